Source: an optimization exercise on an open RTL-to-GDS flow (aim: small area, a short achievable clock period and few clock cycles). Production flows keep margins and buffers that such runs may drop. Where RTL was checked, it was by simulation tests only, not by an equivalence proof against the original. The runs stand in the order in which they began. Some may have run side by side, so a run need not build on the results above it, and the first need not be the original design. The series may have gaps, and a smaller design here may also do less where the tests do not look. Only the layout flow was run in runs 3 and 4; the RTL was not checked for function there. Power and IR drop assume default switching activity.

`design/flow/run.sh`:
```
#!/bin/bash
# synth_recipe.tcl (not shown) runs the flow's synth.tcl, then flattens the netlist and writes it again
# the make line also repeats each setting of config.mk as NAME=value (left out here)
make -C /OpenROAD-flow-scripts/flow DESIGN_CONFIG=/design/flow/config.mk WORK_HOME=/design/flow/orfs CLKGATE_MAP_FILE= SYNTH_SCRIPT=/design/flow/synth_recipe.tcl finish
```
`design/flow/config.mk`:
```
export PLATFORM = sky130hd
export DESIGN_NAME = bmp_pixel_stream_blitter_core
export DESIGN_NICKNAME = bmp_pixel_stream_blitter_core
export VERILOG_FILES = /design/flow/design.v
export SDC_FILE = /design/flow/constraint.sdc
export NUM_CORES = 4
export LEC_CHECK = 0
export CAP_MARGIN = 20
export CORE_MARGIN = 2
export CORE_UTILIZATION = 40
export SLEW_MARGIN = 20
```
`design/flow/constraint.sdc`:
```
create_clock -name core_clock -period 8.0 [get_ports {clk}]
set_input_delay 1.6000 -clock core_clock [delete_from_list [all_inputs] [get_ports {clk}]]
set_output_delay 1.6000 -clock core_clock [all_outputs]
set_load 0.01 [all_outputs]
```
`design/flow/design.v`:
```
`timescale 1ns / 1ps
`default_nettype none
package bpsb_pkg;
  localparam int MaxImageDim = 4096;
  localparam int FramebufferBpp = 32;
  localparam int PIXEL_W = 8;
  localparam int DIM_W = 13;
  localparam int HEIGHT_W = 14;
  localparam int COL_W = 12;
  localparam int ROW_W = 13;
  localparam int ORIGIN_W = 12;
  localparam int SHIFTS_W = 20;
  localparam int ADDR_W = 26;
  localparam int WORD_W = FramebufferBpp;
  localparam int CFG_IDX_W = 3;
  localparam int CFG_DATA_W = SHIFTS_W;
  localparam int QueueDepth = 2;
  localparam int QPTR_W = $clog2(QueueDepth);
  localparam int QCNT_W = $clog2(QueueDepth + 1);
  typedef enum logic [CFG_IDX_W-1:0] {
    REG_DEPTH_MODE,
    REG_IMAGE_WIDTH,
    REG_IMAGE_HEIGHT,
    REG_X_ORIGIN,
    REG_Y_ORIGIN,
    REG_LINE_PITCH,
    REG_CHANNEL_SHIFTS
  } reg_index_t;
  typedef struct packed {
    logic                       depth_mode;
    logic [DIM_W-1:0]           image_width;
    logic signed [HEIGHT_W-1:0] image_height;
    logic [ORIGIN_W-1:0]        x_origin;
    logic [ORIGIN_W-1:0]        y_origin;
    logic [DIM_W-1:0]           line_pitch;
    logic [SHIFTS_W-1:0]        channel_shifts;
  } cfg_t;
  typedef struct packed {
    logic [PIXEL_W-1:0] blue;
    logic [PIXEL_W-1:0] green;
    logic [PIXEL_W-1:0] red;
    logic [PIXEL_W-1:0] alpha;
    logic [ROW_W-1:0]   row;
    logic [COL_W-1:0]   col;
    logic               final_write;
  } job_t;
  typedef struct packed {
    logic empty;
    logic full;
  } q_stat_t;
endpackage
`default_nettype wire
`timescale 1ns / 1ps
`default_nettype none
import bpsb_pkg::*;
module bpsb_front (
  input  logic              clk,
  input  logic              rst,
  input  logic              pixels_valid,
  output logic              pixels_ready,
  input  logic [7:0]        pixels_pixel_byte,
  input  logic              pixels_image_start,
  input  bpsb_pkg::cfg_t    cfg,
  input  bpsb_pkg::q_stat_t q_stat,
  output logic              job_push,
  output bpsb_pkg::job_t    job
);
  function automatic logic [DIM_W-1:0] eff_width(input logic [DIM_W-1:0] width);
    eff_width = (width > DIM_W'(MaxImageDim)) ? DIM_W'(MaxImageDim) : width;
  endfunction
  function automatic logic height_negative(input logic [HEIGHT_W-1:0] height);
    height_negative = height[HEIGHT_W-1];
  endfunction
  function automatic logic [DIM_W-1:0] eff_height(input logic [HEIGHT_W-1:0] height);
    logic [HEIGHT_W-1:0] h;
    logic [HEIGHT_W-1:0] m;
    h = height;
    m = h[HEIGHT_W-1] ? (HEIGHT_W'(0) - h) : h;
    eff_height = (m > HEIGHT_W'(MaxImageDim)) ? DIM_W'(MaxImageDim) : m[DIM_W-1:0];
  endfunction
  logic [1:0]       byte_position, byte_position_next;
  logic [23:0]      pixel_assembly, pixel_assembly_next;
  logic [COL_W-1:0] column_count, column_count_next;
  logic [ROW_W-1:0] row_count, row_count_next;
  logic [1:0]       padding_left, padding_left_next;
  logic             image_done, image_done_next;
  logic               accept;
  logic [DIM_W-1:0]   w;
  logic [DIM_W-1:0]   h;
  logic [1:0]         last_pos;
  logic [PIXEL_W-1:0] b;
  logic [1:0]         pos0;
  logic [23:0]        asm0;
  logic [COL_W-1:0]   col0;
  logic [ROW_W-1:0]   row0;
  logic [1:0]         pad0;
  logic               done0;
  logic [COL_W:0]     col_inc;
  logic [ROW_W:0]     row_inc;
  logic               fin;
  assign pixels_ready = !q_stat.full;
  assign accept = pixels_valid && pixels_ready;
  assign w = eff_width(cfg.image_width);
  assign h = eff_height(cfg.image_height);
  assign last_pos = cfg.depth_mode ? 2'd3 : 2'd2;
  assign b = pixels_pixel_byte;
  always_comb begin
    if (pixels_image_start) begin
      pos0 = '0;
      asm0 = '0;
      col0 = '0;
      row0 = '0;
      pad0 = '0;
      done0 = (w == '0) || (h == '0);
    end else begin
      pos0 = byte_position;
      asm0 = pixel_assembly;
      col0 = column_count;
      row0 = row_count;
      pad0 = padding_left;
      done0 = image_done;
    end
  end
  always_comb begin
    byte_position_next = byte_position;
    pixel_assembly_next = pixel_assembly;
    column_count_next = column_count;
    row_count_next = row_count;
    padding_left_next = padding_left;
    image_done_next = image_done;
    job_push = 1'b0;
    fin = 1'b0;
    col_inc = {1'b0, col0} + (COL_W+1)'(1);
    row_inc = {1'b0, row0} + (ROW_W+1)'(1);
    if (accept) begin
      byte_position_next = pos0;
      pixel_assembly_next = asm0;
      column_count_next = col0;
      row_count_next = row0;
      padding_left_next = pad0;
      image_done_next = done0;
      if (!done0) begin
        if (pad0 != 2'd0) begin
          padding_left_next = pad0 - 2'd1;
        end else if (pos0 < last_pos) begin
          case (pos0)
            2'd0: pixel_assembly_next[7:0] = b;
            2'd1: pixel_assembly_next[15:8] = b;
            default: pixel_assembly_next[23:16] = b;
          endcase
          byte_position_next = pos0 + 2'd1;
        end else begin
          job_push = 1'b1;
          byte_position_next = 2'd0;
          if (col_inc >= w) begin
            column_count_next = '0;
            row_count_next = row_inc[ROW_W-1:0];
            if (row_inc >= {1'b0, h}) begin
              fin = 1'b1;
              image_done_next = 1'b1;
            end else begin
              padding_left_next = cfg.depth_mode ? 2'd0 : w[1:0];
            end
          end else begin
            column_count_next = col_inc[COL_W-1:0];
          end
        end
      end
    end
  end
  assign job = {asm0[7:0], asm0[15:8], cfg.depth_mode ? asm0[23:16] : b,
                cfg.depth_mode ? b : PIXEL_W'(0), row0, col0, fin};
  always_ff @(posedge clk) begin
    if (rst) begin
      byte_position <= '0;
      pixel_assembly <= '0;
      column_count <= '0;
      row_count <= '0;
      padding_left <= '0;
      image_done <= 1'b1;
    end else begin
      byte_position <= byte_position_next;
      pixel_assembly <= pixel_assembly_next;
      column_count <= column_count_next;
      row_count <= row_count_next;
      padding_left <= padding_left_next;
      image_done <= image_done_next;
    end
  end
endmodule
`default_nettype wire
`timescale 1ns / 1ps
`default_nettype none
import bpsb_pkg::*;
module bpsb_queue (
  input  logic              clk,
  input  logic              rst,
  input  logic              push,
  input  bpsb_pkg::job_t    push_job,
  input  logic              pop,
  output bpsb_pkg::job_t    head,
  output bpsb_pkg::q_stat_t q_stat
);
  bpsb_pkg::job_t    entry0;
  bpsb_pkg::job_t    entry1;
  logic [QPTR_W-1:0] wr_ptr;
  logic [QPTR_W-1:0] rd_ptr;
  logic [QCNT_W-1:0] count;
  function automatic logic [QPTR_W-1:0] ptr_inc(input logic [QPTR_W-1:0] p);
    ptr_inc = (p == QPTR_W'(QueueDepth - 1)) ? '0 : p + QPTR_W'(1);
  endfunction
  assign head = rd_ptr ? entry1 : entry0;
  assign q_stat.empty = (count == '0);
  assign q_stat.full = (count == QCNT_W'(QueueDepth));
  always_ff @(posedge clk) begin
    if (push && !wr_ptr) begin
      entry0 <= push_job;
    end
    if (push && wr_ptr) begin
      entry1 <= push_job;
    end
  end
  always_ff @(posedge clk) begin
    if (rst) begin
      wr_ptr <= '0;
      rd_ptr <= '0;
      count <= '0;
    end else begin
      if (push) begin
        wr_ptr <= ptr_inc(wr_ptr);
      end
      if (pop) begin
        rd_ptr <= ptr_inc(rd_ptr);
      end
      if (push && !pop) begin
        count <= count + QCNT_W'(1);
      end else if (pop && !push) begin
        count <= count - QCNT_W'(1);
      end
    end
  end
endmodule
`default_nettype wire
`timescale 1ns / 1ps
`default_nettype none
import bpsb_pkg::*;
module bpsb_back (
  input  logic           clk,
  input  logic           rst,
  input  bpsb_pkg::cfg_t cfg,
  input  bpsb_pkg::job_t head,
  input  logic           head_valid,
  output logic           pop,
  output logic                            writes_valid,
  input  logic                            writes_ready,
  output logic [bpsb_pkg::ADDR_W-1:0]     writes_write_address,
  output logic [bpsb_pkg::WORD_W-1:0]     writes_write_data,
  output logic                            writes_final_write
);
  function automatic logic [DIM_W-1:0] eff_width(input logic [DIM_W-1:0] width);
    eff_width = (width > DIM_W'(MaxImageDim)) ? DIM_W'(MaxImageDim) : width;
  endfunction
  function automatic logic height_negative(input logic [HEIGHT_W-1:0] height);
    height_negative = height[HEIGHT_W-1];
  endfunction
  function automatic logic [DIM_W-1:0] eff_height(input logic [HEIGHT_W-1:0] height);
    logic [HEIGHT_W-1:0] h;
    logic [HEIGHT_W-1:0] m;
    h = height;
    m = h[HEIGHT_W-1] ? (HEIGHT_W'(0) - h) : h;
    eff_height = (m > HEIGHT_W'(MaxImageDim)) ? DIM_W'(MaxImageDim) : m[DIM_W-1:0];
  endfunction
  logic              a_valid;
  logic [ADDR_W-1:0] a_y;
  logic [WORD_W-1:0] a_data;
  logic [COL_W-1:0]  a_col;
  logic              a_final;
  logic              b_advance;
  logic              a_advance;
  logic [ADDR_W-1:0] y_calc;
  logic [WORD_W-1:0] data_calc;
  logic [ADDR_W-1:0] prod;
  logic [ADDR_W-1:0] addr_calc;
  function automatic logic [WORD_W-1:0] place(input logic [PIXEL_W-1:0] v,
                                              input logic [4:0] sh);
    place = {(WORD_W-PIXEL_W)'(0), v} << sh;
  endfunction
  assign b_advance = !writes_valid || writes_ready;
  assign a_advance = !a_valid || b_advance;
  assign pop = head_valid && a_advance;
  always_comb begin
    if (height_negative(cfg.image_height)) begin
      y_calc = ADDR_W'(cfg.y_origin) + ADDR_W'(head.row);
    end else begin
      y_calc = ADDR_W'(cfg.y_origin) + ADDR_W'(eff_height(cfg.image_height)) - ADDR_W'(1)
             - ADDR_W'(head.row);
    end
    data_calc = place(head.alpha, cfg.channel_shifts[19:15])
              | place(head.red, cfg.channel_shifts[14:10])
              | place(head.green, cfg.channel_shifts[9:5])
              | place(head.blue, cfg.channel_shifts[4:0]);
    prod = a_y * ADDR_W'(cfg.line_pitch);
    addr_calc = prod + ADDR_W'(cfg.x_origin) + ADDR_W'(a_col);
  end
  always_ff @(posedge clk) begin
    if (rst) begin
      a_valid <= 1'b0;
      writes_valid <= 1'b0;
    end else begin
      if (a_advance) begin
        a_valid <= pop;
      end
      if (b_advance) begin
        writes_valid <= a_valid;
      end
    end
  end
  always_ff @(posedge clk) begin
    if (pop) begin
      a_y <= y_calc;
      a_data <= data_calc;
      a_col <= head.col;
      a_final <= head.final_write;
    end
    if (b_advance && a_valid) begin
      writes_write_address <= addr_calc;
      writes_write_data <= a_data;
      writes_final_write <= a_final;
    end
  end
endmodule
`default_nettype wire
`timescale 1ns / 1ps
`default_nettype none
import bpsb_pkg::*;
module bmp_pixel_stream_blitter_core (
  input  logic                               clk,
  input  logic                               rst,
  input  logic                               pixels_valid,
  output logic                               pixels_ready,
  input  logic [bpsb_pkg::PIXEL_W-1:0]       pixels_pixel_byte,
  input  logic                               pixels_image_start,
  output logic                               writes_valid,
  input  logic                               writes_ready,
  output logic [bpsb_pkg::ADDR_W-1:0]        writes_write_address,
  output logic [bpsb_pkg::WORD_W-1:0]        writes_write_data,
  output logic                               writes_final_write,
  input  logic                               cfg_write,
  input  logic [bpsb_pkg::CFG_IDX_W-1:0]     cfg_index,
  input  logic [bpsb_pkg::CFG_DATA_W-1:0]    cfg_data
);
  bpsb_pkg::cfg_t    cfg;
  bpsb_pkg::job_t    job;
  bpsb_pkg::job_t    head;
  logic    job_push;
  logic    q_pop;
  bpsb_pkg::q_stat_t q_stat;
  logic                       r_depth_mode;
  logic [DIM_W-1:0]           r_image_width;
  logic [HEIGHT_W-1:0]        r_image_height;
  logic [ORIGIN_W-1:0]        r_x_origin;
  logic [ORIGIN_W-1:0]        r_y_origin;
  logic [DIM_W-1:0]           r_line_pitch;
  logic [SHIFTS_W-1:0]        r_channel_shifts;
  always_ff @(posedge clk) begin
    if (rst) begin
      r_depth_mode <= 1'b0;
      r_image_width <= '0;
      r_image_height <= '0;
      r_x_origin <= '0;
      r_y_origin <= '0;
      r_line_pitch <= DIM_W'(1);
      r_channel_shifts <= '0;
    end else if (cfg_write) begin
      case (cfg_index)
        REG_DEPTH_MODE: r_depth_mode <= cfg_data[0];
        REG_IMAGE_WIDTH: r_image_width <= cfg_data[DIM_W-1:0];
        REG_IMAGE_HEIGHT: r_image_height <= cfg_data[HEIGHT_W-1:0];
        REG_X_ORIGIN: r_x_origin <= cfg_data[ORIGIN_W-1:0];
        REG_Y_ORIGIN: r_y_origin <= cfg_data[ORIGIN_W-1:0];
        REG_LINE_PITCH: r_line_pitch <= cfg_data[DIM_W-1:0];
        REG_CHANNEL_SHIFTS: r_channel_shifts <= cfg_data[SHIFTS_W-1:0];
        default: begin
        end
      endcase
    end
  end
  assign cfg = {r_depth_mode, r_image_width, r_image_height, r_x_origin, r_y_origin,
                r_line_pitch, r_channel_shifts};
  bpsb_front u_front (
    .clk      (clk),
    .rst      (rst),
    .pixels_valid       (pixels_valid),
    .pixels_ready       (pixels_ready),
    .pixels_pixel_byte  (pixels_pixel_byte),
    .pixels_image_start (pixels_image_start),
    .cfg      (cfg),
    .q_stat   (q_stat),
    .job_push (job_push),
    .job      (job)
  );
  bpsb_queue u_queue (
    .clk      (clk),
    .rst      (rst),
    .push     (job_push),
    .push_job (job),
    .pop      (q_pop),
    .head     (head),
    .q_stat   (q_stat)
  );
  bpsb_back u_back (
    .clk        (clk),
    .rst        (rst),
    .cfg        (cfg),
    .head       (head),
    .head_valid (!q_stat.empty),
    .pop        (q_pop),
    .writes_valid         (writes_valid),
    .writes_ready         (writes_ready),
    .writes_write_address (writes_write_address),
    .writes_write_data    (writes_write_data),
    .writes_final_write   (writes_final_write)
  );
endmodule
`default_nettype wire
```
==> metrics.csv, run 1 <==
stage,metric,value,unit
status,status,"complete, no violations",
placement,placed cells,3777,
worst_setup_path,R2R depth,25,
yosys,Post-synth ARST share,0,%
min_path,hold path cells,0,
global_route,GRT Total Usage,21.9,%
timing,clk_skew,0.0242,ns
detailed_routing,detail-routed net length per standard cell,20.3,µm
final_layout,Nets,3275,
final_layout,share of cells above drive strength 1,6.42,%
timing,RSZ-0062 raised after global routing,false,
yosys,synth warn,4,
worst_setup_path,Worst Setup Start Kind,flip-flop,
clock_network,Post-CTS Hold Buffers,0,
floorplan,Rows,96,
global_route,largest net degree at the start of global routing,83,
yosys,syn_nets,3252,
placement,GP Congestion,0.916,
power_and_ir_drop,VDD IR max,0.173,mV
final_layout,Synth-to-Final Area Change,11.5,%
floorplan,DIE AREA,72000,µm²
yosys,"Seq/Total Area, Yosys",36.5,%
min_path,Hold Crit Start,u_back.a_data[6],
worst_setup_path,Critical Path Fanout Max,11,
timing,Final Hold Vio Count,0,
timing,Final min period,6.88,ns
yosys,Yosys reg bits,388,
yosys,top-area cell type share of the netlist area,26.1,%
worst_setup_path,R2R Path End,u_back.a_y[13],
clock_network,Clock transition at path regs,0.06,ns
global_route,initial antenna violation count,0,
detailed_routing,total number of vias,21100,
worst_setup_path,"reg-to-reg slack, setup",1.12,ns
yosys,Post-synth EDFFs,243,
power_and_ir_drop,Pwr Total,7.81,mW
clock_network,clock root buffer,clkbuf_16,
worst_setup_path,R2R Path Start,r_image_height[0],
detailed_routing,1st-pass router iterations,7,
yosys,Post-synth top cells,"504 x nand2_1, 320 x inv_1, 243 x edfxtp_1",
yosys,Cell variety after synth,82,
min_path,worst hold path endpoint,u_back.writes_write_data[6],
clock_network,CTS tree,built,
yosys,cell taking the most area after synthesis,edfxtp_1,
yosys,synthesized area per cell,9.74,µm²
clock_network,TritonCTS Sinks,388,
worst_setup_path,Worst Path Required,8.32,ns
min_path,Hold Path Class,reg2reg,
timing,setup TNS,0,ns
clock_network,clock tree buffer depth,3,
timing,slew of the pin with the lowest slew margin,1.07,ns
global_route,total grt overflow,0,
placement,hpwl dp,59300,µm
worst_setup_path,Setup CP Type,reg2reg,
final_layout,Fill cells,6434,
yosys,largest cells by area after synthesis,"edfxtp_1 26%, fa_1 15%, dfxtp_1 10%",
clock_network,TritonCTS buffer count,44,
clock_network,CTS resizes,0,
clock_network,"Setup Fix Bufs, Post-CTS",0,
detailed_routing,number of remaining DRC errors,0,
timing,final worst-path cycle share,86.0,%
flow_run,max_cap viols,0,
power_and_ir_drop,power per cell area,251,nW/µm²
floorplan,die height,268,µm
timing,Slew headroom,28.9,%
yosys,"Top FF cell, synth",edfxtp_1,
global_route,vias in the first global route,20900,
floorplan,initial core utilization,40.6,%
detailed_routing,Initial DRC Count,1677,
clock_network,H-tree depth,2,
power_and_ir_drop,Pleak,11.9,nW
floorplan,core area,68800,µm²
detailed_routing,via/cell ratio,5.46,
timing,Peak Freq,145,MHz
worst_setup_path,max incr delay on CP,0.64,ns
timing,Final Setup Violations,0,
worst_setup_path,Crit. End Element,flip-flop,
timing,Final Slew Violations,0,
detailed_routing,Routed Wire Length,78500,µm
floorplan,die width,268,µm
yosys,Syn Std Cell Area,27900,µm²
placement,IO Port Bufs,97,
yosys,top-count cell post-synth,nand2_1,
global_route,first-pass GRT wire length,122000,µm
final_layout,antenna cells,0,
worst_setup_path,Worst EP arrival,7.20,ns
final_layout,Final Non-Filler Cells,3858,
worst_setup_path,Worst Setup SP,r_image_height[0],
floorplan,I/O pin cnt,98,
final_layout,design area,31100,µm²
worst_setup_path,"Slowest-stage cell, CP",o31ai_1,
yosys,Mapped Cells,2869,
placement,Placed Area,29700,µm²
detailed_routing,Post-DRT Antenna Nets,0,
clock_network,worst-skew pair later-pin latency,0.61,ns
-- metal layers --
layer	routed length, µm	track usage [%]	vias up
met5	0	0	-
met4	1940	6.02	0
met3	4840	3.09	109
met2	34700	33.7	678
met1	37000	32.3	10500
li1	-	-	9805
-- through the flow --
step / worst slack [ns] / util [%] / hold slack, ns
2_1_floorplan: 1.33 / - / 0.400
3_5_place_dp: 1.28 / 43.1 / 0.405
3_3_place_gp: 1.52 / 43.1 / 0.402
6_report: 1.12 / 45.3 / 0.419
4_1_cts: 1.21 / 45.3 / 0.419
5_1_grt: 0.561 / 45.3 / 0.422
-- cell usage in the layout, fill, tap and decap left out, types with 15 or more instances in the layout --
| master | count |
|---|---|
| clkbuf_16 | 45 |
| ha_1 | 132 |
| nand3_1 | 40 |
| fa_1 | 214 |
| mux2_2 | 35 |
| nand2b_1 | 27 |
| edfxtp_1 | 243 |
| inv_1 | 319 |
| nand2_1 | 504 |
| clkdlybuf4s50_1 | 95 |
| or3_1 | 15 |
| o22ai_1 | 27 |
| or2_2 | 16 |
| dfxtp_1 | 144 |
| and2_1 | 95 |
| nor3_1 | 32 |
| nor2b_1 | 40 |
| xor2_1 | 38 |
| xnor2_1 | 65 |
| o21ai_0 | 83 |
| a22oi_1 | 33 |
| nor2_1 | 126 |
| a21o_1 | 32 |
| buf_4 | 20 |
| a21oi_1 | 166 |
| o32ai_1 | 20 |
| mux4_2 | 28 |
| mux2i_1 | 37 |
| a31oi_1 | 20 |
-- cells by family (layout without fill, tap and decap cells) --
family | after synthesis | in the layout | share of synthesized area (%)
compound gates | 516 | 516 | 12.0
xor+xnor | 103 | 103 | 3.23
fa+ha+maj | 347 | 347 | 21.3
buf+inv | 465 | 523 | 6.31
flops | 388 | 388 | 36.5
mux | 101 | 101 | 5.08
simple gates | 949 | 949 | 15.5
-- layout make-up --
cell class,instances,area [µm²],area share [%]
Multi-Input combinational cell,2016,16000,51.3
Inverter,326,1220,3.93
Sequential cell,388,10200,32.8
Tap cell,931,1160,3.74
Clock inverter,26,283,0.908
Timing Repair Buffer,116,1110,3.55
Clock buffer,55,1180,3.80
-- worst max-delay path, delay by kind of cell, from the launching register on --
kind	cells	cell delay, ns
flip-flops	1	0.37
adder cells (fa/ha/maj)	3	0.84
AND/OR/NAND/NOR	5	1.85
buffers and inverters	4	0.53
XOR/XNOR	2	0.35
AO/OA/AOI/OAI	11	2.63
-- state kept, by name, summed over array words and instances, names as in the netlist, 14 cells and up --
signal and cells:
u_queue.entry1 58, u_front.pixel_assembly 24, u_back.a_y 23, u_back.writes_write_address 26, r_channel_shifts 20, u_back.a_data 32, u_back.writes_write_data 32, u_queue.entry0 58
r_image_height 14
-- how the worst max path moves through the flow --
stage / endpoint
2_1_floorplan: u_queue.entry0[0]
5_1_grt: u_back.a_y[13]
4_1_cts: u_back.a_y[13]
3_5_place_dp: u_back.a_y[13]
6_report: u_back.a_y[13]
3_3_place_gp: u_back.a_y[13]
-- power by group --
group,total [mW],leakage [nW],internal [mW],switching [mW]
Combinational,2.91,7.78,1.23,1.68
Clock,2.03,0.705,1.14,0.889
Sequential,2.87,3.45,2.58,0.287
Testbench counts, summed over its fixed seeds: cycles 37,810.
==> inputs of run 2 (changes only) <==
==> design/flow/design.v (replaced) <==
`timescale 1ns / 1ps
`default_nettype none
module bmp_pixel_stream_blitter_core (
  input  logic        clk,
  input  logic        rst,
  input  logic        pixels_valid,
  output logic        pixels_ready,
  input  logic [7:0]  pixels_pixel_byte,
  input  logic        pixels_image_start,
  output logic        writes_valid,
  input  logic        writes_ready,
  output logic [25:0] writes_write_address,
  output logic [31:0] writes_write_data,
  output logic        writes_final_write,
  input  logic        cfg_write,
  input  logic [2:0]  cfg_index,
  input  logic [19:0] cfg_data
);
  logic        c_depth;
  logic [12:0] c_w;
  logic        c_neg;
  logic [12:0] c_h;
  logic [11:0] c_xo;
  logic [11:0] c_yo;
  logic [12:0] c_pitch;
  logic [19:0] c_sh;
  logic [13:0] hmag;
  assign hmag = cfg_data[13] ? (14'd0 - cfg_data[13:0]) : cfg_data[13:0];
  always_ff @(posedge clk) begin
    if (rst) begin
      c_depth <= 1'b0;
      c_w <= '0;
      c_neg <= 1'b0;
      c_h <= '0;
      c_xo <= '0;
      c_yo <= '0;
      c_pitch <= 13'd1;
      c_sh <= '0;
    end else if (cfg_write) begin
      case (cfg_index)
        3'd0: c_depth <= cfg_data[0];
        3'd1: c_w <= (cfg_data[12:0] > 13'd4096) ? 13'd4096 : cfg_data[12:0];
        3'd2: begin
          c_neg <= cfg_data[13];
          c_h <= (hmag > 14'd4096) ? 13'd4096 : hmag[12:0];
        end
        3'd3: c_xo <= cfg_data[11:0];
        3'd4: c_yo <= cfg_data[11:0];
        3'd5: c_pitch <= cfg_data[12:0];
        3'd6: c_sh <= cfg_data[19:0];
        default: ;
      endcase
    end
  end
  logic trig;
  assign trig = cfg_write && (cfg_index >= 3'd2) && (cfg_index <= 3'd5);
  logic [1:0]  pos;        
  logic [7:0]  raw0, raw1, raw2;
  logic [1:0]  k;          
  logic [11:0] col;
  logic [12:0] row;
  logic [1:0]  pad;
  logic        idle;
  logic        wv;
  logic        wfin;
  logic [31:0] wdata;
  logic [25:0] waddr;
  logic        addr_ok;    
  logic [25:0] rb;         
  logic [25:0] rb0;        
  logic        busy;
  logic        phb;        
  logic [3:0]  step;
  assign writes_valid = wv;
  assign writes_final_write = wfin;
  assign writes_write_data = wdata;
  assign writes_write_address = waddr;
  logic [1:0] last;
  logic [1:0] lim;
  logic       st_complete;
  logic       can_complete;
  logic       accept;
  logic       start;
  logic       out_free;
  assign last = c_depth ? 2'd3 : 2'd2;
  assign lim = (pos > last) ? last : pos;
  assign st_complete = !idle && (pad == 2'd0) && (pos >= last);
  assign can_complete = !wv && addr_ok && !busy && (k == lim);
  assign pixels_ready = !st_complete || can_complete;
  assign accept = pixels_valid && pixels_ready;
  assign start = accept && pixels_image_start;
  assign out_free = !wv || writes_ready;
  logic [1:0]  pos0;
  logic [1:0]  k0;
  logic [11:0] col0;
  logic [12:0] row0;
  logic [1:0]  pad0;
  logic        idle0;
  always_comb begin
    if (pixels_image_start) begin
      pos0 = '0;
      col0 = '0;
      row0 = '0;
      pad0 = '0;
      idle0 = (c_w == '0) || (c_h == '0);
    end else begin
      pos0 = pos;
      col0 = col;
      row0 = row;
      pad0 = pad;
      idle0 = idle;
    end
  end
  logic        is_data;      
  logic        is_comp;      
  logic [12:0] col_inc;
  logic [13:0] row_inc;
  logic        row_end;
  logic        img_end;
  assign is_data = accept && !idle0 && (pad0 == 2'd0) && (pos0 < last);
  assign is_comp = accept && !idle0 && (pad0 == 2'd0) && (pos0 >= last);
  assign col_inc = {1'b0, col} + 13'd1;
  assign row_inc = {1'b0, row} + 14'd1;
  assign row_end = col_inc >= c_w;
  assign img_end = row_inc >= {1'b0, c_h};
  always_ff @(posedge clk) begin
    if (rst) begin
      pos <= '0;
      idle <= 1'b1;
      pad <= '0;
    end else if (accept) begin
      pos <= pos0;
      col <= col0;
      row <= row0;
      pad <= pad0;
      idle <= idle0;
      if (!idle0) begin
        if (pad0 != 2'd0) begin
          pad <= pad0 - 2'd1;
        end else if (pos0 < last) begin
          pos <= pos0 + 2'd1;
        end else begin
          pos <= 2'd0;
          if (row_end) begin
            col <= '0;
            row <= row_inc[12:0];
            if (img_end) idle <= 1'b1;
            else pad <= c_depth ? 2'd0 : c_w[1:0];
          end else begin
            col <= col_inc[11:0];
          end
        end
      end
    end
  end
  always_ff @(posedge clk) begin
    if (is_data) begin
      case (pos0)
        2'd0: raw0 <= pixels_pixel_byte;
        2'd1: raw1 <= pixels_pixel_byte;
        default: raw2 <= pixels_pixel_byte;
      endcase
    end
  end
  logic       sel_in;
  logic [1:0] ch;
  logic [7:0] sh_in;
  logic [4:0] sh_amt;
  logic [31:0] placed;
  logic       place_new;
  logic       place_old;
  assign k0 = start ? 2'd0 : k;
  assign sel_in = start || (k == pos) || (k == lim);
  assign ch = (!start && st_complete && (k == lim)) ? (c_depth ? 2'd3 : 2'd2) : k0;
  always_comb begin
    case (k0)
      2'd0: sh_in = raw0;
      2'd1: sh_in = raw1;
      default: sh_in = raw2;
    endcase
    if (sel_in) sh_in = pixels_pixel_byte;
    case (ch)
      2'd0: sh_amt = c_sh[4:0];
      2'd1: sh_amt = c_sh[9:5];
      2'd2: sh_amt = c_sh[14:10];
      default: sh_amt = c_sh[19:15];
    endcase
  end
  assign placed = {24'd0, sh_in} << sh_amt;
  assign place_new = out_free && is_data && (k0 == pos0);
  assign place_old = out_free && !place_new && !is_comp && !start && (k < lim);
  always_ff @(posedge clk) begin
    if (is_comp || place_new || place_old) begin
      wdata <= (k0 == 2'd0 ? 32'd0 : wdata) | placed;
    end
  end
  always_ff @(posedge clk) begin
    if (rst || cfg_write || is_comp) begin
      k <= '0;
    end else if (place_new || place_old) begin
      k <= k0 + 2'd1;
    end else if (start) begin
      k <= '0;
    end
  end
  always_ff @(posedge clk) begin
    if (rst) begin
      wv <= 1'b0;
    end else if (is_comp) begin
      wv <= 1'b1;
    end else if (writes_ready) begin
      wv <= 1'b0;
    end
  end
  always_ff @(posedge clk) begin
    if (is_comp) wfin <= row_end && img_end;
  end
  logic [14:0] y;
  logic [12:0] yr;
  logic [25:0] add_a;
  logic [25:0] add_b;
  logic        add_c;
  logic [25:0] sum;
  logic        pbit;
  logic        upd;
  assign yr = phb ? row : 13'd0;
  assign y = c_neg ? ({3'd0, c_yo} + {2'd0, yr})
                   : ({3'd0, c_yo} + {2'd0, c_h} - 15'd1 - {2'd0, yr});
  assign pbit = c_pitch[step - 4'd1];
  always_comb begin
    add_c = 1'b0;
    if (busy) begin
      if (step != 4'd0) begin
        add_a = {rb[24:0], 1'b0};
        add_b = pbit ? {{11{y[14]}}, y} : 26'd0;
      end else begin
        add_a = rb;
        add_b = {14'd0, c_xo};
      end
    end else if (!addr_ok) begin
      add_a = rb;
      add_b = {14'd0, col};
    end else begin
      add_a = rb;
      add_b = c_neg ? {13'd0, c_pitch} : {13'h1fff, ~c_pitch};
      add_c = !c_neg;
    end
  end
  assign sum = add_a + add_b + {25'd0, add_c};
  assign upd = !busy && !addr_ok && out_free;
  always_ff @(posedge clk) begin
    if (rst) begin
      busy <= 1'b0;
    end else if (trig) begin
      busy <= 1'b1;
      phb <= 1'b0;
      step <= 4'd13;
      rb <= '0;
    end else if (busy) begin
      if (step != 4'd0) begin
        rb <= sum;
        step <= step - 4'd1;
      end else if (!phb) begin
        rb0 <= sum;
        if (!start && !idle && row != 13'd0) begin
          phb <= 1'b1;
          step <= 4'd13;
          rb <= '0;
        end else begin
          busy <= 1'b0;
          rb <= sum;
        end
      end else begin
        busy <= 1'b0;
        rb <= sum;
      end
      if (phb && start) begin
        busy <= 1'b0;
        rb <= rb0;
      end
    end else if (start) begin
      rb <= rb0;
    end else if (is_comp && row_end) begin
      rb <= sum;
    end
  end
  always_ff @(posedge clk) begin
    if (rst || trig || start || is_comp || busy) begin
      addr_ok <= 1'b0;
    end else if (upd) begin
      addr_ok <= 1'b1;
    end
  end
  always_ff @(posedge clk) begin
    if (upd) waddr <= sum;
  end
endmodule
`default_nettype wire
==> run 2 against run 1 <==
Critical path type unchanged. Via count is 34% lower. Combinational power is 66% lower. Utilization is 1.4 points higher. Still clean. Sequential share of layout area is 3.3 points higher. First-iteration DRC count is 32% lower. Sequential cell count is 128 lower.
==> metrics.csv, run 2 <==
stage,metric,value,unit
yosys,Cell variety after synth,85,
detailed_routing,1st-pass router iterations,5,
yosys,"Seq/Total Area, Yosys",41.6,%
yosys,"Top FF cell, synth",edfxtp_1,
yosys,syn_nets,1935,
worst_setup_path,max incr delay on CP,1.07,ns
yosys,XOR/XNOR share of the synthesized area,4.41,%
global_route,largest net degree at the start of global routing,56,
floorplan,I/O pin cnt,98,
detailed_routing,Routed Wire Length,47900,µm
final_layout,Nets,1992,
timing,RSZ-0062 raised after global routing,false,
floorplan,DIE AREA,42900,µm²
clock_network,Clock transition at path regs,0.06,ns
floorplan,die height,207,µm
yosys,cell taking the most area after synthesis,edfxtp_1,
clock_network,CTS tree,built,
yosys,mux contribution to synthesized area,3.90,%
yosys,Yosys reg bits,260,
placement,IO Port Bufs,97,
yosys,synthesized area per cell,9.19,µm²
yosys,synth warn,1,
global_route,vias in the first global route,13100,
flow_run,max_cap viols,0,
detailed_routing,Initial DRC Count,1144,
placement,hpwl dp,34700,µm
yosys,largest family of logic cells by synthesized area,compound AO/OA/AOI/OAI gates,
timing,final worst-path cycle share,84.8,%
worst_setup_path,Setup CP Type,reg2reg,
final_layout,Final Non-Filler Cells,2407,
clock_network,H-tree depth,1,
yosys,Post-synth EDFFs,165,
yosys,Compound-Gate Fraction of Synth Area,19.5,%
clock_network,TritonCTS buffer count,31,
clock_network,Post-CTS Hold Buffers,0,
clock_network,CTS resizes,0,
timing,Final Slew Violations,0,
floorplan,core area,40700,µm²
worst_setup_path,Critical Path Fanout Max,31,
yosys,area share of and/or/nand/nor cells after synthesis,17.4,%
clock_network,"Setup Fix Bufs, Post-CTS",0,
placement,placed cells,2348,
yosys,largest cells by area after synthesis,"edfxtp_1 30%, dfxtp_1 12%, ha_1 6.7%",
global_route,first-pass GRT wire length,74500,µm
detailed_routing,number of remaining DRC errors,0,
placement,Setup WS pre-CTS,1.23,ns
status,status,"complete, no violations",
power_and_ir_drop,Pleak,7.08,nW
detailed_routing,total number of vias,13900,
worst_setup_path,"Slowest-stage cell, CP",edfxtp_1,
timing,final hold slack,0.455,ns
placement,GP Congestion,0.925,
yosys,synthesized-area fraction occupied by adder cells,8.74,%
timing,Peak Freq,147,MHz
detailed_routing,via/cell ratio,5.78,
min_path,Hold Path Class,reg2reg,
floorplan,Rows,74,
timing,clk_skew,0.0145,ns
timing,Final Hold Vio Count,0,
final_layout,antenna cells,0,
final_layout,Synth-to-Final Area Change,15.2,%
clock_network,TritonCTS Sinks,260,
floorplan,die width,207,µm
global_route,GRT Total Usage,21.6,%
final_layout,share of cells above drive strength 1,6.61,%
timing,Final Setup Violations,0,
yosys,Mapped Cells,1793,
power_and_ir_drop,Pwr Total,4.09,mW
timing,Final min period,6.79,ns
yosys,Post-synth top cells,"244 x nand2_1, 168 x a21oi_1, 165 x edfxtp_1",
yosys,Syn Std Cell Area,16500,µm²
timing,Slew headroom,27.0,%
final_layout,most frequent cells in the layout,"244 x nand2_1, 168 x a21oi_1, 165 x edfxtp_1",
global_route,initial antenna violation count,0,
final_layout,"commonest non-fill, non-tap cell in the layout",nand2_1,
detailed_routing,Post-DRT Antenna Nets,0,
yosys,top-count cell post-synth,nand2_1,
global_route,total grt overflow,0,
timing,setup TNS,0,ns
timing,slew of the pin with the lowest slew margin,1.09,ns
final_layout,Largest register FFs,32,
timing,worst setup margin,1.21,ns
clock_network,worst-skew pair later-pin latency,0.58,ns
worst_setup_path,Crit. End Element,flip-flop,
worst_setup_path,Worst Setup Start Kind,flip-flop,
worst_setup_path,critical path cell sequence,"inv_1, nor2_1, ha_1, inv_1, fa_1, nor2b_1, o21ai_0, a21boi_0, o21ai_0, a21oi_1, a31oi_1, o21ai_0, mux2i_1, a31oi_1, ha_1, a2111oi_0, a21oi_1, a41o_1, o41ai_1, xnor2_1, a21oi_1, nor2_1",
power_and_ir_drop,power per cell area,215,nW/µm²
detailed_routing,detail-routed net length per standard cell,19.9,µm
power_and_ir_drop,VDD IR max,0.160,mV
worst_setup_path,Worst Path Required,8.32,ns
clock_network,clock tree buffer depth,3,
worst_setup_path,Worst EP arrival,7.11,ns
yosys,Post-synth ARST share,0,%
clock_network,clock root buffer,clkbuf_16,
yosys,top-area cell type share of the netlist area,30.1,%
floorplan,initial core utilization,40.5,%
final_layout,Biggest register,wdata,
run 2: worst paths after layout:
check             slack, ns  endpoint    start  cells past startpoint
setup / recovery       1.21    rb[25]      phb                     22
hold reg to reg        0.45   c_xo[2]  c_xo[2]                      2
setup reg to reg       1.21    rb[25]      phb                     22
hold / removal         0.45   c_xo[2]  c_xo[2]                      2
run 2: metrics by stage:
| stage | utilization (%) | cell area [µm²] |
|---|---|---|
| after floorplan | - | 16500 |
| after global placement | 44.0 | 17900 |
| after detailed placement | 44.0 | 17900 |
| after CTS | 46.6 | 19000 |
| after global routing | 46.6 | 19000 |
| final | 46.6 | 19000 |
run 2: critical path: cells and delay by family, from the launching register on:
kind            cells  cell delay (ns)
simple gates        3             0.48
xor+xnor            1             0.24
flops               1             1.07
buf+inv             2             0.37
compound gates     12             3.19
mux                 1             0.22
fa+ha+maj           3             0.96
run 2: per-layer routing:
layer  GRT usage (%)  up-vias  part of all wire [%]
met5               0        -                     0
met4            5.25        0                   2.4
met3            3.15       68                   7.2
met2            32.5      479                    43
met1            32.6     6706                    48
li1                -     6666                     -
run 2: power by group:
| group | internal [mW] | leakage (nW) | switching (mW) |
|---|---|---|---|
| Sequential | 1.60 | 2.32 | 0.0541 |
| Clock | 0.869 | 0.503 | 0.582 |
| Combinational | 0.420 | 4.26 | 0.563 |
| Total | 2.89 | 7.08 | 1.20 |
run 2: cell families (layout without fill, tap and decap cells):
family	after synthesis	in the layout
AOI/OAI and AO/OA	487	487
buffers and inverters	194	276
xor gates and xnor gates	83	83
adders and majority gates	105	105
muxes	57	57
and+or+nand+nor	607	607
DFF	260	260
run 2: cell type report:
| cell class | instances | area, µm² |
|---|---|---|
| clock buffers | 33 | 783 |
| clock inverters | 25 | 267 |
| fillers | 3926 | 21700 |
| inverters | 103 | 387 |
| multi-input cells | 1339 | 8930 |
| flip-flops and latches | 260 | 6860 |
| well taps | 532 | 666 |
| repair buffers | 115 | 1100 |
Testbench counts for the RTL of run 2, summed over its fixed seeds: cycles 38,533.
==> inputs of run 3 (changes only) <==
--- a/design/flow/design.v
+++ b/design/flow/design.v
@@ -1,4 +1,41 @@
 `timescale 1ns / 1ps
 `default_nettype none
+module bpsb_add #(
+  parameter int W = 26
+) (
+  input  logic [W-1:0] a,
+  input  logic [W-1:0] b,
+  input  logic         ci,
+  output logic [W-1:0] s
+);
+  localparam int L = $clog2(W);
+  logic [W-1:0] p0;
+  logic [W-1:0] g [0:L];
+  logic [W-1:0] p [0:L];
+  logic [W:0]   c;
+  assign p0 = a ^ b;
+  assign g[0] = a & b;
+  assign p[0] = p0;
+  for (genvar l = 0; l < L; l++) begin : g_lvl
+    for (genvar i = 0; i < W; i++) begin : g_bit
+      if (((i >> l) & 1) == 1) begin : g_merge
+        localparam int J = ((i >> l) << l) - 1;
+        assign g[l+1][i] = g[l][i] | (p[l][i] & g[l][J]);
+        assign p[l+1][i] = p[l][i] & p[l][J];
+      end else begin : g_pass
+        assign g[l+1][i] = g[l][i];
+        assign p[l+1][i] = p[l][i];
+      end
+    end
+  end
+  assign c[0] = ci;
+  for (genvar i = 0; i < W; i++) begin : g_carry
+    assign c[i+1] = g[L][i] | (p[L][i] & ci);
+  end
+  assign s = p0 ^ c[W-1:0];
+endmodule
+`default_nettype wire
+`timescale 1ns / 1ps
+`default_nettype none
 module bmp_pixel_stream_blitter_core (
   input  logic        clk,
@@ -172,7 +209,7 @@
   assign k0 = start ? 2'd0 : k;
   assign sel_in = start || (k == pos) || (k == lim);
-  assign ch = (!start && st_complete && (k == lim)) ? (c_depth ? 2'd3 : 2'd2) : k0;
+  assign ch = (st_complete && (k == lim)) ? (c_depth ? 2'd3 : 2'd2) : k;
   always_comb begin
-    case (k0)
+    case (k)
       2'd0: sh_in = raw0;
       2'd1: sh_in = raw1;
@@ -188,9 +225,9 @@
   end
   assign placed = {24'd0, sh_in} << sh_amt;
-  assign place_new = out_free && is_data && (k0 == pos0);
+  assign place_new = out_free && is_data && (k0 == pos0) && (k == 2'd0 || !pixels_image_start);
   assign place_old = out_free && !place_new && !is_comp && !start && (k < lim);
   always_ff @(posedge clk) begin
     if (is_comp || place_new || place_old) begin
-      wdata <= (k0 == 2'd0 ? 32'd0 : wdata) | placed;
+      wdata <= (k == 2'd0 ? 32'd0 : wdata) | placed;
     end
   end
@@ -199,5 +236,5 @@
       k <= '0;
     end else if (place_new || place_old) begin
-      k <= k0 + 2'd1;
+      k <= k + 2'd1;
     end else if (start) begin
       k <= '0;
@@ -217,4 +254,5 @@
   end
   logic [14:0] y;
+  logic [14:0] y_r;
   logic [12:0] yr;
   logic [25:0] add_a;
@@ -228,4 +266,5 @@
                    : ({3'd0, c_yo} + {2'd0, c_h} - 15'd1 - {2'd0, yr});
   assign pbit = c_pitch[step - 4'd1];
+  always_ff @(posedge clk) y_r <= y;
   always_comb begin
     add_c = 1'b0;
@@ -233,5 +272,5 @@
       if (step != 4'd0) begin
         add_a = {rb[24:0], 1'b0};
-        add_b = pbit ? {{11{y[14]}}, y} : 26'd0;
+        add_b = pbit ? {{11{y_r[14]}}, y_r} : 26'd0;
       end else begin
         add_a = rb;
@@ -247,5 +286,5 @@
     end
   end
-  assign sum = add_a + add_b + {25'd0, add_c};
+  bpsb_add #(.W(26)) u_add (.a(add_a), .b(add_b), .ci(add_c), .s(sum));
   assign upd = !busy && !addr_ok && out_free;
   always_ff @(posedge clk) begin
@@ -255,8 +294,11 @@
       busy <= 1'b1;
       phb <= 1'b0;
-      step <= 4'd13;
+      step <= 4'd14;
       rb <= '0;
     end else if (busy) begin
-      if (step != 4'd0) begin
+      if (step == 4'd14) begin
+        rb <= '0;
+        step <= 4'd13;
+      end else if (step != 4'd0) begin
         rb <= sum;
         step <= step - 4'd1;
@@ -265,5 +307,5 @@
         if (!start && !idle && row != 13'd0) begin
           phb <= 1'b1;
-          step <= 4'd13;
+          step <= 4'd14;
           rb <= '0;
         end else begin
==> run 3 against run 2 <==
Still clean. Maximum frequency grew 30%. Worst hold slack gained 0.0015 ns. Clock skew grew 0.0037 ns. Non-clock buffer count shrank 2. Clock-buffer cell count grew 7. Utilization shrank 0.060 points. Highest routed layer is now met5. Sequential power grew 5%. Setup slack gained 1.6 ns. Die area grew 1.3%. Critical path depth shrank 5. Cell count shrank 1.1%. Sequential cell count grew 15.
==> metrics.csv, run 3 <==
stage,metric,value,unit
placement,Placed Area,18100,µm²
yosys,Yosys reg bits,275,
worst_setup_path,Critical Path Fanout Max,13,
clock_network,H-tree depth,1,
final_layout,design area,19100,µm²
yosys,Post-synth EDFFs,165,
placement,Setup WS pre-CTS,2.66,ns
power_and_ir_drop,Seq pwr share,43.2,%
timing,Final Hold Vio Count,0,
worst_setup_path,"reg-to-reg slack, setup",2.79,ns
yosys,Syn Std Cell Area,16700,µm²
floorplan,DIE AREA,43400,µm²
power_and_ir_drop,Internal,2.89,mW
worst_setup_path,Worst Path Required,8.32,ns
yosys,"Seq/Total Area, Yosys",42.8,%
final_layout,Largest register FFs,32,
yosys,synth warn,4,
yosys,Post-synth ARST share,0,%
timing,Slew headroom,39.6,%
timing,Final Setup Violations,0,
floorplan,I/O pin cnt,98,
clock_network,Clock transition at path regs,0.06,ns
yosys,syn_nets,1915,
clock_network,clock root buffer,clkbuf_16,
global_route,vias in the first global route,12700,
global_route,total grt overflow,0,
timing,Final min period,5.21,ns
final_layout,Biggest register,wdata,
final_layout,antenna cells,0,
worst_setup_path,Setup CP Type,reg2reg,
worst_setup_path,critical path cell sequence,"inv_1, ha_1, mux4_2, a311oi_1, a31o_2, o21ai_0, nand2_1, o21ai_0, ha_1, and4bb_1, o31a_2, a211oi_2, nor3_1, o31a_1, o21a_1, or3_1, a32o_1",
clock_network,TritonCTS Sinks,275,
placement,IO Port Bufs,97,
final_layout,Nets,1972,
timing,setup TNS,0,ns
clock_network,clock tree buffer depth,3,
timing,final hold slack,0.456,ns
detailed_routing,Post-DRT Antenna Nets,0,
final_layout,"commonest non-fill, non-tap cell in the layout",nand2_1,
yosys,Post-synth top cells,"298 x nand2_1, 165 x edfxtp_1, 121 x a21oi_1",
final_layout,fin util,46.6,%
timing,Final Slew Violations,0,
clock_network,"Setup Fix Bufs, Post-CTS",0,
worst_setup_path,Crit. End Element,flip-flop,
detailed_routing,total number of vias,13300,
yosys,largest cells by area after synthesis,"edfxtp_1 30%, dfxtp_1 13%, ha_1 6.7%",
yosys,top-count cell post-synth,nand2_1,
power_and_ir_drop,Pleak,7.17,nW
placement,GP Congestion,0.901,
clock_network,TritonCTS buffer count,31,
timing,final worst-path cycle share,65.2,%
clock_network,CTS tree,built,
power_and_ir_drop,Net Sw Frac,28.4,%
worst_setup_path,"Slowest-stage cell, CP",edfxtp_1,
global_route,initial antenna violation count,2,
clock_network,Post-CTS Hold Buffers,0,
power_and_ir_drop,clock power share,35.0,%
timing,worst setup margin,2.79,ns
power_and_ir_drop,reported net switching power,1.15,mW
min_path,hold path cells,2,
detailed_routing,1st-pass router iterations,5,
worst_setup_path,Worst Setup Start Kind,flip-flop,
detailed_routing,Initial DRC Count,1076,
detailed_routing,detail-routed net length per standard cell,19.3,µm
floorplan,initial core utilization,40.7,%
min_path,Hold Path Class,reg2reg,
timing,Peak Freq,192,MHz
floorplan,die width,208,µm
status,status,"complete, no violations",
worst_setup_path,R2R depth,17,
detailed_routing,via/cell ratio,5.58,
final_layout,share of cells above drive strength 1,7.14,%
yosys,"Top FF cell, synth",edfxtp_1,
yosys,Cell variety after synth,91,
power_and_ir_drop,VDD IR max,0.151,mV
yosys,synthesized area per cell,9.43,µm²
global_route,first-pass GRT wire length,71900,µm
power_and_ir_drop,Comb power frac,21.9,%
timing,clk_skew,0.0182,ns
placement,hpwl dp,33400,µm
power_and_ir_drop,power per cell area,211,nW/µm²
worst_setup_path,Worst EP arrival,5.53,ns
flow_run,max_cap viols,0,
timing,slew of the pin with the lowest slew margin,0.905,ns
floorplan,Rows,74,
detailed_routing,number of remaining DRC errors,0,
detailed_routing,Routed Wire Length,45900,µm
yosys,Mapped Cells,1772,
floorplan,core area,41000,µm²
global_route,GRT Total Usage,20.8,%
clock_network,CTS resizes,0,
yosys,cell taking the most area after synthesis,edfxtp_1,
global_route,largest net degree at the start of global routing,46,
yosys,top-area cell type share of the netlist area,29.7,%
clock_network,worst-skew pair later-pin latency,0.58,ns
worst_setup_path,max incr delay on CP,0.59,ns
floorplan,die height,208,µm
timing,RSZ-0062 raised after global routing,false,
final_layout,Synth-to-Final Area Change,14.3,%
final_layout,most frequent cells in the layout,"298 x nand2_1, 165 x edfxtp_1, 120 x a21oi_1",
## run 3: power groups by stage
stage / Clock (mW) / Combinational [mW] / Sequential, mW
6_report: 1.41 / 0.882 / 1.74
5_1_grt: 1.50 / 0.969 / 1.75
4_1_cts: 1.44 / 0.886 / 1.74
3_5_place_dp: 0 / 0.884 / 1.77
3_3_place_gp: 0 / 0.866 / 1.77
2_1_floorplan: 0 / 0.528 / 1.78
## run 3: cells by family after synthesis
kind of cell    Yosys count  share of synthesized area, %
simple gates            625                          17.5
xor+xnor                 89                          4.67
flops                   275                          42.8
buf+inv                 201                          4.79
compound gates          385                          15.4
fa+ha+maj               106                          8.66
mux                      91                          6.13
## run 3: cell type report
cell class,count,area (µm²)
Clock buffer,40,912
Clock inverter,13,90.1
Fill cell,3882,21900
Inverter,112,420
Multi-Input combinational cell,1296,8770
Sequential cell,275,7160
Tap cell,532,666
Timing Repair Buffer,113,1090
## run 3: stage by stage
stage	cells	total power, mW
5_1_grt	2381	4.22
4_1_cts	2381	4.07
3_5_place_dp	2328	2.66
6_report	2381	4.04
2_1_floorplan	1772	2.31
3_3_place_gp	2328	2.64
## run 3: routing by layer
metal,wire (µm),vias up,global-route usage [%]
met5,26,-,0
met4,988,4,5.48
met3,2790,77,3.03
met2,20000,368,31.6
met1,22100,6384,30.7
li1,-,6454,-
## run 3: critical path, delay by kind of cell (launching register included)
kind / cells / cell delay [ns]
AOI/OAI and AO/OA: 9 / 2.38
adders and majority gates: 2 / 0.77
buffers and inverters: 1 / 0.14
DFF: 1 / 0.59
muxes: 1 / 0.33
and+or+nand+nor: 4 / 0.74
## run 3: worst paths after layout
| kind | from | end |
|---|---|---|
| hold reg to reg | c_sh[7] | c_sh[7] |
| setup reg to reg | step[0] | rb[15] |
| setup / recovery | step[0] | rb[15] |
| hold / removal | c_sh[7] | c_sh[7] |
==> inputs of run 4 (changes only) <==
--- a/design/flow/config.mk
+++ b/design/flow/config.mk
@@ -9,3 +9,4 @@
 export CORE_MARGIN = 2
 export CORE_UTILIZATION = 40
+export SETUP_SLACK_MARGIN = 4.5
 export SLEW_MARGIN = 20
==> run 4 against run 3 <==
Non-clock buffer count rose by 145. Final area rose by 16%. Sequential share of layout area fell by 5.1 points. Largest cell class unchanged. Still clean. Total power rose by 16%. Worst hold slack got worse by 0.0014 ns. Critical path depth rose by 2. Via count rose by 7.6%. Clock power rose by 13%. Register-to-register slack improved by 0.75 ns. Sequential cell count did not move. Synthesized cell count did not move. Sequential power barely moved.
==> metrics.csv, run 4 <==
stage,metric,value,unit
power_and_ir_drop,VDD IR max,0.127,mV
detailed_routing,Routed Wire Length,50400,µm
yosys,synth warn,4,
yosys,syn_nets,1915,
yosys,top-area cell type share of the netlist area,29.7,%
detailed_routing,1st-pass router iterations,7,
final_layout,Register Area,7170,µm²
yosys,largest cells by area after synthesis,"edfxtp_1 30%, dfxtp_1 13%, ha_1 6.7%",
timing,slew of the pin with the lowest slew margin,1.03,ns
yosys,Syn Std Cell Area,16700,µm²
floorplan,initial core utilization,40.7,%
global_route,initial antenna violation count,1,
clock_network,H-tree depth,2,
floorplan,die height,208,µm
final_layout,"commonest non-fill, non-tap cell in the layout",nand2_1,
final_layout,most frequent cells in the layout,"284 x nand2_1, 165 x edfxtp_1, 118 x buf_4",
min_path,Hold Path Class,reg2reg,
clock_network,TritonCTS Sinks,275,
final_layout,Fill cells,3595,
final_layout,multi-input combinational cell area,10400,µm²
placement,IO Port Bufs,97,
timing,clk_skew,0.0200,ns
placement,Placed Area,18300,µm²
worst_setup_path,Crit. End Element,flip-flop,
clock_network,TritonCTS buffer count,34,
timing,Slew headroom,31.1,%
timing,RSZ-0062 raised after global routing,true,
final_layout,share of cells above drive strength 1,24.5,%
yosys,top-count cell post-synth,nand2_1,
clock_network,Clock transition at path regs,0.06,ns
yosys,Post-synth top cells,"298 x nand2_1, 165 x edfxtp_1, 121 x a21oi_1",
global_route,first-pass GRT wire length,76600,µm
final_layout,design area,22100,µm²
yosys,cell taking the most area after synthesis,edfxtp_1,
global_route,vias in the first global route,13800,
worst_setup_path,Worst EP arrival,4.76,ns
yosys,synthesized-area fraction occupied by adder cells,8.66,%
worst_setup_path,Setup CP Type,reg2reg,
timing,Peak Freq,224,MHz
timing,setup TNS,0,ns
timing,Final Slew Violations,0,
detailed_routing,via/cell ratio,5.63,
power_and_ir_drop,power per cell area,212,nW/µm²
yosys,Mapped Cells,1772,
yosys,XOR/XNOR share of the synthesized area,4.67,%
detailed_routing,Post-DRT Antenna Nets,0,
yosys,Compound-Gate Fraction of Synth Area,15.4,%
power_and_ir_drop,Pleak,8.46,nW
detailed_routing,Initial DRC Count,966,
placement,Setup WS pre-CTS,2.37,ns
floorplan,Rows,74,
detailed_routing,detail-routed net length per standard cell,19.9,µm
timing,worst setup margin,3.53,ns
floorplan,die width,208,µm
global_route,GRT Total Usage,22.4,%
timing,final worst-path cycle share,55.9,%
yosys,largest family of logic cells by synthesized area,simple AND/OR/NAND/NOR gates,
status,status,"complete, no violations",
timing,Final Setup Violations,0,
final_layout,Largest register FFs,32,
worst_setup_path,Worst Setup Start Kind,flip-flop,
yosys,area share of and/or/nand/nor cells after synthesis,17.5,%
detailed_routing,number of remaining DRC errors,0,
final_layout,Synth-to-Final Area Change,32.4,%
clock_network,clock tree buffer depth,3,
yosys,Post-synth EDFFs,165,
clock_network,worst-skew pair later-pin latency,0.54,ns
global_route,total grt overflow,0,
yosys,Post-synth ARST share,0,%
worst_setup_path,Worst Path Required,8.29,ns
floorplan,I/O pin cnt,98,
placement,GP Congestion,0.902,
placement,hpwl dp,33000,µm
final_layout,antenna cells,0,
global_route,largest net degree at the start of global routing,53,
final_layout,Biggest register,wdata,
clock_network,clock root buffer,clkbuf_16,
timing,Final Hold Vio Count,0,
worst_setup_path,Critical Path Fanout Max,6,
yosys,"Top FF cell, synth",edfxtp_1,
floorplan,DIE AREA,43400,µm²
flow_run,max_cap viols,0,
yosys,Yosys reg bits,275,
worst_setup_path,"reg-to-reg slack, setup",3.53,ns
timing,Final min period,4.47,ns
yosys,mux contribution to synthesized area,6.13,%
yosys,synthesized area per cell,9.43,µm²
detailed_routing,total number of vias,14300,
yosys,Cell variety after synth,91,
floorplan,core area,41000,µm²
yosys,"Seq/Total Area, Yosys",42.8,%
final_layout,fin util,53.9,%
clock_network,CTS tree,built,
final_layout,Nets,2125,
-- run 4: cell counts after synthesis --
No cell type changed its count.
-- run 4: layer usage --
layer	part of all wire (%)	global-route usage, %	wire length (µm)	vias up
met5	0	0	0	-
met4	2.6	8.26	1330	0
met3	6.2	4.15	3120	89
met2	47	35.3	23500	433
met1	45	30.6	22400	7007
li1	-	-	-	6766
-- run 4: power by group --
group	leakage [nW]	internal, mW	switching (mW)
registers	2.45	1.68	0.0627
clock network	0.567	0.971	0.620
logic	5.44	0.681	0.672
-- run 4: logic make-up (layout without fill, tap and decap cells) --
| family | Yosys count | count (layout) |
|---|---|---|
| AO/OA/AOI/OAI | 385 | 389 |
| XOR/XNOR | 89 | 89 |
| adder cells (fa/ha/maj) | 106 | 106 |
| multiplexers | 91 | 91 |
| AND/OR/NAND/NOR | 625 | 626 |
| flip-flops | 275 | 275 |
| buffers and inverters | 201 | 430 |
-- run 4: worst paths after layout --
path | start | to | cells after the start
min reg2reg | c_xo[7] | c_xo[7] | 2
max reg2reg | step[0] | rb[22] | 19
max | step[0] | rb[22] | 19
min | c_xo[7] | c_xo[7] | 2
-- run 4: metrics by stage --
stage                     hold WS (ns)  instances  power (mW)
final                            0.455       2538        4.69
after global routing             0.470       2538        4.88
after CTS                        0.456       2465        4.53
after detailed placement         0.447       2326        2.68
after global placement           0.440       2326        2.66
after floorplan                  0.433       1772        2.34
-- run 4: cell type report --
cell class / count / area share, %
multi-input combinational: 1301 / 46.8
sequential: 275 / 32.4
timing repair buffer: 258 / 10.6
clock buffer: 45 / 4.46
tap: 532 / 3.01
inverter: 112 / 1.92
clock inverter: 15 / 0.758
-- run 4: worst max-delay path, stage by stage (launching register included) --
cell      delay [ns]
edfxtp_1        0.45
buf_6           0.17
or4_4           0.55
a311oi_4        0.34
buf_4           0.19
a31o_4          0.14
o21ai_2         0.08
nand2_1         0.10
o21ai_2         0.08
ha_1            0.37
nand3_2         0.10
a21oi_4         0.15
a211oi_4        0.06
buf_6           0.12
or4b_4          0.52
a21oi_4         0.26
buf_6           0.14
o41ai_4         0.06
xnor2_2         0.16
a22o_1          0.18
-- run 4: timing repair --
item                                   in CTS  in global routing
gates resized for setup                   214                145
cloned                                      4                  2
setup buffers                              75                 71
pin swaps                                  68                 75
hold buffers                                0                  0
setup endpoints to repair                 249                256
endpoints found under the hold margin       0                  0
==> inputs of run 5 (changes only) <==
--- a/design/flow/design.v
+++ b/design/flow/design.v
@@ -77,5 +77,5 @@
       case (cfg_index)
         3'd0: c_depth <= cfg_data[0];
-        3'd1: c_w <= (cfg_data[12:0] > 13'd4096) ? 13'd4096 : cfg_data[12:0];
+        3'd1: c_w <= (cfg_data[12] && (cfg_data[11:0] != 12'd0)) ? 13'd4096 : cfg_data[12:0];
         3'd2: begin
           c_neg <= cfg_data[13];
@@ -106,55 +106,47 @@
   logic [25:0] rb;         
   logic [25:0] rb0;        
-  logic        busy;
+  logic        busy;       
+  logic        m_w;        
+  logic        m_h;        
+  logic        m_x;        
   logic        phb;        
-  logic [3:0]  step;
+  logic [3:0]  cnt;
   assign writes_valid = wv;
   assign writes_final_write = wfin;
   assign writes_write_data = wdata;
   assign writes_write_address = waddr;
-  logic [1:0] last;
-  logic [1:0] lim;
-  logic       st_complete;
-  logic       can_complete;
-  logic       accept;
-  logic       start;
-  logic       out_free;
-  assign last = c_depth ? 2'd3 : 2'd2;
-  assign lim = (pos > last) ? last : pos;
-  assign st_complete = !idle && (pad == 2'd0) && (pos >= last);
-  assign can_complete = !wv && addr_ok && !busy && (k == lim);
-  assign pixels_ready = !st_complete || can_complete;
+  logic st_pad;        
+  logic st_full;       
+  logic ns_data;       
+  logic ns_comp;       
+  logic ns_pad;        
+  logic s_idle;        
+  logic lim_eq;        
+  logic k_lt;          
+  logic can_complete;
+  logic accept;
+  logic start;
+  logic out_free;
+  assign st_pad = (pad != 2'd0);
+  assign st_full = c_depth ? (pos == 2'd3) : pos[1];
+  assign ns_data = !idle && !st_pad && !st_full;
+  assign ns_comp = !idle && !st_pad && st_full;
+  assign ns_pad = !idle && st_pad;
+  assign s_idle = (c_w == 13'd0) || (c_h == 13'd0);
+  assign lim_eq = (!c_depth && pos == 2'd3) ? (k == 2'd2) : (k == pos);
+  assign k_lt = !lim_eq;
+  assign can_complete = !wv && addr_ok && !busy && lim_eq;
+  assign pixels_ready = !ns_comp || can_complete;
   assign accept = pixels_valid && pixels_ready;
   assign start = accept && pixels_image_start;
   assign out_free = !wv || writes_ready;
-  logic [1:0]  pos0;
-  logic [1:0]  k0;
-  logic [11:0] col0;
-  logic [12:0] row0;
-  logic [1:0]  pad0;
-  logic        idle0;
-  always_comb begin
-    if (pixels_image_start) begin
-      pos0 = '0;
-      col0 = '0;
-      row0 = '0;
-      pad0 = '0;
-      idle0 = (c_w == '0) || (c_h == '0);
-    end else begin
-      pos0 = pos;
-      col0 = col;
-      row0 = row;
-      pad0 = pad;
-      idle0 = idle;
-    end
-  end
-  logic        is_data;      
-  logic        is_comp;      
+  logic is_data;      
+  logic is_comp;      
+  assign is_data = accept && !pixels_image_start && ns_data;
+  assign is_comp = accept && !pixels_image_start && ns_comp;
   logic [12:0] col_inc;
   logic [13:0] row_inc;
   logic        row_end;
   logic        img_end;
-  assign is_data = accept && !idle0 && (pad0 == 2'd0) && (pos0 < last);
-  assign is_comp = accept && !idle0 && (pad0 == 2'd0) && (pos0 >= last);
   assign col_inc = {1'b0, col} + 13'd1;
   assign row_inc = {1'b0, row} + 14'd1;
@@ -167,24 +159,23 @@
       pad <= '0;
     end else if (accept) begin
-      pos <= pos0;
-      col <= col0;
-      row <= row0;
-      pad <= pad0;
-      idle <= idle0;
-      if (!idle0) begin
-        if (pad0 != 2'd0) begin
-          pad <= pad0 - 2'd1;
-        end else if (pos0 < last) begin
-          pos <= pos0 + 2'd1;
+      if (pixels_image_start) begin
+        pos <= s_idle ? 2'd0 : 2'd1;
+        col <= '0;
+        row <= '0;
+        pad <= '0;
+        idle <= s_idle;
+      end else if (ns_pad) begin
+        pad <= pad - 2'd1;
+      end else if (ns_data) begin
+        pos <= pos + 2'd1;
+      end else if (ns_comp) begin
+        pos <= 2'd0;
+        if (row_end) begin
+          col <= '0;
+          row <= row_inc[12:0];
+          if (img_end) idle <= 1'b1;
+          else pad <= c_depth ? 2'd0 : c_w[1:0];
         end else begin
-          pos <= 2'd0;
-          if (row_end) begin
-            col <= '0;
-            row <= row_inc[12:0];
-            if (img_end) idle <= 1'b1;
-            else pad <= c_depth ? 2'd0 : c_w[1:0];
-          end else begin
-            col <= col_inc[11:0];
-          end
+          col <= col_inc[11:0];
         end
       end
@@ -192,6 +183,6 @@
   end
   always_ff @(posedge clk) begin
-    if (is_data) begin
-      case (pos0)
+    if (start ? !s_idle : is_data) begin
+      case (start ? 2'd0 : pos)
         2'd0: raw0 <= pixels_pixel_byte;
         2'd1: raw1 <= pixels_pixel_byte;
@@ -200,21 +191,18 @@
     end
   end
-  logic       sel_in;
-  logic [1:0] ch;
-  logic [7:0] sh_in;
-  logic [4:0] sh_amt;
+  logic [1:0]  ch;
+  logic [7:0]  held;
+  logic [7:0]  sh_in;
+  logic [4:0]  sh_amt;
   logic [31:0] placed;
-  logic       place_new;
-  logic       place_old;
-  assign k0 = start ? 2'd0 : k;
-  assign sel_in = start || (k == pos) || (k == lim);
-  assign ch = (st_complete && (k == lim)) ? (c_depth ? 2'd3 : 2'd2) : k;
+  logic        place_new;
+  logic        place_old;
+  assign ch = (st_full && lim_eq) ? (c_depth ? 2'd3 : 2'd2) : k;
   always_comb begin
     case (k)
-      2'd0: sh_in = raw0;
-      2'd1: sh_in = raw1;
-      default: sh_in = raw2;
+      2'd0: held = raw0;
+      2'd1: held = raw1;
+      default: held = raw2;
     endcase
-    if (sel_in) sh_in = pixels_pixel_byte;
     case (ch)
       2'd0: sh_amt = c_sh[4:0];
@@ -224,7 +212,8 @@
     endcase
   end
+  assign sh_in = (start || lim_eq) ? pixels_pixel_byte : held;
   assign placed = {24'd0, sh_in} << sh_amt;
-  assign place_new = out_free && is_data && (k0 == pos0) && (k == 2'd0 || !pixels_image_start);
-  assign place_old = out_free && !place_new && !is_comp && !start && (k < lim);
+  assign place_new = out_free && (start ? (!s_idle && k == 2'd0) : (is_data && lim_eq));
+  assign place_old = out_free && k_lt && !start;
   always_ff @(posedge clk) begin
     if (is_comp || place_new || place_old) begin
@@ -256,30 +245,27 @@
   logic [14:0] y_r;
   logic [12:0] yr;
+  logic        pbit;
   logic [25:0] add_a;
   logic [25:0] add_b;
   logic        add_c;
   logic [25:0] sum;
-  logic        pbit;
   logic        upd;
   assign yr = phb ? row : 13'd0;
   assign y = c_neg ? ({3'd0, c_yo} + {2'd0, yr})
                    : ({3'd0, c_yo} + {2'd0, c_h} - 15'd1 - {2'd0, yr});
-  assign pbit = c_pitch[step - 4'd1];
-  always_ff @(posedge clk) y_r <= y;
+  always_ff @(posedge clk) begin
+    y_r <= y;
+    pbit <= c_pitch[m_w ? 4'd12 : (cnt - 4'd1)];
+  end
   always_comb begin
+    add_a = m_h ? {rb[24:0], 1'b0} : rb;
     add_c = 1'b0;
-    if (busy) begin
-      if (step != 4'd0) begin
-        add_a = {rb[24:0], 1'b0};
-        add_b = pbit ? {{11{y_r[14]}}, y_r} : 26'd0;
-      end else begin
-        add_a = rb;
-        add_b = {14'd0, c_xo};
-      end
+    if (m_h) begin
+      add_b = pbit ? {{11{y_r[14]}}, y_r} : 26'd0;
+    end else if (m_x) begin
+      add_b = {14'd0, c_xo};
     end else if (!addr_ok) begin
-      add_a = rb;
       add_b = {14'd0, col};
     end else begin
-      add_a = rb;
       add_b = c_neg ? {13'd0, c_pitch} : {13'h1fff, ~c_pitch};
       add_c = !c_neg;
@@ -291,33 +277,42 @@
     if (rst) begin
       busy <= 1'b0;
+      m_w <= 1'b0;
+      m_h <= 1'b0;
+      m_x <= 1'b0;
     end else if (trig) begin
       busy <= 1'b1;
+      m_w <= 1'b1;
+      m_h <= 1'b0;
+      m_x <= 1'b0;
       phb <= 1'b0;
-      step <= 4'd14;
+    end else if (busy && phb && start) begin
+      busy <= 1'b0;
+      m_w <= 1'b0;
+      m_h <= 1'b0;
+      m_x <= 1'b0;
+      rb <= rb0;
+    end else if (m_w) begin
       rb <= '0;
-    end else if (busy) begin
-      if (step == 4'd14) begin
-        rb <= '0;
-        step <= 4'd13;
-      end else if (step != 4'd0) begin
-        rb <= sum;
-        step <= step - 4'd1;
-      end else if (!phb) begin
+      m_w <= 1'b0;
+      m_h <= 1'b1;
+      cnt <= 4'd12;
+    end else if (m_h) begin
+      rb <= sum;
+      cnt <= cnt - 4'd1;
+      if (cnt == 4'd0) begin
+        m_h <= 1'b0;
+        m_x <= 1'b1;
+      end
+    end else if (m_x) begin
+      rb <= sum;
+      m_x <= 1'b0;
+      busy <= 1'b0;
+      if (!phb) begin
         rb0 <= sum;
         if (!start && !idle && row != 13'd0) begin
+          busy <= 1'b1;
+          m_w <= 1'b1;
           phb <= 1'b1;
-          step <= 4'd14;
-          rb <= '0;
-        end else begin
-          busy <= 1'b0;
-          rb <= sum;
         end
-      end else begin
-        busy <= 1'b0;
-        rb <= sum;
-      end
-      if (phb && start) begin
-        busy <= 1'b0;
-        rb <= rb0;
       end
     end else if (start) begin
--- a/design/flow/config.mk
+++ b/design/flow/config.mk
@@ -9,4 +9,4 @@
 export CORE_MARGIN = 2
 export CORE_UTILIZATION = 40
-export SETUP_SLACK_MARGIN = 4.5
+export SETUP_SLACK_MARGIN = 4.8
 export SLEW_MARGIN = 20
==> run 5 against run 4 <==
Utilization increased by 0.60 points. Wire length decreased by 2.2%. Setup slack better by 0.86 ns. Die area decreased by 2.5%. Total power is 16% lower. First-iteration DRC count is 9.5% lower. Still clean.
==> metrics.csv, run 5 <==
stage,metric,value,unit
timing,RSZ-0062 raised after global routing,true,
timing,Peak Freq,278,MHz
final_layout,Nets,2056,
yosys,"Seq/Total Area, Yosys",44.4,%
clock_network,clock tree buffer depth,3,
yosys,Post-synth EDFFs,165,
floorplan,I/O pin cnt,98,
yosys,Post-synth top cells,"237 x nand2_1, 165 x edfxtp_1, 135 x a21oi_1",
timing,worst setup margin,4.40,ns
timing,slew of the pin with the lowest slew margin,0.932,ns
yosys,cell taking the most area after synthesis,edfxtp_1,
detailed_routing,number of remaining DRC errors,0,
detailed_routing,Post-DRT Antenna Nets,0,
yosys,Syn Std Cell Area,16300,µm²
floorplan,DIE AREA,42300,µm²
timing,setup TNS,0,ns
worst_setup_path,Worst Path Required,6.40,ns
timing,Slew headroom,37.6,%
final_layout,Largest register FFs,32,
floorplan,Rows,73,
worst_setup_path,Worst Setup Start Kind,flip-flop,
placement,placed cells,2256,
clock_network,Clock transition at path regs,0.06,ns
detailed_routing,Initial DRC Count,874,
timing,Final min period,3.60,ns
clock_network,H-tree depth,1,
flow_run,max_cap viols,0,
floorplan,die height,206,µm
final_layout,"commonest non-fill, non-tap cell in the layout",nand2_1,
worst_setup_path,Setup CP Type,reg2out,
yosys,top-count cell post-synth,nand2_1,
global_route,first-pass GRT wire length,72900,µm
yosys,"Top FF cell, synth",edfxtp_1,
global_route,vias in the first global route,13100,
timing,Final Hold Vio Count,0,
detailed_routing,total number of vias,13800,
yosys,syn_nets,1839,
floorplan,core area,39900,µm²
worst_setup_path,Crit. End Element,primary output,
clock_network,Post-CTS Hold Buffers,0,
final_layout,most frequent cells in the layout,"228 x nand2_1, 165 x edfxtp_1, 115 x buf_4",
final_layout,share of cells above drive strength 1,26.4,%
floorplan,initial core utilization,40.8,%
min_path,Hold Crit Start,c_sh[11],
clock_network,worst-skew pair later-pin latency,0.57,ns
detailed_routing,Routed Wire Length,49300,µm
worst_setup_path,Worst Setup SP,pos[1],
global_route,initial antenna violation count,2,
yosys,largest cells by area after synthesis,"edfxtp_1 30%, dfxtp_1 14%, ha_1 6.5%",
final_layout,Synth-to-Final Area Change,33.7,%
yosys,Cell variety after synth,78,
min_path,Hold Path Class,reg2reg,
yosys,Yosys reg bits,279,
placement,IO Port Bufs,97,
clock_network,TritonCTS buffer count,31,
timing,clk_skew,0.0119,ns
yosys,Post-synth ARST share,0,%
global_route,largest net degree at the start of global routing,81,
placement,Setup WS pre-CTS,2.97,ns
detailed_routing,via/cell ratio,5.60,
worst_setup_path,Critical Path Fanout Max,4,
yosys,synthesized area per cell,9.57,µm²
floorplan,die width,206,µm
clock_network,CTS tree,built,
timing,Final Slew Violations,0,
power_and_ir_drop,VDD IR max,0.146,mV
yosys,top-area cell type share of the netlist area,30.4,%
final_layout,fin util,54.5,%
yosys,synth warn,4,
power_and_ir_drop,Pleak,8.16,nW
status,status,"complete, no violations",
final_layout,Biggest register,wdata,
timing,final hold slack,0.453,ns
detailed_routing,1st-pass router iterations,5,
clock_network,clock root buffer,clkbuf_16,
clock_network,TritonCTS Sinks,279,
timing,Final Setup Violations,0,
worst_setup_path,"reg-to-reg slack, setup",4.48,ns
placement,GP Congestion,0.887,
final_layout,antenna cells,0,
global_route,GRT Total Usage,22.0,%
power_and_ir_drop,power per cell area,181,nW/µm²
worst_setup_path,Worst EP arrival,2.00,ns
timing,final worst-path cycle share,45.0,%
final_layout,Fill cells,3437,
placement,hpwl dp,31700,µm
yosys,Mapped Cells,1701,
global_route,total grt overflow,0,
detailed_routing,detail-routed net length per standard cell,20.0,µm
worst_setup_path,R2R Path Start,c_neg,
final_layout,Final Non-Filler Cells,2466,
==> run 5: per-stage QoR <==
stage | cell area [µm²] | total power, mW
floorplan | 16500 | 2.07
global route | 21800 | 4.09
CTS | 20400 | 3.84
global placement | 17900 | 2.29
finish | 21800 | 3.94
detailed placement | 17900 | 2.30
==> run 5: path summary, 6_finish.rpt <==
check | to | depth (start not counted)
hold / removal | c_sh[11] | 2
hold reg to reg | c_sh[11] | 2
setup reg to reg | rb[22] | 16
setup / recovery | pixels_ready | 6
==> run 5: layout make-up <==
class | count | area [µm²] | share of cell area [%]
clock inverters | 10 | 104 | 0.477
repair buffers | 257 | 2490 | 11.4
flip-flops and latches | 279 | 7250 | 33.3
clock buffers | 46 | 913 | 4.20
well taps | 525 | 657 | 3.02
inverters | 108 | 424 | 1.95
multi-input cells | 1241 | 9930 | 45.6
==> run 5: cells by family (layout without fill, tap and decap cells) <==
family                     count (synthesis)  after routing  share of synthesized area, %
muxes                                     94             95                          6.28
xor gates and xnor gates                  86             86                          4.67
adders and majority gates                101            101                          8.50
buffers and inverters                    184            421                          4.36
AOI/OAI and AO/OA                        379            379                          15.0
and+or+nand+nor                          578            580                          16.7
DFF                                      279            279                          44.4
==> run 5: critical path, cell delays in order (launching register included) <==
cell and delay (ns):
dfxtp_4 0.36, ha_4 0.17, nor2b_4 0.13, o211ai_1 0.31
a31oi_2 0.16, nand2b_4 0.19, buf_6 0.13
==> run 5: report_power, final <==
| part | switching [mW] | leakage, nW | internal [mW] |
|---|---|---|---|
| Clock | 0.586 | 0.507 | 0.848 |
| Sequential | 0.0409 | 2.47 | 1.63 |
| Combinational | 0.436 | 5.18 | 0.400 |
==> run 5: repair_timing <==
item | CTS | global route
resized for setup | 272 | 185
setup buffers | 87 | 62
endpoints found under the setup margin | 312 | 214
pin swaps | 84 | 104
gates cloned | 3 | 2
==> run 5: per-layer routing <==
layer	vias to the layer above	track usage, %	part of all wire, %
met1	6768	30.9	45
met3	89	3.14	5.8
met4	0	5.03	2.3
li1	6534	-	-
met2	426	36.0	47
met5	-	0	0
Testbench counts for the RTL of run 5, summed over its fixed seeds: cycles 38,607.
==> inputs of run 6 (changes only) <==
--- a/design/flow/design.v
+++ b/design/flow/design.v
@@ -62,4 +62,6 @@
   logic [12:0] c_pitch;
   logic [19:0] c_sh;
+  logic        depth_n;
+  assign depth_n = rst ? 1'b0 : (cfg_write && cfg_index == 3'd0) ? cfg_data[0] : c_depth;
   logic [13:0] hmag;
   assign hmag = cfg_data[13] ? (14'd0 - cfg_data[13:0]) : cfg_data[13:0];
@@ -137,5 +139,6 @@
   assign k_lt = !lim_eq;
   assign can_complete = !wv && addr_ok && !busy && lim_eq;
-  assign pixels_ready = !ns_comp || can_complete;
+  logic rdy;
+  assign pixels_ready = rdy;
   assign accept = pixels_valid && pixels_ready;
   assign start = accept && pixels_image_start;
@@ -151,29 +154,49 @@
   assign col_inc = {1'b0, col} + 13'd1;
   assign row_inc = {1'b0, row} + 14'd1;
-  assign row_end = col_inc >= c_w;
-  assign img_end = row_inc >= {1'b0, c_h};
   always_ff @(posedge clk) begin
+    row_end <= col_inc >= c_w;
+    img_end <= row_inc >= {1'b0, c_h};
+  end
+  logic [1:0] pos_n;
+  logic [1:0] pad_n;
+  logic       idle_n;
+  always_comb begin
+    pos_n = pos;
+    pad_n = pad;
+    idle_n = idle;
     if (rst) begin
-      pos <= '0;
-      idle <= 1'b1;
-      pad <= '0;
+      pos_n = '0;
+      idle_n = 1'b1;
+      pad_n = '0;
     end else if (accept) begin
       if (pixels_image_start) begin
-        pos <= s_idle ? 2'd0 : 2'd1;
-        col <= '0;
-        row <= '0;
-        pad <= '0;
-        idle <= s_idle;
+        pos_n = s_idle ? 2'd0 : 2'd1;
+        pad_n = '0;
+        idle_n = s_idle;
       end else if (ns_pad) begin
-        pad <= pad - 2'd1;
+        pad_n = pad - 2'd1;
       end else if (ns_data) begin
-        pos <= pos + 2'd1;
+        pos_n = pos + 2'd1;
       end else if (ns_comp) begin
-        pos <= 2'd0;
+        pos_n = 2'd0;
+        if (row_end) begin
+          if (img_end) idle_n = 1'b1;
+          else pad_n = c_depth ? 2'd0 : c_w[1:0];
+        end
+      end
+    end
+  end
+  always_ff @(posedge clk) begin
+    pos <= pos_n;
+    pad <= pad_n;
+    idle <= idle_n;
+    if (accept) begin
+      if (pixels_image_start) begin
+        col <= '0;
+        row <= '0;
+      end else if (!ns_pad && !ns_data && ns_comp) begin
         if (row_end) begin
           col <= '0;
           row <= row_inc[12:0];
-          if (img_end) idle <= 1'b1;
-          else pad <= c_depth ? 2'd0 : c_w[1:0];
         end else begin
           col <= col_inc[11:0];
@@ -221,22 +244,20 @@
     end
   end
-  always_ff @(posedge clk) begin
+  logic [1:0] k_n;
+  always_comb begin
     if (rst || cfg_write || is_comp) begin
-      k <= '0;
+      k_n = '0;
     end else if (place_new || place_old) begin
-      k <= k + 2'd1;
+      k_n = k + 2'd1;
     end else if (start) begin
-      k <= '0;
-    end
-  end
-  always_ff @(posedge clk) begin
-    if (rst) begin
-      wv <= 1'b0;
-    end else if (is_comp) begin
-      wv <= 1'b1;
-    end else if (writes_ready) begin
-      wv <= 1'b0;
+      k_n = '0;
+    end else begin
+      k_n = k;
     end
   end
+  always_ff @(posedge clk) k <= k_n;
+  logic wv_n;
+  assign wv_n = rst ? 1'b0 : is_comp ? 1'b1 : writes_ready ? 1'b0 : wv;
+  always_ff @(posedge clk) wv <= wv_n;
   always_ff @(posedge clk) begin
     if (is_comp) wfin <= row_end && img_end;
@@ -322,10 +343,16 @@
     end
   end
+  logic addr_ok_n;
+  assign addr_ok_n = (rst || trig || start || is_comp || busy) ? 1'b0 : upd ? 1'b1 : addr_ok;
+  always_ff @(posedge clk) addr_ok <= addr_ok_n;
+  logic busy_n;
+  assign busy_n = !rst && (trig || (busy && !(phb && start) && !(m_x && !(!phb && !start && !idle && row != 13'd0))));
+  logic st_full_n;
+  logic lim_eq_n;
+  assign st_full_n = depth_n ? (pos_n == 2'd3) : pos_n[1];
+  assign lim_eq_n = (!depth_n && pos_n == 2'd3) ? (k_n == 2'd2) : (k_n == pos_n);
   always_ff @(posedge clk) begin
-    if (rst || trig || start || is_comp || busy) begin
-      addr_ok <= 1'b0;
-    end else if (upd) begin
-      addr_ok <= 1'b1;
-    end
+    rdy <= !(!idle_n && pad_n == 2'd0 && st_full_n)
+           || (!wv_n && addr_ok_n && !busy_n && lim_eq_n && !cfg_write);
   end
   always_ff @(posedge clk) begin
==> run 6 against run 5 <==
Still clean on timing, DRC and antenna. Utilization shrank 3.7 points. Cell count shrank 1.4%. Combinational power grew 2.5%. Sequential share of layout area grew 2.0 points. Synthesized area grew 1.0%. Clock skew grew 0.012 ns. Clock-buffer cell count shrank 8. Wire length shrank 4.8%. Critical path depth grew 10. Global-route usage shrank 0.66 points.
==> metrics.csv, run 6 <==
stage,metric,value,unit
status,status,"complete, no violations",
final_layout,design area,20700,µm²
min_path,hold path cells,2,
timing,Slew headroom,30.6,%
floorplan,die height,207,µm
timing,Final Hold Vio Count,0,
placement,GP Congestion,0.879,
timing,slew of the pin with the lowest slew margin,1.03,ns
power_and_ir_drop,power per cell area,199,nW/µm²
global_route,GRT Total Usage,21.4,%
floorplan,I/O pin cnt,98,
placement,placed cells,2276,
floorplan,initial core utilization,40.4,%
global_route,initial antenna violation count,0,
clock_network,Clock transition at path regs,0.07,ns
floorplan,die width,207,µm
timing,final worst-path cycle share,43.3,%
worst_setup_path,Worst EP arrival,3.80,ns
floorplan,DIE AREA,42800,µm²
yosys,"Top FF cell, synth",edfxtp_1,
timing,Final Setup Violations,0,
global_route,total grt overflow,0,
global_route,first-pass GRT wire length,71700,µm
placement,Placed Area,18000,µm²
yosys,Post-synth ARST share,0,%
worst_setup_path,R2R depth,16,
yosys,Syn Std Cell Area,16400,µm²
timing,Peak Freq,288,MHz
detailed_routing,number of remaining DRC errors,0,
timing,worst setup margin,4.53,ns
detailed_routing,Routed Wire Length,47000,µm
timing,clk_skew,0.0239,ns
timing,Final min period,3.47,ns
clock_network,TritonCTS buffer count,30,
global_route,vias in the first global route,13000,
global_route,largest net degree at the start of global routing,64,
yosys,largest cells by area after synthesis,"edfxtp_1 30%, dfxtp_1 14%, ha_1 6.5%",
timing,Final Slew Violations,0,
final_layout,Largest register FFs,32,
worst_setup_path,Critical Path Fanout Max,7,
worst_setup_path,R2R Path End,rb[23],
worst_setup_path,Crit. End Element,flip-flop,
yosys,syn_nets,1859,
worst_setup_path,Setup CP Type,reg2reg,
clock_network,worst-skew pair later-pin latency,0.59,ns
yosys,top-count cell post-synth,nand2_1,
worst_setup_path,Worst Setup Start Kind,flip-flop,
yosys,Mapped Cells,1721,
power_and_ir_drop,Pleak,7.65,nW
min_path,Hold Crit Start,c_sh[11],
clock_network,CTS tree,built,
final_layout,antenna cells,0,
timing,setup TNS,0,ns
final_layout,share of cells above drive strength 1,20.3,%
detailed_routing,1st-pass router iterations,6,
yosys,synth warn,4,
floorplan,core area,40700,µm²
final_layout,Biggest register,wdata,
power_and_ir_drop,VDD IR max,0.166,mV
detailed_routing,Post-DRT Antenna Nets,0,
clock_network,clock tree buffer depth,3,
yosys,Yosys reg bits,282,
min_path,worst hold path endpoint,c_sh[11],
detailed_routing,routed wl met3,2370,µm
final_layout,Final Non-Filler Cells,2431,
yosys,Cell variety after synth,78,
worst_setup_path,Worst Path Required,8.33,ns
clock_network,clock root buffer,clkbuf_16,
clock_network,TritonCTS Sinks,282,
clock_network,Post-CTS Hold Buffers,0,
yosys,cell taking the most area after synthesis,edfxtp_1,
placement,hpwl dp,31600,µm
final_layout,Synth-to-Final Area Change,25.9,%
timing,RSZ-0062 raised after global routing,true,
final_layout,"commonest non-fill, non-tap cell in the layout",nand2_1,
yosys,Post-synth EDFFs,165,
final_layout,most frequent cells in the layout,"257 x nand2_1, 165 x edfxtp_1, 114 x a21oi_1",
min_path,Hold Path Class,reg2reg,
floorplan,Rows,74,
detailed_routing,total number of vias,13500,
final_layout,Nets,2013,
placement,Setup WS pre-CTS,2.68,ns
placement,IO Port Bufs,97,
detailed_routing,Post-Route M1 WL,20400,µm
yosys,synthesized area per cell,9.56,µm²
detailed_routing,max layer used,met4,
worst_setup_path,"reg-to-reg slack, setup",4.53,ns
detailed_routing,detail-routed net length per standard cell,19.3,µm
detailed_routing,via/cell ratio,5.57,
flow_run,max_cap viols,0,
detailed_routing,DR WL met2,22900,µm
worst_setup_path,R2R Path Start,c_neg,
yosys,Post-synth top cells,"262 x nand2_1, 165 x edfxtp_1, 139 x a21oi_1",
yosys,"Seq/Total Area, Yosys",44.4,%
yosys,top-area cell type share of the netlist area,30.1,%
clock_network,H-tree depth,1,
detailed_routing,Initial DRC Count,1070,
-- run 6: changes by cell type after synthesis, sizes merged, moves of 5 or more --
cell,delta
or3,+7
o21a,-6
nand2,+25
clkbuf,+11
and2,-5
inv,-5
a22o,+7
nand3,-5
mux4,+8
mux2i,-21
-- run 6: how the worst max path moves through the flow --
stage / from / to / slack [ns] / cells after the start
final: c_neg / rb[23] / 4.53 / 16
after CTS: c_neg / rb[20] / 4.64 / 16
after detailed placement: pixels_image_start / rb[25] / 2.68 / 7
after global routing: c_neg / rb[23] / 4.38 / 15
after global placement: pixels_image_start / rb[25] / 2.84 / 7
after floorplan: cfg_data[6] / c_h[1] / 4.33 / 9
-- run 6: metrics by stage --
step	total power [mW]	util, %	hold WS (ns)
2_1_floorplan	2.17	-	0.433
3_3_place_gp	2.42	44.2	0.439
3_5_place_dp	2.43	44.2	0.446
4_1_cts	4.05	49.4	0.454
5_1_grt	4.27	50.8	0.474
6_report	4.12	50.8	0.453
-- run 6: worst max-delay path: stages, from the launching register on --
cell and delay [ns]:
dfxtp_4 0.40, buf_8 0.16, buf_6 0.12, xnor2_1 0.11, mux2i_1 0.14, nor2_1 0.07, a21oi_2 0.14, o21ai_1 0.10
ha_1 0.23, a21oi_2 0.18, nor2_1 0.08, a211oi_2 0.34, o211ai_1 0.21, o21ai_2 0.22, a21oi_2 0.09, or3_1 0.34
a32o_1 0.26
-- run 6: layer usage --
metal | track usage [%] | vias to the layer above
li1 | - | 6465
met1 | 29.0 | 6603
met2 | 35.6 | 401
met3 | 2.39 | 76
met4 | 7.02 | 0
met5 | 0 | -
-- run 6: logic make-up after synthesis --
kind of cell	count (synthesis)	synth area share [%]
compound gates	378	14.7
simple gates	603	17.1
mux	77	6.03
fa+ha+maj	101	8.41
flops	282	44.4
xor+xnor	91	4.89
buf+inv	189	4.48
-- run 6: where the power goes --
| part | internal, mW | total (mW) | switching [mW] | leakage [nW] |
|---|---|---|---|---|
| logic | 0.402 | 0.857 | 0.454 | 4.64 |
| registers | 1.67 | 1.72 | 0.0540 | 2.50 |
| clock network | 0.917 | 1.54 | 0.623 | 0.513 |
-- run 6: repair_timing --
| item | in CTS | in global routing |
|---|---|---|
| resized for setup | 196 | 89 |
| setup endpoints to repair | 282 | 138 |
| gates cloned | 3 | 1 |
| pin swaps | 51 | 53 |
| setup buffers | 63 | 32 |
-- run 6: area by class of cell --
class | instances | area (µm²)
well taps | 532 | 666
inverters | 103 | 387
repair buffers | 206 | 1980
flip-flops and latches | 282 | 7310
clock buffers | 38 | 811
fillers | 3711 | 20000
multi-input cells | 1252 | 9280
clock inverters | 18 | 275
Testbench counts for the RTL of run 6, summed over its fixed seeds: cycles 38,607.
==> inputs of run 7 (changes only) <==
--- a/design/flow/design.v
+++ b/design/flow/design.v
@@ -60,10 +60,17 @@
   logic [11:0] c_xo;
   logic [11:0] c_yo;
+  logic [12:0] c_px;       
   logic [12:0] c_pitch;
   logic [19:0] c_sh;
   logic        depth_n;
   assign depth_n = rst ? 1'b0 : (cfg_write && cfg_index == 3'd0) ? cfg_data[0] : c_depth;
-  logic [13:0] hmag;
-  assign hmag = cfg_data[13] ? (14'd0 - cfg_data[13:0]) : cfg_data[13:0];
+  assign c_pitch = c_px ^ {13{!c_neg}};
+  logic [12:0] hneg;
+  logic [12:0] heff;
+  assign hneg = ~cfg_data[12:0] + 13'd1;
+  always_comb begin
+    if (cfg_data[13]) heff = cfg_data[12] ? hneg : 13'd4096;
+    else heff = (cfg_data[12] && cfg_data[11:0] != 12'd0) ? 13'd4096 : cfg_data[12:0];
+  end
   always_ff @(posedge clk) begin
     if (rst) begin
@@ -74,5 +81,5 @@
       c_xo <= '0;
       c_yo <= '0;
-      c_pitch <= 13'd1;
+      c_px <= 13'h1ffe;
       c_sh <= '0;
     end else if (cfg_write) begin
@@ -82,9 +89,10 @@
         3'd2: begin
           c_neg <= cfg_data[13];
-          c_h <= (hmag > 14'd4096) ? 13'd4096 : hmag[12:0];
+          c_px <= c_px ^ {13{c_neg ^ cfg_data[13]}};
+          c_h <= heff;
         end
         3'd3: c_xo <= cfg_data[11:0];
         3'd4: c_yo <= cfg_data[11:0];
-        3'd5: c_pitch <= cfg_data[12:0];
+        3'd5: c_px <= cfg_data[12:0] ^ {13{!c_neg}};
         3'd6: c_sh <= cfg_data[19:0];
         default: ;
@@ -273,24 +281,30 @@
   logic        upd;
   assign yr = phb ? row : 13'd0;
-  assign y = c_neg ? ({3'd0, c_yo} + {2'd0, yr})
-                   : ({3'd0, c_yo} + {2'd0, c_h} - 15'd1 - {2'd0, yr});
+  logic [14:0] yo2;
+  logic [14:0] yh2;
+  logic [14:0] yr2;
+  logic [14:0] ys;
+  logic [14:0] yc;
+  assign yo2 = {3'd0, c_yo};
+  assign yh2 = c_neg ? 15'd0 : {2'd0, c_h};
+  assign yr2 = c_neg ? {2'd0, yr} : {2'b11, ~yr};
+  assign ys = yo2 ^ yh2 ^ yr2;
+  assign yc = (yo2 & yh2) | (yo2 & yr2) | (yh2 & yr2);
+  bpsb_add #(.W(15)) u_yadd (.a(ys), .b({yc[13:0], 1'b0}), .ci(1'b0), .s(y));
   always_ff @(posedge clk) begin
     y_r <= y;
     pbit <= c_pitch[m_w ? 4'd12 : (cnt - 4'd1)];
   end
-  always_comb begin
-    add_a = m_h ? {rb[24:0], 1'b0} : rb;
-    add_c = 1'b0;
-    if (m_h) begin
-      add_b = pbit ? {{11{y_r[14]}}, y_r} : 26'd0;
-    end else if (m_x) begin
-      add_b = {14'd0, c_xo};
-    end else if (!addr_ok) begin
-      add_b = {14'd0, col};
-    end else begin
-      add_b = c_neg ? {13'd0, c_pitch} : {13'h1fff, ~c_pitch};
-      add_c = !c_neg;
-    end
-  end
+  logic sel_y, sel_x, sel_c, sel_p;
+  assign sel_y = m_h && pbit;
+  assign sel_x = m_x;
+  assign sel_c = !busy && !addr_ok;
+  assign sel_p = !busy && addr_ok;
+  assign add_a = m_h ? {rb[24:0], 1'b0} : rb;
+  assign add_b = ({26{sel_y}} & {{11{y_r[14]}}, y_r})
+               | ({26{sel_x}} & {14'd0, c_xo})
+               | ({26{sel_c}} & {14'd0, col})
+               | ({26{sel_p}} & {{13{!c_neg}}, c_px});
+  assign add_c = sel_p && !c_neg;
   bpsb_add #(.W(26)) u_add (.a(add_a), .b(add_b), .ci(add_c), .s(sum));
   assign upd = !busy && !addr_ok && out_free;
--- a/design/flow/config.mk
+++ b/design/flow/config.mk
@@ -9,4 +9,6 @@
 export CORE_MARGIN = 2
 export CORE_UTILIZATION = 40
+export CTS_BUF_LIST = sky130_fd_sc_hd__clkbuf_8
+export CTS_CLUSTER_SIZE = 30
 export SETUP_SLACK_MARGIN = 4.8
 export SLEW_MARGIN = 20
==> run 7 against run 6 <==
Setup slack worse by 0.0083 ns. Largest cell class unchanged. Die area down 1.9%. Combinational power grew 4.6%. Still clean. Clock-buffer cell count grew 12. Maximum frequency decreased by 0.24%. Synthesized cell count down 3.9%. Wire length is essentially flat. Sequential power is essentially flat. Worst hold slack worse by 0.00094 ns. Cell count shrank 2.5%.
==> metrics.csv, run 7 <==
stage,metric,value,unit
yosys,top-area cell type share of the netlist area,30.7,%
final_layout,Biggest register,wdata,
detailed_routing,number of remaining DRC errors,0,
global_route,initial antenna violation count,1,
status,status,"complete, no violations",
detailed_routing,Post-DRT Antenna Nets,0,
yosys,Syn Std Cell Area,16100,µm²
worst_setup_path,Worst Path Required,8.51,ns
clock_network,worst-skew pair later-pin latency,0.63,ns
worst_setup_path,Crit. End Element,flip-flop,
timing,Final Setup Violations,0,
detailed_routing,via/cell ratio,5.61,
floorplan,DIE AREA,42000,µm²
power_and_ir_drop,Pwr Total,3.86,mW
yosys,"Top FF cell, synth",edfxtp_1,
timing,worst setup margin,4.52,ns
clock_network,Clock transition at path regs,0.06,ns
clock_network,Post-CTS Hold Buffers,0,
final_layout,Synth-to-Final Area Change,24.9,%
timing,Slew headroom,26.7,%
worst_setup_path,Critical Path Fanout Max,8,
clock_network,TritonCTS Sinks,282,
global_route,met3 usage,4.20,%
timing,Final Slew Violations,0,
floorplan,die width,205,µm
final_layout,share of cells above drive strength 1,20.4,%
detailed_routing,Routed Wire Length,47000,µm
global_route,largest net degree at the start of global routing,96,
clock_network,H-tree depth,2,
power_and_ir_drop,power per cell area,192,nW/µm²
yosys,synthesized area per cell,9.75,µm²
final_layout,"commonest non-fill, non-tap cell in the layout",nand2_1,
placement,hpwl dp,31400,µm
power_and_ir_drop,VDD IR max,0.131,mV
global_route,GRT Total Usage,22.0,%
final_layout,most frequent cells in the layout,"193 x nand2_1, 165 x edfxtp_1, 114 x inv_1",
worst_setup_path,"reg-to-reg slack, setup",4.63,ns
worst_setup_path,R2R Path Start,m_h,
min_path,Hold Path Class,reg2reg,
floorplan,core area,39700,µm²
placement,Setup WS pre-CTS,2.94,ns
yosys,Post-synth ARST share,0,%
worst_setup_path,Worst Setup Start Kind,primary input,
placement,Placed Area,17700,µm²
placement,IO Port Bufs,97,
global_route,busiest grt layer,met2,
global_route,first-pass GRT wire length,71800,µm
detailed_routing,1st-pass router iterations,5,
floorplan,die height,205,µm
timing,clk_skew,0.0204,ns
timing,Final Hold Vio Count,0,
yosys,cell taking the most area after synthesis,edfxtp_1,
worst_setup_path,Worst Setup SP,cfg_data[1],
yosys,synth warn,7,
global_route,M1 GR Usage,31.1,%
min_path,Hold Crit Start,c_w[3],
clock_network,CTS tree,built,
detailed_routing,Initial DRC Count,1019,
yosys,top-count cell post-synth,nand2_1,
clock_network,TritonCTS buffer count,47,
yosys,Mapped Cells,1654,
yosys,Cell variety after synth,83,
min_path,hold path cells,2,
yosys,Post-synth top cells,"199 x nand2_1, 165 x edfxtp_1, 123 x a21oi_1",
flow_run,max_cap viols,0,
timing,slew of the pin with the lowest slew margin,1.10,ns
timing,setup TNS,0,ns
final_layout,Register Area,7330,µm²
global_route,total grt overflow,0,
final_layout,multi-input combinational cell area,9010,µm²
worst_setup_path,Setup CP Type,in2reg,
timing,Final min period,3.48,ns
detailed_routing,total number of vias,13300,
placement,GP Congestion,0.875,
timing,RSZ-0062 raised after global routing,true,
yosys,Yosys reg bits,282,
min_path,worst hold path endpoint,c_w[3],
final_layout,Nets,1935,
yosys,Post-synth EDFFs,165,
yosys,syn_nets,1780,
timing,Peak Freq,288,MHz
final_layout,Fill cells,3640,
detailed_routing,detail-routed net length per standard cell,19.8,µm
worst_setup_path,R2R depth,13,
global_route,GR Util met2,34.1,%
final_layout,Largest register FFs,32,
worst_setup_path,R2R Path End,rb[25],
timing,final worst-path cycle share,43.4,%
power_and_ir_drop,Pleak,7.50,nW
final_layout,design area,20100,µm²
floorplan,initial core utilization,40.6,%
clock_network,clock root buffer,clkbuf_8,
yosys,"Seq/Total Area, Yosys",45.2,%
global_route,vias in the first global route,12700,
worst_setup_path,Worst EP arrival,3.99,ns
yosys,largest cells by area after synthesis,"edfxtp_1 31%, dfxtp_1 15%, ha_1 5.7%",
clock_network,clock tree buffer depth,3,
floorplan,Rows,73,
floorplan,I/O pin cnt,98,
==> run 7: cell types whose count changed after synthesis, sizes merged, moves of 9 or more <==
cell	delta
a211oi	+19
a21oi	-15
a22o	+12
clkbuf	+9
ha	-12
nand2	-63
nand2b	+9
nand3	-9
nor3	+11
o221ai	-10
xnor2	-11
xor2	+9
==> run 7: worst max-delay path, cell delays in order <==
cell and delay [ns]:
buf_12 0.11, clkinv_8 0.04, ha_4 0.12, or4b_4 0.45, or4_4 0.43, or3_4 0.40
o31ai_4 0.24, and2b_4 0.26, o21ai_1 0.07, a311oi_1 0.27
==> run 7: stage by stage <==
stage	instances	utilization (%)	hold slack, ns
after floorplan	1654	-	0.433
after global placement	2191	44.5	0.441
after detailed placement	2192	44.5	0.448
after CTS	2340	49.2	0.456
after global routing	2370	50.7	0.468
final	2370	50.7	0.452
==> run 7: power by group <==
group,switching (mW),internal [mW]
Clock,0.621,0.609
Sequential,0.0594,1.68
Combinational,0.467,0.429
==> run 7: cell type report <==
class	instances	area share, %
inverter	103	2.01
multi-input combinational	1176	44.7
clock inverter	34	0.845
clock buffer	50	3.42
tap	525	3.26
timing repair buffer	199	9.36
sequential	282	36.4
antenna	1	0.0124
==> run 7: worst max-delay path by stage <==
| stage | to | cells after the start | slack, ns |
|---|---|---|---|
| 2_1_floorplan | c_h[2] | 12 | 3.78 |
| 3_3_place_gp | c_h[2] | 11 | 3.01 |
| 3_5_place_dp | c_h[2] | 11 | 2.94 |
| 4_1_cts | c_h[2] | 11 | 4.52 |
| 5_1_grt | c_h[9] | 10 | 4.45 |
| 6_report | c_h[7] | 10 | 4.52 |
==> run 7: cell families after synthesis <==
| kind of cell | after synthesis | share of synthesized area, % |
|---|---|---|
| XOR/XNOR | 89 | 4.83 |
| AO/OA/AOI/OAI | 394 | 16.4 |
| multiplexers | 81 | 5.84 |
| AND/OR/NAND/NOR | 520 | 15.3 |
| adder cells (fa/ha/maj) | 89 | 7.65 |
| buffers and inverters | 199 | 4.84 |
| flip-flops | 282 | 45.2 |
==> run 7: layer usage <==
| layer | wire length [µm] | part of all wire (%) | up-vias |
|---|---|---|---|
| met4 | 1170 | 2.5 | 0 |
| met3 | 2980 | 6.3 | 91 |
| met5 | 0 | 0 | - |
| met1 | 21300 | 45 | 6518 |
| met2 | 21500 | 46 | 427 |
| li1 | - | - | 6270 |
==> run 7: what timing repair did <==
action / in CTS / in global routing
setup endpoints to repair: 289 / 181
gates resized for setup: 165 / 95
gates cloned: 4 / 1
pin swaps: 55 / 60
setup buffers: 60 / 28
Testbench counts for the RTL of run 7, summed over its fixed seeds: cycles 38,607.
==> inputs of run 8 (changes only) <==
--- a/design/flow/design.v
+++ b/design/flow/design.v
@@ -68,5 +68,16 @@
   logic [12:0] hneg;
   logic [12:0] heff;
-  assign hneg = ~cfg_data[12:0] + 13'd1;
+  logic [12:0] hor [0:4];
+  assign hor[0] = cfg_data[12:0];
+  for (genvar l = 0; l < 4; l++) begin : g_hor
+    for (genvar i = 0; i < 13; i++) begin : g_b
+      if (i >= (1 << l)) begin : g_m
+        assign hor[l+1][i] = hor[l][i] | hor[l][i - (1 << l)];
+      end else begin : g_p
+        assign hor[l+1][i] = hor[l][i];
+      end
+    end
+  end
+  assign hneg = cfg_data[12:0] ^ {hor[4][11:0], 1'b0};
   always_comb begin
     if (cfg_data[13]) heff = cfg_data[12] ? hneg : 13'd4096;
==> run 8 against run 7 <==
Still clean. Total power decreased by 2.2%. Wire length decreased by 3.5%. Clock skew increased by 0.014 ns. Synthesized area decreased by 1.2%. Critical path depth increased by 4.
==> metrics.csv, run 8 <==
stage,metric,value,unit
final_layout,Biggest register,wdata,
worst_setup_path,R2R Path Start,phb,
final_layout,Largest register FFs,32,
yosys,synthesized area per cell,9.83,µm²
global_route,largest net degree at the start of global routing,85,
min_path,Hold Path Class,reg2reg,
yosys,Post-synth EDFFs,165,
clock_network,Clock transition at path regs,0.06,ns
placement,placed cells,2168,
yosys,"Top FF cell, synth",edfxtp_1,
worst_setup_path,max incr delay on CP,0.53,ns
final_layout,most frequent cells in the layout,"178 x nand2_1, 165 x edfxtp_1, 116 x inv_1",
final_layout,design area,19400,µm²
floorplan,die width,204,µm
final_layout,Register Area,7320,µm²
clock_network,Post-CTS Hold Buffers,0,
min_path,hold path cells,2,
detailed_routing,Post-DRT Antenna Nets,0,
worst_setup_path,Crit. End Element,flip-flop,
detailed_routing,1st-pass router iterations,5,
global_route,GRT Total Usage,21.8,%
worst_setup_path,R2R Path End,y_r[14],
worst_setup_path,critical path depth,14,
yosys,top-count cell post-synth,nand2_1,
global_route,first-pass GRT wire length,70000,µm
floorplan,I/O pin cnt,98,
yosys,cell taking the most area after synthesis,edfxtp_1,
global_route,total grt overflow,0,
detailed_routing,Routed Wire Length,45300,µm
floorplan,DIE AREA,41400,µm²
yosys,largest cells by area after synthesis,"edfxtp_1 31%, dfxtp_1 15%, ha_1 5.7%",
timing,Final Slew Violations,0,
worst_setup_path,Worst EP arrival,3.99,ns
min_path,Hold Crit Start,c_sh[8],
global_route,vias in the first global route,12300,
worst_setup_path,Worst Path Required,8.55,ns
timing,setup TNS,0,ns
final_layout,Final Non-Filler Cells,2309,
worst_setup_path,critical path cell sequence,"buf_6, nand2_2, xnor2_2, fa_2, inv_1, ha_2, a21o_1, a21o_1, a21oi_2, nor2b_1, o41a_1, a41o_1, o41ai_4, o21a_1",
status,status,"complete, no violations",
detailed_routing,via/cell ratio,5.56,
floorplan,core area,39500,µm²
worst_setup_path,Top delay family on crit path,compound AO/OA/AOI/OAI gates,
yosys,Mapped Cells,1621,
timing,Final min period,3.45,ns
timing,Slew headroom,30.1,%
worst_setup_path,Critical Path Fanout Max,3,
floorplan,initial core utilization,40.3,%
worst_setup_path,"reg-to-reg slack, setup",4.55,ns
final_layout,Nets,1871,
worst_setup_path,Worst Setup Start Kind,flip-flop,
final_layout,antenna cells,0,
detailed_routing,number of remaining DRC errors,0,
worst_setup_path,"Slowest-stage cell, CP",fa_2,
clock_network,TritonCTS Sinks,282,
timing,RSZ-0062 raised after global routing,true,
clock_network,clock tree buffer depth,3,
final_layout,multi-input combinational cell area,8570,µm²
yosys,Syn Std Cell Area,15900,µm²
power_and_ir_drop,VDD IR max,0.145,mV
final_layout,share of cells above drive strength 1,17.4,%
worst_setup_path,R2R depth,14,
global_route,initial antenna violation count,0,
yosys,Post-synth top cells,"185 x nand2_1, 165 x edfxtp_1, 117 x dfxtp_1, 117 x nor2_1, 111 x a21oi_1",
timing,Final Setup Violations,0,
yosys,Cell variety after synth,72,
worst_setup_path,end point of the critical path,y_r[14],
flow_run,max_cap viols,0,
power_and_ir_drop,Pwr Total,3.78,mW
placement,GP Congestion,0.884,
yosys,synth warn,8,
final_layout,"commonest non-fill, non-tap cell in the layout",nand2_1,
clock_network,H-tree depth,2,
clock_network,clock root buffer,clkbuf_8,
timing,slew of the pin with the lowest slew margin,1.04,ns
timing,Final Hold Vio Count,0,
final_layout,Fill cells,3671,
placement,Placed Area,17500,µm²
floorplan,die height,204,µm
worst_setup_path,CP most frequent cell,a21o_1,
placement,IO Port Bufs,97,
yosys,syn_nets,1747,
final_layout,Synth-to-Final Area Change,21.8,%
power_and_ir_drop,Pleak,7.31,nW
floorplan,Rows,73,
worst_setup_path,Worst Setup SP,phb,
detailed_routing,Initial DRC Count,941,
timing,final hold slack,0.451,ns
detailed_routing,detail-routed net length per standard cell,19.6,µm
timing,Peak Freq,290,MHz
placement,hpwl dp,30700,µm
yosys,Post-synth ARST share,0,%
timing,clk_skew,0.0345,ns
timing,final worst-path cycle share,43.1,%
worst_setup_path,Buffers & Inverters on Critical Path,2,
power_and_ir_drop,power per cell area,195,nW/µm²
yosys,top-area cell type share of the netlist area,31.1,%
clock_network,TritonCTS buffer count,50,
clock_network,worst-skew pair later-pin latency,0.64,ns
clock_network,CTS tree,built,
detailed_routing,total number of vias,12800,
yosys,"Seq/Total Area, Yosys",45.8,%
yosys,Yosys reg bits,282,
worst_setup_path,Setup CP Type,reg2reg,
run 8: cell types whose count changed after synthesis, moves of 6 or more:
cell | before | now
nand2_1 | 199 | 185
a21oi_1 | 123 | 111
nand2b_1 | 22 | 34
nor2_1 | 108 | 117
nand3b_1 | 8 | 1
clkbuf_1 | 79 | 73
run 8: kinds of logic (layout without fill, tap and decap cells):
| logic type | count (synthesis) | count (layout) | synth area share [%] |
|---|---|---|---|
| xor+xnor | 93 | 93 | 5.11 |
| compound gates | 380 | 381 | 16.0 |
| simple gates | 509 | 511 | 14.9 |
| fa+ha+maj | 89 | 89 | 7.74 |
| flops | 282 | 282 | 45.8 |
| buf+inv | 189 | 349 | 4.66 |
| mux | 79 | 79 | 5.80 |
run 8: worst min-delay path by stage:
stage	slack (ns)	to
after floorplan	0.43	c_sh[3]
after global placement	0.44	c_sh[8]
after detailed placement	0.44	c_sh[8]
after CTS	0.45	c_sh[8]
after global routing	0.47	c_sh[6]
final	0.45	c_sh[8]
run 8: cell type report:
| type | instances | share of cell area (%) |
|---|---|---|
| timing repair buffer | 159 | 7.98 |
| clock buffer | 56 | 3.97 |
| clock inverter | 35 | 0.819 |
| sequential | 282 | 37.7 |
| multi-input combinational | 1153 | 44.2 |
| inverter | 98 | 1.91 |
| tap | 525 | 3.38 |
| timing repair inverter | 1 | 0.0258 |
run 8: timing repair:
action,CTS,global route
cloned,6,0
resized for setup,117,73
setup buffers,33,11
endpoints found under the setup margin,248,144
pin swaps,35,9
run 8: power breakdown:
part	internal (mW)	leakage, nW	switching, mW	total, mW
logic	0.344	4.24	0.411	0.755
clock network	0.644	0.562	0.631	1.27
registers	1.68	2.50	0.0667	1.75
total	2.67	7.31	1.11	3.78
run 8: tightest hold or removal path, delay by kind of cell (launching register included):
family | cells | cell delay, ns
flip-flops | 1 | 0.30
AO/OA/AOI/OAI | 1 | 0.05
AND/OR/NAND/NOR | 1 | 0.05
run 8: stage by stage:
step	utilization, %	setup slack (ns)
final	49.1	4.55
after global routing	49.1	4.44
after CTS	48.4	4.60
after detailed placement	44.2	3.05
after global placement	44.2	3.14
after floorplan	-	4.46
run 8: layer usage:
metal,GRT usage (%),wire length [µm],part of all wire (%)
met5,0,0,0
met4,9.20,1690,3.7
met3,3.87,2730,6.0
met2,33.5,20700,46
met1,30.1,20100,44
Testbench counts for the RTL of run 8, summed over its fixed seeds: cycles 38,607.
==> inputs of run 9 (changes only) <==
--- a/design/flow/design.v
+++ b/design/flow/design.v
@@ -129,4 +129,5 @@
   logic        busy;       
   logic        m_w;        
+  logic        m_w2;       
   logic        m_h;        
   logic        m_x;        
@@ -171,9 +172,13 @@
   logic        row_end;
   logic        img_end;
-  assign col_inc = {1'b0, col} + 13'd1;
-  assign row_inc = {1'b0, row} + 14'd1;
+  bpsb_add #(.W(13)) u_cinc (.a({1'b0, col}), .b(13'd0), .ci(1'b1), .s(col_inc));
+  bpsb_add #(.W(14)) u_rinc (.a({1'b0, row}), .b(14'd0), .ci(1'b1), .s(row_inc));
+  logic [13:0] cw_d;
+  logic [13:0] ch_d;
+  bpsb_add #(.W(14)) u_cwc (.a({1'b0, col_inc}), .b({1'b1, ~c_w}), .ci(1'b1), .s(cw_d));
+  bpsb_add #(.W(14)) u_chc (.a(row_inc), .b({1'b1, ~c_h}), .ci(1'b1), .s(ch_d));
   always_ff @(posedge clk) begin
-    row_end <= col_inc >= c_w;
-    img_end <= row_inc >= {1'b0, c_h};
+    row_end <= !cw_d[13];
+    img_end <= !ch_d[13];
   end
   logic [1:0] pos_n;
@@ -292,18 +297,11 @@
   logic        upd;
   assign yr = phb ? row : 13'd0;
-  logic [14:0] yo2;
-  logic [14:0] yh2;
-  logic [14:0] yr2;
-  logic [14:0] ys;
-  logic [14:0] yc;
-  assign yo2 = {3'd0, c_yo};
-  assign yh2 = c_neg ? 15'd0 : {2'd0, c_h};
-  assign yr2 = c_neg ? {2'd0, yr} : {2'b11, ~yr};
-  assign ys = yo2 ^ yh2 ^ yr2;
-  assign yc = (yo2 & yh2) | (yo2 & yr2) | (yh2 & yr2);
-  bpsb_add #(.W(15)) u_yadd (.a(ys), .b({yc[13:0], 1'b0}), .ci(1'b0), .s(y));
-  always_ff @(posedge clk) begin
-    y_r <= y;
-    pbit <= c_pitch[m_w ? 4'd12 : (cnt - 4'd1)];
+  logic [12:0] ya;
+  bpsb_add #(.W(13)) u_ya (.a({1'b0, c_yo}), .b(c_neg ? 13'd0 : c_h), .ci(1'b0), .s(ya));
+  bpsb_add #(.W(15)) u_yb (.a(y_r), .b(c_neg ? {2'd0, yr} : {2'b11, ~yr}), .ci(1'b0), .s(y));
+  always_ff @(posedge clk) begin
+    if (m_w) y_r <= {2'd0, ya};
+    else if (m_w2) y_r <= y;
+    pbit <= c_pitch[m_w2 ? 4'd12 : (cnt - 4'd1)];
   end
   logic sel_y, sel_x, sel_c, sel_p;
@@ -324,4 +322,5 @@
       busy <= 1'b0;
       m_w <= 1'b0;
+      m_w2 <= 1'b0;
       m_h <= 1'b0;
       m_x <= 1'b0;
@@ -329,4 +328,5 @@
       busy <= 1'b1;
       m_w <= 1'b1;
+      m_w2 <= 1'b0;
       m_h <= 1'b0;
       m_x <= 1'b0;
@@ -335,4 +335,5 @@
       busy <= 1'b0;
       m_w <= 1'b0;
+      m_w2 <= 1'b0;
       m_h <= 1'b0;
       m_x <= 1'b0;
@@ -341,4 +342,7 @@
       rb <= '0;
       m_w <= 1'b0;
+      m_w2 <= 1'b1;
+    end else if (m_w2) begin
+      m_w2 <= 1'b0;
       m_h <= 1'b1;
       cnt <= 4'd12;
==> run 9 against run 8 <==
Critical path depth decreased by 9. Clock power is 12% higher. Global-route usage up 0.45 points. Register-to-register slack better by 0.28 ns. Synthesized cell count up 0.37%. Largest power group unchanged. Critical path type is now in2reg. Sequential cell count grew 1.
==> metrics.csv, run 9 <==
stage,metric,value,unit
worst_setup_path,critical path cell sequence,"clkdlybuf4s50_1, xnor2_4, mux2_2, nor2_1, a2111oi_0",
detailed_routing,Initial DRC Count,1012,
flow_run,max_cap viols,0,
timing,setup TNS,0,ns
timing,worst setup margin,4.84,ns
final_layout,antenna cells,0,
global_route,largest net degree at the start of global routing,53,
floorplan,DIE AREA,42100,µm²
yosys,Mapped Cells,1627,
yosys,Syn Std Cell Area,16200,µm²
timing,slew of the pin with the lowest slew margin,1.05,ns
worst_setup_path,Critical Path Fanout Max,25,
worst_setup_path,Top delay family on crit path,buffers and inverters,
worst_setup_path,"Slowest-stage cell, CP",clkdlybuf4s50_1,
timing,Peak Freq,316,MHz
worst_setup_path,Worst Path Required,8.50,ns
final_layout,share of cells above drive strength 1,17.5,%
placement,IO Port Bufs,97,
yosys,"Top FF cell, synth",edfxtp_1,
yosys,Post-synth EDFFs,178,
status,status,"complete, no violations",
floorplan,initial core utilization,40.7,%
min_path,Hold Path Class,reg2reg,
timing,Final Slew Violations,0,
floorplan,die width,205,µm
worst_setup_path,Setup CP Type,in2reg,
yosys,mux contribution to synthesized area,5.77,%
power_and_ir_drop,Pleak,7.44,nW
detailed_routing,number of remaining DRC errors,0,
final_layout,most frequent cells in the layout,"213 x nand2_1, 178 x edfxtp_1, 108 x a21oi_1",
yosys,Post-synth top cells,"221 x nand2_1, 178 x edfxtp_1, 115 x a21oi_1",
placement,GP Congestion,0.865,
yosys,synth warn,14,
detailed_routing,1st-pass router iterations,7,
power_and_ir_drop,power per cell area,195,nW/µm²
final_layout,Largest register FFs,32,
yosys,syn_nets,1766,
yosys,"Seq/Total Area, Yosys",46.0,%
timing,Final Hold Vio Count,0,
global_route,first-pass GRT wire length,72400,µm
clock_network,CTS tree,built,
clock_network,TritonCTS Sinks,283,
yosys,top-area cell type share of the netlist area,33.0,%
final_layout,Biggest register,wdata,
worst_setup_path,max incr delay on CP,0.70,ns
yosys,Cell variety after synth,79,
yosys,top-count cell post-synth,nand2_1,
clock_network,Clock transition at path regs,0.06,ns
clock_network,clock root buffer,clkbuf_8,
timing,Final min period,3.16,ns
yosys,largest cells by area after synthesis,"edfxtp_1 33%, dfxtp_1 13%, ha_1 7.2%",
placement,Setup WS pre-CTS,3.11,ns
global_route,initial antenna violation count,0,
yosys,cell taking the most area after synthesis,edfxtp_1,
floorplan,Rows,73,
worst_setup_path,Crit. End Element,flip-flop,
clock_network,clock tree buffer depth,3,
clock_network,TritonCTS buffer count,52,
detailed_routing,Routed Wire Length,46900,µm
global_route,vias in the first global route,12900,
yosys,Post-synth ARST share,0,%
yosys,XOR/XNOR share of the synthesized area,4.49,%
global_route,GRT Total Usage,22.2,%
power_and_ir_drop,VDD IR max,0.106,mV
timing,RSZ-0062 raised after global routing,true,
final_layout,Nets,1913,
global_route,total grt overflow,0,
timing,Slew headroom,29.8,%
clock_network,H-tree depth,2,
yosys,largest family of logic cells by synthesized area,compound AO/OA/AOI/OAI gates,
final_layout,"commonest non-fill, non-tap cell in the layout",nand2_1,
yosys,synthesized area per cell,9.96,µm²
detailed_routing,via/cell ratio,5.63,
detailed_routing,total number of vias,13200,
timing,final worst-path cycle share,39.6,%
worst_setup_path,Worst Setup Start Kind,primary input,
yosys,area share of and/or/nand/nor cells after synthesis,15.6,%
yosys,synthesized-area fraction occupied by adder cells,8.29,%
timing,clk_skew,0.0255,ns
clock_network,worst-skew pair later-pin latency,0.64,ns
clock_network,Post-CTS Hold Buffers,0,
yosys,Compound-Gate Fraction of Synth Area,16.1,%
detailed_routing,detail-routed net length per standard cell,20.0,µm
worst_setup_path,Buffers & Inverters on Critical Path,1,
timing,Final Setup Violations,0,
floorplan,die height,205,µm
floorplan,I/O pin cnt,98,
detailed_routing,Post-DRT Antenna Nets,0,
floorplan,core area,39800,µm²
yosys,Yosys reg bits,283,
worst_setup_path,Worst EP arrival,3.67,ns
final_layout,Synth-to-Final Area Change,23.1,%
placement,hpwl dp,31400,µm
[run 9: area by class of cell]
class,instances,area (µm²)
repair buffers,178,1700
repair inverters,2,12.5
multi-input cells,1189,8790
inverters,68,263
fillers,3754,19900
flip-flops and latches,283,7470
well taps,525,657
clock buffers,65,895
clock inverters,33,169
[run 9: kinds of logic (layout without fill, tap and decap cells)]
group	after synthesis	count (layout)
multiplexers	79	79
AND/OR/NAND/NOR	536	538
adder cells (fa/ha/maj)	102	102
XOR/XNOR	83	83
buffers and inverters	157	346
AO/OA/AOI/OAI	387	387
flip-flops	283	283
[run 9: through the flow]
stage | hold slack (ns) | power (mW) | std cells | util, % | area, µm²
floorplan | 0.436 | 2.16 | 1627 | - | 16400
detailed placement | 0.448 | 2.41 | 2181 | 44.7 | 17800
finish | 0.452 | 3.89 | 2343 | 50.1 | 19900
CTS | 0.456 | 3.87 | 2326 | 48.9 | 19500
global route | 0.476 | 4.06 | 2343 | 50.1 | 19900
global placement | 0.442 | 2.40 | 2181 | 44.7 | 17800
[run 9: worst paths after layout]
check,start,endpoint,slack (ns),depth (start not counted)
min reg2reg,c_sh[15],c_sh[15],0.45,2
min,c_sh[15],c_sh[15],0.45,2
max,cfg_data[13],c_px[0],4.84,5
max reg2reg,addr_ok,rb[23],4.84,13
[run 9: metal layers]
layer,track usage (%),vias to the layer above,part of all wire (%)
met5,0,-,0
met4,8.48,0,3.3
met3,3.79,101,6.4
met2,34.7,461,46
met1,30.8,6359,45
li1,-,6262,-
[run 9: what timing repair did]
item,CTS,global route
gates cloned,6,0
gates resized for setup,98,102
setup buffers,41,17
endpoints found under the setup margin,280,118
pin swaps,24,43
[run 9: tightest hold or removal path: stages, from the launching register on]
cell	delay, ns
dfxtp_1	0.30
nand2_1	0.05
a21oi_1	0.05
[run 9: power by group]
group / internal [mW] / switching, mW
combinational: 0.344 / 0.403
sequential: 1.68 / 0.0515
clock: 0.765 / 0.654
total: 2.78 / 1.11
Testbench counts for the RTL of run 9, summed over its fixed seeds: cycles 38,680.
==> inputs of run 10 (changes only) <==
--- a/design/flow/design.v
+++ b/design/flow/design.v
@@ -55,7 +55,9 @@
 );
   logic        c_depth;
-  logic [12:0] c_w;
+  logic [12:0] c_w;        
+  logic [12:0] weff;
   logic        c_neg;
-  logic [12:0] c_h;
+  logic [12:0] c_h;        
+  logic        c_hp1;
   logic [11:0] c_xo;
   logic [11:0] c_yo;
@@ -66,22 +68,4 @@
   assign depth_n = rst ? 1'b0 : (cfg_write && cfg_index == 3'd0) ? cfg_data[0] : c_depth;
   assign c_pitch = c_px ^ {13{!c_neg}};
-  logic [12:0] hneg;
-  logic [12:0] heff;
-  logic [12:0] hor [0:4];
-  assign hor[0] = cfg_data[12:0];
-  for (genvar l = 0; l < 4; l++) begin : g_hor
-    for (genvar i = 0; i < 13; i++) begin : g_b
-      if (i >= (1 << l)) begin : g_m
-        assign hor[l+1][i] = hor[l][i] | hor[l][i - (1 << l)];
-      end else begin : g_p
-        assign hor[l+1][i] = hor[l][i];
-      end
-    end
-  end
-  assign hneg = cfg_data[12:0] ^ {hor[4][11:0], 1'b0};
-  always_comb begin
-    if (cfg_data[13]) heff = cfg_data[12] ? hneg : 13'd4096;
-    else heff = (cfg_data[12] && cfg_data[11:0] != 12'd0) ? 13'd4096 : cfg_data[12:0];
-  end
   always_ff @(posedge clk) begin
     if (rst) begin
@@ -90,4 +74,5 @@
       c_neg <= 1'b0;
       c_h <= '0;
+      c_hp1 <= 1'b0;
       c_xo <= '0;
       c_yo <= '0;
@@ -97,9 +82,15 @@
       case (cfg_index)
         3'd0: c_depth <= cfg_data[0];
-        3'd1: c_w <= (cfg_data[12] && (cfg_data[11:0] != 12'd0)) ? 13'd4096 : cfg_data[12:0];
+        3'd1: c_w <= cfg_data[12:0];
         3'd2: begin
           c_neg <= cfg_data[13];
           c_px <= c_px ^ {13{c_neg ^ cfg_data[13]}};
-          c_h <= heff;
+          if (cfg_data[13]) begin
+            c_h <= cfg_data[12] ? ~cfg_data[12:0] : 13'd4096;
+            c_hp1 <= cfg_data[12];
+          end else begin
+            c_h <= (cfg_data[12] && cfg_data[11:0] != 12'd0) ? 13'd4096 : cfg_data[12:0];
+            c_hp1 <= 1'b0;
+          end
         end
         3'd3: c_xo <= cfg_data[11:0];
@@ -126,5 +117,4 @@
   logic        addr_ok;    
   logic [25:0] rb;         
-  logic [25:0] rb0;        
   logic        busy;       
   logic        m_w;        
@@ -155,8 +145,9 @@
   assign ns_comp = !idle && !st_pad && st_full;
   assign ns_pad = !idle && st_pad;
-  assign s_idle = (c_w == 13'd0) || (c_h == 13'd0);
+  assign weff = (c_w[12] && c_w[11:0] != 12'd0) ? 13'd4096 : c_w;
+  assign s_idle = (c_w == 13'd0) || (!c_hp1 && c_h == 13'd0);
   assign lim_eq = (!c_depth && pos == 2'd3) ? (k == 2'd2) : (k == pos);
   assign k_lt = !lim_eq;
-  assign can_complete = !wv && addr_ok && !busy && lim_eq;
+  assign can_complete = !wv && addr_ok && lim_eq;
   logic rdy;
   assign pixels_ready = rdy;
@@ -176,6 +167,6 @@
   logic [13:0] cw_d;
   logic [13:0] ch_d;
-  bpsb_add #(.W(14)) u_cwc (.a({1'b0, col_inc}), .b({1'b1, ~c_w}), .ci(1'b1), .s(cw_d));
-  bpsb_add #(.W(14)) u_chc (.a(row_inc), .b({1'b1, ~c_h}), .ci(1'b1), .s(ch_d));
+  bpsb_add #(.W(14)) u_cwc (.a({1'b0, col_inc}), .b({1'b1, ~weff}), .ci(1'b1), .s(cw_d));
+  bpsb_add #(.W(14)) u_chc (.a(row_inc), .b({1'b1, ~c_h}), .ci(!c_hp1), .s(ch_d));
   always_ff @(posedge clk) begin
     row_end <= !cw_d[13];
@@ -206,5 +197,5 @@
         if (row_end) begin
           if (img_end) idle_n = 1'b1;
-          else pad_n = c_depth ? 2'd0 : c_w[1:0];
+          else pad_n = c_depth ? 2'd0 : weff[1:0];
         end
       end
@@ -296,4 +287,9 @@
   logic [25:0] sum;
   logic        upd;
+  logic        rb_ok;      
+  logic        rb_r0;      
+  logic        inc;        
+  logic        hstep;      
+  logic        launch;     
   assign yr = phb ? row : 13'd0;
   logic [12:0] ya;
@@ -301,80 +297,125 @@
   bpsb_add #(.W(15)) u_yb (.a(y_r), .b(c_neg ? {2'd0, yr} : {2'b11, ~yr}), .ci(1'b0), .s(y));
   always_ff @(posedge clk) begin
-    if (m_w) y_r <= {2'd0, ya};
-    else if (m_w2) y_r <= y;
-    pbit <= c_pitch[m_w2 ? 4'd12 : (cnt - 4'd1)];
-  end
-  logic sel_y, sel_x, sel_c, sel_p;
-  assign sel_y = m_h && pbit;
-  assign sel_x = m_x;
-  assign sel_c = !busy && !addr_ok;
-  assign sel_p = !busy && addr_ok;
-  assign add_a = m_h ? {rb[24:0], 1'b0} : rb;
-  assign add_b = ({26{sel_y}} & {{11{y_r[14]}}, y_r})
-               | ({26{sel_x}} & {14'd0, c_xo})
-               | ({26{sel_c}} & {14'd0, col})
-               | ({26{sel_p}} & {{13{!c_neg}}, c_px});
-  assign add_c = sel_p && !c_neg;
-  bpsb_add #(.W(26)) u_add (.a(add_a), .b(add_b), .ci(add_c), .s(sum));
-  assign upd = !busy && !addr_ok && out_free;
-  always_ff @(posedge clk) begin
+    if (hstep && m_w) y_r <= {2'd0, ya};
+    else if (hstep && m_w2) y_r <= y;
+  end
+  assign hstep = busy && !(inc && !addr_ok);
+  logic       busy_n, phb_n, m_w_n, m_w2_n, m_h_n, m_x_n, rb_ok_n, rb_r0_n, inc_n;
+  logic [3:0] cnt_n;
+  logic       pbit_n;
+  logic       addr_ok_n;
+  logic       rb_we;
+  logic       rb_clr;
+  assign upd = !addr_ok && out_free && (inc || (rb_ok && !busy));
+  assign launch = (!busy && !inc && rb_ok && addr_ok && img_end && !idle)
+               || (start && !(busy && !phb) && !(!busy && rb_r0));
+  assign addr_ok_n = (rst || trig || start || is_comp) ? 1'b0 : upd ? 1'b1 : addr_ok;
+  always_comb begin
+    busy_n = busy;
+    phb_n = phb;
+    m_w_n = m_w;
+    m_w2_n = m_w2;
+    m_h_n = m_h;
+    m_x_n = m_x;
+    rb_ok_n = rb_ok;
+    rb_r0_n = rb_r0;
+    inc_n = inc;
+    cnt_n = cnt;
+    rb_we = 1'b0;
+    rb_clr = 1'b0;
     if (rst) begin
-      busy <= 1'b0;
-      m_w <= 1'b0;
-      m_w2 <= 1'b0;
-      m_h <= 1'b0;
-      m_x <= 1'b0;
-    end else if (trig) begin
-      busy <= 1'b1;
-      m_w <= 1'b1;
-      m_w2 <= 1'b0;
-      m_h <= 1'b0;
-      m_x <= 1'b0;
-      phb <= 1'b0;
-    end else if (busy && phb && start) begin
-      busy <= 1'b0;
-      m_w <= 1'b0;
-      m_w2 <= 1'b0;
-      m_h <= 1'b0;
-      m_x <= 1'b0;
-      rb <= rb0;
-    end else if (m_w) begin
-      rb <= '0;
-      m_w <= 1'b0;
-      m_w2 <= 1'b1;
-    end else if (m_w2) begin
-      m_w2 <= 1'b0;
-      m_h <= 1'b1;
-      cnt <= 4'd12;
-    end else if (m_h) begin
-      rb <= sum;
-      cnt <= cnt - 4'd1;
-      if (cnt == 4'd0) begin
-        m_h <= 1'b0;
-        m_x <= 1'b1;
+      busy_n = 1'b0;
+      m_w_n = 1'b0;
+      m_w2_n = 1'b0;
+      m_h_n = 1'b0;
+      m_x_n = 1'b0;
+      rb_ok_n = 1'b0;
+      rb_r0_n = 1'b0;
+      inc_n = 1'b0;
+    end else if (trig || launch) begin
+      busy_n = 1'b1;
+      phb_n = trig && !idle;
+      m_w_n = 1'b1;
+      m_w2_n = 1'b0;
+      m_h_n = 1'b0;
+      m_x_n = 1'b0;
+      rb_ok_n = 1'b0;
+      rb_r0_n = 1'b0;
+      inc_n = !trig && !start;
+    end else begin
+      if (start) inc_n = 1'b0;
+      if (start && !busy && rb_r0) begin
+        rb_ok_n = 1'b1;
+        rb_r0_n = 1'b0;
       end
-    end else if (m_x) begin
-      rb <= sum;
-      m_x <= 1'b0;
-      busy <= 1'b0;
-      if (!phb) begin
-        rb0 <= sum;
-        if (!start && !idle && row != 13'd0) begin
-          busy <= 1'b1;
-          m_w <= 1'b1;
-          phb <= 1'b1;
+      if (hstep) begin
+        if (m_w) begin
+          rb_clr = 1'b1;
+          m_w_n = 1'b0;
+          m_w2_n = 1'b1;
+        end else if (m_w2) begin
+          m_w2_n = 1'b0;
+          m_h_n = 1'b1;
+          cnt_n = 4'd12;
+        end else if (m_h) begin
+          rb_we = 1'b1;
+          cnt_n = cnt - 4'd1;
+          if (cnt == 4'd0) begin
+            m_h_n = 1'b0;
+            m_x_n = 1'b1;
+          end
+        end else if (m_x) begin
+          rb_we = 1'b1;
+          m_x_n = 1'b0;
+          busy_n = 1'b0;
+          if (phb || start || (!idle && !inc)) begin
+            rb_ok_n = 1'b1;
+            rb_r0_n = 1'b0;
+          end else begin
+            rb_r0_n = 1'b1;
+          end
         end
+      end else if (is_comp && row_end && !img_end) begin
+        rb_we = 1'b1;
       end
-    end else if (start) begin
-      rb <= rb0;
-    end else if (is_comp && row_end) begin
-      rb <= sum;
     end
   end
-  logic addr_ok_n;
-  assign addr_ok_n = (rst || trig || start || is_comp || busy) ? 1'b0 : upd ? 1'b1 : addr_ok;
-  always_ff @(posedge clk) addr_ok <= addr_ok_n;
-  logic busy_n;
-  assign busy_n = !rst && (trig || (busy && !(phb && start) && !(m_x && !(!phb && !start && !idle && row != 13'd0))));
+  assign pbit_n = hstep ? c_pitch[m_w2 ? 4'd12 : (cnt - 4'd1)] : pbit;
+  always_ff @(posedge clk) begin
+    busy <= busy_n;
+    phb <= phb_n;
+    m_w <= m_w_n;
+    m_w2 <= m_w2_n;
+    m_h <= m_h_n;
+    m_x <= m_x_n;
+    rb_ok <= rb_ok_n;
+    rb_r0 <= rb_r0_n;
+    inc <= inc_n;
+    cnt <= cnt_n;
+    pbit <= pbit_n;
+    addr_ok <= addr_ok_n;
+    if (rb_clr) rb <= '0;
+    else if (rb_we) rb <= sum;
+  end
+  logic hstep_n;
+  logic sel_sh, sel_wa, sel_y, sel_x, sel_c, sel_p;
+  assign hstep_n = busy_n && !(inc_n && !addr_ok_n);
+  always_ff @(posedge clk) begin
+    sel_sh <= hstep_n && m_h_n;
+    sel_wa <= !hstep_n && !addr_ok_n && inc_n;
+    sel_y <= hstep_n && m_h_n && pbit_n;
+    sel_x <= hstep_n && m_x_n;
+    sel_c <= !hstep_n && !addr_ok_n && !inc_n;
+    sel_p <= !hstep_n && addr_ok_n;
+  end
+  assign add_a = ({26{sel_sh}} & {rb[24:0], 1'b0})
+               | ({26{sel_wa}} & waddr)
+               | ({26{!sel_sh && !sel_wa}} & rb);
+  assign add_b = ({26{sel_y}} & {{11{y_r[14]}}, y_r})
+               | ({26{sel_x}} & {14'd0, c_xo})
+               | ({26{sel_c}} & {14'd0, col})
+               | ({26{sel_p}} & {{13{!c_neg}}, c_px});
+  assign add_c = (sel_p && !c_neg) || sel_wa;
+  bpsb_add #(.W(26)) u_add (.a(add_a), .b(add_b), .ci(add_c), .s(sum));
   logic st_full_n;
   logic lim_eq_n;
@@ -383,5 +424,5 @@
   always_ff @(posedge clk) begin
     rdy <= !(!idle_n && pad_n == 2'd0 && st_full_n)
-           || (!wv_n && addr_ok_n && !busy_n && lim_eq_n && !cfg_write);
+           || (!wv_n && addr_ok_n && lim_eq_n && !cfg_write);
   end
   always_ff @(posedge clk) begin
==> run 10 against run 9 <==
Still clean on timing, DRC and antenna. Clock skew grew 0.0044 ns. Wire length shrank 3.1%. Total power shrank 18%.
==> metrics.csv, run 10 <==
stage,metric,value,unit
status,status,"complete, no violations",
worst_setup_path,Setup CP Type,reg2reg,
yosys,Post-synth ARST share,0,%
yosys,top-area cell type share of the netlist area,24.5,%
yosys,synthesized area per cell,8.99,µm²
floorplan,initial core utilization,40.3,%
flow_run,max_cap viols,0,
timing,Final Hold Vio Count,0,
global_route,initial antenna violation count,0,
worst_setup_path,Worst Setup Start Kind,flip-flop,
worst_setup_path,max incr delay on CP,0.44,ns
clock_network,Clock transition at path regs,0.06,ns
timing,Slew headroom,34.0,%
worst_setup_path,Worst EP arrival,3.77,ns
final_layout,Regs by FF count,"wdata (32), rb (26), waddr (26)",
yosys,XOR/XNOR share of the synthesized area,4.93,%
global_route,largest net degree at the start of global routing,88,
power_and_ir_drop,VDD IR max,0.110,mV
final_layout,"commonest non-fill, non-tap cell in the layout",nand2_1,
worst_setup_path,Critical Path Fanout Max,8,
clock_network,clock root buffer,clkbuf_8,
final_layout,Register Area,6630,µm²
detailed_routing,detail-routed net length per standard cell,19.0,µm
clock_network,TritonCTS buffer count,48,
yosys,largest family of logic cells by synthesized area,simple AND/OR/NAND/NOR gates,
worst_setup_path,"Slowest-stage cell, CP",or3b_4,
placement,hpwl dp,30500,µm
clock_network,H-tree depth,2,
detailed_routing,Post-DRT Antenna Nets,0,
floorplan,DIE AREA,40300,µm²
placement,Setup WS pre-CTS,3.25,ns
yosys,largest cells by area after synthesis,"edfxtp_1 24%, dfxtp_1 18%, nand2_1 8.3%",
global_route,GRT Total Usage,22.0,%
yosys,synthesized-area fraction occupied by adder cells,8.61,%
floorplan,I/O pin cnt,98,
clock_network,Post-CTS Hold Buffers,0,
floorplan,die height,201,µm
worst_setup_path,Buffers & Inverters on Critical Path,3,
worst_setup_path,Top delay family on crit path,simple AND/OR/NAND/NOR gates,
detailed_routing,via/cell ratio,5.50,
yosys,"Seq/Total Area, Yosys",42.7,%
timing,slew of the pin with the lowest slew margin,0.981,ns
final_layout,Nets,1974,
final_layout,most frequent cells in the layout,"326 x nand2_1, 131 x dfxtp_1, 128 x a21oi_1",
yosys,Cell variety after synth,81,
clock_network,clock tree buffer depth,3,
detailed_routing,total number of vias,13200,
power_and_ir_drop,power per cell area,168,nW/µm²
worst_setup_path,Worst Path Required,8.51,ns
timing,Final Slew Violations,0,
clock_network,CTS tree,built,
timing,RSZ-0062 raised after global routing,true,
yosys,syn_nets,1859,
timing,final worst-path cycle share,40.8,%
global_route,first-pass GRT wire length,70300,µm
global_route,total grt overflow,0,
placement,Placed Area,17000,µm²
placement,GP Congestion,0.851,
detailed_routing,Initial DRC Count,1142,
floorplan,die width,201,µm
final_layout,Fill cells,3611,
final_layout,design area,19100,µm²
global_route,vias in the first global route,12500,
final_layout,Largest register FFs,32,
final_layout,Biggest register,wdata,
detailed_routing,number of remaining DRC errors,0,
yosys,Post-synth top cells,"342 x nand2_1, 141 x dfxtp_1, 132 x a21oi_1",
yosys,Syn Std Cell Area,15500,µm²
clock_network,worst-skew pair later-pin latency,0.62,ns
yosys,"Top FF cell, synth",dfxtp_1,
timing,Final min period,3.27,ns
yosys,mux contribution to synthesized area,3.52,%
timing,setup TNS,0,ns
yosys,Yosys reg bits,267,
final_layout,antenna cells,0,
yosys,top-count cell post-synth,nand2_1,
worst_setup_path,CP most frequent cell,and3_1,
floorplan,Rows,72,
final_layout,multi-input combinational cell area,8930,µm²
min_path,Hold Path Class,reg2reg,
worst_setup_path,critical path cell sequence,"buf_12, nor2_4, buf_6, buf_4, nand2_1, nand2_2, ha_4, and3_4, and3_1, or3b_4, nor3_4, o22ai_4, a21o_1, and3_1, nor4_1",
timing,Peak Freq,306,MHz
worst_setup_path,Crit. End Element,flip-flop,
timing,clk_skew,0.0300,ns
placement,IO Port Bufs,97,
final_layout,share of cells above drive strength 1,15.1,%
final_layout,Synth-to-Final Area Change,23.2,%
power_and_ir_drop,Pleak,7.44,nW
detailed_routing,1st-pass router iterations,5,
yosys,synth warn,13,
floorplan,core area,38400,µm²
yosys,area share of and/or/nand/nor cells after synthesis,19.5,%
yosys,cell taking the most area after synthesis,edfxtp_1,
timing,Final Setup Violations,0,
yosys,Post-synth EDFFs,126,
timing,worst setup margin,4.73,ns
yosys,Compound-Gate Fraction of Synth Area,16.6,%
detailed_routing,Routed Wire Length,45400,µm
clock_network,TritonCTS Sinks,267,
yosys,Mapped Cells,1721,
==> run 10: changes by cell type after synthesis, sizes merged, moves of 22 or more <==
cell    change
xor2       +22
nand2     +121
mux2       -23
dfxtp      +36
edfxtp     -52
o21ai      -22
a22oi      +38
==> run 10: area by class of cell <==
cell class	instances	share of cell area, %
clock inverters	35	0.781
multi-input cells	1291	46.9
flip-flops and latches	267	34.8
clock buffers	55	3.97
well taps	518	3.40
inverters	67	1.37
repair buffers	161	8.84
==> run 10: worst register-to-register path, delay by kind of cell, from the launching register on <==
family          cells  cell delay, ns
simple gates        9            1.77
compound gates      2            0.43
buf+inv             3            0.39
flops               1            0.36
fa+ha+maj           1            0.22
==> run 10: where the power goes <==
part	leakage [nW]	switching, mW	total [mW]	internal, mW
logic	4.60	0.257	0.446	0.189
clock network	0.526	0.594	1.22	0.628
registers	2.32	0.0438	1.53	1.49
==> run 10: layer usage <==
metal,global-route usage [%],up-vias,wire (µm)
met3,3.78,84,2840
met2,34.4,421,20500
met5,0,-,0
met1,31.2,6298,20900
met4,6.48,0,1200
li1,-,6374,-
==> run 10: stage by stage <==
stage,total power [mW],std cells,util [%],hold WS [ns]
5_1_grt,3.34,2394,49.7,0.468
4_1_cts,3.21,2382,48.5,0.449
6_report,3.20,2394,49.7,0.449
2_1_floorplan,1.81,1721,-,0.412
3_3_place_gp,1.95,2262,44.2,0.428
3_5_place_dp,1.96,2262,44.2,0.433
==> run 10: what timing repair did <==
action                                  CTS  global route
setup buffers                            25            12
gates cloned                              5             0
endpoints found under the setup margin  160           118
gates resized for setup                 101            87
pin swaps                                16            37
==> run 10: kinds of logic (layout without fill, tap and decap cells) <==
group | Yosys count | after routing
simple gates | 672 | 672
compound gates | 388 | 389
flops | 267 | 267
buf+inv | 164 | 318
fa+ha+maj | 101 | 101
xor+xnor | 87 | 87
mux | 42 | 42
==> run 10: worst paths after layout <==
check / cells after the start / endpoint / slack (ns) / from
worst max-delay path: 15 / rb[23] / 4.73 / sel_sh
worst min-delay path: 2 / pbit / 0.45 / pbit
worst max register to register: 15 / rb[23] / 4.73 / sel_sh
worst min register to register: 2 / pbit / 0.45 / pbit
Testbench counts for the RTL of run 10, summed over its fixed seeds: cycles 38,887.
==> inputs of run 11 (changes only) <==
==> design/flow/flow/run.sh (new file) <==
#!/bin/bash
# The standard layout, with the smallest buffer on every input and output
# port (ORFS picks a delay cell there by default). Each tool's output goes
# to the logs ORFS writes under orfs/logs/; the whole run is also kept in
# flow_run.log.
set -euo pipefail
export BUFFER_PORTS_ARGS="-buffer_cell sky130_fd_sc_hd__buf_1"
bash standard.sh > flow_run.log 2>&1
==> design/flow/standard.sh (new file) <==
#!/bin/bash
# synth_recipe.tcl (not shown) runs the flow's synth.tcl, then flattens the netlist and writes it again
# the make line also repeats each setting of config.mk as NAME=value (left out here)
make -C /OpenROAD-flow-scripts/flow DESIGN_CONFIG=/design/flow/config.mk WORK_HOME=/design/flow/orfs CLKGATE_MAP_FILE= SYNTH_SCRIPT=/design/flow/synth_recipe.tcl "${@:-finish}"
removed: design/flow/run.sh
==> run 11 against run 10 <==
Worst hold slack improved by 0.0040 ns. Non-clock buffer count rose by 6. Synthesized area did not move. Wire length fell by 1.0%. Maximum frequency rose by 0.44%. Die area did not move. Critical path depth fell by 1. Sequential share of layout area rose by 0.92 points. Global-route usage fell by 0.30 points. Critical path type unchanged. Highest routed layer unchanged.
==> metrics.csv, run 11 <==
stage,metric,value,unit
timing,Final Hold Vio Count,0,
timing,Slew headroom,26.3,%
timing,slew of the pin with the lowest slew margin,1.07,ns
power_and_ir_drop,VDD IR max,0.104,mV
yosys,top-count cell post-synth,nand2_1,
timing,Final min period,3.25,ns
worst_setup_path,R2R Path Start,sel_sh,
worst_setup_path,Worst Path Required,8.53,ns
placement,IO Port Bufs,97,
timing,Final Slew Violations,0,
worst_setup_path,R2R Path End,rb[24],
power_and_ir_drop,power per cell area,177,nW/µm²
yosys,synthesized area per cell,8.99,µm²
global_route,total grt overflow,0,
clock_network,TritonCTS buffer count,48,
final_layout,share of cells above drive strength 1,15.7,%
final_layout,Largest register FFs,32,
timing,RSZ-0062 raised after global routing,true,
final_layout,Fill cells,3623,
timing,final hold slack,0.453,ns
final_layout,Nets,1981,
clock_network,H-tree depth,2,
worst_setup_path,Worst Setup SP,sel_sh,
clock_network,TritonCTS Sinks,267,
yosys,Cell variety after synth,81,
clock_network,CTS tree,built,
floorplan,Rows,72,
detailed_routing,Post-DRT Antenna Nets,0,
floorplan,die width,201,µm
yosys,"Seq/Total Area, Yosys",42.7,%
final_layout,"commonest non-fill, non-tap cell in the layout",nand2_1,
final_layout,Biggest register,wdata,
yosys,syn_nets,1859,
flow_run,max_cap viols,0,
yosys,Mapped Cells,1721,
min_path,hold path cells,2,
final_layout,Synth-to-Final Area Change,20.1,%
detailed_routing,1st-pass router iterations,6,
floorplan,DIE AREA,40300,µm²
detailed_routing,detail-routed net length per standard cell,18.7,µm
clock_network,clock tree buffer depth,3,
detailed_routing,Initial DRC Count,984,
global_route,initial antenna violation count,0,
min_path,worst hold path endpoint,pbit,
yosys,Yosys reg bits,267,
yosys,cell taking the most area after synthesis,edfxtp_1,
detailed_routing,via/cell ratio,5.51,
min_path,Hold Path Class,reg2reg,
final_layout,most frequent cells in the layout,"324 x nand2_1, 132 x dfxtp_1, 126 x edfxtp_1",
worst_setup_path,Worst Setup Start Kind,flip-flop,
worst_setup_path,Setup CP Type,reg2reg,
clock_network,worst-skew pair later-pin latency,0.63,ns
timing,Peak Freq,308,MHz
clock_network,Clock transition at path regs,0.06,ns
floorplan,I/O pin cnt,98,
floorplan,core area,38400,µm²
floorplan,die height,201,µm
timing,final worst-path cycle share,40.6,%
yosys,synth warn,13,
global_route,largest net degree at the start of global routing,88,
worst_setup_path,R2R depth,14,
detailed_routing,Routed Wire Length,45000,µm
floorplan,initial core utilization,40.3,%
min_path,Hold Crit Start,pbit,
yosys,largest cells by area after synthesis,"edfxtp_1 24%, dfxtp_1 18%, nand2_1 8.3%",
worst_setup_path,Crit. End Element,flip-flop,
worst_setup_path,Critical Path Fanout Max,7,
worst_setup_path,"reg-to-reg slack, setup",4.75,ns
placement,hpwl dp,30100,µm
yosys,Post-synth top cells,"342 x nand2_1, 141 x dfxtp_1, 132 x a21oi_1",
detailed_routing,number of remaining DRC errors,0,
global_route,vias in the first global route,12500,
global_route,first-pass GRT wire length,69600,µm
detailed_routing,total number of vias,13200,
status,status,"complete, no violations",
yosys,top-area cell type share of the netlist area,24.5,%
timing,clk_skew,0.0378,ns
clock_network,clock root buffer,clkbuf_8,
final_layout,Regs by FF count,"wdata (32), rb (26), waddr (26)",
final_layout,antenna cells,0,
global_route,GRT Total Usage,21.7,%
yosys,Post-synth ARST share,0,%
timing,Final Setup Violations,0,
yosys,Syn Std Cell Area,15500,µm²
yosys,Post-synth EDFFs,126,
timing,setup TNS,0,ns
yosys,"Top FF cell, synth",dfxtp_1,
placement,GP Congestion,0.829,
power_and_ir_drop,Pleak,7.20,nW
worst_setup_path,Worst EP arrival,3.78,ns
-- run 11: cell count changes in the layout (fill, tap and decap cells not counted), sizes merged --
cell,change
buf,+98
clkdlybuf4s50,-72
dlymetal6s2s,-13
clkbuf,+10
clkinv,-9
dlygate4sd2,-9
inv,+4
bufbuf,-2
clkinvlp,-2
a21o,-1
bufinv,+1
nor2,+1
or2,+1
-- run 11: routing by layer --
metal  part of all wire [%]  routed length [µm]  global-route usage (%)  vias to the layer above
met5                      0                   0                       0                        -
met4                    2.1                 934                    5.56                        0
met3                    6.8                3060                    4.12                       65
met2                     46               20600                    34.6                      420
met1                     45               20400                    30.3                     6363
li1                       -                   -                       -                     6382
-- run 11: where the power goes --
part,switching [mW],internal (mW)
registers,0.0418,1.49
logic,0.255,0.167
clock network,0.612,0.719
-- run 11: how the worst max path moves through the flow --
stage | end | slack (ns) | depth (start not counted)
2_1_floorplan | wdata[26] | 4.39 | 11
3_3_place_gp | rb[23] | 3.59 | 7
3_5_place_dp | rb[23] | 3.52 | 7
4_1_cts | y_r[12] | 4.73 | 13
5_1_grt | rb[24] | 4.66 | 15
6_report | rb[24] | 4.75 | 14
-- run 11: worst max-delay path, cell delays in order (launching register included) --
cell and delay [ns]:
dfxtp_4 0.38, buf_12 0.15, nor2_4 0.24, nand2_1 0.10
nand2_2 0.09, ha_4 0.20, a21o_1 0.15, a21o_1 0.16
a21oi_2 0.13, or3b_4 0.42, nor3_4 0.31, o22ai_4 0.17
buf_6 0.16, a2111o_1 0.37, a21oi_2 0.14
-- run 11: kinds of logic (layout without fill, tap and decap cells) --
| family | count (synthesis) | after routing | share of synthesized area, % |
|---|---|---|---|
| adders and majority gates | 101 | 101 | 8.61 |
| buffers and inverters | 164 | 324 | 4.11 |
| AOI/OAI and AO/OA | 388 | 388 | 16.6 |
| muxes | 42 | 42 | 3.52 |
| and+or+nand+nor | 672 | 674 | 19.5 |
| DFF | 267 | 267 | 42.7 |
| xor gates and xnor gates | 87 | 87 | 4.93 |
-- run 11: what timing repair did --
action                                  in CTS  in global routing
hold buffers                                 0                  0
setup buffers                               21                 24
endpoints found under the setup margin     115                 98
gates resized for setup                     81                 82
cloned                                       4                  4
pin swaps                                   15                 46
-- run 11: stage by stage --
step	cells	instance area (µm²)	setup WS [ns]	power, mW	util [%]
global route	2401	18600	4.66	3.42	48.4
finish	2401	18600	4.75	3.28	48.4
CTS	2373	17900	4.73	3.28	46.8
detailed placement	2258	16300	3.52	1.93	42.6
floorplan	1721	15600	4.39	1.81	-
global placement	2258	16300	3.59	1.92	42.6
-- run 11: final cells by class --
type	instances	area [µm²]	share of cell area, %
inverters	67	263	1.41
well taps	518	648	3.49
repair buffers	167	1150	6.19
flip-flops and latches	267	6630	35.7
multi-input cells	1292	8900	47.9
clock inverters	29	150	0.808
clock buffers	61	840	4.52
==> inputs of run 12 (changes only) <==
--- a/design/flow/config.mk
+++ b/design/flow/config.mk
@@ -9,6 +9,7 @@
 export CORE_MARGIN = 2
 export CORE_UTILIZATION = 40
-export CTS_BUF_LIST = sky130_fd_sc_hd__clkbuf_8
-export CTS_CLUSTER_SIZE = 30
+export CTS_BUF_LIST = sky130_fd_sc_hd__clkbuf_16
+export CTS_CLUSTER_DIAMETER = 100
+export CTS_CLUSTER_SIZE = 20
 export SETUP_SLACK_MARGIN = 4.8
 export SLEW_MARGIN = 20
==> run 12 against run 11 <==
Total power is 13% lower. Worst hold slack better by 0.0056 ns. Combinational power rose by 4.7%. Setup slack got worse by 0.12 ns. Synthesized area unchanged. Critical endpoint is now wdata[7]. Still clean.
==> metrics.csv, run 12 <==
stage,metric,value,unit
final_layout,Regs by FF count,"wdata (32), rb (26), waddr (26)",
yosys,largest family of logic cells by synthesized area,simple AND/OR/NAND/NOR gates,
detailed_routing,Post-DRT Antenna Nets,0,
detailed_routing,detail-routed net length per standard cell,18.9,µm
floorplan,die width,201,µm
final_layout,Register Area,6630,µm²
min_path,hold path cells,2,
final_layout,multi-input combinational cell area,9030,µm²
final_layout,Final Non-Filler Cells,2340,
power_and_ir_drop,reported net switching power,0.792,mW
global_route,total grt overflow,0,
clock_network,TritonCTS Sinks,267,
floorplan,die height,201,µm
worst_setup_path,Critical Path Fanout Max,5,
yosys,syn_nets,1859,
yosys,cell taking the most area after synthesis,edfxtp_1,
worst_setup_path,Worst Setup SP,pixels_image_start,
power_and_ir_drop,clock power share,30.8,%
final_layout,Nets,1950,
global_route,first-pass GRT wire length,68400,µm
floorplan,Rows,72,
placement,placed cells,2258,
yosys,XOR/XNOR share of the synthesized area,4.93,%
min_path,Hold Crit Start,c_sh[18],
clock_network,TritonCTS buffer count,17,
yosys,Post-synth top cells,"342 x nand2_1, 141 x dfxtp_1, 132 x a21oi_1",
global_route,initial antenna violation count,0,
yosys,Mapped Cells,1721,
yosys,Yosys reg bits,267,
placement,GP Congestion,0.829,
timing,Slew headroom,23.8,%
final_layout,Biggest register,wdata,
placement,hpwl dp,30100,µm
global_route,GRT Total Usage,21.1,%
yosys,area share of and/or/nand/nor cells after synthesis,19.5,%
detailed_routing,Routed Wire Length,44200,µm
worst_setup_path,Worst Path Required,8.23,ns
floorplan,DIE AREA,40300,µm²
yosys,Compound-Gate Fraction of Synth Area,16.6,%
power_and_ir_drop,VDD IR max,0.140,mV
final_layout,antenna cells,0,
worst_setup_path,Worst EP arrival,3.60,ns
final_layout,"commonest non-fill, non-tap cell in the layout",nand2_1,
timing,final worst-path cycle share,42.1,%
placement,Setup WS pre-CTS,3.52,ns
min_path,Hold Path Class,reg2reg,
floorplan,core area,38400,µm²
yosys,top-count cell post-synth,nand2_1,
timing,RSZ-0062 raised after global routing,true,
yosys,Cell variety after synth,81,
detailed_routing,Initial DRC Count,1063,
timing,Final Setup Violations,0,
clock_network,Post-CTS Hold Buffers,0,
timing,Final min period,3.37,ns
status,status,"complete, no violations",
timing,Final Slew Violations,0,
clock_network,CTS tree,built,
worst_setup_path,R2R depth,13,
placement,IO Port Bufs,97,
detailed_routing,number of remaining DRC errors,0,
yosys,Syn Std Cell Area,15500,µm²
detailed_routing,1st-pass router iterations,5,
power_and_ir_drop,power per cell area,156,nW/µm²
power_and_ir_drop,Seq pwr share,53.7,%
final_layout,Fill cells,3677,
power_and_ir_drop,Net Sw Frac,27.8,%
clock_network,Clock transition at path regs,0.09,ns
timing,slew of the pin with the lowest slew margin,1.12,ns
timing,Peak Freq,297,MHz
clock_network,H-tree depth,1,
worst_setup_path,Setup CP Type,in2reg,
yosys,largest cells by area after synthesis,"edfxtp_1 24%, dfxtp_1 18%, nand2_1 8.3%",
placement,Placed Area,16300,µm²
detailed_routing,total number of vias,13000,
worst_setup_path,Worst Setup Start Kind,primary input,
final_layout,share of cells above drive strength 1,14.4,%
yosys,"Top FF cell, synth",dfxtp_1,
yosys,mux contribution to synthesized area,3.52,%
power_and_ir_drop,Internal,2.05,mW
timing,setup TNS,0,ns
final_layout,Synth-to-Final Area Change,17.9,%
timing,Final Hold Vio Count,0,
timing,worst setup margin,4.63,ns
clock_network,worst-skew pair later-pin latency,0.51,ns
yosys,Post-synth ARST share,0,%
final_layout,design area,18200,µm²
global_route,largest net degree at the start of global routing,88,
power_and_ir_drop,Pleak,6.93,nW
final_layout,Largest register FFs,32,
final_layout,most frequent cells in the layout,"322 x nand2_1, 132 x dfxtp_1, 126 x edfxtp_1",
power_and_ir_drop,Comb power frac,15.5,%
global_route,vias in the first global route,12200,
yosys,synth warn,13,
clock_network,clock tree buffer depth,3,
flow_run,max_cap viols,0,
yosys,synthesized-area fraction occupied by adder cells,8.61,%
timing,final hold slack,0.459,ns
yosys,Post-synth EDFFs,126,
yosys,synthesized area per cell,8.99,µm²
detailed_routing,via/cell ratio,5.56,
yosys,top-area cell type share of the netlist area,24.5,%
floorplan,I/O pin cnt,98,
timing,clk_skew,0.0205,ns
floorplan,initial core utilization,40.3,%
worst_setup_path,Crit. End Element,flip-flop,
worst_setup_path,R2R Path Start,sel_sh,
yosys,"Seq/Total Area, Yosys",42.7,%
clock_network,clock root buffer,clkbuf_16,
-- run 12: logic make-up after synthesis --
logic type                 after synthesis
adders and majority gates              101
muxes                                   42
buffers and inverters                  164
and+or+nand+nor                        672
xor gates and xnor gates                87
AOI/OAI and AO/OA                      388
DFF                                    267
-- run 12: worst paths after layout --
kind / slack [ns] / end
min: 0.46 / c_sh[18]
min reg2reg: 0.46 / c_sh[18]
max reg2reg: 4.67 / waddr[24]
max: 4.63 / wdata[7]
-- run 12: metal layers --
layer  part of all wire [%]  global-route usage (%)
met1                     46                    30.4
met2                     46                    33.9
met3                    6.1                    2.82
met4                    2.2                    4.52
met5                      0                       0
-- run 12: metrics by stage --
stage / util (%) / power [mW]
finish: 47.5 / 2.85
global route: 47.5 / 2.96
CTS: 45.2 / 2.82
detailed placement: 42.6 / 1.93
global placement: 42.6 / 1.92
floorplan: - / 1.81
-- run 12: area by class of cell --
class / count / share of cell area [%]
clock buffers: 17 / 2.33
clock inverters: 12 / 0.281
inverters: 67 / 1.43
multi-input cells: 1292 / 49.5
flip-flops and latches: 267 / 36.3
well taps: 518 / 3.55
repair buffers: 167 / 6.56
-- run 12: power by group through the flow --
stage / sequential, mW / clock [mW] / combinational (mW)
2_1_floorplan: 1.55 / 0 / 0.261
3_3_place_gp: 1.56 / 0 / 0.358
3_5_place_dp: 1.56 / 0 / 0.367
4_1_cts: 1.53 / 0.899 / 0.397
5_1_grt: 1.53 / 0.946 / 0.485
6_report: 1.53 / 0.876 / 0.442
-- run 12: critical path, stage by stage --
cell	delay, ns
buf_12	0.10
buf_12	0.11
and3_4	0.19
a221oi_4	0.26
buf_12	0.16
mux4_2	0.34
mux2i_2	0.39
nand2_1	0.15
nand2_2	0.20
o22ai_1	0.10
-- run 12: what timing repair did --
action	in CTS	in global routing
gates resized for setup	62	128
cloned	6	2
setup endpoints to repair	118	110
pin swaps	12	41
setup buffers	23	22
==> inputs of run 13 (changes only) <==
==> design/flow/run.sh (new file) <==
#!/bin/bash
# synth_recipe.tcl (not shown) runs the flow's synth.tcl, then flattens the netlist and writes it again
# the make line also repeats each setting of config.mk as NAME=value (left out here)
make -C /OpenROAD-flow-scripts/flow DESIGN_CONFIG=/design/flow/config.mk WORK_HOME=/design/flow/orfs CLKGATE_MAP_FILE= SYNTH_SCRIPT=/design/flow/synth_recipe.tcl finish
removed: design/flow/flow/run.sh
removed: design/flow/standard.sh
==> run 13 against run 12 <==
First-iteration DRC count down 7.1%. Combinational power increased by 2%. Global-route usage grew 0.11 points. Synthesized cell count did not move. Die area unchanged. Highest routed layer unchanged. Setup slack improved by 0.034 ns. Sequential power is essentially flat. Wire length up 1.8%. Worst hold slack worse by 0.0046 ns. Largest cell class unchanged. Maximum frequency grew 1.0%. Still clean on timing, DRC and antenna. Largest power group unchanged.
==> metrics.csv, run 13 <==
stage,metric,value,unit
timing,Final Slew Violations,0,
detailed_routing,detail-routed net length per standard cell,19.3,µm
yosys,synth warn,13,
global_route,first-pass GRT wire length,68700,µm
yosys,Post-synth top cells,"342 x nand2_1, 141 x dfxtp_1, 132 x a21oi_1",
final_layout,share of cells above drive strength 1,13.3,%
clock_network,clock tree buffer depth,3,
timing,Final min period,3.34,ns
detailed_routing,total number of vias,13000,
timing,Final Hold Vio Count,0,
worst_setup_path,Worst Path Required,8.24,ns
flow_run,max_cap viols,0,
yosys,syn_nets,1859,
clock_network,CTS tree,built,
timing,final hold slack,0.454,ns
timing,Peak Freq,300,MHz
worst_setup_path,max incr delay on CP,0.44,ns
worst_setup_path,"reg-to-reg slack, setup",4.66,ns
final_layout,Regs by FF count,"wdata (32), rb (26), waddr (26)",
placement,Setup WS pre-CTS,3.25,ns
placement,IO Port Bufs,97,
worst_setup_path,Worst Setup SP,sel_sh,
timing,worst setup margin,4.66,ns
yosys,Yosys reg bits,267,
clock_network,clock root buffer,clkbuf_16,
final_layout,Biggest register,wdata,
power_and_ir_drop,VDD IR max,0.153,mV
timing,Slew headroom,33.5,%
global_route,initial antenna violation count,0,
worst_setup_path,Worst Setup Start Kind,flip-flop,
min_path,hold path cells,2,
timing,clk_skew,0.0187,ns
worst_setup_path,Crit. End Element,flip-flop,
worst_setup_path,R2R Path Start,sel_sh,
floorplan,I/O pin cnt,98,
yosys,"Top FF cell, synth",dfxtp_1,
timing,final worst-path cycle share,41.7,%
yosys,largest cells by area after synthesis,"edfxtp_1 24%, dfxtp_1 18%, nand2_1 8.3%",
floorplan,die height,201,µm
final_layout,Largest register FFs,32,
worst_setup_path,critical path cell sequence,"buf_12, buf_8, nand2b_4, o21ai_4, ha_4, o21a_1, o31ai_4, a211oi_2, or3b_4, nor3_4, o22ai_4, a2111oi_4, a211oi_2",
final_layout,most frequent cells in the layout,"327 x nand2_1, 133 x dfxtp_1, 126 x edfxtp_1",
final_layout,"commonest non-fill, non-tap cell in the layout",nand2_1,
detailed_routing,number of remaining DRC errors,0,
final_layout,Synth-to-Final Area Change,21.0,%
floorplan,Rows,72,
final_layout,Nets,1949,
worst_setup_path,Worst EP arrival,3.58,ns
timing,Final Setup Violations,0,
status,status,"complete, no violations",
yosys,synthesized area per cell,8.99,µm²
min_path,Hold Path Class,reg2reg,
worst_setup_path,R2R Path End,waddr[24],
yosys,Mapped Cells,1721,
yosys,Post-synth ARST share,0,%
yosys,top-count cell post-synth,nand2_1,
floorplan,DIE AREA,40300,µm²
min_path,Hold Crit Start,pbit,
detailed_routing,Post-DRT Antenna Nets,0,
worst_setup_path,"Slowest-stage cell, CP",or3b_4,
yosys,cell taking the most area after synthesis,edfxtp_1,
worst_setup_path,Setup CP Type,reg2reg,
worst_setup_path,Critical Path Fanout Max,8,
yosys,Syn Std Cell Area,15500,µm²
timing,slew of the pin with the lowest slew margin,0.989,ns
detailed_routing,via/cell ratio,5.56,
yosys,top-area cell type share of the netlist area,24.5,%
detailed_routing,Routed Wire Length,45000,µm
clock_network,TritonCTS buffer count,17,
clock_network,Post-CTS Hold Buffers,0,
clock_network,Clock transition at path regs,0.09,ns
timing,RSZ-0062 raised after global routing,true,
clock_network,TritonCTS Sinks,267,
worst_setup_path,R2R depth,13,
power_and_ir_drop,power per cell area,152,nW/µm²
timing,setup TNS,0,ns
final_layout,design area,18700,µm²
detailed_routing,1st-pass router iterations,5,
clock_network,H-tree depth,1,
power_and_ir_drop,Pleak,7.18,nW
floorplan,die width,201,µm
floorplan,initial core utilization,40.3,%
global_route,vias in the first global route,12100,
global_route,total grt overflow,0,
worst_setup_path,CP most frequent cell,a211oi_2,
detailed_routing,Initial DRC Count,987,
global_route,largest net degree at the start of global routing,88,
clock_network,worst-skew pair later-pin latency,0.50,ns
min_path,worst hold path endpoint,pbit,
global_route,GRT Total Usage,21.2,%
floorplan,core area,38400,µm²
placement,hpwl dp,30500,µm
placement,GP Congestion,0.851,
placement,Placed Area,17000,µm²
final_layout,antenna cells,0,
yosys,"Seq/Total Area, Yosys",42.7,%
yosys,Post-synth EDFFs,126,
yosys,Cell variety after synth,81,
## run 13: timing repair
action	CTS	global route
pin swaps	13	55
endpoints found under the setup margin	185	107
gates cloned	5	2
setup buffers	18	23
resized for setup	87	95
## run 13: cells by family (layout without fill, tap and decap cells)
kind of cell	count (synthesis)	after routing	share of synthesized area [%]
XOR/XNOR	87	87	4.93
buffers and inverters	164	262	4.11
flip-flops	267	267	42.7
AO/OA/AOI/OAI	388	389	16.6
AND/OR/NAND/NOR	672	673	19.5
adder cells (fa/ha/maj)	101	101	8.61
multiplexers	42	42	3.52
## run 13: critical path, delay by kind of cell, from the launching register on
kind                       cells  cell delay, ns
buffers and inverters          2            0.27
adders and majority gates      1            0.22
AOI/OAI and AO/OA              7            1.29
and+or+nand+nor                3            0.90
DFF                            1            0.38
## run 13: worst max-delay path by stage
stage / cells after the start / slack (ns) / endpoint
5_1_grt: 14 / 4.57 / waddr[24]
3_5_place_dp: 8 / 3.25 / rb[18]
2_1_floorplan: 11 / 4.39 / wdata[26]
3_3_place_gp: 8 / 3.31 / rb[18]
4_1_cts: 6 / 4.71 / c_h[2]
6_report: 13 / 4.66 / waddr[24]
## run 13: routing by layer
layer	routed length (µm)	up-vias	global-route usage [%]	part of all wire, %
li1	-	6295	-	-
met1	21000	6264	31.5	47
met2	20400	375	33.5	45
met3	2480	72	1.85	5.5
met4	1150	0	5.19	2.6
met5	0	-	0	0
## run 13: report_power, final
| part | total, mW | switching [mW] | internal (mW) |
|---|---|---|---|
| combinational | 0.451 | 0.259 | 0.192 |
| clock | 0.870 | 0.478 | 0.392 |
| sequential | 1.53 | 0.0438 | 1.49 |
| total | 2.85 | 0.782 | 2.07 |
## run 13: final cells by class
cell class                 instances  area, µm²
clock buffer                      17        425
clock inverter                    12       55.1
fill                            3647      19700
inverter                          67        256
multi-input combinational       1292       8990
sequential                       267       6620
tap                              518        648
timing repair buffer             166       1720
## run 13: per-stage QoR
stage / total power, mW / util, % / std cells
6_report: 2.85 / 48.8 / 2339
4_1_cts: 2.85 / 47.0 / 2314
5_1_grt: 2.96 / 48.8 / 2339
3_3_place_gp: 1.95 / 44.2 / 2262
2_1_floorplan: 1.81 / - / 1721
3_5_place_dp: 1.96 / 44.2 / 2262
==> inputs of run 14 (changes only) <==
--- a/design/flow/design.v
+++ b/design/flow/design.v
@@ -19,6 +19,6 @@
   for (genvar l = 0; l < L; l++) begin : g_lvl
     for (genvar i = 0; i < W; i++) begin : g_bit
-      if (((i >> l) & 1) == 1) begin : g_merge
-        localparam int J = ((i >> l) << l) - 1;
+      if (i >= (1 << l)) begin : g_merge
+        localparam int J = i - (1 << l);
         assign g[l+1][i] = g[l][i] | (p[l][i] & g[l][J]);
         assign p[l+1][i] = p[l][i] & p[l][J];
==> design/flow/flow/run.sh (new file) <==
#!/bin/bash
# The standard layout, with the smallest buffer on every input and output
# port (ORFS picks a delay cell there by default). Each tool's output goes
# to the logs ORFS writes under orfs/logs/; the whole run is also kept in
# flow_run.log.
set -euo pipefail
export BUFFER_PORTS_ARGS="-buffer_cell sky130_fd_sc_hd__buf_1"
bash standard.sh > flow_run.log 2>&1
==> design/flow/standard.sh (new file) <==
#!/bin/bash
# synth_recipe.tcl (not shown) runs the flow's synth.tcl, then flattens the netlist and writes it again
# the make line also repeats each setting of config.mk as NAME=value (left out here)
make -C /OpenROAD-flow-scripts/flow DESIGN_CONFIG=/design/flow/config.mk WORK_HOME=/design/flow/orfs CLKGATE_MAP_FILE= SYNTH_SCRIPT=/design/flow/synth_recipe.tcl "${@:-finish}"
removed: design/flow/run.sh
==> run 14 against run 13 <==
Critical endpoint is now wdata[10]. Clock skew is 0.026 ns higher. Critical path type is now in2reg. Sequential power is essentially flat. Maximum frequency is 5.4% higher. Still clean on timing, DRC and antenna. First-iteration DRC count grew 4.2%.
==> metrics.csv, run 14 <==
stage,metric,value,unit
final_layout,"commonest non-fill, non-tap cell in the layout",nand2_1,
global_route,first-pass GRT wire length,68400,µm
placement,IO Port Bufs,97,
floorplan,die height,201,µm
final_layout,Fill cells,3776,
floorplan,DIE AREA,40400,µm²
yosys,"Seq/Total Area, Yosys",42.6,%
global_route,initial antenna violation count,0,
power_and_ir_drop,Pleak,6.69,nW
global_route,largest net degree at the start of global routing,84,
flow_run,max_cap viols,0,
floorplan,core area,38500,µm²
yosys,synthesized-area fraction occupied by adder cells,7.49,%
floorplan,I/O pin cnt,98,
worst_setup_path,"Slowest-stage cell, CP",mux2_2,
clock_network,CTS tree,built,
worst_setup_path,Setup CP Type,in2reg,
status,status,"complete, no violations",
clock_network,Clock transition at path regs,0.09,ns
timing,RSZ-0062 raised after global routing,true,
clock_network,H-tree depth,1,
yosys,top-count cell post-synth,nand2_1,
detailed_routing,number of remaining DRC errors,0,
detailed_routing,Routed Wire Length,44600,µm
power_and_ir_drop,clock power share,30.7,%
timing,Final Setup Violations,0,
clock_network,clock root buffer,clkbuf_16,
power_and_ir_drop,Comb power frac,15.7,%
worst_setup_path,Critical Path Fanout Max,8,
detailed_routing,total number of vias,13100,
detailed_routing,Post-DRT Antenna Nets,0,
min_path,worst hold path endpoint,c_sh[9],
min_path,hold path cells,2,
timing,clk_skew,0.0442,ns
power_and_ir_drop,Internal,2.06,mW
clock_network,clock tree buffer depth,3,
detailed_routing,via/cell ratio,5.54,
timing,final hold slack,0.460,ns
yosys,syn_nets,1904,
yosys,Syn Std Cell Area,15500,µm²
yosys,mux contribution to synthesized area,2.71,%
yosys,synthesized area per cell,8.73,µm²
worst_setup_path,Worst Setup Start Kind,primary input,
yosys,Post-synth top cells,"346 x nand2_1, 154 x a21oi_1, 143 x nor2_1",
worst_setup_path,CP most frequent cell,mux2i_1,
power_and_ir_drop,reported net switching power,0.815,mW
clock_network,TritonCTS Sinks,267,
power_and_ir_drop,VDD IR max,0.190,mV
final_layout,Synth-to-Final Area Change,13.5,%
yosys,largest cells by area after synthesis,"edfxtp_1 24%, dfxtp_1 18%, nand2_1 8.4%",
yosys,cell taking the most area after synthesis,edfxtp_1,
timing,Final Hold Vio Count,0,
timing,Peak Freq,316,MHz
timing,setup TNS,0,ns
global_route,total grt overflow,0,
worst_setup_path,R2R depth,14,
worst_setup_path,R2R Path End,rb[25],
final_layout,Biggest register,wdata,
worst_setup_path,"reg-to-reg slack, setup",4.86,ns
worst_setup_path,Top delay family on crit path,multiplexers,
final_layout,antenna cells,0,
timing,Final Slew Violations,0,
yosys,top-area cell type share of the netlist area,24.4,%
final_layout,Register Area,6630,µm²
global_route,GRT Total Usage,20.9,%
min_path,Hold Path Class,reg2reg,
power_and_ir_drop,Pwr Total,2.87,mW
worst_setup_path,max incr delay on CP,0.31,ns
worst_setup_path,Buffers & Inverters on Critical Path,1,
worst_setup_path,critical path cell sequence,"clkbuf_2, and2_4, nand2_4, o211ai_4, mux2i_2, mux2i_1, mux2i_1, mux2_2, mux2_4, o22ai_2",
yosys,synth warn,13,
worst_setup_path,R2R Path Start,sel_sh,
min_path,Hold Crit Start,c_sh[9],
timing,Slew headroom,47.1,%
yosys,"Top FF cell, synth",dfxtp_1,
worst_setup_path,Worst Path Required,8.38,ns
floorplan,initial core utilization,40.3,%
yosys,Yosys reg bits,267,
floorplan,die width,201,µm
final_layout,most frequent cells in the layout,"336 x nand2_1, 148 x a21oi_1, 136 x nor2_1",
yosys,Compound-Gate Fraction of Synth Area,18.3,%
floorplan,Rows,72,
clock_network,TritonCTS buffer count,17,
power_and_ir_drop,Net Sw Frac,28.4,%
yosys,XOR/XNOR share of the synthesized area,5.54,%
yosys,largest family of logic cells by synthesized area,simple AND/OR/NAND/NOR gates,
yosys,Post-synth EDFFs,126,
worst_setup_path,Crit. End Element,flip-flop,
yosys,Mapped Cells,1776,
final_layout,Regs by FF count,"wdata (32), rb (26), waddr (26)",
final_layout,Largest register FFs,32,
timing,final worst-path cycle share,39.6,%
final_layout,multi-input combinational cell area,8820,µm²
detailed_routing,1st-pass router iterations,5,
timing,slew of the pin with the lowest slew margin,0.771,ns
power_and_ir_drop,Seq pwr share,53.6,%
global_route,vias in the first global route,12300,
final_layout,share of cells above drive strength 1,10.1,%
detailed_routing,detail-routed net length per standard cell,18.8,µm
yosys,Post-synth ARST share,0,%
power_and_ir_drop,power per cell area,163,nW/µm²
yosys,area share of and/or/nand/nor cells after synthesis,19.4,%
placement,GP Congestion,0.875,
worst_setup_path,Worst EP arrival,3.54,ns
yosys,Cell variety after synth,73,
timing,Final min period,3.16,ns
clock_network,worst-skew pair later-pin latency,0.53,ns
final_layout,Nets,1971,
placement,hpwl dp,31200,µm
detailed_routing,Initial DRC Count,1028,
run 14: cell types whose count changed after synthesis, sizes merged, moves of 12 or more:
cell / previous run / this run
xor2: 47 / 34
a221oi: 14 / 2
nor2: 123 / 143
a21oi: 134 / 154
nand3: 20 / 36
xnor2: 40 / 64
nor2b: 26 / 41
and2: 23 / 11
o21ai: 48 / 63
nor3: 43 / 24
run 14: stage by stage:
stage               utilization [%]  std cells  setup slack [ns]  area, µm²
floorplan                         -       1776              4.71      15600
global placement               42.4       2310              3.72      16300
detailed placement             42.4       2310              3.58      16300
CTS                            44.3       2350              4.75      17000
global route                   45.7       2372              4.75      17600
finish                         45.7       2372              4.84      17600
run 14: area by class of cell:
type | instances | share of cell area (%)
multi-input cells | 1356 | 50.1
flip-flops and latches | 267 | 37.7
repair buffers | 136 | 4.32
well taps | 518 | 3.68
clock buffers | 17 | 2.42
inverters | 65 | 1.43
clock inverters | 13 | 0.377
run 14: how the worst max path moves through the flow:
stage | startpoint | endpoint | slack [ns] | depth (start not counted)
3_3_place_gp | pixels_image_start | rb[19] | 3.72 | 7
3_5_place_dp | pixels_image_start | rb[19] | 3.58 | 7
6_report | pixels_valid | wdata[10] | 4.84 | 10
2_1_floorplan | pixels_valid | wdata[26] | 4.71 | 9
4_1_cts | sel_sh | rb[25] | 4.75 | 13
5_1_grt | sel_sh | rb[25] | 4.75 | 14
run 14: metal layers:
| layer | GRT usage, % | share of wire [%] | vias to the layer above |
|---|---|---|---|
| met4 | 4.34 | 1.9 | 0 |
| met5 | 0 | 0 | - |
| met2 | 32.6 | 44 | 404 |
| met1 | 31.2 | 48 | 6254 |
| met3 | 2.44 | 5.6 | 47 |
| li1 | - | - | 6440 |
run 14: timing repair:
item | 4_1_cts | 5_1_grt
gates resized for setup | 48 | 80
hold buffers | 0 | 0
pin swaps | 4 | 11
endpoints found under the setup margin | 146 | 93
gates cloned | 3 | 3
setup buffers | 7 | 19
run 14: power groups by stage:
stage	Clock, mW	Sequential, mW	Combinational, mW
after global routing	0.942	1.55	0.495
after CTS	0.903	1.54	0.418
after floorplan	0	1.56	0.292
after detailed placement	0	1.57	0.406
final	0.882	1.54	0.450
after global placement	0	1.57	0.399
run 14: logic make-up after synthesis:
kind of cell	after synthesis
muxes	39
buffers and inverters	157
AOI/OAI and AO/OA	440
xor gates and xnor gates	98
and+or+nand+nor	684
adders and majority gates	91
DFF	267
run 14: worst min-delay path, stage by stage, from the launching register on:
cell	delay, ns
dfxtp_1	0.32
nand2_1	0.05
a21oi_1	0.05
Testbench counts for the RTL of run 14, summed over its fixed seeds: cycles 38,887.
==> inputs of run 15 (changes only) <==
--- a/design/flow/design.v
+++ b/design/flow/design.v
@@ -19,6 +19,6 @@
   for (genvar l = 0; l < L; l++) begin : g_lvl
     for (genvar i = 0; i < W; i++) begin : g_bit
-      if (i >= (1 << l)) begin : g_merge
-        localparam int J = i - (1 << l);
+      if (((i >> l) & 1) == 1) begin : g_merge
+        localparam int J = ((i >> l) << l) - 1;
         assign g[l+1][i] = g[l][i] | (p[l][i] & g[l][J]);
         assign p[l+1][i] = p[l][i] & p[l][J];
@@ -120,4 +120,5 @@
   logic        m_w;        
   logic        m_w2;       
+  logic        m_w3;       
   logic        m_h;        
   logic        m_x;        
@@ -147,5 +148,7 @@
   assign weff = (c_w[12] && c_w[11:0] != 12'd0) ? 13'd4096 : c_w;
   assign s_idle = (c_w == 13'd0) || (!c_hp1 && c_h == 13'd0);
-  assign lim_eq = (!c_depth && pos == 2'd3) ? (k == 2'd2) : (k == pos);
+  logic lim_eq_r;
+  logic kz;
+  assign lim_eq = lim_eq_r;
   assign k_lt = !lim_eq;
   assign can_complete = !wv && addr_ok && lim_eq;
@@ -250,11 +253,11 @@
     endcase
   end
-  assign sh_in = (start || lim_eq) ? pixels_pixel_byte : held;
+  assign sh_in = lim_eq ? pixels_pixel_byte : held;
   assign placed = {24'd0, sh_in} << sh_amt;
-  assign place_new = out_free && (start ? (!s_idle && k == 2'd0) : (is_data && lim_eq));
+  assign place_new = out_free && (start ? (!s_idle && kz && lim_eq) : (is_data && lim_eq));
   assign place_old = out_free && k_lt && !start;
   always_ff @(posedge clk) begin
     if (is_comp || place_new || place_old) begin
-      wdata <= (k == 2'd0 ? 32'd0 : wdata) | placed;
+      wdata <= (kz ? 32'd0 : wdata) | placed;
     end
   end
@@ -278,5 +281,4 @@
     if (is_comp) wfin <= row_end && img_end;
   end
-  logic [14:0] y;
   logic [14:0] y_r;
   logic [12:0] yr;
@@ -295,11 +297,10 @@
   logic [12:0] ya;
   bpsb_add #(.W(13)) u_ya (.a({1'b0, c_yo}), .b(c_neg ? 13'd0 : c_h), .ci(1'b0), .s(ya));
-  bpsb_add #(.W(15)) u_yb (.a(y_r), .b(c_neg ? {2'd0, yr} : {2'b11, ~yr}), .ci(1'b0), .s(y));
   always_ff @(posedge clk) begin
-    if (hstep && m_w) y_r <= {2'd0, ya};
-    else if (hstep && m_w2) y_r <= y;
+    if (hstep && m_w3) y_r <= rb[14:0];
   end
   assign hstep = busy && !(inc && !addr_ok);
-  logic       busy_n, phb_n, m_w_n, m_w2_n, m_h_n, m_x_n, rb_ok_n, rb_r0_n, inc_n;
+  logic       busy_n, phb_n, m_w_n, m_w2_n, m_w3_n, m_h_n, m_x_n, rb_ok_n, rb_r0_n, inc_n;
+  logic       rb_ya;
   logic [3:0] cnt_n;
   logic       pbit_n;
@@ -316,4 +317,5 @@
     m_w_n = m_w;
     m_w2_n = m_w2;
+    m_w3_n = m_w3;
     m_h_n = m_h;
     m_x_n = m_x;
@@ -324,8 +326,10 @@
     rb_we = 1'b0;
     rb_clr = 1'b0;
+    rb_ya = 1'b0;
     if (rst) begin
       busy_n = 1'b0;
       m_w_n = 1'b0;
       m_w2_n = 1'b0;
+      m_w3_n = 1'b0;
       m_h_n = 1'b0;
       m_x_n = 1'b0;
@@ -338,4 +342,5 @@
       m_w_n = 1'b1;
       m_w2_n = 1'b0;
+      m_w3_n = 1'b0;
       m_h_n = 1'b0;
       m_x_n = 1'b0;
@@ -351,9 +356,14 @@
       if (hstep) begin
         if (m_w) begin
-          rb_clr = 1'b1;
+          rb_ya = 1'b1;
           m_w_n = 1'b0;
           m_w2_n = 1'b1;
         end else if (m_w2) begin
+          rb_we = 1'b1;
           m_w2_n = 1'b0;
+          m_w3_n = 1'b1;
+        end else if (m_w3) begin
+          rb_clr = 1'b1;
+          m_w3_n = 1'b0;
           m_h_n = 1'b1;
           cnt_n = 4'd12;
@@ -381,5 +391,5 @@
     end
   end
-  assign pbit_n = hstep ? c_pitch[m_w2 ? 4'd12 : (cnt - 4'd1)] : pbit;
+  assign pbit_n = hstep ? c_pitch[m_w3 ? 4'd12 : (cnt - 4'd1)] : pbit;
   always_ff @(posedge clk) begin
     busy <= busy_n;
@@ -387,4 +397,5 @@
     m_w <= m_w_n;
     m_w2 <= m_w2_n;
+    m_w3 <= m_w3_n;
     m_h <= m_h_n;
     m_x <= m_x_n;
@@ -396,8 +407,9 @@
     addr_ok <= addr_ok_n;
     if (rb_clr) rb <= '0;
+    else if (rb_ya) rb <= {13'd0, ya};
     else if (rb_we) rb <= sum;
   end
   logic hstep_n;
-  logic sel_sh, sel_wa, sel_y, sel_x, sel_c, sel_p;
+  logic sel_sh, sel_wa, sel_y, sel_x, sel_r, sel_c, sel_p;
   assign hstep_n = busy_n && !(inc_n && !addr_ok_n);
   always_ff @(posedge clk) begin
@@ -406,4 +418,5 @@
     sel_y <= hstep_n && m_h_n && pbit_n;
     sel_x <= hstep_n && m_x_n;
+    sel_r <= hstep_n && m_w2_n;
     sel_c <= !hstep_n && !addr_ok_n && !inc_n;
     sel_p <= !hstep_n && addr_ok_n;
@@ -414,4 +427,5 @@
   assign add_b = ({26{sel_y}} & {{11{y_r[14]}}, y_r})
                | ({26{sel_x}} & {14'd0, c_xo})
+               | ({26{sel_r}} & (c_neg ? {13'd0, yr} : {13'h1fff, ~yr}))
                | ({26{sel_c}} & {14'd0, col})
                | ({26{sel_p}} & {{13{!c_neg}}, c_px});
@@ -425,4 +439,6 @@
     rdy <= !(!idle_n && pad_n == 2'd0 && st_full_n)
            || (!wv_n && addr_ok_n && lim_eq_n && !cfg_write);
+    lim_eq_r <= lim_eq_n;
+    kz <= (k_n == 2'd0);
   end
   always_ff @(posedge clk) begin
==> run 15 against run 14 <==
Total power increased by 7.4%. Critical path depth increased by 3. Cell count decreased by 5.6%. Clock power increased by 2%. Setup slack got worse by 0.0023 ns. Register-to-register slack got worse by 0.03 ns. Sequential cell count increased by 4. Clock-buffer cell count increased by 1. Wire length increased by 0.24%. Final area decreased by 3.0%. Clock skew decreased by 0.033 ns. Combinational power increased by 25%. Largest power group unchanged.
==> metrics.csv, run 15 <==
stage,metric,value,unit
status,status,"complete, no violations",
final_layout,multi-input combinational cell area,8220,µm²
floorplan,initial core utilization,40.3,%
floorplan,core area,37400,µm²
power_and_ir_drop,Seq pwr share,52.6,%
worst_setup_path,critical path cell sequence,"ha_2, and3_1, and3_1, and3_1, ha_1, xor2_1, ha_1, a21oi_2, nand2_1, a2111oi_2, o21ai_1, o21ai_1, xor2_1",
floorplan,die height,198,µm
clock_network,Clock transition at path regs,0.09,ns
timing,final worst-path cycle share,39.6,%
floorplan,Rows,71,
worst_setup_path,Buffers & Inverters on Critical Path,0,
global_route,vias in the first global route,12000,
timing,Final Setup Violations,0,
detailed_routing,Post-DRT Antenna Nets,0,
yosys,mux contribution to synthesized area,3.30,%
yosys,largest cells by area after synthesis,"edfxtp_1 26%, dfxtp_1 19%, nand2_1 7.0%",
worst_setup_path,Crit. End Element,flip-flop,
clock_network,clock tree buffer depth,3,
final_layout,Synth-to-Final Area Change,13.2,%
final_layout,Fill cells,3639,
worst_setup_path,CP most frequent cell,and3_1,
power_and_ir_drop,VDD IR max,0.119,mV
worst_setup_path,Critical Path Fanout Max,3,
clock_network,TritonCTS Sinks,271,
yosys,Mapped Cells,1651,
worst_setup_path,Setup CP Type,reg2reg,
final_layout,"commonest non-fill, non-tap cell in the layout",nand2_1,
final_layout,design area,17100,µm²
timing,Slew headroom,31.5,%
final_layout,share of cells above drive strength 1,9.78,%
yosys,synthesized area per cell,9.13,µm²
timing,Final min period,3.17,ns
clock_network,TritonCTS buffer count,17,
worst_setup_path,max incr delay on CP,0.41,ns
timing,slew of the pin with the lowest slew margin,1.02,ns
power_and_ir_drop,reported net switching power,0.906,mW
yosys,synthesized-area fraction occupied by adder cells,6.98,%
detailed_routing,total number of vias,12700,
floorplan,DIE AREA,39200,µm²
final_layout,Largest register FFs,32,
worst_setup_path,Worst Setup Start Kind,flip-flop,
yosys,area share of and/or/nand/nor cells after synthesis,18.6,%
timing,RSZ-0062 raised after global routing,true,
min_path,hold path cells,2,
clock_network,worst-skew pair later-pin latency,0.52,ns
detailed_routing,1st-pass router iterations,5,
worst_setup_path,Worst EP arrival,3.58,ns
final_layout,Register Area,6710,µm²
final_layout,Regs by FF count,"wdata (32), rb (26), waddr (26)",
power_and_ir_drop,Pleak,6.45,nW
clock_network,CTS tree,built,
detailed_routing,detail-routed net length per standard cell,20.0,µm
yosys,syn_nets,1769,
global_route,largest net degree at the start of global routing,93,
timing,Final Hold Vio Count,0,
power_and_ir_drop,Internal,2.18,mW
worst_setup_path,"reg-to-reg slack, setup",4.83,ns
min_path,Hold Path Class,reg2reg,
yosys,Cell variety after synth,83,
yosys,Yosys reg bits,271,
final_layout,Nets,1835,
yosys,Post-synth ARST share,0,%
timing,clk_skew,0.0110,ns
detailed_routing,number of remaining DRC errors,0,
yosys,synth warn,10,
yosys,Post-synth top cells,"281 x nand2_1, 147 x a21oi_1, 143 x dfxtp_1",
global_route,first-pass GRT wire length,67400,µm
floorplan,die width,198,µm
global_route,GRT Total Usage,21.9,%
final_layout,Biggest register,wdata,
power_and_ir_drop,Net Sw Frac,29.4,%
yosys,"Top FF cell, synth",dfxtp_1,
detailed_routing,Routed Wire Length,44700,µm
floorplan,I/O pin cnt,98,
worst_setup_path,critical path depth,13,
yosys,XOR/XNOR share of the synthesized area,3.55,%
clock_network,H-tree depth,1,
power_and_ir_drop,power per cell area,181,nW/µm²
placement,IO Port Bufs,97,
timing,setup TNS,0,ns
worst_setup_path,"Slowest-stage cell, CP",edfxtp_1,
power_and_ir_drop,clock power share,29.2,%
worst_setup_path,Worst Path Required,8.41,ns
yosys,cell taking the most area after synthesis,edfxtp_1,
yosys,largest family of logic cells by synthesized area,compound AO/OA/AOI/OAI gates,
worst_setup_path,Top delay family on crit path,compound AO/OA/AOI/OAI gates,
yosys,Syn Std Cell Area,15100,µm²
timing,Final Slew Violations,0,
yosys,top-count cell post-synth,nand2_1,
worst_setup_path,R2R depth,13,
placement,Placed Area,15800,µm²
clock_network,clock root buffer,clkbuf_16,
yosys,Post-synth EDFFs,128,
worst_setup_path,end point of the critical path,img_end,
yosys,top-area cell type share of the netlist area,25.5,%
worst_setup_path,R2R Path Start,row[0],
yosys,Compound-Gate Fraction of Synth Area,19.2,%
final_layout,most frequent cells in the layout,"280 x nand2_1, 141 x dfxtp_1, 140 x a21oi_1",
detailed_routing,via/cell ratio,5.65,
flow_run,max_cap viols,0,
worst_setup_path,Worst Setup SP,row[0],
power_and_ir_drop,Comb power frac,18.3,%
min_path,Hold Crit Start,c_sh[6],
placement,hpwl dp,30900,µm
global_route,total grt overflow,0,
timing,Peak Freq,316,MHz
detailed_routing,Initial DRC Count,915,
placement,GP Congestion,0.880,
yosys,"Seq/Total Area, Yosys",44.5,%
global_route,initial antenna violation count,0,
worst_setup_path,R2R Path End,img_end,
==> run 15: changes by cell type after synthesis, sizes merged, moves of 14 or more <==
cell    delta
nand2     -65
and3      +14
nand2b    -16
xnor2     -32
inv       -16
o22ai     -14
==> run 15: power by group through the flow <==
stage	Combinational, mW	Sequential [mW]	Clock (mW)
2_1_floorplan	0.364	1.63	0
3_3_place_gp	0.494	1.65	0
3_5_place_dp	0.499	1.65	0
4_1_cts	0.531	1.62	0.921
5_1_grt	0.620	1.63	0.958
6_report	0.563	1.62	0.899
==> run 15: worst min-delay path by stage <==
stage | endpoint | slack [ns]
2_1_floorplan | pbit | 0.42
3_3_place_gp | pbit | 0.44
3_5_place_dp | c_sh[6] | 0.45
4_1_cts | c_sh[6] | 0.46
5_1_grt | c_sh[6] | 0.48
6_report | c_sh[6] | 0.46
==> run 15: metrics by stage <==
stage | hold WS [ns] | power, mW | setup WS (ns) | utilization [%] | std cells
finish | 0.459 | 3.08 | 4.83 | 45.6 | 2240
global route | 0.480 | 3.21 | 4.66 | 45.6 | 2239
CTS | 0.458 | 3.07 | 4.80 | 44.5 | 2218
detailed placement | 0.447 | 2.15 | 3.56 | 42.3 | 2173
global placement | 0.437 | 2.15 | 3.61 | 42.3 | 2173
floorplan | 0.415 | 1.99 | 4.48 | - | 1651
==> run 15: logic make-up (layout without fill, tap and decap cells) <==
| kind of cell | Yosys count | in the layout |
|---|---|---|
| other cells | 0 | 1 |
| simple gates | 621 | 622 |
| xor+xnor | 61 | 61 |
| mux | 42 | 43 |
| fa+ha+maj | 81 | 81 |
| flops | 271 | 271 |
| buf+inv | 144 | 218 |
| compound gates | 431 | 432 |
==> run 15: routing by layer <==
metal  vias up  track usage (%)  share of wire [%]  wire length [µm]
li1       6113                -                  -                 -
met3        85             1.86                4.4              1970
met5         -                0                  0                 0
met2       338             38.0                 48             21400
met4         0             7.88                3.9              1770
met1      6117             28.7                 44             19600
==> run 15: timing repair <==
item / 4_1_cts / 5_1_grt
endpoints found under the setup margin: 90 / 83
hold buffers: 0 / 0
cloned: 1 / 4
setup buffers: 14 / 17
resized for setup: 42 / 61
pin swaps: 6 / 20
==> run 15: area by class of cell <==
cell class,instances,share of cell area [%]
Clock inverter,12,0.301
Antenna cell,1,0.0147
Tap cell,511,3.75
Clock buffer,18,2.64
Sequential cell,271,39.3
Timing Repair Buffer,138,4.65
Inverter,50,1.14
Multi-Input combinational cell,1239,48.2
==> run 15: worst min-delay path: stages (launching register included) <==
cell and delay [ns]:
dfxtp_1 0.31, nand2_1 0.05, a21oi_1 0.05
Testbench counts for the RTL of run 15, summed over its fixed seeds: cycles 38,979.
==> inputs of run 16 (changes only) <==
==> design/flow/run.sh (new file) <==
#!/bin/bash
# synth_recipe.tcl (not shown) runs the flow's synth.tcl, then flattens the netlist and writes it again
# the make line also repeats each setting of config.mk as NAME=value (left out here)
make -C /OpenROAD-flow-scripts/flow DESIGN_CONFIG=/design/flow/config.mk WORK_HOME=/design/flow/orfs CLKGATE_MAP_FILE= SYNTH_SCRIPT=/design/flow/synth_recipe.tcl finish
removed: design/flow/flow/run.sh
removed: design/flow/standard.sh
==> run 16 against run 15 <==
Total power grew 0.87%. Combinational power is 8.9% higher. Cell count about the same. Setup slack better by 0.027 ns. Still clean. Largest power group unchanged. Sequential share of layout area fell by 1.4 points. Clock skew is 0.0017 ns higher. Register-to-register slack improved by 0.03 ns. Sequential cell count unchanged. Highest routed layer unchanged.
==> metrics.csv, run 16 <==
stage,metric,value,unit
clock_network,clock root buffer,clkbuf_16,
floorplan,die height,198,µm
detailed_routing,Routed Wire Length,45500,µm
floorplan,die width,198,µm
yosys,"Top FF cell, synth",dfxtp_1,
yosys,largest cells by area after synthesis,"edfxtp_1 26%, dfxtp_1 19%, nand2_1 7.0%",
timing,Final Hold Vio Count,0,
timing,Peak Freq,318,MHz
placement,IO Port Bufs,97,
yosys,synth warn,10,
worst_setup_path,Crit. End Element,flip-flop,
yosys,top-area cell type share of the netlist area,25.5,%
global_route,first-pass GRT wire length,70000,µm
yosys,Post-synth top cells,"281 x nand2_1, 147 x a21oi_1, 143 x dfxtp_1",
detailed_routing,total number of vias,12700,
clock_network,clock tree buffer depth,3,
final_layout,Nets,1833,
timing,Final Slew Violations,0,
status,status,"complete, no violations",
detailed_routing,via/cell ratio,5.70,
timing,clk_skew,0.0127,ns
power_and_ir_drop,Pleak,6.78,nW
yosys,Syn Std Cell Area,15100,µm²
detailed_routing,Initial DRC Count,970,
worst_setup_path,Critical Path Fanout Max,13,
worst_setup_path,Worst Path Required,8.24,ns
clock_network,H-tree depth,1,
final_layout,most frequent cells in the layout,"279 x nand2_1, 140 x a21oi_1, 138 x dfxtp_1",
worst_setup_path,Setup CP Type,reg2reg,
power_and_ir_drop,Pwr Total,3.11,mW
worst_setup_path,max incr delay on CP,0.42,ns
global_route,initial antenna violation count,0,
final_layout,Regs by FF count,"wdata (32), rb (26), waddr (26)",
yosys,Mapped Cells,1651,
yosys,Post-synth ARST share,0,%
final_layout,"commonest non-fill, non-tap cell in the layout",nand2_1,
clock_network,TritonCTS buffer count,17,
timing,Final Setup Violations,0,
final_layout,Biggest register,wdata,
detailed_routing,number of remaining DRC errors,0,
flow_run,max_cap viols,0,
worst_setup_path,Worst EP arrival,3.38,ns
final_layout,Largest register FFs,32,
floorplan,initial core utilization,40.3,%
floorplan,DIE AREA,39200,µm²
final_layout,Fill cells,3514,
floorplan,I/O pin cnt,98,
global_route,largest net degree at the start of global routing,75,
yosys,top-count cell post-synth,nand2_1,
placement,GP Congestion,0.894,
power_and_ir_drop,VDD IR max,0.109,mV
final_layout,share of cells above drive strength 1,10.7,%
detailed_routing,detail-routed net length per standard cell,20.3,µm
yosys,syn_nets,1769,
placement,hpwl dp,31900,µm
yosys,Yosys reg bits,271,
yosys,Post-synth EDFFs,128,
detailed_routing,1st-pass router iterations,5,
timing,final worst-path cycle share,39.3,%
yosys,"Seq/Total Area, Yosys",44.5,%
global_route,total grt overflow,0,
worst_setup_path,critical path cell sequence,"buf_6, and3_1, o21ai_0, nand3_1, ha_1, o21ai_0, a21oi_1, and2_4, o21ai_4, a21o_1, a21oi_4, a21oi_1, xnor2_1",
detailed_routing,Post-DRT Antenna Nets,0,
power_and_ir_drop,power per cell area,176,nW/µm²
floorplan,Rows,71,
timing,RSZ-0062 raised after global routing,true,
yosys,Cell variety after synth,83,
final_layout,Synth-to-Final Area Change,17.5,%
timing,Slew headroom,45.9,%
clock_network,worst-skew pair later-pin latency,0.51,ns
timing,final hold slack,0.456,ns
yosys,synthesized area per cell,9.13,µm²
clock_network,TritonCTS Sinks,271,
clock_network,Clock transition at path regs,0.09,ns
yosys,cell taking the most area after synthesis,edfxtp_1,
timing,Final min period,3.14,ns
timing,slew of the pin with the lowest slew margin,0.809,ns
timing,setup TNS,0,ns
worst_setup_path,"Slowest-stage cell, CP",edfxtp_1,
min_path,Hold Path Class,reg2reg,
global_route,vias in the first global route,12200,
clock_network,CTS tree,built,
floorplan,core area,37400,µm²
global_route,GRT Total Usage,22.9,%
worst_setup_path,Worst Setup Start Kind,flip-flop,
-- run 16: cell counts after synthesis --
Identical to the previous run, type by type.
-- run 16: final cells by class --
cell class                 instances  area [µm²]  share of cell area, %
tap                              511         639                   3.61
clock inverter                    12        51.3                  0.290
inverter                          50         193                   1.09
sequential                       271        6710                   37.9
multi-input combinational       1241        8330                   47.1
timing repair buffer             134        1340                   7.57
clock buffer                      17         425                   2.40
antenna                            2        5.00                 0.0283
-- run 16: metrics by stage --
| step | util, % | setup WS, ns | std cells | area (µm²) |
|---|---|---|---|---|
| 4_1_cts | 46.4 | 4.77 | 2223 | 17300 |
| 5_1_grt | 47.3 | 4.66 | 2236 | 17700 |
| 3_3_place_gp | 43.9 | 2.98 | 2174 | 16400 |
| 6_report | 47.3 | 4.86 | 2238 | 17700 |
| 2_1_floorplan | - | 4.48 | 1651 | 15200 |
| 3_5_place_dp | 43.9 | 2.94 | 2174 | 16400 |
-- run 16: layer usage --
| metal | global-route usage, % | part of all wire [%] | vias to the layer above |
|---|---|---|---|
| li1 | - | - | 6109 |
| met1 | 30.4 | 44 | 6192 |
| met2 | 39.4 | 48 | 383 |
| met3 | 2.66 | 5.3 | 64 |
| met4 | 5.93 | 2.5 | 0 |
| met5 | 0 | 0 | - |
-- run 16: path summary, 6_finish.rpt --
kind | cells after the start | slack [ns] | start | to
setup / recovery | 13 | 4.86 | phb | waddr[25]
hold / removal | 2 | 0.46 | c_sh[4] | c_sh[4]
setup reg to reg | 13 | 4.86 | phb | waddr[25]
hold reg to reg | 2 | 0.46 | c_sh[4] | c_sh[4]
-- run 16: what timing repair did --
action,CTS,global route
resized for setup,85,89
hold buffers,0,0
setup endpoints to repair,240,112
setup buffers,17,10
pin swaps,13,29
cloned,3,2
-- run 16: logic make-up (layout without fill, tap and decap cells) --
logic type,after synthesis,count (layout),synth area share [%]
mux,42,43,3.30
compound gates,431,433,19.2
fa+ha+maj,81,81,6.98
buf+inv,144,213,3.81
xor+xnor,61,61,3.55
simple gates,621,623,18.6
flops,271,271,44.5
other cells,0,2,0
-- run 16: report_power, final --
group / switching, mW / total [mW] / leakage [nW] / internal, mW
clock: 0.485 / 0.876 / 0.271 / 0.391
combinational: 0.355 / 0.613 / 4.16 / 0.258
sequential: 0.0765 / 1.62 / 2.35 / 1.55
total: 0.916 / 3.11 / 6.78 / 2.19
-- run 16: worst max-delay path: cells and delay by family (launching register included) --
kind | cells | cell delay, ns
DFF | 1 | 0.42
AOI/OAI and AO/OA | 7 | 1.23
and+or+nand+nor | 3 | 0.57
adders and majority gates | 1 | 0.34
buffers and inverters | 1 | 0.18
xor gates and xnor gates | 1 | 0.12
==> inputs of run 17 (changes only) <==
--- a/design/flow/design.v
+++ b/design/flow/design.v
@@ -257,8 +257,10 @@
   assign place_new = out_free && (start ? (!s_idle && kz && lim_eq) : (is_data && lim_eq));
   assign place_old = out_free && k_lt && !start;
+  logic wd_en;
+  logic wd_keep;
+  assign wd_en = is_comp || place_new || place_old;
+  assign wd_keep = !(wd_en && kz);
   always_ff @(posedge clk) begin
-    if (is_comp || place_new || place_old) begin
-      wdata <= (kz ? 32'd0 : wdata) | placed;
-    end
+    wdata <= (wdata & {32{wd_keep}}) | (placed & {32{wd_en}});
   end
   logic [1:0] k_n;
==> design/flow/flow/run.sh (new file) <==
#!/bin/bash
# The standard layout, with the smallest buffer on every input and output
# port (ORFS picks a delay cell there by default). Each tool's output goes
# to the logs ORFS writes under orfs/logs/; the whole run is also kept in
# flow_run.log.
set -euo pipefail
export BUFFER_PORTS_ARGS="-buffer_cell sky130_fd_sc_hd__buf_1"
bash standard.sh > flow_run.log 2>&1
==> design/flow/standard.sh (new file) <==
#!/bin/bash
# synth_recipe.tcl (not shown) runs the flow's synth.tcl, then flattens the netlist and writes it again
# the make line also repeats each setting of config.mk as NAME=value (left out here)
make -C /OpenROAD-flow-scripts/flow DESIGN_CONFIG=/design/flow/config.mk WORK_HOME=/design/flow/orfs CLKGATE_MAP_FILE= SYNTH_SCRIPT=/design/flow/synth_recipe.tcl "${@:-finish}"
removed: design/flow/run.sh
==> run 17 against run 16 <==
Combinational power grew 8.2%. Sequential share of layout area up 0.30 points. Cell count down 1.1%. Highest routed layer unchanged. Setup slack got worse by 0.12 ns. Register-to-register slack worse by 0.03 ns. Clock power about the same. Synthesized cell count is 0.48% higher. Die area shrank 3.8%.
==> metrics.csv, run 17 <==
stage,metric,value,unit
timing,Final min period,3.26,ns
timing,slew of the pin with the lowest slew margin,1.04,ns
yosys,largest cells by area after synthesis,"dfxtp_1 24%, edfxtp_1 20%, nand2_1 7.9%",
global_route,largest net degree at the start of global routing,79,
worst_setup_path,R2R depth,16,
power_and_ir_drop,Seq pwr share,51.1,%
clock_network,TritonCTS buffer count,17,
detailed_routing,total number of vias,12700,
worst_setup_path,R2R Path Start,c_neg,
yosys,Mapped Cells,1659,
final_layout,"commonest non-fill, non-tap cell in the layout",nand2_1,
worst_setup_path,Worst EP arrival,3.41,ns
worst_setup_path,Worst Setup Start Kind,primary input,
floorplan,I/O pin cnt,98,
min_path,worst hold path endpoint,pbit,
yosys,Syn Std Cell Area,14500,µm²
timing,Slew headroom,30.2,%
power_and_ir_drop,reported net switching power,0.955,mW
detailed_routing,Routed Wire Length,44100,µm
final_layout,most frequent cells in the layout,"295 x nand2_1, 170 x dfxtp_1, 141 x nor2_1, 141 x a21oi_1, 96 x edfxtp_1",
power_and_ir_drop,Internal,2.18,mW
yosys,syn_nets,1777,
floorplan,die height,194,µm
power_and_ir_drop,Comb power frac,21.1,%
yosys,Yosys reg bits,271,
placement,IO Port Bufs,97,
power_and_ir_drop,clock power share,27.8,%
timing,RSZ-0062 raised after global routing,true,
clock_network,clock tree buffer depth,3,
status,status,"complete, no violations",
clock_network,clock root buffer,clkbuf_16,
final_layout,Regs by FF count,"wdata (32), rb (26), waddr (26)",
final_layout,Largest register FFs,32,
yosys,Post-synth top cells,"304 x nand2_1, 175 x dfxtp_1, 157 x a21oi_1",
worst_setup_path,Worst Path Required,8.15,ns
power_and_ir_drop,power per cell area,188,nW/µm²
global_route,initial antenna violation count,2,
timing,clk_skew,0.0388,ns
global_route,vias in the first global route,11700,
min_path,Hold Path Class,reg2reg,
clock_network,worst-skew pair later-pin latency,0.52,ns
timing,Final Hold Vio Count,0,
timing,worst setup margin,4.74,ns
yosys,top-area cell type share of the netlist area,24.2,%
worst_setup_path,Crit. End Element,flip-flop,
detailed_routing,via/cell ratio,5.72,
detailed_routing,detail-routed net length per standard cell,19.9,µm
detailed_routing,Initial DRC Count,1122,
timing,Final Slew Violations,0,
worst_setup_path,R2R Path End,rb[11],
placement,GP Congestion,0.923,
timing,Peak Freq,307,MHz
yosys,"Seq/Total Area, Yosys",44.1,%
detailed_routing,number of remaining DRC errors,0,
final_layout,share of cells above drive strength 1,10.9,%
power_and_ir_drop,VDD IR max,0.135,mV
yosys,top-count cell post-synth,nand2_1,
yosys,synth warn,10,
worst_setup_path,Critical Path Fanout Max,9,
min_path,Hold Crit Start,pbit,
global_route,total grt overflow,0,
floorplan,die width,194,µm
final_layout,Biggest register,wdata,
timing,final worst-path cycle share,40.7,%
clock_network,TritonCTS Sinks,271,
power_and_ir_drop,Net Sw Frac,30.4,%
final_layout,Nets,1859,
clock_network,Clock transition at path regs,0.08,ns
yosys,synthesized area per cell,8.73,µm²
worst_setup_path,"reg-to-reg slack, setup",4.83,ns
yosys,Post-synth EDFFs,96,
floorplan,Rows,69,
yosys,cell taking the most area after synthesis,dfxtp_1,
yosys,"Top FF cell, synth",dfxtp_1,
yosys,Cell variety after synth,70,
placement,hpwl dp,30400,µm
global_route,GRT Total Usage,22.1,%
clock_network,CTS tree,built,
floorplan,DIE AREA,37700,µm²
worst_setup_path,"Slowest-stage cell, CP",nor3_1,
worst_setup_path,Setup CP Type,in2reg,
clock_network,Post-CTS Hold Buffers,0,
floorplan,initial core utilization,40.6,%
flow_run,max_cap viols,0,
global_route,first-pass GRT wire length,66600,µm
detailed_routing,1st-pass router iterations,19,
floorplan,core area,35700,µm²
placement,Setup WS pre-CTS,3.33,ns
timing,Final Setup Violations,0,
worst_setup_path,critical path cell sequence,"buf_1, xor2_1, nand2_1, o311ai_4, or2_4, buf_4, nor3_1",
detailed_routing,Post-DRT Antenna Nets,0,
final_layout,Synth-to-Final Area Change,15.5,%
clock_network,H-tree depth,1,
min_path,hold path cells,2,
worst_setup_path,max incr delay on CP,0.52,ns
yosys,Post-synth ARST share,0,%
timing,setup TNS,0,ns
power_and_ir_drop,Pleak,6.20,nW
==> run 17: metal layers <==
metal / up-vias / global-route usage, % / part of all wire [%]
met5: - / 0 / 0
met4: 0 / 5.01 / 1.8
met3: 49 / 3.26 / 7.2
met2: 448 / 35.4 / 46
met1: 6121 / 31.5 / 45
li1: 6050 / - / -
==> run 17: cell type report <==
class | instances | area [µm²]
diodes | 2 | 5.00
clock buffers | 17 | 425
clock inverters | 12 | 50.0
fillers | 3432 | 18900
inverters | 49 | 189
multi-input cells | 1253 | 8200
flip-flops and latches | 271 | 6390
well taps | 461 | 577
repair buffers | 149 | 886
==> run 17: timing repair <==
item                       4_1_cts  5_1_grt
gates cloned                     1        5
setup endpoints to repair      111       77
setup buffers                    7       19
pin swaps                        4       27
resized for setup               46       96
==> run 17: kinds of logic after synthesis <==
group                    Yosys count  share of synthesized area (%)
AO/OA/AOI/OAI                    421                           18.5
adder cells (fa/ha/maj)           81                           7.26
AND/OR/NAND/NOR                  652                           19.9
multiplexers                      30                           2.63
XOR/XNOR                          67                           4.05
flip-flops                       271                           44.1
buffers and inverters            137                           3.62
==> run 17: how the worst max path moves through the flow <==
| stage | from | endpoint | depth (start not counted) |
|---|---|---|---|
| CTS | sel_wa | rb[11] | 15 |
| detailed placement | pixels_image_start | rb[7] | 8 |
| floorplan | writes_ready | rdy | 6 |
| finish | cfg_index[2] | cnt[3] | 7 |
| global route | cfg_index[2] | cnt[3] | 7 |
| global placement | pixels_image_start | rb[11] | 9 |
==> run 17: critical path: cells and delay by family <==
family / cells / cell delay, ns
xor gates and xnor gates: 1 / 0.17
buffers and inverters: 2 / 0.46
and+or+nand+nor: 3 / 1.02
AOI/OAI and AO/OA: 1 / 0.15
==> run 17: per-stage QoR <==
step / utilization [%] / cell area [µm²] / power (mW) / cells / hold WS (ns)
after floorplan: - / 14600 / 1.99 / 1659 / 0.412
after detailed placement: 43.0 / 15300 / 2.17 / 2150 / 0.436
after global routing: 46.9 / 16700 / 3.28 / 2214 / 0.476
after CTS: 45.1 / 16100 / 3.05 / 2187 / 0.454
final: 46.9 / 16700 / 3.14 / 2214 / 0.449
after global placement: 43.0 / 15300 / 2.16 / 2150 / 0.429
==> run 17: power by group through the flow <==
stage | Sequential [mW] | Combinational [mW] | Clock, mW
4_1_cts | 1.60 | 0.559 | 0.889
5_1_grt | 1.61 | 0.726 | 0.937
3_5_place_dp | 1.63 | 0.534 | 0
3_3_place_gp | 1.63 | 0.527 | 0
6_report | 1.60 | 0.663 | 0.873
2_1_floorplan | 1.62 | 0.377 | 0
Testbench counts for the RTL of run 17, summed over its fixed seeds: cycles 38,979.
==> inputs of run 18 (changes only) <==
--- a/design/flow/config.mk
+++ b/design/flow/config.mk
@@ -8,5 +8,5 @@
 export CAP_MARGIN = 20
 export CORE_MARGIN = 2
-export CORE_UTILIZATION = 40
+export CORE_UTILIZATION = 35
 export CTS_BUF_LIST = sky130_fd_sc_hd__clkbuf_16
 export CTS_CLUSTER_DIAMETER = 100
==> run 18 against run 17 <==
Die area is 14% higher. Global-route usage fell by 2.4 points. Clock-buffer cell count is the same. Sequential cell count unchanged. Total power increased by 1.2%. Setup slack improved by 0.13 ns. Largest cell class unchanged.
==> metrics.csv, run 18 <==
stage,metric,value,unit
final_layout,Register Area,6390,µm²
worst_setup_path,"Slowest-stage cell, CP",edfxtp_1,
yosys,synthesized area per cell,8.73,µm²
yosys,Post-synth EDFFs,96,
detailed_routing,detail-routed net length per standard cell,19.5,µm
floorplan,I/O pin cnt,98,
worst_setup_path,Worst EP arrival,3.55,ns
timing,clk_skew,0.0305,ns
clock_network,TritonCTS Sinks,271,
floorplan,DIE AREA,43000,µm²
power_and_ir_drop,power per cell area,188,nW/µm²
worst_setup_path,Top delay family on crit path,compound AO/OA/AOI/OAI gates,
final_layout,share of cells above drive strength 1,11.6,%
yosys,"Top FF cell, synth",dfxtp_1,
global_route,first-pass GRT wire length,68400,µm
timing,RSZ-0062 raised after global routing,true,
timing,setup TNS,0,ns
detailed_routing,via/cell ratio,5.58,
timing,Final Slew Violations,0,
clock_network,Post-CTS Hold Buffers,0,
final_layout,antenna cells,0,
floorplan,core area,40800,µm²
final_layout,Largest register FFs,32,
floorplan,die height,207,µm
yosys,Syn Std Cell Area,14500,µm²
final_layout,most frequent cells in the layout,"294 x nand2_1, 172 x dfxtp_1, 142 x a21oi_1",
worst_setup_path,max incr delay on CP,0.42,ns
detailed_routing,Routed Wire Length,44600,µm
yosys,cell taking the most area after synthesis,dfxtp_1,
worst_setup_path,Setup CP Type,reg2reg,
timing,Slew headroom,38.6,%
worst_setup_path,Critical Path Fanout Max,8,
timing,final worst-path cycle share,39.1,%
global_route,total grt overflow,0,
timing,final hold slack,0.446,ns
worst_setup_path,Crit. End Element,flip-flop,
yosys,Cell variety after synth,70,
floorplan,Rows,74,
clock_network,clock tree buffer depth,3,
global_route,largest net degree at the start of global routing,78,
yosys,Post-synth top cells,"304 x nand2_1, 175 x dfxtp_1, 157 x a21oi_1",
clock_network,Clock transition at path regs,0.09,ns
detailed_routing,total number of vias,12800,
clock_network,clock root buffer,clkbuf_16,
timing,Final Hold Vio Count,0,
timing,Final min period,3.13,ns
yosys,"Seq/Total Area, Yosys",44.1,%
clock_network,worst-skew pair later-pin latency,0.54,ns
timing,Peak Freq,320,MHz
placement,hpwl dp,30100,µm
yosys,synth warn,10,
power_and_ir_drop,VDD IR max,0.108,mV
yosys,top-count cell post-synth,nand2_1,
yosys,Yosys reg bits,271,
global_route,GRT Total Usage,19.7,%
worst_setup_path,Worst Setup Start Kind,flip-flop,
power_and_ir_drop,Pwr Total,3.18,mW
worst_setup_path,Worst Path Required,8.42,ns
global_route,initial antenna violation count,0,
global_route,vias in the first global route,12300,
yosys,Post-synth ARST share,0,%
final_layout,Biggest register,wdata,
placement,GP Congestion,0.865,
final_layout,multi-input combinational cell area,8260,µm²
min_path,Hold Path Class,reg2reg,
yosys,Mapped Cells,1659,
floorplan,die width,207,µm
placement,IO Port Bufs,97,
worst_setup_path,critical path cell sequence,"buf_6, and3_1, o21ai_2, nand3_2, ha_4, a21oi_2, o21ai_1, a41o_4, a41oi_4, o21bai_4, a21oi_4, o21bai_1, xor2_1, o221a_2",
detailed_routing,1st-pass router iterations,5,
power_and_ir_drop,Pleak,6.27,nW
timing,slew of the pin with the lowest slew margin,0.921,ns
yosys,syn_nets,1777,
final_layout,Regs by FF count,"wdata (32), rb (26), waddr (26)",
detailed_routing,number of remaining DRC errors,0,
clock_network,H-tree depth,1,
final_layout,Fill cells,4020,
flow_run,max_cap viols,0,
timing,Final Setup Violations,0,
final_layout,"commonest non-fill, non-tap cell in the layout",nand2_1,
status,status,"complete, no violations",
clock_network,CTS tree,built,
final_layout,Nets,1864,
final_layout,Synth-to-Final Area Change,16.9,%
floorplan,initial core utilization,35.5,%
worst_setup_path,Buffers & Inverters on Critical Path,1,
detailed_routing,Post-DRT Antenna Nets,0,
yosys,largest cells by area after synthesis,"dfxtp_1 24%, edfxtp_1 20%, nand2_1 7.9%",
detailed_routing,Initial DRC Count,1084,
yosys,top-area cell type share of the netlist area,24.2,%
clock_network,TritonCTS buffer count,17,
## run 18: cell count changes in the layout (fill, tap and decap cells not counted), sizes merged
cell,before,now
mux4,5,6
inv,57,58
clkinv,3,1
bufbuf,1,2
diode,2,0
buf,145,148
## run 18: final timing paths
kind | startpoint | cells after the start | endpoint | slack (ns)
worst max register to register | phb | 14 | rb[11] | 4.87
worst min register to register | pbit | 2 | pbit | 0.45
worst min-delay path | pbit | 2 | pbit | 0.45
worst max-delay path | phb | 14 | rb[11] | 4.87
## run 18: worst min-delay path, cell delays in order, from the launching register on
cell and delay [ns]:
dfxtp_1 0.31, nand2_1 0.05, nand2_1 0.05
## run 18: per-stage QoR
| step | worst slack, ns | area [µm²] | cells | utilization, % |
|---|---|---|---|---|
| 6_report | 4.87 | 16900 | 2287 | 41.5 |
| 4_1_cts | 4.74 | 16300 | 2263 | 39.9 |
| 5_1_grt | 4.73 | 16900 | 2287 | 41.5 |
| 3_5_place_dp | 3.28 | 15400 | 2217 | 37.7 |
| 2_1_floorplan | 4.64 | 14600 | 1659 | - |
| 3_3_place_gp | 3.36 | 15400 | 2216 | 37.7 |
## run 18: cells by family after synthesis
| group | share of synthesized area, % |
|---|---|
| buf+inv | 3.62 |
| flops | 44.1 |
| compound gates | 18.5 |
| fa+ha+maj | 7.26 |
| simple gates | 19.9 |
| xor+xnor | 4.05 |
| mux | 2.63 |
## run 18: repair_timing
item	CTS	global route
cloned	3	2
pin swaps	10	37
endpoints found under the setup margin	113	94
setup buffers	15	22
hold endpoints to repair	0	0
gates resized for setup	49	89
## run 18: report_power, final
group	internal [mW]	switching [mW]	leakage, nW
combinational	0.282	0.400	3.69
sequential	1.53	0.0793	2.31
clock	0.393	0.498	0.268
## run 18: cell type report
type | instances | area share, %
multi-input cells | 1254 | 48.8
flip-flops and latches | 271 | 37.8
repair buffers | 153 | 5.56
well taps | 532 | 3.93
clock buffers | 17 | 2.51
inverters | 49 | 1.12
clock inverters | 11 | 0.318
## run 18: per-layer routing
layer,track usage (%),part of all wire (%),vias up
li1,-,-,6072
met1,26.1,44,6189
met2,33.5,48,407
met3,2.31,5.3,88
met4,5.94,3.0,0
met5,0,0,-
==> inputs of run 19 (changes only) <==
--- a/design/flow/design.v
+++ b/design/flow/design.v
@@ -209,17 +209,6 @@
     pad <= pad_n;
     idle <= idle_n;
-    if (accept) begin
-      if (pixels_image_start) begin
-        col <= '0;
-        row <= '0;
-      end else if (!ns_pad && !ns_data && ns_comp) begin
-        if (row_end) begin
-          col <= '0;
-          row <= row_inc[12:0];
-        end else begin
-          col <= col_inc[11:0];
-        end
-      end
-    end
+    col <= (col & {12{!(start || is_comp)}}) | (col_inc[11:0] & {12{is_comp && !row_end}});
+    row <= (row & {13{!(start || (is_comp && row_end))}}) | (row_inc[12:0] & {13{is_comp && row_end}});
   end
   always_ff @(posedge clk) begin
==> run 19 against run 18 <==
Register-to-register slack worse by 0.27 ns. Wire length up 2.6%. Clock power is 9.3% higher. Still clean. First-iteration DRC count grew 3.8%. Global-route usage up 0.93 points. Non-clock buffer count is the same. Combinational power fell by 34%. Sequential cell count is the same. Setup slack lost 0.27 ns. Worst hold slack improved by 0.015 ns. Synthesized area shrank 0.67%. Sequential power down 3%. Highest routed layer unchanged.
==> metrics.csv, run 19 <==
stage,metric,value,unit
global_route,first-pass GRT wire length,68800,µm
detailed_routing,Post-DRT Antenna Nets,0,
timing,slew of the pin with the lowest slew margin,1.03,ns
yosys,Syn Std Cell Area,14400,µm²
yosys,syn_nets,1792,
worst_setup_path,R2R depth,14,
timing,Final Setup Violations,0,
timing,Final Hold Vio Count,0,
yosys,synthesized-area fraction occupied by adder cells,7.31,%
yosys,Mapped Cells,1674,
worst_setup_path,Crit. End Element,flip-flop,
min_path,worst hold path endpoint,c_sh[8],
power_and_ir_drop,Pleak,6.65,nW
clock_network,CTS tree,built,
placement,GP Congestion,0.907,
detailed_routing,total number of vias,12900,
flow_run,max_cap viols,0,
yosys,Compound-Gate Fraction of Synth Area,19.2,%
min_path,hold path cells,2,
timing,setup TNS,0,ns
placement,Setup WS pre-CTS,3.35,ns
yosys,Cell variety after synth,76,
detailed_routing,Routed Wire Length,45700,µm
final_layout,most frequent cells in the layout,"319 x nand2_1, 194 x dfxtp_1, 133 x a21oi_1",
yosys,"Seq/Total Area, Yosys",42.7,%
final_layout,Largest register FFs,32,
worst_setup_path,Buffers & Inverters on Critical Path,2,
worst_setup_path,Worst EP arrival,3.67,ns
clock_network,worst-skew pair later-pin latency,0.52,ns
timing,Peak Freq,295,MHz
final_layout,Biggest register,wdata,
yosys,top-count cell post-synth,nand2_1,
worst_setup_path,"Slowest-stage cell, CP",edfxtp_1,
worst_setup_path,"reg-to-reg slack, setup",4.61,ns
detailed_routing,DR WL met2,20900,µm
detailed_routing,detail-routed net length per standard cell,19.9,µm
clock_network,clock tree buffer depth,3,
worst_setup_path,Top delay family on crit path,compound AO/OA/AOI/OAI gates,
global_route,initial antenna violation count,0,
global_route,largest net degree at the start of global routing,62,
yosys,XOR/XNOR share of the synthesized area,3.90,%
timing,final worst-path cycle share,42.4,%
worst_setup_path,R2R Path End,waddr[11],
worst_setup_path,R2R Path Start,phb,
floorplan,DIE AREA,42700,µm²
yosys,cell taking the most area after synthesis,dfxtp_1,
detailed_routing,routed wl met3,3100,µm
floorplan,core area,40700,µm²
global_route,GRT Total Usage,20.6,%
yosys,top-area cell type share of the netlist area,27.8,%
floorplan,I/O pin cnt,98,
worst_setup_path,max incr delay on CP,0.43,ns
clock_network,TritonCTS buffer count,18,
yosys,largest cells by area after synthesis,"dfxtp_1 28%, edfxtp_1 15%, nand2_1 8.4%",
clock_network,H-tree depth,1,
placement,hpwl dp,30500,µm
yosys,Post-synth ARST share,0,%
yosys,"Top FF cell, synth",dfxtp_1,
status,status,"complete, no violations",
final_layout,Nets,1874,
clock_network,TritonCTS Sinks,271,
min_path,Hold Crit Start,c_sh[8],
final_layout,design area,17000,µm²
power_and_ir_drop,VDD IR max,0.0909,mV
global_route,total grt overflow,0,
worst_setup_path,Critical Path Fanout Max,13,
floorplan,initial core utilization,35.3,%
yosys,area share of and/or/nand/nor cells after synthesis,20.1,%
yosys,largest family of logic cells by synthesized area,simple AND/OR/NAND/NOR gates,
worst_setup_path,critical path cell sequence,"buf_6, and3_1, o21ai_2, nand3_2, ha_4, a21o_1, a2bb2oi_4, buf_4, a21boi_0, o21a_1, o21ai_0, a21boi_2, or3_1, and2_1",
yosys,Post-synth top cells,"321 x nand2_1, 200 x dfxtp_1, 141 x a21oi_1",
timing,RSZ-0062 raised after global routing,true,
detailed_routing,via/cell ratio,5.59,
detailed_routing,max layer used,met4,
detailed_routing,number of remaining DRC errors,0,
worst_setup_path,Setup CP Type,reg2reg,
floorplan,Rows,74,
detailed_routing,1st-pass router iterations,5,
detailed_routing,Post-Route M1 WL,20200,µm
detailed_routing,Initial DRC Count,1125,
min_path,Hold Path Class,reg2reg,
yosys,synthesized area per cell,8.59,µm²
worst_setup_path,Worst Setup Start Kind,flip-flop,
timing,Final min period,3.39,ns
clock_network,clock root buffer,clkbuf_16,
placement,IO Port Bufs,97,
clock_network,Clock transition at path regs,0.09,ns
final_layout,share of cells above drive strength 1,11.8,%
timing,clk_skew,0.0377,ns
final_layout,Regs by FF count,"wdata (32), rb (26), waddr (26)",
yosys,Yosys reg bits,271,
global_route,vias in the first global route,12000,
yosys,mux contribution to synthesized area,2.93,%
yosys,Post-synth EDFFs,71,
final_layout,Synth-to-Final Area Change,17.9,%
final_layout,"commonest non-fill, non-tap cell in the layout",nand2_1,
timing,Final Slew Violations,0,
worst_setup_path,Worst Path Required,8.27,ns
floorplan,die height,207,µm
placement,Placed Area,15300,µm²
yosys,synth warn,10,
timing,worst setup margin,4.61,ns
floorplan,die width,207,µm
power_and_ir_drop,Pwr Total,2.97,mW
power_and_ir_drop,power per cell area,175,nW/µm²
timing,Slew headroom,31.3,%
run 19: area by class of cell:
class / instances / area, µm²
Clock buffer: 19 / 475
Timing Repair Buffer: 153 / 986
Clock inverter: 11 / 87.6
Multi-Input combinational cell: 1263 / 8410
Fill cell: 4099 / 23800
Antenna cell: 1 / 2.50
Inverter: 49 / 189
Sequential cell: 271 / 6150
Tap cell: 532 / 666
run 19: what timing repair did:
action                                  4_1_cts  5_1_grt
hold buffers                                  0        0
setup buffers                                24       17
gates resized for setup                      93       52
pin swaps                                    22       10
endpoints found under the setup margin       84       70
gates cloned                                  7        2
run 19: report_power, final:
part,internal (mW),switching [mW],leakage (nW)
Clock,0.471,0.503,0.304
Combinational,0.176,0.276,4.07
Sequential,1.48,0.0662,2.28
run 19: worst max-delay path by stage:
stage,startpoint,endpoint,cells past startpoint
after floorplan,pixels_valid,rb[25],10
after global placement,rst,rb[0],7
after detailed placement,rst,rb[1],6
after CTS,phb,rb[25],15
after global routing,phb,rb[11],15
final,phb,waddr[11],14
run 19: cell families (layout without fill, tap and decap cells):
logic type | after synthesis | count (layout)
AO/OA/AOI/OAI | 427 | 430
XOR/XNOR | 64 | 64
adder cells (fa/ha/maj) | 81 | 81
buffers and inverters | 145 | 232
flip-flops | 271 | 271
multiplexers | 36 | 38
other | 0 | 1
AND/OR/NAND/NOR | 650 | 650
run 19: worst register-to-register path: stages, from the launching register on:
cell and delay (ns):
edfxtp_1 0.43, buf_6 0.17, and3_1 0.18, o21ai_2 0.14
nand3_2 0.13, ha_4 0.26, a21o_1 0.22, a2bb2oi_4 0.14
buf_4 0.12, a21boi_0 0.10, o21a_1 0.22, o21ai_0 0.38
a21boi_2 0.16, or3_1 0.35, and2_1 0.17
run 19: through the flow:
| stage | utilization (%) | hold slack [ns] | cells |
|---|---|---|---|
| global route | 41.6 | 0.479 | 2298 |
| detailed placement | 37.5 | 0.447 | 2218 |
| CTS | 40.7 | 0.459 | 2279 |
| global placement | 37.5 | 0.440 | 2218 |
| finish | 41.6 | 0.461 | 2299 |
| floorplan | - | 0.422 | 1674 |
run 19: per-layer routing:
| layer | vias up | GRT usage [%] |
|---|---|---|
| li1 | 6139 | - |
| met1 | 6184 | 28.5 |
| met2 | 447 | 33.2 |
| met3 | 82 | 2.56 |
| met4 | 0 | 7.09 |
| met5 | - | 0 |
Testbench counts for the RTL of run 19, summed over its fixed seeds: cycles 38,979.

## port drivers added, routing unchanged
The results above use ideal ports. As a check the final layouts listed here were re-extracted and re-timed, cells and wires unchanged.
Step 1 (the two cells are an assumption about what drives the block):
set clk [get_ports {clk}]
set_driving_cell -lib_cell sky130_fd_sc_hd__clkbuf_16 $clk
set_driving_cell -lib_cell sky130_fd_sc_hd__buf_2 [delete_from_list [all_inputs] $clk]
Step 2 adds t to the input delays and takes it off the output delays; t is the mean of the earliest and latest rising clock arrival at the registers after step 1. Input paths then give back, and output paths get back, about the clock's delay inside the block.
Three values: ideal ports, drivers, drivers and shift; two values: the first two.
| run | shift t [ns] | setup slack, ns | hold WS [ns] | worst register clock-pin slew, ns | cell pins on the clock port's net |
|---|---|---|---|---|---|
| run 1 | 0.657 | 1.116 / 1.116 / 1.116 | 0.419 / 0.419 / 0.419 | 0.06 / 0.06 | 1 |
| run 2 | 0.623 | 1.215 / 1.215 / 1.215 | 0.455 / 0.455 / 0.455 | 0.06 / 0.06 | 1 |
| run 3 | 0.623 | 2.786 / 2.786 / 2.547 | 0.456 / 0.456 / 0.456 | 0.06 / 0.06 | 1 |
| run 4 | 0.587 | 3.532 / 3.532 / 3.498 | 0.455 / 0.455 / 0.455 | 0.06 / 0.06 | 1 |
| run 5 | 0.615 | 4.396 / 4.345 / 4.043 | 0.453 / 0.453 / 0.453 | 0.06 / 0.06 | 1 |
| run 6 | 0.635 | 4.532 / 4.532 / 4.088 | 0.453 / 0.453 / 0.453 | 0.07 / 0.07 | 1 |
| run 7 | 0.671 | 4.524 / 4.525 / 3.855 | 0.452 / 0.452 / 0.452 | 0.07 / 0.07 | 1 |
| run 8 | 0.669 | 4.551 / 4.551 / 4.171 | 0.451 / 0.451 / 0.451 | 0.07 / 0.07 | 1 |
| run 9 | 0.671 | 4.835 / 4.806 / 4.187 | 0.452 / 0.452 / 0.452 | 0.07 / 0.07 | 1 |
| run 10 | 0.655 | 4.734 / 4.734 / 4.100 | 0.449 / 0.449 / 0.449 | 0.07 / 0.07 | 1 |
| run 11 | 0.659 | 4.748 / 4.748 / 4.106 | 0.453 / 0.453 / 0.453 | 0.07 / 0.07 | 1 |
| run 12 | 0.556 | 4.629 / 4.632 / 4.075 | 0.459 / 0.459 / 0.459 | 0.09 / 0.09 | 1 |
| run 13 | 0.546 | 4.663 / 4.663 / 4.149 | 0.454 / 0.454 / 0.454 | 0.09 / 0.09 | 1 |
| run 14 | 0.560 | 4.835 / 4.857 / 4.305 | 0.460 / 0.460 / 0.460 | 0.10 / 0.10 | 1 |
| run 15 | 0.563 | 4.833 / 4.833 / 4.298 | 0.459 / 0.459 / 0.459 | 0.09 / 0.09 | 1 |
| run 16 | 0.554 | 4.860 / 4.821 / 4.363 | 0.456 / 0.456 / 0.456 | 0.09 / 0.09 | 1 |
| run 17 | 0.554 | 4.744 / 4.762 / 4.208 | 0.449 / 0.449 / 0.449 | 0.10 / 0.10 | 1 |
| run 18 | 0.578 | 4.874 / 4.874 / 4.317 | 0.446 / 0.446 / 0.446 | 0.10 / 0.10 | 1 |
| run 19 | 0.558 | 4.605 / 4.605 / 4.243 | 0.461 / 0.461 / 0.461 | 0.10 / 0.10 | 1 |
After both steps setup and hold are still met in every run listed. For run 7, which loses most, drivers alone change the setup slack by +0.001 ns; drivers and shift together by -0.669 ns.
